This is an optimization exercise on Yosys and OpenROAD, whose aim is small area, not a production implementation. Function was checked by simulation only, so behaviour that the tests miss may differ from the original. Order is by start time. A run may have started before the one above it ended, and the first run may already hold edits. Not every run is shown, and edits may drop behaviour that the tests do not exercise. No activity file was given, so power comes from the tool's default toggle rates. No driver is modelled on the clock port, so clocking that relies on it looks cheaper here than on a real chip.

## flow/config.mk

```make
export PLATFORM = sky130hd
export DESIGN_NAME = dmem_responder
export DESIGN_NICKNAME = dmem_responder
export VERILOG_FILES = /design/flow/design.v
export SDC_FILE = /design/flow/constraint.sdc
export NUM_CORES = 4
export LEC_CHECK = 0
export CAP_MARGIN = 20
export CORE_MARGIN = 2
export CORE_UTILIZATION = 40
export SLEW_MARGIN = 20
```

## flow/constraint.sdc

```tcl
create_clock -name core_clock -period 5.5 [get_ports {clk}]
set_input_delay 1.1000 -clock core_clock [delete_from_list [all_inputs] [get_ports {clk}]]
set_output_delay 1.1000 -clock core_clock [all_outputs]
set_load 0.01 [all_outputs]
```

## flow/design.v

```verilog
package dmem_pkg;
  localparam int          CNT_W         = 4;
  localparam logic [31:0] MMIO_SW_ADDR  = 32'hFFFF_0000;
  localparam logic [31:0] MMIO_HEX_ADDR = 32'hFFFF_0004;
  typedef enum logic [1:0] {
    IDLE = 2'd0,
    WAIT = 2'd1,
    RESP = 2'd2
  } state_e;
endpackage
module dmem_array #(
  parameter  int DEPTH  = 64,
  parameter  int DATA_W = 32,
  localparam int AW     = $clog2(DEPTH)
) (
  input  logic              clk,
  input  logic              reset,
  input  logic              we,
  input  logic              re,
  input  logic [AW-1:0]     addr,
  input  logic [DATA_W-1:0] wdata,
  output logic [DATA_W-1:0] rdata
);
  logic [DATA_W-1:0] mem [DEPTH];
  always_ff @(posedge clk) begin
    if (we) mem[addr] <= wdata;
  end
  always_ff @(posedge clk or negedge reset) begin
    if (!reset)  rdata <= '0;
    else if (re) rdata <= mem[addr];
  end
endmodule
module dmem_responder
#(
  parameter int DEPTH       = 64,
  parameter int WAIT_CYCLES = 2,
  parameter int DATA_W      = 32,
  parameter int ADDR_W      = 32
) (
  input  logic        clk,
  input  logic        reset,
  input  logic        req_valid,
  input  logic        req_we,
  input  logic [31:0] req_addr,
  input  logic [31:0] req_wdata,
  output logic        req_ready,
  output logic        rsp_valid,
  output logic [31:0] rsp_rdata,
  output logic        rsp_err,
  output logic        busy,
  input  logic [3:0]  sw_in,
  output logic [31:0] hex_out
);
  localparam int AW = $clog2(DEPTH);
  localparam logic [dmem_pkg::CNT_W-1:0] CNT_LOAD =
    (WAIT_CYCLES > 0) ? dmem_pkg::CNT_W'(WAIT_CYCLES - 1) : '0;
  dmem_pkg::state_e            state;
  logic [dmem_pkg::CNT_W-1:0]  cnt;
  logic              we_q;
  logic [ADDR_W-1:0] addr_q;
  logic [DATA_W-1:0] wdata_q;
  logic              rsp_err_q;
  logic              use_arr_q;
  logic [DATA_W-1:0] rsp_data_q;
  logic              accept;
  logic              enter_resp;
  logic              cur_we;
  logic [ADDR_W-1:0] cur_addr;
  logic [DATA_W-1:0] cur_wdata;
  logic              in_range;
  logic              is_sw;
  logic              is_hex;
  logic              acc_err;
  logic              arr_we;
  logic              arr_re;
  logic [DATA_W-1:0] arr_rdata;
  logic [DATA_W-1:0] mmio_rdata;
  logic [31:0]       hex_q;
  assign req_ready = (state == dmem_pkg::IDLE);
  assign busy      = (state != dmem_pkg::IDLE);
  assign rsp_valid = (state == dmem_pkg::RESP);
  assign rsp_err   = rsp_err_q;
  assign rsp_rdata = use_arr_q ? arr_rdata : rsp_data_q;
  assign accept     = req_valid && req_ready;
  assign enter_resp = (state == dmem_pkg::IDLE && accept && WAIT_CYCLES == 0) ||
                      (state == dmem_pkg::WAIT && cnt == '0);
  always_comb begin
    cur_we     = we_q;
    cur_addr   = addr_q;
    cur_wdata  = wdata_q;
    is_sw      = 1'b0;
    is_hex     = 1'b0;
    mmio_rdata = '0;
    if (state == dmem_pkg::IDLE) begin
      cur_we    = req_we;
      cur_addr  = req_addr;
      cur_wdata = req_wdata;
    end
    in_range = (cur_addr >> 2) < ADDR_W'(DEPTH);
    is_sw  = (cur_addr == dmem_pkg::MMIO_SW_ADDR);
    is_hex = (cur_addr == dmem_pkg::MMIO_HEX_ADDR);
    if (is_sw)       mmio_rdata = {28'b0, sw_in};
    else if (is_hex) mmio_rdata = hex_q;
    acc_err = (cur_addr[1:0] != 2'b00) ||
              !(in_range || is_hex || (is_sw && !cur_we));
    arr_we  = enter_resp && !acc_err && in_range &&  cur_we;
    arr_re  = enter_resp && !acc_err && in_range && !cur_we;
  end
  always_ff @(posedge clk or negedge reset) begin
    if (!reset) begin
      state      <= dmem_pkg::IDLE;
      cnt        <= '0;
      we_q       <= 1'b0;
      addr_q     <= '0;
      wdata_q    <= '0;
      rsp_err_q  <= 1'b0;
      use_arr_q  <= 1'b0;
      rsp_data_q <= '0;
    end else begin
      if (enter_resp) begin
        rsp_err_q  <= acc_err;
        use_arr_q  <= arr_re;
        rsp_data_q <= (!acc_err && !cur_we && !in_range) ? mmio_rdata : '0;
      end
      case (state)
        dmem_pkg::IDLE: if (accept) begin
          we_q    <= req_we;
          addr_q  <= req_addr;
          wdata_q <= req_wdata;
          if (WAIT_CYCLES == 0) begin
            state <= dmem_pkg::RESP;
          end else begin
            state <= dmem_pkg::WAIT;
            cnt   <= CNT_LOAD;
          end
        end
        dmem_pkg::WAIT: begin
          if (cnt == '0) state <= dmem_pkg::RESP;
          else           cnt   <= cnt - 1'b1;
        end
        dmem_pkg::RESP:    state <= dmem_pkg::IDLE;
        default: state <= dmem_pkg::IDLE;
      endcase
    end
  end
  always_ff @(posedge clk or negedge reset) begin
    if (!reset) hex_q <= '0;
    else if (enter_resp && cur_we && is_hex && !acc_err) hex_q <= cur_wdata;
  end
  assign hex_out = hex_q;
  dmem_array #(
    .DEPTH  (DEPTH),
    .DATA_W (DATA_W)
  ) u_array (
    .clk   (clk),
    .reset (reset),
    .we    (arr_we),
    .re    (arr_re),
    .addr  (cur_addr[AW+1:2]),
    .wdata (cur_wdata),
    .rdata (arr_rdata)
  );
endmodule
```

## flow/run.sh

```bash
#!/bin/bash
# synth_recipe.tcl (not shown) runs the flow's synth.tcl, then flattens the netlist and writes it again
# the make line also repeats each setting of config.mk as NAME=value (left out here)
make -C /OpenROAD-flow-scripts/flow DESIGN_CONFIG=/design/flow/config.mk WORK_HOME=/design/flow/orfs CLKGATE_MAP_FILE= SYNTH_SCRIPT=/design/flow/synth_recipe.tcl finish
```

==> tab_implementation.tex, run 1 <==
\begin{tabular}{lr}
\hline
Metric & Value \\
\hline
\multicolumn{2}{l}{\textbf{Setup path}} \\
\quad Crit path arrival time & about 5.3 ns \\
\quad Data required time of the critical path & 6.28 ns \\
\quad Largest fanout of any net on the critical path & 20 \\
\quad End of the critical path & u\_array.rdata[1] \\
\quad Crit path capture type & flip-flop \\
\quad Critical path launch point type & flip-flop \\
\quad Kind of critical path & reg -> reg \\
\quad CP Launch Point & state[0] \\
\quad FF-to-FF setup slack & around 1.0 ns \\
\quad Reg-to-reg critical path endpoint & u\_array.rdata[1] \\
\quad Critical R2R Launch & state[0] \\
\quad Logic depth of the worst register-to-register path & 10 \\
\multicolumn{2}{l}{\textbf{Floorplan}} \\
\quad Die X-Extent & 471.9 um \\
\quad Die height & around 470 um \\
\quad Number of primary I/O pins & 140 \\
\quad Floorplan die area & approximately 220000 um2 \\
\quad Initial core utilization & 40.28\% \\
\quad Area inside the core boundary & $\sim$220000 um2 \\
\quad Number of placement rows & 171 \\
\multicolumn{2}{l}{\textbf{STA}} \\
\quad Setup repair after global routing missed its margin & no \\
\quad Actual transition at the worst max-transition pin & 1.282 ns \\
\quad Post-route setup TNS & 0 ns \\
\quad Final-report setup violation count & 0 \\
\quad Min cycle time layout & between 4 and 5 ns \\
\quad Clk\_skew & roughly 0.047 ns \\
\quad Final hold slack & about 0.32 ns \\
\quad Count of endpoints failing hold in the final timing report & 0 \\
\quad Maximum clock frequency & between 200 and 250 MHz \\
\quad Pins Over Slew Limit & 0 \\
\quad Post-route clock period utilization & between 80 and 90\% \\
\quad Max\_slew headroom & between 10 and 15\% \\
\multicolumn{2}{l}{\textbf{Place}} \\
\quad Buffers added on ports & 139 \\
\quad GPL Wtd Cong & 0.9790 \\
\quad HPWL after DPL & just over 200000 um \\
\multicolumn{2}{l}{\textbf{Worst hold path}} \\
\quad Hold/Removal Path Class & in -> async \\
\multicolumn{2}{l}{\textbf{Run}} \\
\quad Maximum Capacitance Violations & 0 \\
\multicolumn{2}{l}{\textbf{Synthesis}} \\
\quad Synthesized Nets & 5911 \\
\quad Average cell area after synthesis & $\sim$15 um2 \\
\quad Post-synth top flop & edfxtp\_1 \\
\quad Area share of the leading cell type in the synthesized netlist & a little over two thirds \\
\quad Library cell with the highest instance count after synthesis & edfxtp\_1 \\
\quad Post-synthesis cell count & 5837 \\
\quad Count of unique library cells instantiated by Yosys & 82 \\
\quad Yosys reg bits & 2217 \\
\quad Register area share after synthesis & 75.06\% \\
\quad Most area-hungry cell type in the Yosys netlist & edfxtp\_1 \\
\quad Leading cell types by total area after synthesis & edfxtp\_1 (70\%), nand2\_1 (5.0\%), dfrtp\_1 (4.8\%) \\
\quad Cell area after synthesis & approximately 88000 um2 \\
\quad Asr flop ratio synth & around 7.6\% \\
\quad Count of flip-flops with a built-in enable after synthesis & just over 2000 \\
\quad Number of warnings reported in the yosys synthesis log & 2 \\
\quad Most frequent cells after synthesis & edfxtp\_1 (2048), nand2\_1 (1163), nand3\_1 (416), a31oi\_1 (181), dfrtp\_1 (169) \\
\multicolumn{2}{l}{\textbf{Global route}} \\
\quad Vias in the first global route & around 54000 \\
\quad Total global routing overflow & 0 \\
\quad Largest net degree at the start of global routing & between 90 and 100 \\
\quad Overall routing resource usage & about 28\% \\
\quad Initial antenna violation count & 31 \\
\quad Wire length of the first global-routing pass & about 440000 um \\
\multicolumn{2}{l}{\textbf{Route}} \\
\quad DRC violation count after routing & 0 \\
\quad Wire length per cell after detailed routing & about 35 um \\
\quad Wire length reported by the detailed router & around 320000 um \\
\quad Detailed-route via count & around 58000 \\
\quad Detail-routed via count per cell & $\sim$6.3 \\
\quad DRT antenna net count & 0 \\
\quad Detailed-router iteration count before antenna repair & 6 \\
\quad Starting DRC count in detailed routing & 10040 \\
\multicolumn{2}{l}{\textbf{Clock network}} \\
\quad Clk buf depth & 3 \\
\quad Clk sinks & between 2000 and 2500 \\
\quad CTS tree & done \\
\quad Total setup buffers inserted after CTS & 0 \\
\quad CTS Root Cell & clkbuf\_16 \\
\quad H-tree depth reported by CTS & 4 \\
\quad Clk\_lat worst skew & between 0.8 and 0.9 ns \\
\quad CTS buffer count & around 220 \\
\quad Clock transition time at the flip-flop clock pins of the worst setup and hold paths & 0.06 ns \\
\quad PostCTS Resize Cnt & 0 \\
\quad Number of buffers inserted by hold repair at cts & 0 \\
\multicolumn{2}{l}{\textbf{Finish}} \\
\quad Fill cell total of the finished layout & 18630 \\
\quad Utilization after layout & between 40\% and 50\% \\
\quad Fraction of layout instances using a drive strength above 1 & $\sim$17\% \\
\quad Post-layout net count & around 6300 \\
\quad Area Overhead vs Synth & 17.21\% \\
\multicolumn{2}{l}{\textbf{Power}} \\
\quad P per Cell Area & 626.3 nW/um2 \\
\quad Leakage component of the power & 34.54 nW \\
\quad Worst IR drop on VDD & 0.6675 mV \\
\multicolumn{2}{l}{\textbf{Status}} \\
\quad Outcome & complete, no violations \\
\hline
\end{tabular}
-- through the flow --
step                      setup WS [ns]  cells  power (mW)  area, um2
after floorplan                  0.6787   5837       35.06      87570
after CTS                         1.146   9235       63.60     102600
after global routing             0.9312   9236       65.48     102600
after global placement           0.1408   8818       48.47      95420
final                             1.003   9238       64.28     102600
after detailed placement         0.4141   8818       48.67      95420
-- where the power goes --
part	switching (mW)	leakage [nW]	internal, mW	total [mW]
combinational	20.2	10.3	6.58	26.8
clock	6.67	3.52	8.47	15.1
sequential	0.199	20.7	22.1	22.3
total	27.1	34.5	37.2	64.3
-- sequential cells by signal, summed over array words and instances, names as in the netlist --
name	flops
wdata_q	32
cnt	4
u_array.rdata	32
we_q	1
rsp_data_q	32
hex_q	32
use_arr_q	1
state	2
addr_q	32
u_array.mem	2048
rsp_err_q	1
-- layout make-up --
class                      count  area, um2  area share (%)
sequential                  2217      65730           64.04
multi-input combinational   3217      20820           20.28
clock buffer                 275       5858           5.707
timing repair buffer         527       5296           5.160
tap                         2854       3571           3.479
clock inverter               142       1349           1.314
inverter                       4      15.01         0.01463
antenna                        2      5.005        0.004876
-- worst max-delay path, stage by stage, from the launching register on --
cell      delay [ns]
dfrtp_1         0.36
buf_4           0.21
or2_2           0.34
inv_2           0.31
mux2i_1         0.69
nand3_1         0.24
or3_1           0.86
buf_4           0.42
a221oi_1        0.23
nand4_1         0.32
o32a_1          0.39
-- cell families (layout without fill, tap and decap cells) --
family | count (synthesis) | in the layout | synth area share (%)
AO/OA/AOI/OAI | 796 | 796 | 6.470
XOR/XNOR | 2 | 2 | 0.02001
AND/OR/NAND/NOR | 2044 | 2044 | 10.48
multiplexers | 373 | 373 | 5.789
adder cells (fa/ha/maj) | 2 | 2 | 0.02857
flip-flops | 2217 | 2217 | 75.06
buffers and inverters | 403 | 948 | 2.150
other | 0 | 2 | 0
-- routing by layer --
layer,routed length (um),track usage [%],part of all wire [%]
met5,130,0,0.040
met4,19990,15.02,6.2
met3,44410,8.245,14
met2,137200,40.89,43
met1,120300,38.74,37
-- cells in the final DEF, fill, tap and decap left out, types with 81 or more instances in the layout --
master / netlist / routed
mux4_2: 92 / 92
dfrtp_1: 169 / 169
a21oi_1: 81 / 81
nand4_1: 104 / 104
and3_1: 134 / 134
clkdlybuf4s50_1: 0 / 138
mux2_2: 130 / 130
a211oi_1: 129 / 127
mux2i_1: 140 / 137
o21ai_0: 106 / 103
buf_4: 29 / 309
a31oi_1: 181 / 181
edfxtp_1: 2048 / 2048
nand2_1: 1163 / 1123
clkbuf_16: 0 / 225
nand3_1: 416 / 416
-- worst min-delay path by stage --
stage / start / end / cells after the start / slack (ns)
floorplan: rsp_data_q[0] / rsp_data_q[0] / 2 / 0.45
global placement: rsp_data_q[1] / rsp_data_q[1] / 2 / 0.46
detailed placement: rsp_data_q[0] / rsp_data_q[0] / 2 / 0.47
CTS: reset / addr_q[5] / 1 / 0.35
global route: reset / addr_q[24] / 1 / 0.38
finish: reset / addr_q[24] / 1 / 0.32
==> inputs of run 2 (changes only) <==
==> flow/design.v (replaced) <==
package dmem_pkg;
  localparam logic [31:0] MMIO_SW_ADDR  = 32'hFFFF_0000;
  localparam logic [31:0] MMIO_HEX_ADDR = 32'hFFFF_0004;
endpackage
module dmem_array (
  input  logic        clk,
  input  logic [15:0] wr_en,
  input  logic [31:0] wdata,
  input  logic [31:0] rsel,
  output logic [31:0] tap
);
  logic [31:0] pos [16][4];
  always_ff @(posedge clk) begin
    for (int r = 0; r < 16; r++) begin
      pos[r][0] <= wr_en[r] ? wdata : pos[r][3];
      pos[r][1] <= pos[r][0];
      pos[r][2] <= pos[r][1];
      pos[r][3] <= pos[r][2];
    end
  end
  always_comb begin
    tap = '0;
    for (int r = 0; r < 16; r++) begin
      tap = tap | ({32{rsel[2*r]}}   & pos[r][0])
                | ({32{rsel[2*r+1]}} & pos[r][2]);
    end
  end
endmodule
module dmem_responder (
  input  logic        clk,
  input  logic        reset,
  input  logic        req_valid,
  input  logic        req_we,
  input  logic [31:0] req_addr,
  input  logic [31:0] req_wdata,
  output logic        req_ready,
  output logic        rsp_valid,
  output logic [31:0] rsp_rdata,
  output logic        rsp_err,
  output logic        busy,
  input  logic [3:0]  sw_in,
  output logic [31:0] hex_out
);
  logic [1:0]  state;
  logic [1:0]  ph;
  logic [31:0] st_q;
  logic [5:0]  idx_q;
  logic        wp_q;
  logic        memrd_q, swrd_q, hexrd_q, hexwr_q, err_q;
  logic [31:0] hex_q;
  logic        accept;
  logic        aligned, lo_zero, hi_ones, is_mem, is_sw, is_hex, a_err;
  logic [1:0]  pslot;
  logic [15:0] wr_en;
  logic [31:0] rsel;
  logic [31:0] tap;
  logic        cap_mem, cap_io, st_en;
  logic [31:0] st_d;
  assign busy      = state != 2'd0;
  assign req_ready = state == 2'd0;
  assign rsp_valid = state == 2'd3;
  assign rsp_err   = err_q;
  assign hex_out   = hex_q;
  assign rsp_rdata = st_q & {32{memrd_q | swrd_q | hexrd_q}};
  assign accept = req_valid && state == 2'd0 && reset;
  assign aligned = req_addr[1:0] == 2'b00;
  assign lo_zero = req_addr[31:8] == 24'h0;
  assign hi_ones = req_addr[31:16] == 16'hFFFF && req_addr[15:3] == 13'h0;
  assign is_mem  = aligned && lo_zero;
  assign is_sw   = hi_ones && req_addr[2:0] == 3'b000;
  assign is_hex  = hi_ones && req_addr[2:0] == 3'b100;
  assign a_err   = !(is_mem || is_hex || (is_sw && !req_we));
  always_ff @(posedge clk or negedge reset) begin
    if (!reset) state <= 2'd0;
    else if (state != 2'd0 || accept) state <= state + 2'd1;
  end
  always_ff @(posedge clk) ph <= ph + 2'd1;
  always_ff @(posedge clk) begin
    if (accept) begin
      idx_q   <= req_addr[7:2];
      wp_q    <= is_mem && req_we;
      memrd_q <= is_mem && !req_we;
      swrd_q  <= is_sw && !req_we;
      hexrd_q <= is_hex && !req_we;
      hexwr_q <= is_hex && req_we;
      err_q   <= a_err;
    end
  end
  assign pslot = idx_q[1:0] + ph;
  always_comb begin
    for (int r = 0; r < 16; r++) begin
      wr_en[r]      = wp_q && idx_q[5:2] == 4'(r) && pslot == 2'd3;
      rsel[2*r]     = cap_mem && idx_q[5:2] == 4'(r) && !pslot[1];
      rsel[2*r+1]   = cap_mem && idx_q[5:2] == 4'(r) &&  pslot[1];
    end
  end
  assign cap_mem = memrd_q && state[1] != state[0] && !pslot[0];
  assign cap_io  = state == 2'd2 && (swrd_q || hexrd_q);
  assign st_en   = accept || cap_mem || cap_io;
  assign st_d    = ({32{accept}} & req_wdata)
                 | tap
                 | ({32{cap_io && hexrd_q}} & hex_q)
                 | ({32{cap_io && swrd_q}} & {28'b0, sw_in});
  always_ff @(posedge clk) begin
    if (st_en) st_q <= st_d;
  end
  always_ff @(posedge clk or negedge reset) begin
    if (!reset) hex_q <= '0;
    else if (state == 2'd2 && hexwr_q) hex_q <= st_q;
  end
  dmem_array u_array (
    .clk   (clk),
    .wr_en (wr_en),
    .wdata (st_q),
    .rsel  (rsel),
    .tap   (tap)
  );
endmodule
==> run 2 against run 1 <==
Still clean. Final cell count decreased by 30%. Synthesized cell count decreased by 30%. Design area decreased by 31%. Flip-flop and latch count decreased by 89. Critical path depth decreased by 6. Combinational power decreased by 85%. Sequential power decreased by 15%. Worst setup slack improved by 0.32 ns. Largest power group is now registers.
==> tab_implementation.tex, run 2 <==
\begin{tabular}{lr}
\hline
Metric & Value \\
\hline
\multicolumn{2}{l}{\textbf{Status}} \\
\quad Outcome & complete, no violations \\
\multicolumn{2}{l}{\textbf{Global route}} \\
\quad Initial antenna violation count & 13 (-58\%) \\
\quad Vias in the first global route & 35410 (-34\%) \\
\quad Wire length of the first global-routing pass & 285900 um (-35\%) \\
\quad Largest net degree at the start of global routing & 94 (-3.1\%) \\
\quad Overall routing resource usage & 26.98\% (-1.4 points) \\
\quad Total global routing overflow & 0 (unchanged) \\
\multicolumn{2}{l}{\textbf{Route}} \\
\quad Detailed-route via count & 36160 (-38\%) \\
\quad Wire length reported by the detailed router & 210000 um (-35\%) \\
\quad DRC violation count after routing & 0 (unchanged) \\
\quad Starting DRC count in detailed routing & 4133 (-59\%) \\
\quad Detailed-router iteration count before antenna repair & 7 (+1) \\
\quad Detail-routed via count per cell & 5.623 (-10\%) \\
\quad Wire length per cell after detailed routing & 32.67 um (-6.3\%) \\
\quad DRT antenna net count & 0 (unchanged) \\
\multicolumn{2}{l}{\textbf{Setup path}} \\
\quad Crit path capture type & output pin \\
\quad Data required time of the critical path & 4.40 ns (-1.88 ns) \\
\quad Logic depth of the worst register-to-register path & 7 (-3) \\
\quad Critical path launch point type & flip-flop \\
\quad Kind of critical path & reg -> out \\
\quad Largest fanout of any net on the critical path & 21 (+5.0\%) \\
\quad FF-to-FF setup slack & 1.85 ns (+0.85 ns) \\
\quad Reg-to-reg critical path endpoint & st\_q[8] \\
\quad Critical R2R Launch & idx\_q[2] \\
\quad Crit path arrival time & 3.08 ns (-2.19 ns) \\
\multicolumn{2}{l}{\textbf{Clock network}} \\
\quad Number of buffers inserted by hold repair at cts & 0 (unchanged) \\
\quad Total setup buffers inserted after CTS & 0 (unchanged) \\
\quad Clock transition time at the flip-flop clock pins of the worst setup and hold paths & 0.07 ns (about the same) \\
\quad Clk buf depth & 3 (unchanged) \\
\quad CTS buffer count & 198 (-11\%) \\
\quad Clk sinks & 2128 (-4.0\%) \\
\quad CTS tree & done \\
\quad Clk\_lat worst skew & 0.83 ns (-0.06 ns) \\
\quad CTS Root Cell & clkbuf\_16 \\
\quad H-tree depth reported by CTS & 4 (unchanged) \\
\quad PostCTS Resize Cnt & 0 (unchanged) \\
\multicolumn{2}{l}{\textbf{Floorplan}} \\
\quad Number of placement rows & 141 (-18\%) \\
\quad Area inside the core boundary & 148000 um2 (-32\%) \\
\quad Initial core utilization & 40.32\% (about the same) \\
\quad Floorplan die area & 152300 um2 (-32\%) \\
\quad Die height & 390.3 um (-17\%) \\
\quad Number of primary I/O pins & 140 (unchanged) \\
\quad Die X-Extent & 390.3 um (-17\%) \\
\multicolumn{2}{l}{\textbf{Worst hold path}} \\
\quad Launch point of the worst hold path & u\_array.pos[61][22] \\
\quad Hold/Removal Path Class & reg -> reg \\
\quad Worst-case hold path end point & u\_array.pos[62][22] \\
\quad Hold Path Cell Cnt & 0 \\
\multicolumn{2}{l}{\textbf{STA}} \\
\quad Max\_slew headroom & 14.11\% (+0.075 points) \\
\quad Maximum clock frequency & 239.4 MHz (+7.7\%) \\
\quad Pins Over Slew Limit & 0 (unchanged) \\
\quad Final-report setup violation count & 0 (unchanged) \\
\quad Post-route setup TNS & 0 ns (unchanged) \\
\quad Clk\_skew & 0.02742 ns (-0.02002 ns) \\
\quad Min cycle time layout & 4.177 ns (-0.3199 ns) \\
\quad Setup repair after global routing missed its margin & no \\
\quad Post-route clock period utilization & 75.94\% (-5.8 points) \\
\quad Count of endpoints failing hold in the final timing report & 0 (unchanged) \\
\quad Actual transition at the worst max-transition pin & 1.288 ns (+0.006612 ns) \\
\multicolumn{2}{l}{\textbf{Place}} \\
\quad HPWL after DPL & 131800 um (-36\%) \\
\quad GPL Wtd Cong & 0.9002 (-8.0\%) \\
\quad Buffers added on ports & 139 (unchanged) \\
\multicolumn{2}{l}{\textbf{Power}} \\
\quad P per Cell Area & 527.7 nW/um2 (-16\%) \\
\quad Worst IR drop on VDD & 0.2671 mV (-60\%) \\
\quad Leakage component of the power & 27.77 nW (-20\%) \\
\multicolumn{2}{l}{\textbf{Synthesis}} \\
\quad Number of warnings reported in the yosys synthesis log & 3 (+1) \\
\quad Leading cell types by total area after synthesis & dfxtp\_1 (69\%), mux2\_2 (12\%), a22oi\_1 (2.6\%) \\
\quad Average cell area after synthesis & 14.60 um2 (-2.7\%) \\
\quad Register area share after synthesis & 72.40\% (-2.7 points) \\
\quad Cell area after synthesis & 59680 um2 (-32\%) \\
\quad Count of flip-flops with a built-in enable after synthesis & 44 (-98\%) \\
\quad Count of unique library cells instantiated by Yosys & 84 (+2.4\%) \\
\quad Most area-hungry cell type in the Yosys netlist & dfxtp\_1 \\
\quad Library cell with the highest instance count after synthesis & dfxtp\_1 \\
\quad Synthesized Nets & 4165 (-30\%) \\
\quad Yosys reg bits & 2128 (-4.0\%) \\
\quad Most frequent cells after synthesis & dfxtp\_1 (2050), mux2\_2 (640), a22oi\_1 (209), buf\_2 (100), nand2\_1 (85) \\
\quad Asr flop ratio synth & 1.598\% (-6.0 points) \\
\quad Post-synth top flop & dfxtp\_1 \\
\quad Area share of the leading cell type in the synthesized netlist & 68.76\% (-1.5 points) \\
\quad Post-synthesis cell count & 4089 (-30\%) \\
\multicolumn{2}{l}{\textbf{Finish}} \\
\quad Most frequent standard cell in the layout excluding fill and tap cells & dfxtp\_1 \\
\quad Most frequent cells in the layout & dfxtp\_1 (2050), mux2\_2 (640), clkbuf\_16 (211) \\
\quad Flip-flop count of the largest register after layout & 2048 (unchanged) \\
\quad Utilization after layout & 47.64\% (+0.42 points) \\
\quad Fraction of layout instances using a drive strength above 1 & 26.64\% (+9.9 points) \\
\quad Area Overhead vs Synth & 18.16\% \\
\quad Largest register by flop count & u\_array.pos \\
\quad Fill cell total of the finished layout & 12830 (-31\%) \\
\quad Total area of multi-input combinational cells & 15420 um2 (-26\%) \\
\quad Sequential standard cell area & 43210 um2 (-34\%) \\
\quad Post-layout net count & 4403 (-30\%) \\
\quad Biggest regs & u\_array.pos (2048), hex\_q (32), st\_q (32) \\
\multicolumn{2}{l}{\textbf{Run}} \\
\quad Maximum Capacitance Violations & 0 (unchanged) \\
\hline
\end{tabular}
run 2: cell types whose count changed after synthesis, moves of 88 or more:
cell and delta:
a22oi_1 +185, dfrtp_1 -135, and3_1 -122, nand3_1 -387, mux2i_1 -88, a31oi_1 -155
edfxtp_1 -2004, nand2_1 -1078, clkbuf_1 -91, mux2_2 +510, dfxtp_1 +2050, a211oi_1 -124
nand4_1 -95
run 2: power by group:
part           switching (mW)  internal, mW
Clock                    5.92          8.28
Sequential               1.41          17.5
Combinational            2.48          1.58
run 2: per-stage QoR:
stage	instances	worst slack [ns]	total power [mW]	hold WS, ns	cell area, um2
6_report	6430	1.323	37.22	0.3142	70520
3_3_place_gp	6057	1.134	23.16	0.3095	63660
2_1_floorplan	4089	2.783	20.43	0.3096	59680
3_5_place_dp	6057	1.130	23.19	0.3121	63670
5_1_grt	6424	1.232	38.16	0.3263	70500
4_1_cts	6423	1.234	37.20	0.3181	70500
run 2: final cells by class:
cell class	instances	share of cell area, %
clock inverter	72	1.199
tap	1930	3.424
sequential	2128	61.28
multi-input combinational	1706	21.86
antenna	7	0.02484
inverter	10	0.05323
clock buffer	294	8.483
timing repair buffer	283	3.676
run 2: logic make-up after synthesis:
group                      Yosys count  synth area share (%)
xor gates and xnor gates             4                0.1069
DFF                               2128                 72.40
buffers and inverters              255                 2.310
and+or+nand+nor                    354                 3.403
adders and majority gates            4               0.08386
AOI/OAI and AO/OA                  628                 8.172
muxes                              716                 13.52
run 2: worst max-delay path by stage:
stage                     slack, ns       from  cells past startpoint             to
after floorplan                2.78      reset                      6       st_q[12]
after global placement         1.13  req_valid                      8        st_q[5]
after detailed placement       1.13  req_valid                      8        st_q[5]
after CTS                      1.23    memrd_q                      4  rsp_rdata[23]
after global routing           1.23    hexrd_q                      4  rsp_rdata[28]
final                          1.32    hexrd_q                      4  rsp_rdata[23]
run 2: critical path, cell delays in order (launching register included):
cell,delay (ns)
edfxtp_1,0.62
nor3_2,0.41
buf_4,0.56
nor2b_1,0.11
clkdlybuf4s50_1,0.50
run 2: layer usage:
| layer | GRT usage, % | share of wire, % |
|---|---|---|
| met1 | 35.98 | 42 |
| met2 | 40.71 | 44 |
| met3 | 6.884 | 9.3 |
| met4 | 13.24 | 5.4 |
| met5 | 0 | 0.037 |
==> inputs of run 3 (changes only) <==
--- a/flow/design.v
+++ b/flow/design.v
@@ -8,12 +8,13 @@
   input  logic [31:0] wdata,
-  input  logic [31:0] rsel,
+  input  logic [23:0] rsel,
   output logic [31:0] tap
 );
-  logic [31:0] pos [16][4];
+  logic [31:0] pos [8][8];
   always_ff @(posedge clk) begin
-    for (int r = 0; r < 16; r++) begin
-      pos[r][0] <= wr_en[r] ? wdata : pos[r][3];
-      pos[r][1] <= pos[r][0];
-      pos[r][2] <= pos[r][1];
-      pos[r][3] <= pos[r][2];
+    for (int r = 0; r < 8; r++) begin
+      for (int p = 0; p < 8; p++) begin
+        if (p == 0)      pos[r][p] <= wr_en[2*r]   ? wdata : pos[r][7];
+        else if (p == 4) pos[r][p] <= wr_en[2*r+1] ? wdata : pos[r][3];
+        else             pos[r][p] <= pos[r][p-1];
+      end
     end
@@ -22,5 +23,6 @@
     tap = '0;
-    for (int r = 0; r < 16; r++) begin
-      tap = tap | ({32{rsel[2*r]}}   & pos[r][0])
-                | ({32{rsel[2*r+1]}} & pos[r][2]);
+    for (int r = 0; r < 8; r++) begin
+      tap = tap | ({32{rsel[3*r]}}   & pos[r][0])
+                | ({32{rsel[3*r+1]}} & pos[r][3])
+                | ({32{rsel[3*r+2]}} & pos[r][6]);
     end
@@ -44,3 +46,3 @@
   logic [1:0]  state;
-  logic [1:0]  ph;
+  logic [2:0]  ph;
   logic [31:0] st_q;
@@ -52,7 +54,8 @@
   logic        aligned, lo_zero, hi_ones, is_mem, is_sw, is_hex, a_err;
-  logic [1:0]  pslot;
+  logic [2:0]  pslot, bslot;
+  logic        hit, rd_bus, rd_q;
   logic [15:0] wr_en;
-  logic [31:0] rsel;
+  logic [23:0] rsel;
   logic [31:0] tap;
-  logic        cap_mem, cap_io, st_en;
+  logic        cap_io, st_en;
   logic [31:0] st_d;
@@ -76,3 +79,3 @@
   end
-  always_ff @(posedge clk) ph <= ph + 2'd1;
+  always_ff @(posedge clk) ph <= ph + 3'd1;
   always_ff @(posedge clk) begin
@@ -88,17 +91,25 @@
   end
-  assign pslot = idx_q[1:0] + ph;
+  assign pslot  = idx_q[2:0] + ph;
+  assign bslot  = req_addr[4:2] + ph;
+  assign hit    = wp_q && idx_q == req_addr[7:2];
+  assign rd_bus = accept && is_mem && !req_we && !hit;
+  assign rd_q   = memrd_q && state[1] != state[0];
   always_comb begin
-    for (int r = 0; r < 16; r++) begin
-      wr_en[r]      = wp_q && idx_q[5:2] == 4'(r) && pslot == 2'd3;
-      rsel[2*r]     = cap_mem && idx_q[5:2] == 4'(r) && !pslot[1];
-      rsel[2*r+1]   = cap_mem && idx_q[5:2] == 4'(r) &&  pslot[1];
+    for (int r = 0; r < 8; r++) begin
+      wr_en[2*r]   = wp_q && idx_q[5:3] == 3'(r) && pslot == 3'd7;
+      wr_en[2*r+1] = wp_q && idx_q[5:3] == 3'(r) && pslot == 3'd3;
+      rsel[3*r]    = (rd_bus && req_addr[7:5] == 3'(r) && bslot == 3'd0) ||
+                     (rd_q   && idx_q[5:3]    == 3'(r) && pslot == 3'd0);
+      rsel[3*r+1]  = (rd_bus && req_addr[7:5] == 3'(r) && bslot == 3'd3) ||
+                     (rd_q   && idx_q[5:3]    == 3'(r) && pslot == 3'd3);
+      rsel[3*r+2]  = (rd_bus && req_addr[7:5] == 3'(r) && bslot == 3'd6) ||
+                     (rd_q   && idx_q[5:3]    == 3'(r) && pslot == 3'd6);
     end
   end
-  assign cap_mem = memrd_q && state[1] != state[0] && !pslot[0];
-  assign cap_io  = state == 2'd2 && (swrd_q || hexrd_q);
-  assign st_en   = accept || cap_mem || cap_io;
-  assign st_d    = ({32{accept}} & req_wdata)
-                 | tap
-                 | ({32{cap_io && hexrd_q}} & hex_q)
-                 | ({32{cap_io && swrd_q}} & {28'b0, sw_in});
+  assign cap_io = state == 2'd2 && (swrd_q || hexrd_q);
+  assign st_en  = (accept && !(is_mem && !req_we && hit)) || (|rsel) || cap_io;
+  assign st_d   = ({32{accept && !rd_bus}} & req_wdata)
+                | tap
+                | ({32{cap_io && hexrd_q}} & hex_q)
+                | ({32{cap_io && swrd_q}} & {28'b0, sw_in});
   always_ff @(posedge clk) begin
--- a/flow/config.mk
+++ b/flow/config.mk
@@ -9,3 +9,4 @@
 export CORE_MARGIN = 2
-export CORE_UTILIZATION = 40
+export CORE_UTILIZATION = 65
 export SLEW_MARGIN = 20
+export SYNTH_HIERARCHICAL = 1
==> run 3 against run 2 <==
Routed wire length decreased by 29%. Critical endpoint is now st_q[12]. Hold slack got worse by 0.0049 ns. Largest power group unchanged. Combinational power shrank 73%. Highest routed layer is now met4. Clock skew fell by 0.0025 ns. Flip-flop and latch count up 1. Power fell by 18%. First-iteration DRC count fell by 32%.
==> tab_implementation.tex, run 3 <==
\begin{tabular}{lr}
\hline
Metric & Value \\
\hline
\multicolumn{2}{l}{\textbf{Worst hold path}} \\
\quad Hold Path Cell Cnt & 0 (unchanged) \\
\quad Hold/Removal Path Class & reg -> reg \\
\multicolumn{2}{l}{\textbf{Floorplan}} \\
\quad Floorplan die area & 88100 um2 (-42\%) \\
\quad Die X-Extent & 296.8 um (-24\%) \\
\quad Number of placement rows & 107 (-24\%) \\
\quad Die height & 296.8 um (-24\%) \\
\quad Area inside the core boundary & 85010 um2 (-43\%) \\
\quad Number of primary I/O pins & 140 (unchanged) \\
\quad Initial core utilization & 65.55\% (+25 points) \\
\multicolumn{2}{l}{\textbf{Synthesis}} \\
\quad Post-synth top flop & dfxtp\_1 \\
\quad Library cell with the highest instance count after synthesis & dfxtp\_1 \\
\quad Post-synthesis cell count & 3634 (-11\%) \\
\quad Area share of the leading cell type in the synthesized netlist & 73.68\% (+4.9 points) \\
\quad Asr flop ratio synth & 1.597\% (about the same) \\
\quad Most area-hungry cell type in the Yosys netlist & dfxtp\_1 \\
\quad Cell area after synthesis & 55730 um2 (-6.6\%) \\
\quad Most frequent cells after synthesis & dfxtp\_1 (2051), mux2\_2 (507), a22oi\_1 (379), nand4\_1 (106), buf\_2 (99) \\
\quad Register area share after synthesis & 77.57\% (+5.2 points) \\
\quad Synthesized Nets & 3714 (-11\%) \\
\quad Number of warnings reported in the yosys synthesis log & 9 (+6) \\
\quad Leading cell types by total area after synthesis & dfxtp\_1 (74\%), mux2\_2 (10\%), a22oi\_1 (5.1\%) \\
\quad Average cell area after synthesis & 15.34 um2 (+5.1\%) \\
\quad Count of flip-flops with a built-in enable after synthesis & 44 (unchanged) \\
\quad Count of unique library cells instantiated by Yosys & 50 (-40\%) \\
\quad Yosys reg bits & 2129 (+0.047\%) \\
\multicolumn{2}{l}{\textbf{Clock network}} \\
\quad Total setup buffers inserted after CTS & 0 (unchanged) \\
\quad Number of buffers inserted by hold repair at cts & 0 (unchanged) \\
\quad Clk\_lat worst skew & 0.80 ns (-0.03 ns) \\
\quad Clk buf depth & 3 (unchanged) \\
\quad CTS buffer count & 185 (-6.6\%) \\
\quad H-tree depth reported by CTS & 4 (unchanged) \\
\quad CTS Root Cell & clkbuf\_16 \\
\quad Clock transition time at the flip-flop clock pins of the worst setup and hold paths & 0.06 ns (about the same) \\
\quad Clk sinks & 2129 (+0.047\%) \\
\quad CTS tree & done \\
\quad PostCTS Resize Cnt & 0 (unchanged) \\
\multicolumn{2}{l}{\textbf{Route}} \\
\quad DRC violation count after routing & 0 (unchanged) \\
\quad Detailed-route via count & 30260 (-16\%) \\
\quad Wire length reported by the detailed router & 148300 um (-29\%) \\
\quad Detailed-router iteration count before antenna repair & 6 (-1) \\
\quad DRT antenna net count & 0 (unchanged) \\
\quad Wire length per cell after detailed routing & 28.75 um (-12\%) \\
\quad Detail-routed via count per cell & 5.866 (+4.3\%) \\
\quad Starting DRC count in detailed routing & 2813 (-32\%) \\
\multicolumn{2}{l}{\textbf{Setup path}} \\
\quad Kind of critical path & in -> reg \\
\quad Cell-by-cell trace of the critical path & clkdlybuf4s50\_1 -> nor4\_1 -> nand4\_1 -> or3\_1 -> clkinv\_4 -> o21ai\_2 -> o31a\_1 -> inv\_2 -> buf\_4 -> a22oi\_1 -> nand4\_1 -> or3\_1 -> a221o\_1 \\
\quad Critical-path top delay cell & or3\_1 \\
\quad Crit path capture type & flip-flop \\
\quad Logic depth of the worst register-to-register path & 10 (+3) \\
\quad Data required time of the critical path & 6.16 ns (+1.76 ns) \\
\quad Largest fanout of any net on the critical path & 16 (-24\%) \\
\quad Crit path arrival time & 5.00 ns (+1.92 ns) \\
\quad Worst path max stage delay & 0.62 ns (about the same) \\
\quad Critical path launch point type & input pin \\
\multicolumn{2}{l}{\textbf{STA}} \\
\quad Min cycle time layout & 4.337 ns (+0.1603 ns) \\
\quad Actual transition at the worst max-transition pin & 1.088 ns (-0.2005 ns) \\
\quad Post-route setup slack & 1.163 ns (-0.1603 ns) \\
\quad Post-route setup TNS & 0 ns (unchanged) \\
\quad Count of endpoints failing hold in the final timing report & 0 (unchanged) \\
\quad Maximum clock frequency & 230.6 MHz (-3.7\%) \\
\quad Pins Over Slew Limit & 0 (unchanged) \\
\quad Final-report setup violation count & 0 (unchanged) \\
\quad Setup repair after global routing missed its margin & no \\
\quad Max\_slew headroom & 27.30\% (+13 points) \\
\quad Post-route clock period utilization & 78.86\% (+2.9 points) \\
\quad Clk\_skew & 0.02494 ns (-0.002481 ns) \\
\multicolumn{2}{l}{\textbf{Place}} \\
\quad HPWL after DPL & 83680 um (-37\%) \\
\quad GPL Wtd Cong & 0.8978 (-0.27\%) \\
\quad Total placed instance area & 58970 um2 (-7.4\%) \\
\quad Pre-CTS setup slack & 0.4306 ns (-0.6992 ns) \\
\quad Buffers added on ports & 139 (unchanged) \\
\multicolumn{2}{l}{\textbf{Global route}} \\
\quad Wire length of the first global-routing pass & 215200 um (-25\%) \\
\quad Total global routing overflow & 0 (unchanged) \\
\quad Initial antenna violation count & 1 (-12) \\
\quad Vias in the first global route & 31510 (-11\%) \\
\quad Largest net degree at the start of global routing & 33 (-65\%) \\
\quad Overall routing resource usage & 33.50\% (+6.5 points) \\
\multicolumn{2}{l}{\textbf{Finish}} \\
\quad Biggest regs & u\_array.pos (2048), hex\_q (32), st\_q (32) \\
\quad Final standard cell area without fillers & 65110 um2 (-7.7\%) \\
\quad Antenna diodes & 0 (-7) \\
\quad Largest register by flop count & u\_array.pos \\
\quad Post-layout net count & 3939 (-11\%) \\
\quad Most frequent cells in the layout & dfxtp\_1 (2051), mux2\_2 (507), a22oi\_1 (379) \\
\quad Area Overhead vs Synth & 16.82\% \\
\quad Flip-flop count of the largest register after layout & 2048 (unchanged) \\
\quad Most frequent standard cell in the layout excluding fill and tap cells & dfxtp\_1 \\
\quad Fraction of layout instances using a drive strength above 1 & 23.64\% (-3.0 points) \\
\quad Utilization after layout & 76.58\% (+29 points) \\
\multicolumn{2}{l}{\textbf{Status}} \\
\quad Outcome & complete, no violations \\
\multicolumn{2}{l}{\textbf{Power}} \\
\quad Leakage component of the power & 25.91 nW (-6.7\%) \\
\quad P per Cell Area & 469.4 nW/um2 (-11\%) \\
\quad Fraction of power spent switching nets & 21.96\% (-4.4 points) \\
\quad Int Pwr & 23.85 mW (-13\%) \\
\quad Logic pwr share & 3.6\% (-7.3 points) \\
\quad Worst IR drop on VDD & 0.3894 mV (+46\%) \\
\quad Fraction of power consumed by the clock network & 42.2\% (+4.0 points) \\
\quad Net switching power of the design & 6.712 mW (-32\%) \\
\quad Flop pwr share & 54.2\% (+3.3 points) \\
\multicolumn{2}{l}{\textbf{Run}} \\
\quad Maximum Capacitance Violations & 0 (unchanged) \\
\hline
\end{tabular}
## run 3: changes by cell type in the layout (fill, tap and decap cells not counted), moves of 52 or more
cell,change
mux2i_1,-52
a22oi_1,+170
buf_4,-72
mux2_2,-133
a22o_1,-79
nand2_1,-59
nand4_1,+97
## run 3: final timing paths
check                                    startpoint                  end  slack [ns]
worst min register to register  u_array.pos[33][30]  u_array.pos[34][30]        0.31
max in group asynchronous                     reset            hex_q[26]        4.01
worst min-delay path            u_array.pos[33][30]  u_array.pos[34][30]        0.31
worst max-delay path                   req_addr[20]             st_q[12]        1.16
min in group asynchronous                     reset            hex_q[10]        0.54
worst max register to register             idx_q[4]             st_q[12]        1.29
## run 3: modules after synthesis, one instance, submodules excluded
| module | times used | cells inside | cell area [um2] | flip-flops and latches |
|---|---|---|---|---|
| dmem_responder | 1 | 394 | 4423 | 81 |
| dmem_array | 1 | 3240 | 51310 | 2048 |
## run 3: power by group through the flow
| stage | logic (mW) | clock network [mW] | registers, mW |
|---|---|---|---|
| floorplan | 0.498 | 0 | 16.6 |
| global placement | 1.07 | 0 | 16.9 |
| detailed placement | 1.08 | 0 | 16.9 |
| CTS | 1.09 | 13.0 | 16.6 |
| global route | 1.13 | 13.6 | 16.6 |
| finish | 1.09 | 12.9 | 16.6 |
## run 3: per-stage QoR
stage | hold slack (ns) | total power, mW | instances
6_report | 0.3093 | 30.56 | 5159
3_3_place_gp | 0.3098 | 17.94 | 4816
4_1_cts | 0.3120 | 30.65 | 5159
2_1_floorplan | 0.3096 | 17.13 | 3634
3_5_place_dp | 0.3121 | 17.97 | 4816
5_1_grt | 0.3109 | 31.38 | 5159
## run 3: per-layer routing
| layer | GRT usage, % | up-vias | routed length (um) |
|---|---|---|---|
| met5 | 0 | - | 0 |
| met4 | 14.35 | 0 | 5979 |
| met3 | 6.583 | 350 | 9971 |
| met2 | 53.09 | 1276 | 68950 |
| met1 | 45.18 | 15340 | 63410 |
| li1 | - | 13300 | - |
## run 3: cell families (layout without fill, tap and decap cells)
kind of cell,count (synthesis),count (layout),share of synthesized area (%)
mux,545,545,11.01
flops,2129,2129,77.57
compound gates,456,456,6.286
simple gates,284,284,2.934
buf+inv,201,582,1.760
fa+ha+maj,8,8,0.2066
xor+xnor,11,11,0.2268
## run 3: worst max-delay path: cells and delay by family
family / cells / cell delay, ns
AO/OA/AOI/OAI: 4 / 0.96
AND/OR/NAND/NOR: 5 / 1.42
buffers and inverters: 4 / 1.49
## run 3: final cells by class
cell class | instances | area, um2
clock buffer | 274 | 5472
clock inverter | 69 | 661.9
fill | 5079 | 19910
inverter | 14 | 60.06
multi-input combinational | 1304 | 11920
sequential | 2129 | 43230
tap | 1144 | 1431
timing repair buffer | 225 | 2332
==> inputs of run 4 (changes only) <==
--- a/flow/config.mk
+++ b/flow/config.mk
@@ -7,6 +7,7 @@
 export LEC_CHECK = 0
-export CAP_MARGIN = 20
+export CAP_MARGIN = 0
 export CORE_MARGIN = 2
 export CORE_UTILIZATION = 65
-export SLEW_MARGIN = 20
+export CTS_BUF_LIST = sky130_fd_sc_hd__clkbuf_8
+export SLEW_MARGIN = 0
 export SYNTH_HIERARCHICAL = 1
==> run 4 against run 3 <==
Still clean on timing, DRC and antenna. Count of clock-buffer cells in the layout up 113. Flip-flop and latch count unchanged. Design area fell by 0.18%. Core utilization decreased by 0.14 points. Final cell count rose by 3.8%. Clock skew rose by 0.063 ns. Non-clock buffer count is the same. Synthesized cell count unchanged. Die area stayed put. Register-to-register slack got worse by 0.09 ns. Routed wire length is essentially flat. Power down 2.8%.
==> tab_implementation.tex, run 4 <==
\begin{tabular}{lr}
\hline
Metric & Value \\
\hline
\multicolumn{2}{l}{\textbf{Synthesis}} \\
\quad Xor and xnor fraction of the mapped netlist area & 0.2268\% (unchanged) \\
\quad Number of warnings reported in the yosys synthesis log & 9 (unchanged) \\
\quad Synthesized Nets & 3714 (unchanged) \\
\quad Post-synthesis compound-gate area fraction & 6.286\% (unchanged) \\
\quad Area share of the leading cell type in the synthesized netlist & 73.68\% (unchanged) \\
\quad Post-synthesis cell count & 3634 (unchanged) \\
\quad Count of unique library cells instantiated by Yosys & 50 (unchanged) \\
\quad Yosys reg bits & 2129 (unchanged) \\
\quad Multiplexer fraction of the synthesized cell area & 11.01\% (unchanged) \\
\quad Library cell with the highest instance count after synthesis & dfxtp\_1 \\
\quad Post-synth top flop & dfxtp\_1 \\
\quad Dominant combinational cell family by area after synthesis & multiplexers \\
\quad Most frequent cells after synthesis & dfxtp\_1 (2051), mux2\_2 (507), a22oi\_1 (379), nand4\_1 (106), buf\_2 (99) \\
\quad Leading cell types by total area after synthesis & dfxtp\_1 (74\%), mux2\_2 (10\%), a22oi\_1 (5.1\%) \\
\quad Cell area after synthesis & 55730 um2 (unchanged) \\
\quad Simple-gate portion of the synthesized area & 2.934\% (unchanged) \\
\quad Register area share after synthesis & 77.57\% (unchanged) \\
\quad Average cell area after synthesis & 15.34 um2 (unchanged) \\
\quad Adder and majority gate portion of the synthesized area & 0.2066\% (unchanged) \\
\quad Asr flop ratio synth & 1.597\% (unchanged) \\
\quad Count of flip-flops with a built-in enable after synthesis & 44 (unchanged) \\
\quad Most area-hungry cell type in the Yosys netlist & dfxtp\_1 \\
\multicolumn{2}{l}{\textbf{Floorplan}} \\
\quad Initial core utilization & 65.55\% (unchanged) \\
\quad Area inside the core boundary & 85010 um2 (unchanged) \\
\quad Floorplan die area & 88100 um2 (unchanged) \\
\quad Die height & 296.8 um (unchanged) \\
\quad Die X-Extent & 296.8 um (unchanged) \\
\quad Number of placement rows & 107 (unchanged) \\
\quad Number of primary I/O pins & 140 (unchanged) \\
\multicolumn{2}{l}{\textbf{STA}} \\
\quad Setup repair after global routing missed its margin & no \\
\quad Pins Over Slew Limit & 0 (unchanged) \\
\quad Post-route setup TNS & 0 ns (unchanged) \\
\quad Maximum clock frequency & 224.5 MHz (-2.6\%) \\
\quad Actual transition at the worst max-transition pin & 1.362 ns (+0.2745 ns) \\
\quad Final-report setup violation count & 0 (unchanged) \\
\quad Count of endpoints failing hold in the final timing report & 0 (unchanged) \\
\quad Final hold slack & 0.2758 ns (-0.03353 ns) \\
\quad Post-route clock period utilization & 81.00\% (+2.1 points) \\
\quad Min cycle time layout & 4.455 ns (+0.1181 ns) \\
\quad Clk\_skew & 0.08810 ns (+0.06316 ns) \\
\quad Max\_slew headroom & 9.041\% (-18 points) \\
\multicolumn{2}{l}{\textbf{Setup path}} \\
\quad Largest fanout of any net on the critical path & 24 (+8) \\
\quad Kind of critical path & reg -> out \\
\quad Data required time of the critical path & 4.40 ns (-1.76 ns) \\
\quad Buffering stage count on the worst path with inverters included & 2 (-2) \\
\quad Crit path arrival time & 3.36 ns (-1.64 ns) \\
\quad Worst path max stage delay & 0.65 ns (+0.03 ns) \\
\quad Cell-by-cell trace of the critical path & nor3\_2 -> buf\_4 -> nor2b\_1 -> clkdlybuf4s50\_1 \\
\quad Crit path capture type & output pin \\
\quad Family with the most delay on the worst path & buffers and inverters \\
\quad Critical-path top delay cell & edfxtp\_1 \\
\quad Critical path launch point type & flip-flop \\
\multicolumn{2}{l}{\textbf{Route}} \\
\quad Detailed-route via count & 30880 (+2.0\%) \\
\quad Detail-routed via count per cell & 5.767 (-1.7\%) \\
\quad DRC violation count after routing & 0 (unchanged) \\
\quad Starting DRC count in detailed routing & 2727 (-3.1\%) \\
\quad DRT antenna net count & 0 (unchanged) \\
\quad Wire length reported by the detailed router & 148300 um (about the same) \\
\quad Detailed-router iteration count before antenna repair & 8 (+2) \\
\quad Wire length per cell after detailed routing & 27.69 um (-3.7\%) \\
\multicolumn{2}{l}{\textbf{Finish}} \\
\quad Total area of multi-input combinational cells & 11920 um2 (unchanged) \\
\quad Most frequent standard cell in the layout excluding fill and tap cells & dfxtp\_1 \\
\quad Biggest regs & u\_array.pos (2048), hex\_q (32), st\_q (32) \\
\quad Largest register by flop count & u\_array.pos \\
\quad Most frequent cells in the layout & dfxtp\_1 (2051), mux2\_2 (507), clkbuf\_8 (387) \\
\quad Sequential standard cell area & 43230 um2 (unchanged) \\
\quad Flip-flop count of the largest register after layout & 2048 (unchanged) \\
\quad Post-layout net count & 4071 (+3.4\%) \\
\quad Fill cell total of the finished layout & 5224 (+2.9\%) \\
\quad Fraction of layout instances using a drive strength above 1 & 25.61\% (+2.0 points) \\
\quad Area Overhead vs Synth & 16.61\% \\
\multicolumn{2}{l}{\textbf{Power}} \\
\quad Net switching power of the design & 6.701 mW (-0.16\%) \\
\quad Fraction of power spent switching nets & 22.55\% (+0.59 points) \\
\quad Fraction of power consumed by the clock network & 40.5\% (-1.7 points) \\
\quad P per Cell Area & 457.2 nW/um2 (-2.6\%) \\
\quad Int Pwr & 23.01 mW (-3.5\%) \\
\quad Logic pwr share & 3.7\% (about the same) \\
\quad Flop pwr share & 55.8\% (+1.6 points) \\
\quad Worst IR drop on VDD & 0.3102 mV (-20\%) \\
\quad Leakage component of the power & 26.39 nW (+1.8\%) \\
\quad Design Power & 29.71 mW (-2.8\%) \\
\multicolumn{2}{l}{\textbf{Clock network}} \\
\quad H-tree depth reported by CTS & 5 (+1) \\
\quad Clk\_lat worst skew & 0.99 ns (+0.19 ns) \\
\quad Clk sinks & 2129 (unchanged) \\
\quad PostCTS Resize Cnt & 0 (unchanged) \\
\quad Number of buffers inserted by hold repair at cts & 0 (unchanged) \\
\quad CTS tree & done \\
\quad CTS buffer count & 317 (+71\%) \\
\quad Clock transition time at the flip-flop clock pins of the worst setup and hold paths & 0.06 ns (about the same) \\
\quad CTS Root Cell & clkbuf\_8 \\
\quad Total setup buffers inserted after CTS & 0 (unchanged) \\
\quad Clk buf depth & 4 (+1) \\
\multicolumn{2}{l}{\textbf{Global route}} \\
\quad Vias in the first global route & 32260 (+2.4\%) \\
\quad Wire length of the first global-routing pass & 215000 um (about the same) \\
\quad Initial antenna violation count & 1 (unchanged) \\
\quad Overall routing resource usage & 33.38\% (-0.12 points) \\
\quad Largest net degree at the start of global routing & 33 (unchanged) \\
\quad Total global routing overflow & 0 (unchanged) \\
\multicolumn{2}{l}{\textbf{Status}} \\
\quad Outcome & complete, no violations \\
\multicolumn{2}{l}{\textbf{Run}} \\
\quad Maximum Capacitance Violations & 0 (unchanged) \\
\multicolumn{2}{l}{\textbf{Place}} \\
\quad HPWL after DPL & 83860 um (+0.22\%) \\
\quad GPL Wtd Cong & 0.8978 (unchanged) \\
\quad Buffers added on ports & 139 (unchanged) \\
\multicolumn{2}{l}{\textbf{Worst hold path}} \\
\quad Hold/Removal Path Class & reg -> reg \\
\hline
\end{tabular}
-- run 4: cell counts after synthesis --
No cell type changed its count.
-- run 4: final cells by class --
cell class	count	share of cell area, %
clock inverter	147	1.049
tap	1144	2.202
clock buffer	387	8.196
timing repair buffer	225	3.589
inverter	14	0.08856
antenna	4	0.01540
multi-input combinational	1304	18.34
sequential	2129	66.52
-- run 4: kinds of logic after synthesis --
group,count (synthesis)
multiplexers,545
AO/OA/AOI/OAI,456
flip-flops,2129
XOR/XNOR,11
buffers and inverters,201
adder cells (fa/ha/maj),8
AND/OR/NAND/NOR,284
-- run 4: worst paths after layout --
check,start,to,slack (ns),cells past startpoint
setup / recovery,swrd_q,rsp_rdata[0],1.04,4
hold / removal,u_array.pos[45][13],u_array.pos[46][13],0.28,0
setup reg to reg,idx_q[0],st_q[24],1.20,12
hold reg to reg,u_array.pos[45][13],u_array.pos[46][13],0.28,0
max in group asynchronous,reset,hex_q[23],4.10,3
min in group asynchronous,reset,hex_q[30],0.39,2
-- run 4: modules after synthesis, one instance, submodules excluded --
module,flops+latches,times used,area [um2]
dmem_responder,81,1,4423
dmem_array,2048,1,51310
-- run 4: routing by layer --
| metal | up-vias | part of all wire, % | routed length (um) | track usage (%) |
|---|---|---|---|---|
| met3 | 390 | 7.0 | 10320 | 6.517 |
| met2 | 1415 | 46 | 68540 | 52.50 |
| met1 | 15480 | 43 | 63610 | 45.33 |
| met5 | - | 0 | 0 | 0 |
| li1 | 13590 | - | - | - |
| met4 | 0 | 3.9 | 5787 | 14.50 |
-- run 4: power groups by stage --
stage | Clock (mW) | Combinational [mW] | Sequential (mW)
after floorplan | 0 | 0.498 | 16.6
after global placement | 0 | 1.07 | 16.9
after detailed placement | 0 | 1.08 | 16.9
after CTS | 12.2 | 1.08 | 16.6
after global routing | 12.9 | 1.13 | 16.6
final | 12.0 | 1.08 | 16.6
-- run 4: through the flow --
stage	setup WS, ns	utilization (%)	area (um2)	instances
6_report	1.045	76.45	64990	5354
5_1_grt	1.035	76.44	64980	5351
4_1_cts	1.061	76.43	64980	5350
3_5_place_dp	0.4418	69.37	58970	4816
3_3_place_gp	0.5047	69.37	58970	4816
2_1_floorplan	1.190	-	55730	3634
==> inputs of run 5 (changes only) <==
--- a/flow/config.mk
+++ b/flow/config.mk
@@ -10,3 +10,5 @@
 export CORE_UTILIZATION = 65
-export CTS_BUF_LIST = sky130_fd_sc_hd__clkbuf_8
+export CTS_BUF_LIST = sky130_fd_sc_hd__clkbuf_16
+export CTS_CLUSTER_DIAMETER = 100
+export CTS_CLUSTER_SIZE = 24
 export SLEW_MARGIN = 0
==> run 5 against run 4 <==
Non-clock buffer count unchanged. Highest routed layer is now met5. Final cell count shrank 7.3%. Routed wire length shrank 2.9%.
==> tab_implementation.tex, run 5 <==
\begin{tabular}{lr}
\hline
Metric & Value \\
\hline
\multicolumn{2}{l}{\textbf{Setup path}} \\
\quad FF-to-FF setup slack & 1.24 ns (+0.04 ns) \\
\quad Logic depth of the worst register-to-register path & 12 (unchanged) \\
\quad Largest fanout of any net on the critical path & 19 (-21\%) \\
\quad Critical path launch point type & input pin \\
\quad Reg-to-reg critical path endpoint & st\_q[24] \\
\quad Critical R2R Launch & idx\_q[0] \\
\quad Kind of critical path & in -> reg \\
\quad Data required time of the critical path & 6.06 ns (+1.66 ns) \\
\quad Crit path capture type & flip-flop \\
\quad Crit path arrival time & 4.98 ns (+1.62 ns) \\
\multicolumn{2}{l}{\textbf{STA}} \\
\quad Actual transition at the worst max-transition pin & 1.307 ns (-0.05558 ns) \\
\quad Min cycle time layout & 4.418 ns (-0.03724 ns) \\
\quad Count of endpoints failing hold in the final timing report & 0 (unchanged) \\
\quad Clk\_skew & 0.03407 ns (-0.05403 ns) \\
\quad Post-route setup TNS & 0 ns (unchanged) \\
\quad Final-report setup violation count & 0 (unchanged) \\
\quad Maximum clock frequency & 226.3 MHz (+0.84\%) \\
\quad Pins Over Slew Limit & 0 (unchanged) \\
\quad Post-route setup slack & 1.082 ns (+0.03724 ns) \\
\quad Setup repair after global routing missed its margin & no \\
\quad Max\_slew headroom & 12.75\% (+3.7 points) \\
\quad Post-route clock period utilization & 80.33\% (-0.68 points) \\
\multicolumn{2}{l}{\textbf{Synthesis}} \\
\quad Register area share after synthesis & 77.57\% (unchanged) \\
\quad Count of flip-flops with a built-in enable after synthesis & 44 (unchanged) \\
\quad Most frequent cells after synthesis & dfxtp\_1 (2051), mux2\_2 (507), a22oi\_1 (379), nand4\_1 (106), buf\_2 (99) \\
\quad Number of warnings reported in the yosys synthesis log & 9 (unchanged) \\
\quad Cell area after synthesis & 55730 um2 (unchanged) \\
\quad Count of unique library cells instantiated by Yosys & 50 (unchanged) \\
\quad Leading cell types by total area after synthesis & dfxtp\_1 (74\%), mux2\_2 (10\%), a22oi\_1 (5.1\%) \\
\quad Asr flop ratio synth & 1.597\% (unchanged) \\
\quad Area share of the leading cell type in the synthesized netlist & 73.68\% (unchanged) \\
\quad Average cell area after synthesis & 15.34 um2 (unchanged) \\
\quad Most area-hungry cell type in the Yosys netlist & dfxtp\_1 \\
\quad Yosys reg bits & 2129 (unchanged) \\
\quad Post-synthesis cell count & 3634 (unchanged) \\
\quad Post-synth top flop & dfxtp\_1 \\
\quad Synthesized Nets & 3714 (unchanged) \\
\quad Library cell with the highest instance count after synthesis & dfxtp\_1 \\
\multicolumn{2}{l}{\textbf{Clock network}} \\
\quad Clk\_lat worst skew & 0.69 ns (-0.30 ns) \\
\quad H-tree depth reported by CTS & 3 (-2) \\
\quad Clock transition time at the flip-flop clock pins of the worst setup and hold paths & 0.09 ns (+0.03 ns) \\
\quad Number of buffers inserted by hold repair at cts & 0 (unchanged) \\
\quad CTS tree & done \\
\quad CTS Root Cell & clkbuf\_16 \\
\quad Total setup buffers inserted after CTS & 0 (unchanged) \\
\quad Clk buf depth & 3 (-1) \\
\quad PostCTS Resize Cnt & 0 (unchanged) \\
\quad CTS buffer count & 98 (-69\%) \\
\quad Clk sinks & 2129 (unchanged) \\
\multicolumn{2}{l}{\textbf{Power}} \\
\quad Leakage component of the power & 24.38 nW (-7.6\%) \\
\quad P per Cell Area & 414.0 nW/um2 (-9.5\%) \\
\quad Worst IR drop on VDD & 0.2979 mV (-4.0\%) \\
\multicolumn{2}{l}{\textbf{Route}} \\
\quad Detail-routed via count per cell & 5.914 (+2.5\%) \\
\quad Wire length per cell after detailed routing & 28.99 um (+4.7\%) \\
\quad Detailed-router iteration count before antenna repair & 7 (-1) \\
\quad Detailed-route via count & 29360 (-4.9\%) \\
\quad DRC violation count after routing & 0 (unchanged) \\
\quad Starting DRC count in detailed routing & 2634 (-3.4\%) \\
\quad Wire length reported by the detailed router & 143900 um (-2.9\%) \\
\quad DRT antenna net count & 0 (unchanged) \\
\multicolumn{2}{l}{\textbf{Finish}} \\
\quad Biggest regs & u\_array.pos (2048), hex\_q (32), st\_q (32) \\
\quad Area Overhead vs Synth & 10.80\% \\
\quad Final standard cell area without fillers & 61750 um2 (-5.0\%) \\
\quad Most frequent cells in the layout & dfxtp\_1 (2051), mux2\_2 (507), a22oi\_1 (379) \\
\quad Antenna diodes & 0 (-4) \\
\quad Largest register by flop count & u\_array.pos \\
\quad Most frequent standard cell in the layout excluding fill and tap cells & dfxtp\_1 \\
\quad Fraction of layout instances using a drive strength above 1 & 19.81\% (-5.8 points) \\
\quad Utilization after layout & 72.63\% (-3.8 points) \\
\quad Number of standard cells in the layout, taps in and fillers out & 4965 (-7.3\%) \\
\quad Post-layout net count & 3852 (-5.4\%) \\
\quad Flip-flop count of the largest register after layout & 2048 (unchanged) \\
\multicolumn{2}{l}{\textbf{Floorplan}} \\
\quad Die X-Extent & 296.8 um (unchanged) \\
\quad Area inside the core boundary & 85010 um2 (unchanged) \\
\quad Initial core utilization & 65.55\% (unchanged) \\
\quad Number of primary I/O pins & 140 (unchanged) \\
\quad Floorplan die area & 88100 um2 (unchanged) \\
\quad Die height & 296.8 um (unchanged) \\
\quad Number of placement rows & 107 (unchanged) \\
\multicolumn{2}{l}{\textbf{Worst hold path}} \\
\quad Hold Path Cell Cnt & 0 (unchanged) \\
\quad Worst-case hold path end point & u\_array.pos[35][0] \\
\quad Hold/Removal Path Class & reg -> reg \\
\quad Launch point of the worst hold path & u\_array.pos[34][0] \\
\multicolumn{2}{l}{\textbf{Place}} \\
\quad Pre-CTS setup slack & 0.4418 ns (unchanged) \\
\quad \# placed instances & 4816 (unchanged) \\
\quad Total placed instance area & 58970 um2 (unchanged) \\
\quad GPL Wtd Cong & 0.8978 (unchanged) \\
\quad HPWL after DPL & 83860 um (unchanged) \\
\quad Buffers added on ports & 139 (unchanged) \\
\multicolumn{2}{l}{\textbf{Global route}} \\
\quad Total global routing overflow & 0 (unchanged) \\
\quad Overall routing resource usage & 32.23\% (-1.2 points) \\
\quad Wire length of the first global-routing pass & 207400 um (-3.5\%) \\
\quad Largest net degree at the start of global routing & 33 (unchanged) \\
\quad Initial antenna violation count & 1 (unchanged) \\
\quad Vias in the first global route & 29890 (-7.4\%) \\
\multicolumn{2}{l}{\textbf{Run}} \\
\quad Maximum Capacitance Violations & 0 (unchanged) \\
\multicolumn{2}{l}{\textbf{Status}} \\
\quad Outcome & complete, no violations \\
\hline
\end{tabular}
## run 5: cell counts after synthesis
Identical to the previous run, type by type.
## run 5: cell families (layout without fill, tap and decap cells)
logic type	after synthesis	after routing	share of synthesized area, %
buf+inv	201	388	1.760
mux	545	545	11.01
fa+ha+maj	8	8	0.2066
compound gates	456	456	6.286
flops	2129	2129	77.57
simple gates	284	284	2.934
xor+xnor	11	11	0.2268
## run 5: worst max path at each step
stage | from | endpoint | slack (ns) | depth (start not counted)
after global routing | req_addr[16] | st_q[21] | 0.94 | 13
after global placement | req_addr[17] | st_q[12] | 0.50 | 13
after detailed placement | req_addr[20] | st_q[12] | 0.44 | 13
final | req_addr[2] | st_q[12] | 1.08 | 12
after CTS | req_addr[20] | st_q[12] | 1.18 | 13
after floorplan | req_addr[2] | st_q[0] | 1.19 | 8
## run 5: per-module statistics from Yosys (local to each module, per instance)
module | cells inside | flip-flops and latches
dmem_array | 3240 | 2048
dmem_responder | 394 | 81
## run 5: where the power goes
part / total, mW / internal, mW / switching (mW) / leakage, nW
Combinational: 1.08 / 0.567 / 0.517 / 5.48
Clock: 7.92 / 3.36 / 4.56 / 1.51
Sequential: 16.6 / 16.0 / 0.553 / 17.4
Total: 25.6 / 19.9 / 5.63 / 24.4
## run 5: cell type report
type                    instances  area (um2)
flip-flops and latches       2129       43230
fillers                      5537       23260
multi-input cells            1304       11920
clock buffers                 102        2552
repair buffers                225        2332
well taps                    1144        1431
clock inverters                47       225.2
inverters                      14       57.56
## run 5: through the flow
stage / hold WS (ns) / power [mW]
final: 0.3079 / 25.56
after global routing: 0.3200 / 26.30
after CTS: 0.3068 / 25.61
after detailed placement: 0.3121 / 17.97
after global placement: 0.3098 / 17.94
after floorplan: 0.3096 / 17.13
## run 5: worst max-delay path, stage by stage
cell and delay [ns]:
clkdlybuf4s50_1 0.51, ha_1 0.26, fa_1 0.36, xor3_1 0.33, nand3b_1 0.36, or4_1 0.64
o22ai_4 0.19, buf_4 0.53, a22oi_1 0.22, nand4_1 0.11, or3_1 0.19, a221o_1 0.13
## run 5: routing by layer
layer  global-route usage (%)  up-vias  wire (um)
li1                         -    13010          -
met1                    45.00    14920      62680
met2                    51.73     1153      67280
met3                    5.515      274       9430
met4                    9.983        4       4518
met5                        0        -         25
==> inputs of run 6 (changes only) <==
--- a/flow/config.mk
+++ b/flow/config.mk
@@ -9,3 +9,3 @@
 export CORE_MARGIN = 2
-export CORE_UTILIZATION = 65
+export CORE_UTILIZATION = 80
 export CTS_BUF_LIST = sky130_fd_sc_hd__clkbuf_16
@@ -13,2 +13,3 @@
 export CTS_CLUSTER_SIZE = 24
+export PLACE_DENSITY = 0.88
 export SLEW_MARGIN = 0
==> run 6 against run 5 <==
Count of clock-buffer cells in the layout did not move. Non-clock buffer count fell by 4. Routed wire length rose by 11%. Global-route usage rose by 12 points. Design area fell by 0.52%. Clock power rose by 2%. Critical path depth rose by 1. Register-to-register slack improved by 0.02 ns. Sequential power barely moved. Hold slack got worse by 0.0088 ns. Critical path type unchanged. Largest cell class unchanged.
==> tab_implementation.tex, run 6 <==
\begin{tabular}{lr}
\hline
Metric & Value \\
\hline
\multicolumn{2}{l}{\textbf{Status}} \\
\quad Outcome & complete, no violations \\
\multicolumn{2}{l}{\textbf{Global route}} \\
\quad Initial antenna violation count & 0 (-1) \\
\quad Overall routing resource usage & 44.23\% (+12 points) \\
\quad Wire length of the first global-routing pass & 226100 um (+9.0\%) \\
\quad Largest net degree at the start of global routing & 33 (unchanged) \\
\quad Total global routing overflow & 0 (unchanged) \\
\quad Vias in the first global route & 32940 (+10\%) \\
\multicolumn{2}{l}{\textbf{Route}} \\
\quad Starting DRC count in detailed routing & 3980 (+51\%) \\
\quad DRT antenna net count & 0 (unchanged) \\
\quad Wire length reported by the detailed router & 159600 um (+11\%) \\
\quad DRC violation count after routing & 0 (unchanged) \\
\quad Detailed-route via count & 31860 (+8.5\%) \\
\quad Detail-routed via count per cell & 6.703 (+13\%) \\
\quad Detailed-router iteration count before antenna repair & 6 (-1) \\
\quad Wire length per cell after detailed routing & 33.57 um (+16\%) \\
\multicolumn{2}{l}{\textbf{Synthesis}} \\
\quad Area share of the leading cell type in the synthesized netlist & 73.68\% (unchanged) \\
\quad Post-synth top flop & dfxtp\_1 \\
\quad Asr flop ratio synth & 1.597\% (unchanged) \\
\quad Library cell with the highest instance count after synthesis & dfxtp\_1 \\
\quad Leading cell types by total area after synthesis & dfxtp\_1 (74\%), mux2\_2 (10\%), a22oi\_1 (5.1\%) \\
\quad Post-synthesis cell count & 3634 (unchanged) \\
\quad Count of unique library cells instantiated by Yosys & 50 (unchanged) \\
\quad Register area share after synthesis & 77.57\% (unchanged) \\
\quad Most frequent cells after synthesis & dfxtp\_1 (2051), mux2\_2 (507), a22oi\_1 (379), nand4\_1 (106), buf\_2 (99) \\
\quad Count of flip-flops with a built-in enable after synthesis & 44 (unchanged) \\
\quad Yosys reg bits & 2129 (unchanged) \\
\quad Synthesized Nets & 3714 (unchanged) \\
\quad Most area-hungry cell type in the Yosys netlist & dfxtp\_1 \\
\quad Number of warnings reported in the yosys synthesis log & 9 (unchanged) \\
\quad Average cell area after synthesis & 15.34 um2 (unchanged) \\
\quad Cell area after synthesis & 55730 um2 (unchanged) \\
\multicolumn{2}{l}{\textbf{Run}} \\
\quad Maximum Capacitance Violations & 0 (unchanged) \\
\multicolumn{2}{l}{\textbf{Clock network}} \\
\quad Clk\_lat worst skew & 0.71 ns (+0.02 ns) \\
\quad PostCTS Resize Cnt & 0 (unchanged) \\
\quad Clock transition time at the flip-flop clock pins of the worst setup and hold paths & 0.10 ns (about the same) \\
\quad H-tree depth reported by CTS & 3 (unchanged) \\
\quad Clk buf depth & 3 (unchanged) \\
\quad Total setup buffers inserted after CTS & 0 (unchanged) \\
\quad CTS buffer count & 98 (unchanged) \\
\quad Number of buffers inserted by hold repair at cts & 0 (unchanged) \\
\quad CTS Root Cell & clkbuf\_16 \\
\quad CTS tree & done \\
\quad Clk sinks & 2129 (unchanged) \\
\multicolumn{2}{l}{\textbf{STA}} \\
\quad Post-route setup slack & 0.9660 ns (-0.1161 ns) \\
\quad Final hold slack & 0.2991 ns (-0.008835 ns) \\
\quad Post-route setup TNS & 0 ns (unchanged) \\
\quad Count of endpoints failing hold in the final timing report & 0 (unchanged) \\
\quad Max\_slew headroom & 15.00\% (+2.2 points) \\
\quad Min cycle time layout & 4.534 ns (+0.1161 ns) \\
\quad Pins Over Slew Limit & 0 (unchanged) \\
\quad Clk\_skew & 0.05267 ns (+0.01860 ns) \\
\quad Maximum clock frequency & 220.6 MHz (-2.6\%) \\
\quad Actual transition at the worst max-transition pin & 1.272 ns (-0.03486 ns) \\
\quad Final-report setup violation count & 0 (unchanged) \\
\quad Post-route clock period utilization & 82.44\% (+2.1 points) \\
\quad Setup repair after global routing missed its margin & no \\
\multicolumn{2}{l}{\textbf{Power}} \\
\quad P per Cell Area & 420.4 nW/um2 (+1.6\%) \\
\quad Design Power & 25.82 mW (+1.0\%) \\
\quad Leakage component of the power & 24.39 nW (about the same) \\
\quad Worst IR drop on VDD & 0.3630 mV (+22\%) \\
\multicolumn{2}{l}{\textbf{Finish}} \\
\quad Area Overhead vs Synth & 10.22\% \\
\quad Utilization after layout & 89.25\% (+17 points) \\
\quad Most frequent standard cell in the layout excluding fill and tap cells & dfxtp\_1 \\
\quad Final standard cell area without fillers & 61420 um2 (-0.52\%) \\
\quad Number of standard cells in the layout, taps in and fillers out & 4754 (-4.2\%) \\
\quad Fraction of layout instances using a drive strength above 1 & 19.70\% (-0.11 points) \\
\quad Antenna diodes & 0 (unchanged) \\
\quad Post-layout net count & 3848 (-0.10\%) \\
\quad Most frequent cells in the layout & dfxtp\_1 (2051), mux2\_2 (507), a22oi\_1 (379) \\
\quad Largest register by flop count & u\_array.pos \\
\quad Biggest regs & u\_array.pos (2048), hex\_q (32), st\_q (32) \\
\quad Flip-flop count of the largest register after layout & 2048 (unchanged) \\
\multicolumn{2}{l}{\textbf{Place}} \\
\quad HPWL after DPL & 85970 um (+2.5\%) \\
\quad Buffers added on ports & 139 (unchanged) \\
\quad GPL Wtd Cong & 0.8908 (-0.78\%) \\
\quad \# placed instances & 4599 (-4.5\%) \\
\quad Pre-CTS setup slack & 0.3874 ns (-0.05443 ns) \\
\quad Total placed instance area & 58620 um2 (-0.59\%) \\
\multicolumn{2}{l}{\textbf{Floorplan}} \\
\quad Number of placement rows & 96 (-10\%) \\
\quad Die height & 267.9 um (-9.7\%) \\
\quad Die X-Extent & 267.9 um (-9.7\%) \\
\quad Initial core utilization & 80.97\% (+15 points) \\
\quad Number of primary I/O pins & 140 (unchanged) \\
\quad Area inside the core boundary & 68830 um2 (-19\%) \\
\quad Floorplan die area & 71790 um2 (-19\%) \\
\multicolumn{2}{l}{\textbf{Setup path}} \\
\quad Crit path arrival time & 5.10 ns (+0.12 ns) \\
\quad Critical path launch point type & input pin \\
\quad Data required time of the critical path & 6.06 ns (about the same) \\
\quad Largest fanout of any net on the critical path & 19 (unchanged) \\
\quad Kind of critical path & in -> reg \\
\quad Crit path capture type & flip-flop \\
\multicolumn{2}{l}{\textbf{Worst hold path}} \\
\quad Hold/Removal Path Class & reg -> reg \\
\hline
\end{tabular}
-- run 6: path summary, 6_finish.rpt --
check                                        from                end  slack, ns  cells past startpoint
worst max-delay path                 req_addr[28]           st_q[11]       0.97                     13
max in group asynchronous                   reset          hex_q[16]       4.22                      2
min in group asynchronous                   reset          hex_q[10]       0.63                      2
worst min register to register  u_array.pos[2][0]  u_array.pos[3][0]       0.30                      0
worst max register to register           idx_q[0]            st_q[5]       1.26                     12
worst min-delay path            u_array.pos[2][0]  u_array.pos[3][0]       0.30                      0
-- run 6: cell type report --
type / instances / area [um2]
fillers: 2464 / 7402
repair buffers: 221 / 2252
well taps: 931 / 1165
flip-flops and latches: 2129 / 43230
clock buffers: 102 / 2552
clock inverters: 53 / 247.7
inverters: 14 / 57.56
multi-input cells: 1304 / 11920
-- run 6: per-layer routing --
metal / wire, um / part of all wire [%] / track usage, % / up-vias
met2: 72510 / 45 / 69.24 / 2429
met4: 12920 / 8.1 / 30.85 / 0
li1: - / - / - / 12990
met5: 0 / 0 / 0 / -
met1: 57340 / 36 / 54.16 / 15640
met3: 16830 / 11 / 11.34 / 803
-- run 6: per-module statistics from Yosys (local to each module, per instance) --
module          cells inside  area [um2]  flops+latches  times used
dmem_responder           394        4423             81           1
dmem_array              3240       51310           2048           1
-- run 6: critical path, stage by stage --
cell and delay (ns):
clkdlybuf4s50_1 0.42, nor4_1 0.33, nand4_1 0.20, or3_1 0.61
clkinv_4 0.12, o21ai_2 0.25, or4_1 0.72, o21ai_4 0.21
buf_4 0.45, a22oi_1 0.21, nand4_1 0.16, or3_1 0.15
a221o_1 0.13
-- run 6: cell families (layout without fill, tap and decap cells) --
family	after synthesis	count (layout)	synth area share (%)
xor+xnor	11	11	0.2268
flops	2129	2129	77.57
mux	545	545	11.01
fa+ha+maj	8	8	0.2066
simple gates	284	284	2.934
compound gates	456	456	6.286
buf+inv	201	390	1.760
-- run 6: power by group --
part / switching [mW] / internal, mW
Clock: 4.70 / 3.38
Sequential: 0.624 / 16.0
Combinational: 0.550 / 0.571
Total: 5.87 / 20.0
==> inputs of run 7 (changes only) <==
==> flow/flow/run.sh (new file) <==
#!/bin/bash
# Standard ORFS layout (standard.sh, unchanged synthesis), with two
# changes: clock tree synthesis without dummy loads, and the port buffers
# made with buf_1 instead of the default cell. Each tool's output goes to
# its own log here.
set -euo pipefail
CTS="-sink_clustering_enable -repair_clock_nets -sink_clustering_size 24 -sink_clustering_max_diameter 100 -buf_list sky130_fd_sc_hd__clkbuf_16 -dont_use_dummy_load"
bash standard.sh synth > log_synth.txt 2>&1
bash standard.sh floorplan > log_floorplan.txt 2>&1
BUFFER_PORTS_ARGS="-buffer_cell sky130_fd_sc_hd__buf_1" bash standard.sh place > log_place.txt 2>&1
CTS_ARGS="$CTS" bash standard.sh cts > log_cts.txt 2>&1
bash standard.sh finish > log_finish.txt 2>&1
==> flow/standard.sh (new file) <==
#!/bin/bash
# synth_recipe.tcl (not shown) runs the flow's synth.tcl, then flattens the netlist and writes it again
# the make line also repeats each setting of config.mk as NAME=value (left out here)
make -C /OpenROAD-flow-scripts/flow DESIGN_CONFIG=/design/flow/config.mk WORK_HOME=/design/flow/orfs CLKGATE_MAP_FILE= SYNTH_SCRIPT=/design/flow/synth_recipe.tcl "${@:-finish}"
--- a/flow/config.mk
+++ b/flow/config.mk
@@ -9,3 +9,3 @@
 export CORE_MARGIN = 2
-export CORE_UTILIZATION = 80
+export CORE_UTILIZATION = 65
 export CTS_BUF_LIST = sky130_fd_sc_hd__clkbuf_16
@@ -13,3 +13,2 @@
 export CTS_CLUSTER_SIZE = 24
-export PLACE_DENSITY = 0.88
 export SLEW_MARGIN = 0
removed: flow/run.sh
==> run 7 against run 6 <==
Sequential share of layout area grew 1.2 points. Die area grew 23%. Largest power group unchanged. Routed wire length shrank 9.6%. Sequential power is essentially flat. Non-clock buffer count shrank 9. Still clean on timing, DRC and antenna.
==> tab_implementation.tex, run 7 <==
\begin{tabular}{lr}
\hline
Metric & Value \\
\hline
\multicolumn{2}{l}{\textbf{Status}} \\
\quad Outcome & complete, no violations \\
\multicolumn{2}{l}{\textbf{Synthesis}} \\
\quad Average cell area after synthesis & 15.34 um2 (unchanged) \\
\quad Asr flop ratio synth & 1.597\% (unchanged) \\
\quad Post-synth top flop & dfxtp\_1 \\
\quad Yosys reg bits & 2129 (unchanged) \\
\quad Most frequent cells after synthesis & dfxtp\_1 (2051), mux2\_2 (507), a22oi\_1 (379), nand4\_1 (106), buf\_2 (99) \\
\quad Count of flip-flops with a built-in enable after synthesis & 44 (unchanged) \\
\quad Number of warnings reported in the yosys synthesis log & 9 (unchanged) \\
\quad Synthesized Nets & 3714 (unchanged) \\
\quad Area share of the leading cell type in the synthesized netlist & 73.68\% (unchanged) \\
\quad Post-synthesis cell count & 3634 (unchanged) \\
\quad Most area-hungry cell type in the Yosys netlist & dfxtp\_1 \\
\quad Count of unique library cells instantiated by Yosys & 50 (unchanged) \\
\quad Library cell with the highest instance count after synthesis & dfxtp\_1 \\
\quad Register area share after synthesis & 77.57\% (unchanged) \\
\quad Leading cell types by total area after synthesis & dfxtp\_1 (74\%), mux2\_2 (10\%), a22oi\_1 (5.1\%) \\
\quad Cell area after synthesis & 55730 um2 (unchanged) \\
\multicolumn{2}{l}{\textbf{Setup path}} \\
\quad Data required time of the critical path & 5.92 ns (-0.14 ns) \\
\quad Largest fanout of any net on the critical path & 24 (+5) \\
\quad Critical R2R Launch & idx\_q[0] \\
\quad Crit path arrival time & 4.77 ns (-0.33 ns) \\
\quad FF-to-FF setup slack & 1.16 ns (-0.10 ns) \\
\quad Kind of critical path & reg -> reg \\
\quad Reg-to-reg critical path endpoint & st\_q[19] \\
\quad Crit path capture type & flip-flop \\
\quad Critical path launch point type & flip-flop \\
\quad Logic depth of the worst register-to-register path & 12 (unchanged) \\
\multicolumn{2}{l}{\textbf{Place}} \\
\quad GPL Wtd Cong & 0.9242 (+3.7\%) \\
\quad HPWL after DPL & 82470 um (-4.1\%) \\
\quad \# placed instances & 4803 (+4.4\%) \\
\quad Pre-CTS setup slack & 0.6681 ns (+0.2807 ns) \\
\quad Buffers added on ports & 139 (unchanged) \\
\multicolumn{2}{l}{\textbf{Floorplan}} \\
\quad Area inside the core boundary & 85010 um2 (+24\%) \\
\quad Floorplan die area & 88100 um2 (+23\%) \\
\quad Initial core utilization & 65.55\% (-15 points) \\
\quad Die height & 296.8 um (+11\%) \\
\quad Die X-Extent & 296.8 um (+11\%) \\
\quad Number of placement rows & 107 (+11\%) \\
\quad Number of primary I/O pins & 140 (unchanged) \\
\multicolumn{2}{l}{\textbf{Route}} \\
\quad Wire length reported by the detailed router & 144200 um (-9.6\%) \\
\quad Detailed-router iteration count before antenna repair & 8 (+2) \\
\quad DRT antenna net count & 0 (unchanged) \\
\quad DRC violation count after routing & 0 (unchanged) \\
\quad Detailed-route via count & 29400 (-7.7\%) \\
\quad Starting DRC count in detailed routing & 2785 (-30\%) \\
\quad Detail-routed via count per cell & 5.999 (-11\%) \\
\quad Wire length per cell after detailed routing & 29.43 um (-12\%) \\
\multicolumn{2}{l}{\textbf{Clock network}} \\
\quad Number of buffers inserted by hold repair at cts & 0 (unchanged) \\
\quad Clock transition time at the flip-flop clock pins of the worst setup and hold paths & 0.10 ns (about the same) \\
\quad CTS tree & done \\
\quad H-tree depth reported by CTS & 3 (unchanged) \\
\quad Total setup buffers inserted after CTS & 0 (unchanged) \\
\quad CTS Root Cell & clkbuf\_16 \\
\quad PostCTS Resize Cnt & 0 (unchanged) \\
\quad Clk sinks & 2129 (unchanged) \\
\quad Clk buf depth & 3 (unchanged) \\
\quad Clk\_lat worst skew & 0.68 ns (-0.03 ns) \\
\quad CTS buffer count & 98 (unchanged) \\
\multicolumn{2}{l}{\textbf{STA}} \\
\quad Clk\_skew & 0.05665 ns (+0.003984 ns) \\
\quad Count of endpoints failing hold in the final timing report & 0 (unchanged) \\
\quad Post-route setup slack & 1.158 ns (+0.1916 ns) \\
\quad Final-report setup violation count & 0 (unchanged) \\
\quad Post-route clock period utilization & 78.95\% (-3.5 points) \\
\quad Setup repair after global routing missed its margin & no \\
\quad Post-route setup TNS & 0 ns (unchanged) \\
\quad Min cycle time layout & 4.342 ns (-0.1916 ns) \\
\quad Maximum clock frequency & 230.3 MHz (+4.4\%) \\
\quad Final hold slack & 0.2903 ns (-0.008802 ns) \\
\quad Max\_slew headroom & 25.50\% (+10 points) \\
\quad Pins Over Slew Limit & 0 (unchanged) \\
\quad Actual transition at the worst max-transition pin & 1.115 ns (-0.1571 ns) \\
\multicolumn{2}{l}{\textbf{Finish}} \\
\quad Flip-flop count of the largest register after layout & 2048 (unchanged) \\
\quad Most frequent cells in the layout & dfxtp\_1 (2051), mux2\_2 (507), a22oi\_1 (379) \\
\quad Antenna diodes & 0 (unchanged) \\
\quad Area Overhead vs Synth & 8.401\% \\
\quad Biggest regs & u\_array.pos (2048), hex\_q (32), st\_q (32) \\
\quad Most frequent standard cell in the layout excluding fill and tap cells & dfxtp\_1 \\
\quad Fraction of layout instances using a drive strength above 1 & 19.59\% (-0.11 points) \\
\quad Number of standard cells in the layout, taps in and fillers out & 4901 (+3.1\%) \\
\quad Post-layout net count & 3839 (-0.23\%) \\
\quad Largest register by flop count & u\_array.pos \\
\multicolumn{2}{l}{\textbf{Run}} \\
\quad Maximum Capacitance Violations & 0 (unchanged) \\
\multicolumn{2}{l}{\textbf{Power}} \\
\quad P per Cell Area & 414.1 nW/um2 (-1.5\%) \\
\quad Leakage component of the power & 23.64 nW (-3.1\%) \\
\quad Worst IR drop on VDD & 0.3377 mV (-7.0\%) \\
\multicolumn{2}{l}{\textbf{Global route}} \\
\quad Total global routing overflow & 0 (unchanged) \\
\quad Wire length of the first global-routing pass & 207600 um (-8.2\%) \\
\quad Overall routing resource usage & 32.27\% (-12 points) \\
\quad Vias in the first global route & 30110 (-8.6\%) \\
\quad Largest net degree at the start of global routing & 33 (unchanged) \\
\quad Initial antenna violation count & 1 (+1) \\
\multicolumn{2}{l}{\textbf{Worst hold path}} \\
\quad Worst-case hold path end point & u\_array.pos[61][27] \\
\quad Launch point of the worst hold path & u\_array.pos[60][27] \\
\quad Hold/Removal Path Class & reg -> reg \\
\quad Hold Path Cell Cnt & 0 (unchanged) \\
\hline
\end{tabular}
[run 7: cell count changes in the layout (fill, tap and decap cells not counted)]
cell             previous run  this run
buf_1                       0       138
buf_4                      62        53
clkbuf_16                 102        98
clkdlybuf4s50_1           138         0
clkinv_16                   1         0
clkinv_8                    1         0
inv_1                      60        11
inv_6                       2         0
[run 7: kinds of logic (layout without fill, tap and decap cells)]
| family | after synthesis | after routing | share of synthesized area (%) |
|---|---|---|---|
| and+or+nand+nor | 284 | 284 | 2.934 |
| buffers and inverters | 201 | 324 | 1.760 |
| adders and majority gates | 8 | 8 | 0.2066 |
| xor gates and xnor gates | 11 | 11 | 0.2268 |
| DFF | 2129 | 2129 | 77.57 |
| AOI/OAI and AO/OA | 456 | 456 | 6.286 |
| muxes | 545 | 545 | 11.01 |
[run 7: worst max-delay path by stage]
stage / from / end / depth (start not counted)
6_report: idx_q[0] / st_q[19] / 12
5_1_grt: req_addr[17] / st_q[4] / 13
4_1_cts: idx_q[4] / st_q[16] / 10
3_5_place_dp: req_addr[20] / st_q[16] / 13
3_3_place_gp: req_addr[28] / st_q[17] / 13
2_1_floorplan: req_addr[2] / st_q[0] / 8
[run 7: worst max-delay path, cell delays in order (launching register included)]
cell and delay [ns]:
edfxtp_1 0.45, ha_1 0.23, fa_1 0.37, xor3_1 0.39, or3_1 0.40, nor3_1 0.11, a31oi_1 0.38, inv_2 0.26
buf_4 0.42, a22oi_1 0.34, nand4_1 0.12, or3_1 0.36, a221o_1 0.27
[run 7: cell type report]
class / instances / area, um2
Multi-Input combinational cell: 1304 / 11920
Fill cell: 5679 / 24600
Clock buffer: 98 / 2452
Timing Repair Buffer: 212 / 1321
Inverter: 14 / 57.56
Tap cell: 1144 / 1431
Sequential cell: 2129 / 43230
[run 7: modules after synthesis (local to each module, per instance)]
module | area, um2 | flops+latches | times used | cells inside
dmem_responder | 4423 | 81 | 1 | 394
dmem_array | 51310 | 2048 | 1 | 3240
[run 7: layer usage]
layer	GRT usage, %	share of wire (%)
met4	10.85	3.6
met3	4.777	6.6
met1	44.14	42
met2	52.99	47
met5	0	0
[run 7: where the power goes]
group          switching [mW]  internal [mW]
clock network            4.42           3.18
registers               0.570           16.0
logic                   0.508          0.336
total                    5.50           19.5
[run 7: through the flow]
stage | instance area, um2 | utilization [%] | total power [mW]
4_1_cts | 60410 | 71.06 | 25.07
2_1_floorplan | 55730 | - | 17.13
3_5_place_dp | 57960 | 68.18 | 17.74
6_report | 60410 | 71.06 | 25.02
3_3_place_gp | 57960 | 68.18 | 17.72
5_1_grt | 60410 | 71.06 | 25.72
==> inputs of run 8 (changes only) <==
--- a/flow/flow/run.sh
+++ b/flow/flow/run.sh
@@ -6,3 +6,3 @@
 set -euo pipefail
-CTS="-sink_clustering_enable -repair_clock_nets -sink_clustering_size 24 -sink_clustering_max_diameter 100 -buf_list sky130_fd_sc_hd__clkbuf_16 -dont_use_dummy_load"
+CTS="-sink_clustering_enable -repair_clock_nets -sink_clustering_size 30 -sink_clustering_max_diameter 70 -buf_list sky130_fd_sc_hd__clkbuf_16 -dont_use_dummy_load"
 bash standard.sh synth > log_synth.txt 2>&1
==> run 8 against run 7 <==
Still clean. Global-route usage decreased by 0.081 points. Clock skew rose by 0.0042 ns. Fmax increased by 0.33%. Non-clock buffer count did not move. Register-to-register slack about the same. Flip-flop and latch count unchanged. Routed wire length shrank 0.31%.
==> tab_implementation.tex, run 8 <==
\begin{tabular}{lr}
\hline
Metric & Value \\
\hline
\multicolumn{2}{l}{\textbf{Floorplan}} \\
\quad Number of placement rows & 107 (unchanged) \\
\quad Initial core utilization & 65.55\% (unchanged) \\
\quad Number of primary I/O pins & 140 (unchanged) \\
\quad Die height & 296.8 um (unchanged) \\
\quad Die X-Extent & 296.8 um (unchanged) \\
\quad Area inside the core boundary & 85010 um2 (unchanged) \\
\quad Floorplan die area & 88100 um2 (unchanged) \\
\multicolumn{2}{l}{\textbf{STA}} \\
\quad Post-route setup TNS & 0 ns (unchanged) \\
\quad Post-route setup slack & 1.172 ns (+0.01441 ns) \\
\quad Clk\_skew & 0.06088 ns (+0.004225 ns) \\
\quad Count of endpoints failing hold in the final timing report & 0 (unchanged) \\
\quad Pins Over Slew Limit & 0 (unchanged) \\
\quad Max\_slew headroom & 25.34\% (-0.16 points) \\
\quad Final-report setup violation count & 0 (unchanged) \\
\quad Post-route clock period utilization & 78.69\% (-0.26 points) \\
\quad Actual transition at the worst max-transition pin & 1.117 ns (+0.002350 ns) \\
\quad Min cycle time layout & 4.328 ns (-0.01441 ns) \\
\quad Maximum clock frequency & 231.1 MHz (+0.33\%) \\
\quad Setup repair after global routing missed its margin & no \\
\multicolumn{2}{l}{\textbf{Global route}} \\
\quad Vias in the first global route & 29890 (-0.72\%) \\
\quad Largest net degree at the start of global routing & 33 (unchanged) \\
\quad Total global routing overflow & 0 (unchanged) \\
\quad Overall routing resource usage & 32.18\% (-0.081 points) \\
\quad Initial antenna violation count & 1 (unchanged) \\
\quad Wire length of the first global-routing pass & 207100 um (-0.20\%) \\
\multicolumn{2}{l}{\textbf{Clock network}} \\
\quad Total setup buffers inserted after CTS & 0 (unchanged) \\
\quad CTS tree & done \\
\quad Clk sinks & 2129 (unchanged) \\
\quad CTS buffer count & 82 (-16\%) \\
\quad Clk\_lat worst skew & 0.68 ns (about the same) \\
\quad PostCTS Resize Cnt & 0 (unchanged) \\
\quad H-tree depth reported by CTS & 3 (unchanged) \\
\quad CTS Root Cell & clkbuf\_16 \\
\quad Number of buffers inserted by hold repair at cts & 0 (unchanged) \\
\quad Clock transition time at the flip-flop clock pins of the worst setup and hold paths & 0.10 ns (about the same) \\
\quad Clk buf depth & 3 (unchanged) \\
\multicolumn{2}{l}{\textbf{Synthesis}} \\
\quad Post-synthesis cell count & 3634 (unchanged) \\
\quad Post-synthesis compound-gate area fraction & 6.286\% (unchanged) \\
\quad Leading cell types by total area after synthesis & dfxtp\_1 (74\%), mux2\_2 (10\%), a22oi\_1 (5.1\%) \\
\quad Average cell area after synthesis & 15.34 um2 (unchanged) \\
\quad Simple-gate portion of the synthesized area & 2.934\% (unchanged) \\
\quad Count of unique library cells instantiated by Yosys & 50 (unchanged) \\
\quad Most frequent cells after synthesis & dfxtp\_1 (2051), mux2\_2 (507), a22oi\_1 (379), nand4\_1 (106), buf\_2 (99) \\
\quad Library cell with the highest instance count after synthesis & dfxtp\_1 \\
\quad Cell area after synthesis & 55730 um2 (unchanged) \\
\quad Post-synth top flop & dfxtp\_1 \\
\quad Multiplexer fraction of the synthesized cell area & 11.01\% (unchanged) \\
\quad Adder and majority gate portion of the synthesized area & 0.2066\% (unchanged) \\
\quad Dominant combinational cell family by area after synthesis & multiplexers \\
\quad Asr flop ratio synth & 1.597\% (unchanged) \\
\quad Most area-hungry cell type in the Yosys netlist & dfxtp\_1 \\
\quad Register area share after synthesis & 77.57\% (unchanged) \\
\quad Count of flip-flops with a built-in enable after synthesis & 44 (unchanged) \\
\quad Xor and xnor fraction of the mapped netlist area & 0.2268\% (unchanged) \\
\quad Area share of the leading cell type in the synthesized netlist & 73.68\% (unchanged) \\
\quad Yosys reg bits & 2129 (unchanged) \\
\quad Number of warnings reported in the yosys synthesis log & 9 (unchanged) \\
\quad Synthesized Nets & 3714 (unchanged) \\
\multicolumn{2}{l}{\textbf{Place}} \\
\quad Buffers added on ports & 139 (unchanged) \\
\quad GPL Wtd Cong & 0.9242 (unchanged) \\
\quad Total placed instance area & 57960 um2 (unchanged) \\
\quad Pre-CTS setup slack & 0.6681 ns (unchanged) \\
\quad HPWL after DPL & 82470 um (unchanged) \\
\multicolumn{2}{l}{\textbf{Setup path}} \\
\quad Crit path capture type & flip-flop \\
\quad Kind of critical path & reg -> reg \\
\quad Critical path launch point type & flip-flop \\
\quad Worst path max stage delay & 0.80 ns (+0.35 ns) \\
\quad Critical-path top delay cell & o21ai\_2 \\
\quad Crit path arrival time & 4.75 ns (-0.02 ns) \\
\quad Buffering stage count on the worst path with inverters included & 2 (unchanged) \\
\quad Cell-by-cell trace of the critical path & xnor2\_1 -> nand3\_1 -> o21ai\_2 -> o31a\_1 -> inv\_2 -> buf\_4 -> a22oi\_1 -> nand4\_1 -> or3\_1 -> a221o\_1 \\
\quad Family with the most delay on the worst path & compound AO/OA/AOI/OAI gates \\
\quad Data required time of the critical path & 5.92 ns (about the same) \\
\quad Largest fanout of any net on the critical path & 24 (unchanged) \\
\multicolumn{2}{l}{\textbf{Finish}} \\
\quad Most frequent standard cell in the layout excluding fill and tap cells & dfxtp\_1 \\
\quad Most frequent cells in the layout & dfxtp\_1 (2051), mux2\_2 (507), a22oi\_1 (379) \\
\quad Flip-flop count of the largest register after layout & 2048 (unchanged) \\
\quad Area Overhead vs Synth & 7.687\% \\
\quad Final standard cell area without fillers & 60010 um2 (-0.66\%) \\
\quad Fraction of layout instances using a drive strength above 1 & 19.25\% (-0.34 points) \\
\quad Largest register by flop count & u\_array.pos \\
\quad Fill cell total of the finished layout & 5739 (+1.1\%) \\
\quad Post-layout net count & 3823 (-0.42\%) \\
\quad Biggest regs & u\_array.pos (2048), hex\_q (32), st\_q (32) \\
\multicolumn{2}{l}{\textbf{Run}} \\
\quad Maximum Capacitance Violations & 0 (unchanged) \\
\multicolumn{2}{l}{\textbf{Route}} \\
\quad Detail-routed via count per cell & 5.981 (-0.29\%) \\
\quad DRC violation count after routing & 0 (unchanged) \\
\quad Starting DRC count in detailed routing & 2745 (-1.4\%) \\
\quad Wire length reported by the detailed router & 143800 um (-0.31\%) \\
\quad Detailed-route via count & 29220 (-0.60\%) \\
\quad Detailed-router iteration count before antenna repair & 7 (-1) \\
\quad DRT antenna net count & 0 (unchanged) \\
\quad Wire length per cell after detailed routing & 29.42 um (about the same) \\
\multicolumn{2}{l}{\textbf{Power}} \\
\quad P per Cell Area & 407.7 nW/um2 (-1.5\%) \\
\quad Design Power & 24.47 mW (-2.2\%) \\
\quad Leakage component of the power & 23.44 nW (-0.83\%) \\
\quad Worst IR drop on VDD & 0.3529 mV (+4.5\%) \\
\multicolumn{2}{l}{\textbf{Status}} \\
\quad Outcome & complete, no violations \\
\multicolumn{2}{l}{\textbf{Worst hold path}} \\
\quad Hold/Removal Path Class & reg -> reg \\
\hline
\end{tabular}
-- run 8: cell count changes in the layout (fill, tap and decap cells not counted) --
cell / change
clkbuf_16: -16
diode_2: +1
-- run 8: worst register-to-register path: stages, from the launching register on --
cell and delay [ns]:
edfxtp_1 0.77, xnor2_1 0.21, nand3_1 0.19, o21ai_2 0.80, o31a_1 0.30, inv_2 0.37, buf_4 0.48, a22oi_1 0.20
nand4_1 0.13, or3_1 0.40, a221o_1 0.26
-- run 8: power by group --
part / internal (mW) / switching (mW)
Clock: 2.70 / 4.35
Combinational: 0.336 / 0.510
Sequential: 16.0 / 0.568
-- run 8: Yosys stat by module, one instance, submodules excluded --
module,cell area [um2],times used
dmem_array,51310,1
dmem_responder,4423,1
-- run 8: through the flow --
step           hold WS [ns]  utilization, %  cells
4_1_cts              0.2808           70.59   4885
2_1_floorplan        0.3096               -   3634
3_3_place_gp         0.3097           68.18   4803
5_1_grt              0.2803           70.59   4885
3_5_place_dp         0.3121           68.18   4803
6_report             0.2821           70.59   4886
-- run 8: layer usage --
layer | GRT usage (%) | up-vias | wire length, um | share of wire (%)
li1 | - | 12890 | - | -
met1 | 44.25 | 14970 | 62390 | 43
met2 | 52.55 | 1073 | 67650 | 47
met3 | 4.360 | 292 | 8281 | 5.8
met4 | 11.59 | 0 | 5442 | 3.8
met5 | 0 | - | 0 | 0
-- run 8: area by class of cell --
class                      count  area (um2)  area share (%)
clock buffer                  82        2052           3.419
antenna                        1       2.502        0.004170
multi-input combinational   1304       11920           19.86
inverter                      14       57.56         0.09590
tap                         1144        1431           2.385
sequential                  2129       43230           72.04
timing repair buffer         212        1321           2.202
-- run 8: final timing paths --
path / slack [ns] / depth (start not counted) / startpoint / endpoint
min: 0.28 / 0 / u_array.pos[42][21] / u_array.pos[43][21]
max: 1.17 / 10 / idx_q[4] / st_q[16]
max reg2reg: 1.17 / 10 / idx_q[4] / st_q[16]
min in group asynchronous: 0.41 / 1 / reset / hex_q[30]
max in group asynchronous: 3.91 / 2 / reset / hex_q[4]
min reg2reg: 0.28 / 0 / u_array.pos[42][21] / u_array.pos[43][21]
-- run 8: cells by family (layout without fill, tap and decap cells) --
logic type / Yosys count / count (layout)
other: 0 / 1
AOI/OAI and AO/OA: 456 / 456
adders and majority gates: 8 / 8
and+or+nand+nor: 284 / 284
buffers and inverters: 201 / 308
muxes: 545 / 545
DFF: 2129 / 2129
xor gates and xnor gates: 11 / 11
==> inputs of run 9 (changes only) <==
--- a/flow/design.v
+++ b/flow/design.v
@@ -64,5 +64,5 @@
   assign rsp_valid = state == 2'd3;
-  assign rsp_err   = err_q;
+  assign rsp_err   = err_q && rsp_valid;
   assign hex_out   = hex_q;
-  assign rsp_rdata = st_q & {32{memrd_q | swrd_q | hexrd_q}};
+  assign rsp_rdata = st_q & {32{(memrd_q | swrd_q | hexrd_q) && rsp_valid}};
   assign accept = req_valid && state == 2'd0 && reset;
==> run 9 against run 8 <==
Still clean. Clock power down 1%. Sequential share of layout area is 0.051 points higher. Critical path depth down 1. Sequential power rose by 14%. Die area rose by 0.20%. Critical endpoint is now st_q[0]. Highest routed layer unchanged.
==> tab_implementation.tex, run 9 <==
\begin{tabular}{lr}
\hline
Metric & Value \\
\hline
\multicolumn{2}{l}{\textbf{Status}} \\
\quad Outcome & complete, no violations \\
\multicolumn{2}{l}{\textbf{Setup path}} \\
\quad Crit path arrival time & 4.79 ns (+0.04 ns) \\
\quad Kind of critical path & reg -> reg \\
\quad Critical path launch point type & flip-flop \\
\quad Largest fanout of any net on the critical path & 26 (+8.3\%) \\
\quad Data required time of the critical path & 5.77 ns (-0.15 ns) \\
\quad FF-to-FF setup slack & 0.98 ns (-0.19 ns) \\
\quad Crit path capture type & flip-flop \\
\multicolumn{2}{l}{\textbf{Route}} \\
\quad DRT antenna net count & 0 (unchanged) \\
\quad Starting DRC count in detailed routing & 2810 (+2.4\%) \\
\quad Detail-routed via count per cell & 5.962 (-0.32\%) \\
\quad Wire length per cell after detailed routing & 29.12 um (-1.0\%) \\
\quad Wire length reported by the detailed router & 142200 um (-1.1\%) \\
\quad DRC violation count after routing & 0 (unchanged) \\
\quad Detailed-router iteration count before antenna repair & 6 (-1) \\
\quad Detailed-route via count & 29110 (-0.40\%) \\
\multicolumn{2}{l}{\textbf{Synthesis}} \\
\quad Asr flop ratio synth & 1.597\% (unchanged) \\
\quad Average cell area after synthesis & 15.33 um2 (about the same) \\
\quad Post-synthesis cell count & 3643 (+0.25\%) \\
\quad Count of flip-flops with a built-in enable after synthesis & 44 (unchanged) \\
\quad Area share of the leading cell type in the synthesized netlist & 73.53\% (-0.15 points) \\
\quad Post-synth top flop & dfxtp\_1 \\
\quad Yosys reg bits & 2129 (unchanged) \\
\quad Register area share after synthesis & 77.42\% (-0.16 points) \\
\quad Synthesized Nets & 3723 (+0.24\%) \\
\quad Cell area after synthesis & 55840 um2 (+0.20\%) \\
\quad Leading cell types by total area after synthesis & dfxtp\_1 (74\%), mux2\_2 (10\%), a22oi\_1 (5.1\%) \\
\quad Library cell with the highest instance count after synthesis & dfxtp\_1 \\
\quad Most area-hungry cell type in the Yosys netlist & dfxtp\_1 \\
\quad Number of warnings reported in the yosys synthesis log & 9 (unchanged) \\
\quad Count of unique library cells instantiated by Yosys & 63 (+26\%) \\
\quad Most frequent cells after synthesis & dfxtp\_1 (2051), mux2\_2 (506), a22oi\_1 (379), nand4\_1 (102), buf\_2 (96) \\
\multicolumn{2}{l}{\textbf{Place}} \\
\quad Buffers added on ports & 139 (unchanged) \\
\quad Total placed instance area & 57940 um2 (about the same) \\
\quad HPWL after DPL & 79720 um (-3.3\%) \\
\quad GPL Wtd Cong & 0.8924 (-3.4\%) \\
\multicolumn{2}{l}{\textbf{Power}} \\
\quad Worst IR drop on VDD & 0.3409 mV (-3.4\%) \\
\quad Leakage component of the power & 23.53 nW (+0.37\%) \\
\quad P per Cell Area & 464.1 nW/um2 (+14\%) \\
\multicolumn{2}{l}{\textbf{Global route}} \\
\quad Overall routing resource usage & 31.65\% (-0.53 points) \\
\quad Vias in the first global route & 29900 (+0.023\%) \\
\quad Initial antenna violation count & 2 (+1) \\
\quad Wire length of the first global-routing pass & 204300 um (-1.4\%) \\
\quad Total global routing overflow & 0 (unchanged) \\
\quad Largest net degree at the start of global routing & 36 (+9.1\%) \\
\multicolumn{2}{l}{\textbf{Floorplan}} \\
\quad Number of primary I/O pins & 140 (unchanged) \\
\quad Number of placement rows & 107 (unchanged) \\
\quad Floorplan die area & 88270 um2 (+0.20\%) \\
\quad Die X-Extent & 297.1 um (+0.10\%) \\
\quad Area inside the core boundary & 85150 um2 (+0.16\%) \\
\quad Initial core utilization & 65.59\% (about the same) \\
\quad Die height & 297.1 um (+0.10\%) \\
\multicolumn{2}{l}{\textbf{Clock network}} \\
\quad CTS tree & done \\
\quad Clk buf depth & 3 (unchanged) \\
\quad CTS Root Cell & clkbuf\_16 \\
\quad Number of buffers inserted by hold repair at cts & 0 (unchanged) \\
\quad CTS buffer count & 81 (-1.2\%) \\
\quad Clk sinks & 2129 (unchanged) \\
\quad PostCTS Resize Cnt & 0 (unchanged) \\
\quad Clk\_lat worst skew & 0.67 ns (about the same) \\
\quad Clock transition time at the flip-flop clock pins of the worst setup and hold paths & 0.10 ns (about the same) \\
\quad H-tree depth reported by CTS & 3 (unchanged) \\
\quad Total setup buffers inserted after CTS & 0 (unchanged) \\
\multicolumn{2}{l}{\textbf{STA}} \\
\quad Min cycle time layout & 4.522 ns (+0.1940 ns) \\
\quad Final-report setup violation count & 0 (unchanged) \\
\quad Clk\_skew & 0.07481 ns (+0.01394 ns) \\
\quad Final hold slack & 0.2947 ns (+0.01257 ns) \\
\quad Post-route setup TNS & 0 ns (unchanged) \\
\quad Maximum clock frequency & 221.1 MHz (-4.3\%) \\
\quad Max\_slew headroom & 19.85\% (-5.5 points) \\
\quad Post-route clock period utilization & 82.22\% (+3.5 points) \\
\quad Pins Over Slew Limit & 0 (unchanged) \\
\quad Count of endpoints failing hold in the final timing report & 0 (unchanged) \\
\quad Setup repair after global routing missed its margin & no \\
\quad Actual transition at the worst max-transition pin & 1.202 ns (+0.08497 ns) \\
\multicolumn{2}{l}{\textbf{Finish}} \\
\quad Fraction of layout instances using a drive strength above 1 & 19.07\% (-0.17 points) \\
\quad Total area of multi-input combinational cells & 12020 um2 (+0.89\%) \\
\quad Post-layout net count & 3820 (-0.078\%) \\
\quad Antenna diodes & 0 (-1) \\
\quad Sequential standard cell area & 43230 um2 (unchanged) \\
\quad Final standard cell area without fillers & 59970 um2 (about the same) \\
\quad Area Overhead vs Synth & 7.392\% \\
\quad Largest register by flop count & u\_array.pos \\
\quad Most frequent cells in the layout & dfxtp\_1 (2051), mux2\_2 (506), a22oi\_1 (379) \\
\quad Biggest regs & u\_array.pos (2048), hex\_q (32), st\_q (32) \\
\quad Most frequent standard cell in the layout excluding fill and tap cells & dfxtp\_1 \\
\quad Fill cell total of the finished layout & 5754 (+0.26\%) \\
\quad Flip-flop count of the largest register after layout & 2048 (unchanged) \\
\multicolumn{2}{l}{\textbf{Worst hold path}} \\
\quad Hold/Removal Path Class & reg -> reg \\
\multicolumn{2}{l}{\textbf{Run}} \\
\quad Maximum Capacitance Violations & 0 (unchanged) \\
\hline
\end{tabular}
## run 9: changes by cell type in the layout (fill, tap and decap cells not counted), moves of 4 or more
cell / before / now
and2_1: 0 / 33
buf_4: 53 / 46
nand3_1: 9 / 13
nand4_1: 106 / 102
nor2_1: 13 / 19
nor2b_1: 32 / 3
nor3_1: 10 / 6
nor3b_1: 0 / 4
o22ai_4: 7 / 11
or3_1: 39 / 34
## run 9: cells by family (layout without fill, tap and decap cells)
| group | count (synthesis) | in the layout | synth area share (%) |
|---|---|---|---|
| multiplexers | 544 | 544 | 10.97 |
| XOR/XNOR | 14 | 14 | 0.2577 |
| flip-flops | 2129 | 2129 | 77.42 |
| AND/OR/NAND/NOR | 293 | 293 | 3.161 |
| buffers and inverters | 201 | 296 | 1.752 |
| AO/OA/AOI/OAI | 454 | 454 | 6.238 |
| adder cells (fa/ha/maj) | 8 | 8 | 0.2061 |
## run 9: per-module statistics from Yosys (local to each module, per instance)
| module | flops+latches | cells inside | area [um2] | times used |
|---|---|---|---|---|
| dmem_array | 2048 | 3240 | 51310 | 1 |
| dmem_responder | 81 | 403 | 4537 | 1 |
## run 9: through the flow
step	std cells	utilization [%]	power [mW]	setup WS, ns
floorplan	3643	-	19.77	1.110
global placement	4801	68.05	20.99	0.4945
detailed placement	4801	68.05	21.12	0.4680
CTS	4882	70.43	27.83	1.104
global route	4882	70.43	28.68	0.9563
finish	4882	70.43	27.83	0.9780
## run 9: layer usage
| metal | global-route usage, % | vias to the layer above | wire [um] |
|---|---|---|---|
| li1 | - | 12880 | - |
| met1 | 44.03 | 14810 | 61590 |
| met3 | 3.929 | 280 | 8349 |
| met2 | 51.56 | 1139 | 66880 |
| met4 | 11.14 | 0 | 5359 |
| met5 | 0 | - | 0 |
## run 9: report_power, final
| part | internal (mW) | switching, mW |
|---|---|---|
| logic | 0.790 | 1.08 |
| registers | 17.5 | 1.46 |
| clock network | 2.67 | 4.30 |
| total | 21.0 | 6.84 |
## run 9: critical path, cell delays in order, from the launching register on
cell	delay, ns
edfxtp_1	0.44
ha_1	0.22
fa_1	0.41
xnor2_1	0.16
xnor2_1	0.29
nand3b_1	0.56
o22ai_4	1.10
nand4b_1	0.23
or4_2	0.14
buf_4	0.61
## run 9: cell type report
type                       count  share of cell area, %
clock buffer                  81                  3.380
multi-input combinational   1313                  20.05
inverter                      13                0.08137
tap                         1144                  2.387
sequential                  2129                  72.09
timing repair buffer         202                  2.015
## run 9: worst paths after layout
| kind | start | end | depth (start not counted) |
|---|---|---|---|
| min in group asynchronous | reset | hex_q[29] | 2 |
| max in group asynchronous | reset | hex_q[1] | 2 |
| worst min register to register | u_array.pos[5][1] | u_array.pos[6][1] | 0 |
| worst max register to register | idx_q[0] | st_q[0] | 9 |
| worst max-delay path | idx_q[0] | st_q[0] | 9 |
| worst min-delay path | u_array.pos[5][1] | u_array.pos[6][1] | 0 |
==> inputs of run 10 (changes only) <==
--- a/flow/flow/run.sh
+++ b/flow/flow/run.sh
@@ -6,3 +6,3 @@
 set -euo pipefail
-CTS="-sink_clustering_enable -repair_clock_nets -sink_clustering_size 30 -sink_clustering_max_diameter 70 -buf_list sky130_fd_sc_hd__clkbuf_16 -dont_use_dummy_load"
+CTS="-sink_clustering_enable -repair_clock_nets -sink_clustering_size 16 -sink_clustering_max_diameter 50 -buf_list sky130_fd_sc_hd__clkbuf_8 -dont_use_dummy_load"
 bash standard.sh synth > log_synth.txt 2>&1
==> run 10 against run 9 <==
Sequential power hardly changed. Worst setup slack better by 0.0047 ns. Still clean on timing, DRC and antenna. Clock skew hardly changed. Routed wire length is 0.38% higher. Area after synthesis stayed put. Largest cell class unchanged. Count of clock-buffer cells in the layout is 74 higher. Core utilization is 0.13 points higher. Clock power hardly changed. First-iteration DRC count is 0.53% lower. Hold slack worse by 0.017 ns. Global-route usage is 0.36 points higher. Synthesized cell count stayed put.
==> tab_implementation.tex, run 10 <==
\begin{tabular}{lr}
\hline
Metric & Value \\
\hline
\multicolumn{2}{l}{\textbf{Status}} \\
\quad Outcome & complete, no violations \\
\multicolumn{2}{l}{\textbf{STA}} \\
\quad Post-route setup TNS & 0 ns (unchanged) \\
\quad Min cycle time layout & 4.517 ns (-0.004661 ns) \\
\quad Pins Over Slew Limit & 0 (unchanged) \\
\quad Clk\_skew & 0.07498 ns (+0.0001702 ns) \\
\quad Max\_slew headroom & 19.70\% (-0.15 points) \\
\quad Post-route clock period utilization & 82.13\% (-0.085 points) \\
\quad Actual transition at the worst max-transition pin & 1.205 ns (+0.002322 ns) \\
\quad Maximum clock frequency & 221.4 MHz (+0.10\%) \\
\quad Final hold slack & 0.2779 ns (-0.01677 ns) \\
\quad Final-report setup violation count & 0 (unchanged) \\
\quad Setup repair after global routing missed its margin & no \\
\quad Count of endpoints failing hold in the final timing report & 0 (unchanged) \\
\multicolumn{2}{l}{\textbf{Setup path}} \\
\quad Critical path launch point type & flip-flop \\
\quad Crit path arrival time & 4.94 ns (+0.15 ns) \\
\quad Family with the most delay on the worst path & compound AO/OA/AOI/OAI gates \\
\quad Cell-by-cell trace of the critical path & ha\_1 -> fa\_1 -> xnor2\_1 -> xnor2\_1 -> nand3b\_1 -> o22ai\_4 -> nand4b\_1 -> or4\_2 -> buf\_4 \\
\quad Critical-path top delay cell & o22ai\_4 \\
\quad Data required time of the critical path & 5.92 ns (+0.15 ns) \\
\quad Buffering stage count on the worst path with inverters included & 1 (unchanged) \\
\quad Logic depth of the worst register-to-register path & 9 (unchanged) \\
\quad Kind of critical path & reg -> reg \\
\quad Worst path max stage delay & 1.09 ns (about the same) \\
\quad Crit path capture type & flip-flop \\
\quad Crit. path cell count & 9 (unchanged) \\
\quad Critical path's most frequent cell & xnor2\_1 \\
\quad Largest fanout of any net on the critical path & 26 (unchanged) \\
\multicolumn{2}{l}{\textbf{Global route}} \\
\quad Overall routing resource usage & 32.01\% (+0.36 points) \\
\quad Largest net degree at the start of global routing & 36 (unchanged) \\
\quad Wire length of the first global-routing pass & 205800 um (+0.72\%) \\
\quad Vias in the first global route & 30540 (+2.2\%) \\
\quad Initial antenna violation count & 3 (+1) \\
\quad Total global routing overflow & 0 (unchanged) \\
\multicolumn{2}{l}{\textbf{Clock network}} \\
\quad Clk sinks & 2129 (unchanged) \\
\quad Clk buf depth & 3 (unchanged) \\
\quad CTS buffer count & 155 (+91\%) \\
\quad PostCTS Resize Cnt & 0 (unchanged) \\
\quad Number of buffers inserted by hold repair at cts & 0 (unchanged) \\
\quad H-tree depth reported by CTS & 4 (+1) \\
\quad Clock transition time at the flip-flop clock pins of the worst setup and hold paths & 0.09 ns (about the same) \\
\quad Clk\_lat worst skew & 0.84 ns (+0.17 ns) \\
\quad CTS Root Cell & clkbuf\_8 \\
\quad Total setup buffers inserted after CTS & 0 (unchanged) \\
\quad CTS tree & done \\
\multicolumn{2}{l}{\textbf{Floorplan}} \\
\quad Die height & 297.1 um (unchanged) \\
\quad Number of primary I/O pins & 140 (unchanged) \\
\quad Area inside the core boundary & 85150 um2 (unchanged) \\
\quad Initial core utilization & 65.59\% (unchanged) \\
\quad Floorplan die area & 88270 um2 (unchanged) \\
\quad Number of placement rows & 107 (unchanged) \\
\quad Die X-Extent & 297.1 um (unchanged) \\
\multicolumn{2}{l}{\textbf{Route}} \\
\quad Wire length reported by the detailed router & 142700 um (+0.38\%) \\
\quad DRC violation count after routing & 0 (unchanged) \\
\quad Detailed-route via count & 29520 (+1.4\%) \\
\quad Wire length per cell after detailed routing & 28.79 um (-1.2\%) \\
\quad Starting DRC count in detailed routing & 2795 (-0.53\%) \\
\quad Detail-routed via count per cell & 5.954 (-0.14\%) \\
\quad DRT antenna net count & 0 (unchanged) \\
\quad Detailed-router iteration count before antenna repair & 7 (+1) \\
\multicolumn{2}{l}{\textbf{Finish}} \\
\quad Most frequent cells in the layout & dfxtp\_1 (2051), mux2\_2 (506), a22oi\_1 (379) \\
\quad Post-layout net count & 3894 (+1.9\%) \\
\quad Biggest regs & u\_array.pos (2048), hex\_q (32), st\_q (32) \\
\quad Fill cell total of the finished layout & 5747 (-0.12\%) \\
\quad Largest register by flop count & u\_array.pos \\
\quad Flip-flop count of the largest register after layout & 2048 (unchanged) \\
\quad Most frequent standard cell in the layout excluding fill and tap cells & dfxtp\_1 \\
\quad Fraction of layout instances using a drive strength above 1 & 20.65\% (+1.6 points) \\
\quad Total area of multi-input combinational cells & 12020 um2 (unchanged) \\
\quad Area Overhead vs Synth & 7.591\% \\
\quad Sequential standard cell area & 43230 um2 (unchanged) \\
\multicolumn{2}{l}{\textbf{Power}} \\
\quad Leakage component of the power & 23.64 nW (+0.49\%) \\
\quad Worst IR drop on VDD & 0.2807 mV (-18\%) \\
\quad Fraction of power spent switching nets & 25.03\% (+0.47 points) \\
\quad Fraction of power consumed by the clock network & 25.0\% (about the same) \\
\quad P per Cell Area & 463.0 nW/um2 (-0.23\%) \\
\quad Net switching power of the design & 6.964 mW (+1.9\%) \\
\quad Logic pwr share & 6.7\% (about the same) \\
\quad Flop pwr share & 68.3\% (about the same) \\
\quad Design Power & 27.82 mW (about the same) \\
\quad Int Pwr & 20.85 mW (-0.67\%) \\
\multicolumn{2}{l}{\textbf{Synthesis}} \\
\quad Most frequent cells after synthesis & dfxtp\_1 (2051), mux2\_2 (506), a22oi\_1 (379), nand4\_1 (102), buf\_2 (96) \\
\quad Adder and majority gate portion of the synthesized area & 0.2061\% (unchanged) \\
\quad Synthesized Nets & 3723 (unchanged) \\
\quad Xor and xnor fraction of the mapped netlist area & 0.2577\% (unchanged) \\
\quad Leading cell types by total area after synthesis & dfxtp\_1 (74\%), mux2\_2 (10\%), a22oi\_1 (5.1\%) \\
\quad Library cell with the highest instance count after synthesis & dfxtp\_1 \\
\quad Post-synth top flop & dfxtp\_1 \\
\quad Register area share after synthesis & 77.42\% (unchanged) \\
\quad Asr flop ratio synth & 1.597\% (unchanged) \\
\quad Post-synthesis compound-gate area fraction & 6.238\% (unchanged) \\
\quad Count of unique library cells instantiated by Yosys & 63 (unchanged) \\
\quad Dominant combinational cell family by area after synthesis & multiplexers \\
\quad Post-synthesis cell count & 3643 (unchanged) \\
\quad Yosys reg bits & 2129 (unchanged) \\
\quad Average cell area after synthesis & 15.33 um2 (unchanged) \\
\quad Number of warnings reported in the yosys synthesis log & 9 (unchanged) \\
\quad Cell area after synthesis & 55840 um2 (unchanged) \\
\quad Multiplexer fraction of the synthesized cell area & 10.97\% (unchanged) \\
\quad Count of flip-flops with a built-in enable after synthesis & 44 (unchanged) \\
\quad Area share of the leading cell type in the synthesized netlist & 73.53\% (unchanged) \\
\quad Simple-gate portion of the synthesized area & 3.161\% (unchanged) \\
\quad Most area-hungry cell type in the Yosys netlist & dfxtp\_1 \\
\multicolumn{2}{l}{\textbf{Run}} \\
\quad Maximum Capacitance Violations & 0 (unchanged) \\
\multicolumn{2}{l}{\textbf{Worst hold path}} \\
\quad Hold/Removal Path Class & reg -> reg \\
\quad Hold Path Cell Cnt & 0 (unchanged) \\
\multicolumn{2}{l}{\textbf{Place}} \\
\quad Buffers added on ports & 139 (unchanged) \\
\quad GPL Wtd Cong & 0.8924 (unchanged) \\
\quad HPWL after DPL & 79720 um (unchanged) \\
\hline
\end{tabular}
## run 10: per-stage QoR
stage               cell area (um2)  util (%)  worst slack (ns)  std cells
floorplan                     55840         -             1.110       3643
global placement              57940     68.05            0.4945       4801
detailed placement            57940     68.05            0.4680       4801
CTS                           60080     70.56             1.061       4956
global route                  60080     70.56            0.8942       4957
finish                        60080     70.56            0.9827       4958
## run 10: per-layer routing
layer	track usage [%]	vias up	routed length, um
met5	0	-	0
met4	12.57	0	5115
met3	4.725	299	8421
met2	51.56	1219	66920
met1	43.99	14970	62270
li1	-	13030	-
## run 10: cells by family after synthesis
group | after synthesis
flip-flops | 2129
buffers and inverters | 201
AND/OR/NAND/NOR | 293
adder cells (fa/ha/maj) | 8
XOR/XNOR | 14
multiplexers | 544
AO/OA/AOI/OAI | 454
## run 10: final timing paths
path                                    start                  to  slack [ns]
setup / recovery                     idx_q[0]            st_q[19]        0.98
setup reg to reg                     idx_q[0]            st_q[19]        0.98
hold reg to reg            u_array.pos[28][3]  u_array.pos[29][3]        0.28
hold / removal             u_array.pos[28][3]  u_array.pos[29][3]        0.28
min in group asynchronous               reset           hex_q[10]        0.51
max in group asynchronous               reset           hex_q[17]        4.36
## run 10: final cells by class
cell class                 instances  area share, %
antenna                            2       0.008330
clock buffer                     155          3.551
inverter                          13        0.08122
multi-input combinational       1313          20.01
sequential                      2129          71.95
tap                             1144          2.382
timing repair buffer             202          2.012
## run 10: power groups by stage
stage          registers [mW]  clock network, mW  logic [mW]
3_5_place_dp             19.3                  0        1.84
3_3_place_gp             19.2                  0        1.79
4_1_cts                  19.0               7.04        1.86
2_1_floorplan            18.5                  0        1.25
6_report                 19.0               6.96        1.87
5_1_grt                  19.2               7.59        1.95
## run 10: modules after synthesis, one instance, submodules excluded
module          times used  flip-flops and latches
dmem_array               1                    2048
dmem_responder           1                      81
==> inputs of run 11 (changes only) <==
--- a/flow/flow/run.sh
+++ b/flow/flow/run.sh
@@ -6,3 +6,3 @@
 set -euo pipefail
-CTS="-sink_clustering_enable -repair_clock_nets -sink_clustering_size 16 -sink_clustering_max_diameter 50 -buf_list sky130_fd_sc_hd__clkbuf_8 -dont_use_dummy_load"
+CTS="-sink_clustering_enable -repair_clock_nets -sink_clustering_size 34 -sink_clustering_max_diameter 50 -buf_list sky130_fd_sc_hd__clkbuf_16 -dont_use_dummy_load"
 bash standard.sh synth > log_synth.txt 2>&1
==> run 11 against run 10 <==
Count of clock-buffer cells in the layout is 14 lower. Via count is 0.16% higher. Power is 8.1% higher. Largest power group unchanged.
==> tab_implementation.tex, run 11 <==
\begin{tabular}{lr}
\hline
Metric & Value \\
\hline
\multicolumn{2}{l}{\textbf{Status}} \\
\quad Outcome & complete, no violations \\
\multicolumn{2}{l}{\textbf{Clock network}} \\
\quad CTS buffer count & 141 (-9.0\%) \\
\quad PostCTS Resize Cnt & 0 (unchanged) \\
\quad Clock transition time at the flip-flop clock pins of the worst setup and hold paths & 0.09 ns (about the same) \\
\quad H-tree depth reported by CTS & 4 (unchanged) \\
\quad CTS Root Cell & clkbuf\_16 \\
\quad Clk sinks & 2129 (unchanged) \\
\quad Clk buf depth & 3 (unchanged) \\
\quad CTS tree & done \\
\quad Number of buffers inserted by hold repair at cts & 0 (unchanged) \\
\quad Clk\_lat worst skew & 0.75 ns (-0.09 ns) \\
\quad Total setup buffers inserted after CTS & 0 (unchanged) \\
\multicolumn{2}{l}{\textbf{STA}} \\
\quad Post-route clock period utilization & 82.80\% (+0.67 points) \\
\quad Maximum clock frequency & 219.6 MHz (-0.80\%) \\
\quad Actual transition at the worst max-transition pin & 1.232 ns (+0.02709 ns) \\
\quad Min cycle time layout & 4.554 ns (+0.03661 ns) \\
\quad Post-route setup TNS & 0 ns (unchanged) \\
\quad Pins Over Slew Limit & 0 (unchanged) \\
\quad Setup repair after global routing missed its margin & no \\
\quad Max\_slew headroom & 17.89\% (-1.8 points) \\
\quad Count of endpoints failing hold in the final timing report & 0 (unchanged) \\
\quad Final-report setup violation count & 0 (unchanged) \\
\quad Clk\_skew & 0.06779 ns (-0.007194 ns) \\
\multicolumn{2}{l}{\textbf{Setup path}} \\
\quad Crit path capture type & flip-flop \\
\quad Data required time of the critical path & 5.83 ns (-0.09 ns) \\
\quad Kind of critical path & reg -> reg \\
\quad Cell-by-cell trace of the critical path & ha\_1 -> fa\_1 -> xnor2\_1 -> xnor2\_1 -> nand3b\_1 -> o22ai\_4 -> nand4b\_1 -> or4\_2 -> buf\_4 \\
\quad Largest fanout of any net on the critical path & 26 (unchanged) \\
\quad Critical-path top delay cell & o22ai\_4 \\
\quad Worst path max stage delay & 1.12 ns (+0.03 ns) \\
\quad Crit path arrival time & 4.88 ns (-0.06 ns) \\
\quad Critical path's most frequent cell & xnor2\_1 \\
\quad Critical path launch point type & flip-flop \\
\multicolumn{2}{l}{\textbf{Synthesis}} \\
\quad Most frequent cells after synthesis & dfxtp\_1 (2051), mux2\_2 (506), a22oi\_1 (379), nand4\_1 (102), buf\_2 (96) \\
\quad Synthesized Nets & 3723 (unchanged) \\
\quad Post-synth top flop & dfxtp\_1 \\
\quad Average cell area after synthesis & 15.33 um2 (unchanged) \\
\quad Yosys reg bits & 2129 (unchanged) \\
\quad Library cell with the highest instance count after synthesis & dfxtp\_1 \\
\quad Register area share after synthesis & 77.42\% (unchanged) \\
\quad Post-synthesis cell count & 3643 (unchanged) \\
\quad Cell area after synthesis & 55840 um2 (unchanged) \\
\quad Number of warnings reported in the yosys synthesis log & 9 (unchanged) \\
\quad Leading cell types by total area after synthesis & dfxtp\_1 (74\%), mux2\_2 (10\%), a22oi\_1 (5.1\%) \\
\quad Area share of the leading cell type in the synthesized netlist & 73.53\% (unchanged) \\
\quad Most area-hungry cell type in the Yosys netlist & dfxtp\_1 \\
\quad Count of flip-flops with a built-in enable after synthesis & 44 (unchanged) \\
\quad Count of unique library cells instantiated by Yosys & 63 (unchanged) \\
\quad Asr flop ratio synth & 1.597\% (unchanged) \\
\multicolumn{2}{l}{\textbf{Route}} \\
\quad Detailed-router iteration count before antenna repair & 6 (-1) \\
\quad Detail-routed via count per cell & 5.980 (+0.44\%) \\
\quad Starting DRC count in detailed routing & 2935 (+5.0\%) \\
\quad Detailed-route via count & 29570 (+0.16\%) \\
\quad DRC violation count after routing & 0 (unchanged) \\
\quad Wire length per cell after detailed routing & 29.00 um (+0.74\%) \\
\quad DRT antenna net count & 0 (unchanged) \\
\quad Wire length reported by the detailed router & 143400 um (+0.46\%) \\
\multicolumn{2}{l}{\textbf{Floorplan}} \\
\quad Die X-Extent & 297.1 um (unchanged) \\
\quad Die height & 297.1 um (unchanged) \\
\quad Area inside the core boundary & 85150 um2 (unchanged) \\
\quad Floorplan die area & 88270 um2 (unchanged) \\
\quad Number of primary I/O pins & 140 (unchanged) \\
\quad Number of placement rows & 107 (unchanged) \\
\quad Initial core utilization & 65.59\% (unchanged) \\
\multicolumn{2}{l}{\textbf{Place}} \\
\quad Buffers added on ports & 139 (unchanged) \\
\quad Total placed instance area & 57940 um2 (unchanged) \\
\quad HPWL after DPL & 79720 um (unchanged) \\
\quad GPL Wtd Cong & 0.8924 (unchanged) \\
\quad \# placed instances & 4801 (unchanged) \\
\multicolumn{2}{l}{\textbf{Finish}} \\
\quad Flip-flop count of the largest register after layout & 2048 (unchanged) \\
\quad Post-layout net count & 3880 (-0.36\%) \\
\quad Number of standard cells in the layout, taps in and fillers out & 4944 (-0.28\%) \\
\quad Fraction of layout instances using a drive strength above 1 & 20.35\% (-0.29 points) \\
\quad Total area of multi-input combinational cells & 12020 um2 (unchanged) \\
\quad Most frequent cells in the layout & dfxtp\_1 (2051), mux2\_2 (506), a22oi\_1 (379) \\
\quad Sequential standard cell area & 43230 um2 (unchanged) \\
\quad Most frequent standard cell in the layout excluding fill and tap cells & dfxtp\_1 \\
\quad Biggest regs & u\_array.pos (2048), hex\_q (32), st\_q (32) \\
\quad Largest register by flop count & u\_array.pos \\
\quad Final standard cell area without fillers & 61480 um2 (+2.3\%) \\
\quad Area Overhead vs Synth & 10.09\% \\
\quad Fill cell total of the finished layout & 5543 (-3.5\%) \\
\multicolumn{2}{l}{\textbf{Power}} \\
\quad Design Power & 30.08 mW (+8.1\%) \\
\quad P per Cell Area & 489.4 nW/um2 (+5.7\%) \\
\quad Worst IR drop on VDD & 0.3385 mV (+21\%) \\
\quad Leakage component of the power & 24.27 nW (+2.6\%) \\
\multicolumn{2}{l}{\textbf{Global route}} \\
\quad Initial antenna violation count & 1 (-2) \\
\quad Overall routing resource usage & 32.22\% (+0.21 points) \\
\quad Largest net degree at the start of global routing & 36 (unchanged) \\
\quad Wire length of the first global-routing pass & 207400 um (+0.78\%) \\
\quad Vias in the first global route & 30580 (+0.12\%) \\
\quad Total global routing overflow & 0 (unchanged) \\
\multicolumn{2}{l}{\textbf{Run}} \\
\quad Maximum Capacitance Violations & 0 (unchanged) \\
\multicolumn{2}{l}{\textbf{Worst hold path}} \\
\quad Hold/Removal Path Class & reg -> reg \\
\hline
\end{tabular}
[run 11: path summary, 6_finish.rpt]
kind / from / to / slack [ns] / cells after the start
worst max-delay path: idx_q[0] / st_q[14] / 0.95 / 9
worst max register to register: idx_q[0] / st_q[14] / 0.95 / 9
min in group asynchronous: reset / hex_q[29] / 0.61 / 2
worst min register to register: u_array.pos[5][18] / u_array.pos[6][18] / 0.29 / 0
worst min-delay path: u_array.pos[5][18] / u_array.pos[6][18] / 0.29 / 0
max in group asynchronous: reset / hex_q[4] / 4.27 / 2
[run 11: cell type report]
cell class | count | share of cell area (%)
sequential | 2129 | 70.32
multi-input combinational | 1313 | 19.56
clock buffer | 141 | 5.739
tap | 1144 | 2.328
timing repair buffer | 202 | 1.966
inverter | 13 | 0.07937
antenna | 2 | 0.008141
[run 11: worst max-delay path: cells and delay by family, from the launching register on]
| family | cells | cell delay (ns) |
|---|---|---|
| xor+xnor | 2 | 0.44 |
| fa+ha+maj | 2 | 0.63 |
| buf+inv | 1 | 0.61 |
| flops | 1 | 0.43 |
| compound gates | 1 | 1.12 |
| simple gates | 3 | 0.93 |
[run 11: per-module statistics from Yosys (local to each module, per instance)]
module,copies in the design,cells,flops+latches
dmem_array,1,3240,2048
dmem_responder,1,403,81
[run 11: metal layers]
layer	track usage, %	vias up	wire [um]
met1	44.18	14950	61380
li1	-	13030	-
met4	13.12	0	5817
met2	51.79	1251	67100
met5	0	-	0
met3	4.769	336	9078
[run 11: logic make-up (layout without fill, tap and decap cells)]
logic type / Yosys count / count (layout) / share of synthesized area, %
simple gates: 293 / 293 / 3.161
mux: 544 / 544 / 10.97
other cells: 0 / 2 / 0
flops: 2129 / 2129 / 77.42
buf+inv: 201 / 356 / 1.752
compound gates: 454 / 454 / 6.238
xor+xnor: 14 / 14 / 0.2577
fa+ha+maj: 8 / 8 / 0.2061
[run 11: through the flow]
stage          hold WS (ns)  setup slack (ns)  utilization, %
2_1_floorplan        0.3096             1.110               -
3_3_place_gp         0.3099            0.4945           68.05
3_5_place_dp         0.3121            0.4680           68.05
4_1_cts              0.2907             1.066           72.20
5_1_grt              0.2935            0.9073           72.20
6_report             0.2924            0.9461           72.20
[run 11: report_power, final]
| group | switching (mW) | internal, mW |
|---|---|---|
| combinational | 1.08 | 0.790 |
| clock | 4.68 | 4.53 |
| sequential | 1.46 | 17.5 |
==> inputs of run 12 (changes only) <==
--- a/flow/design.v
+++ b/flow/design.v
@@ -15,4 +15,4 @@
       for (int p = 0; p < 8; p++) begin
-        if (p == 0)      pos[r][p] <= wr_en[2*r]   ? wdata : pos[r][7];
-        else if (p == 4) pos[r][p] <= wr_en[2*r+1] ? wdata : pos[r][3];
+        if (p == 0)      pos[r][p] <= ~(wr_en[2*r]   ? wdata : pos[r][7]);
+        else if (p == 4) pos[r][p] <= ~(wr_en[2*r+1] ? ~wdata : pos[r][3]);
         else             pos[r][p] <= pos[r][p-1];
@@ -24,4 +24,4 @@
     for (int r = 0; r < 8; r++) begin
-      tap = tap | ({32{rsel[3*r]}}   & pos[r][0])
-                | ({32{rsel[3*r+1]}} & pos[r][3])
+      tap = tap | ({32{rsel[3*r]}}   & ~pos[r][0])
+                | ({32{rsel[3*r+1]}} & ~pos[r][3])
                 | ({32{rsel[3*r+2]}} & pos[r][6]);
--- a/flow/flow/run.sh
+++ b/flow/flow/run.sh
@@ -6,3 +6,3 @@
 set -euo pipefail
-CTS="-sink_clustering_enable -repair_clock_nets -sink_clustering_size 34 -sink_clustering_max_diameter 50 -buf_list sky130_fd_sc_hd__clkbuf_16 -dont_use_dummy_load"
+CTS="-sink_clustering_enable -repair_clock_nets -sink_clustering_size 30 -sink_clustering_max_diameter 70 -buf_list sky130_fd_sc_hd__clkbuf_16 -dont_use_dummy_load"
 bash standard.sh synth > log_synth.txt 2>&1
==> run 12 against run 11 <==
Still clean. Sequential power hardly changed. Power decreased by 6.3%. Worst setup slack better by 0.18 ns. Design area is 4.2% lower. Synthesized cell count rose by 12%. Count of clock-buffer cells in the layout shrank 59. Core utilization decreased by 1.8 points. Die area fell by 1.6%. Routed wire length up 0.23%. Largest power group unchanged.
==> tab_implementation.tex, run 12 <==
\begin{tabular}{lr}
\hline
Metric & Value \\
\hline
\multicolumn{2}{l}{\textbf{Status}} \\
\quad Outcome & complete, no violations \\
\multicolumn{2}{l}{\textbf{Synthesis}} \\
\quad Number of warnings reported in the yosys synthesis log & 9 (unchanged) \\
\quad Asr flop ratio synth & 1.597\% (unchanged) \\
\quad Yosys reg bits & 2129 (unchanged) \\
\quad Area share of the leading cell type in the synthesized netlist & 74.72\% (+1.2 points) \\
\quad Most frequent cells after synthesis & dfxtp\_1 (2051), nand2\_1 (400), o21ai\_0 (381), mux2i\_1 (264), o22ai\_1 (188) \\
\quad Most area-hungry cell type in the Yosys netlist & dfxtp\_1 \\
\quad Average cell area after synthesis & 13.44 um2 (-12\%) \\
\quad Count of flip-flops with a built-in enable after synthesis & 44 (unchanged) \\
\quad Library cell with the highest instance count after synthesis & dfxtp\_1 \\
\quad Register area share after synthesis & 78.67\% (+1.3 points) \\
\quad Synthesized Nets & 4169 (+12\%) \\
\quad Post-synthesis cell count & 4089 (+12\%) \\
\quad Post-synth top flop & dfxtp\_1 \\
\quad Count of unique library cells instantiated by Yosys & 58 (-7.9\%) \\
\quad Leading cell types by total area after synthesis & dfxtp\_1 (75\%), mux2i\_1 (4.8\%), o21ai\_0 (3.5\%) \\
\quad Cell area after synthesis & 54950 um2 (-1.6\%) \\
\multicolumn{2}{l}{\textbf{STA}} \\
\quad Actual transition at the worst max-transition pin & 1.183 ns (-0.04832 ns) \\
\quad Min cycle time layout & 4.375 ns (-0.1789 ns) \\
\quad Post-route clock period utilization & 79.55\% (-3.3 points) \\
\quad Max\_slew headroom & 20.93\% (+3.0 points) \\
\quad Final-report setup violation count & 0 (unchanged) \\
\quad Post-route setup TNS & 0 ns (unchanged) \\
\quad Clk\_skew & 0.06405 ns (-0.003742 ns) \\
\quad Maximum clock frequency & 228.6 MHz (+4.1\%) \\
\quad Count of endpoints failing hold in the final timing report & 0 (unchanged) \\
\quad Setup repair after global routing missed its margin & no \\
\quad Pins Over Slew Limit & 0 (unchanged) \\
\multicolumn{2}{l}{\textbf{Finish}} \\
\quad Fill cell total of the finished layout & 5767 (+4.0\%) \\
\quad Number of standard cells in the layout, taps in and fillers out & 5281 (+6.8\%) \\
\quad Flip-flop count of the largest register after layout & 2048 (unchanged) \\
\quad Fraction of layout instances using a drive strength above 1 & 6.126\% (-14 points) \\
\quad Sequential standard cell area & 43230 um2 (unchanged) \\
\quad Total area of multi-input combinational cells & 10790 um2 (-10\%) \\
\quad Biggest regs & u\_array.pos (2048), hex\_q (32), st\_q (32) \\
\quad Most frequent cells in the layout & dfxtp\_1 (2051), nand2\_1 (399), o21ai\_0 (380) \\
\quad Most frequent standard cell in the layout excluding fill and tap cells & dfxtp\_1 \\
\quad Largest register by flop count & u\_array.pos \\
\quad Area Overhead vs Synth & 7.227\% \\
\quad Post-layout net count & 4228 (+9.0\%) \\
\multicolumn{2}{l}{\textbf{Clock network}} \\
\quad Clk sinks & 2129 (unchanged) \\
\quad Number of buffers inserted by hold repair at cts & 0 (unchanged) \\
\quad CTS Root Cell & clkbuf\_16 \\
\quad Clock transition time at the flip-flop clock pins of the worst setup and hold paths & 0.11 ns (+0.02 ns) \\
\quad PostCTS Resize Cnt & 0 (unchanged) \\
\quad Total setup buffers inserted after CTS & 0 (unchanged) \\
\quad H-tree depth reported by CTS & 3 (-1) \\
\quad CTS tree & done \\
\quad Clk\_lat worst skew & 0.67 ns (-0.08 ns) \\
\quad CTS buffer count & 82 (-42\%) \\
\quad Clk buf depth & 3 (unchanged) \\
\multicolumn{2}{l}{\textbf{Power}} \\
\quad Fraction of power consumed by the clock network & 24.8\% (-5.8 points) \\
\quad Flop pwr share & 68.6\% (+5.4 points) \\
\quad Net switching power of the design & 7.068 mW (-2.1\%) \\
\quad Worst IR drop on VDD & 0.3497 mV (+3.3\%) \\
\quad Logic pwr share & 6.6\% (+0.4 points) \\
\quad Int Pwr & 21.13 mW (-7.6\%) \\
\quad Fraction of power spent switching nets & 25.07\% (+1.1 points) \\
\quad Leakage component of the power & 21.88 nW (-9.8\%) \\
\quad P per Cell Area & 478.5 nW/um2 (-2.2\%) \\
\multicolumn{2}{l}{\textbf{Global route}} \\
\quad Initial antenna violation count & 0 (-1) \\
\quad Wire length of the first global-routing pass & 206400 um (-0.47\%) \\
\quad Total global routing overflow & 0 (unchanged) \\
\quad Largest net degree at the start of global routing & 64 (+78\%) \\
\quad Overall routing resource usage & 32.86\% (+0.64 points) \\
\quad Vias in the first global route & 30880 (+0.99\%) \\
\multicolumn{2}{l}{\textbf{Floorplan}} \\
\quad Number of primary I/O pins & 140 (unchanged) \\
\quad Die X-Extent & 294.8 um (-0.79\%) \\
\quad Number of placement rows & 106 (-0.93\%) \\
\quad Floorplan die area & 86890 um2 (-1.6\%) \\
\quad Area inside the core boundary & 83690 um2 (-1.7\%) \\
\quad Die height & 294.8 um (-0.79\%) \\
\quad Initial core utilization & 65.67\% (+0.080 points) \\
\multicolumn{2}{l}{\textbf{Route}} \\
\quad Post-Route M1 WL & 61500 um (+0.19\%) \\
\quad Detail-routed via count per cell & 5.864 (-2.0\%) \\
\quad Detailed-route via count & 30970 (+4.7\%) \\
\quad Starting DRC count in detailed routing & 3538 (+21\%) \\
\quad Top layer in use & met4 \\
\quad Met2 Wirelength & 65850 um (-1.9\%) \\
\quad DRT antenna net count & 0 (unchanged) \\
\quad DRC violation count after routing & 0 (unchanged) \\
\quad Wire length per cell after detailed routing & 27.21 um (-6.2\%) \\
\quad Sum of met3 wire segment lengths after detailed routing & 10170 um (+12\%) \\
\quad Wire length reported by the detailed router & 143700 um (+0.23\%) \\
\quad Detailed-router iteration count before antenna repair & 9 (+3) \\
\multicolumn{2}{l}{\textbf{Setup path}} \\
\quad Data required time of the critical path & 5.90 ns (+0.07 ns) \\
\quad Critical R2R Launch & idx\_q[0] \\
\quad CP Launch Point & idx\_q[0] \\
\quad Crit path capture type & flip-flop \\
\quad Crit path arrival time & 4.77 ns (-0.11 ns) \\
\quad Kind of critical path & reg -> reg \\
\quad Largest fanout of any net on the critical path & 20 (-23\%) \\
\quad Critical path launch point type & flip-flop \\
\multicolumn{2}{l}{\textbf{Place}} \\
\quad \# placed instances & 5198 (+8.3\%) \\
\quad Buffers added on ports & 139 (unchanged) \\
\quad HPWL after DPL & 86520 um (+8.5\%) \\
\quad GPL Wtd Cong & 0.8943 (+0.21\%) \\
\multicolumn{2}{l}{\textbf{Worst hold path}} \\
\quad Hold/Removal Path Class & reg -> reg \\
\quad Launch point of the worst hold path & u\_array.pos[37][6] \\
\multicolumn{2}{l}{\textbf{Run}} \\
\quad Maximum Capacitance Violations & 0 (unchanged) \\
\hline
\end{tabular}
run 12: Yosys stat by module, one instance, submodules excluded:
module	area, um2	copies in the design
dmem_array	50540	1
dmem_responder	4417	1
run 12: path summary, 6_finish.rpt:
| kind | slack, ns | endpoint | cells past startpoint |
|---|---|---|---|
| hold / removal | 0.27 | u_array.pos[38][6] | 0 |
| max in group asynchronous | 3.80 | state[1] | 3 |
| setup reg to reg | 1.12 | st_q[10] | 12 |
| min in group asynchronous | 0.68 | hex_q[18] | 2 |
| setup / recovery | 1.12 | st_q[10] | 12 |
| hold reg to reg | 0.27 | u_array.pos[38][6] | 0 |
run 12: logic make-up after synthesis:
| kind of cell | synth area share (%) |
|---|---|
| compound gates | 7.837 |
| xor+xnor | 0.2595 |
| flops | 78.67 |
| buf+inv | 2.115 |
| simple gates | 5.426 |
| fa+ha+maj | 0.2095 |
| mux | 5.485 |
run 12: layer usage:
metal | vias up | track usage, %
li1 | 13940 | -
met1 | 15310 | 45.42
met2 | 1379 | 52.36
met3 | 338 | 4.690
met4 | 0 | 13.56
met5 | - | 0
run 12: power by group through the flow:
stage                     Sequential [mW]  Combinational [mW]  Clock (mW)
after global placement               19.6                1.79           0
after global routing                 19.6                1.95        7.58
after detailed placement             19.6                1.83           0
final                                19.3                1.85        6.99
after CTS                            19.3                1.84        7.05
after floorplan                      18.6                1.45           0
run 12: stage by stage:
stage / setup slack [ns] / power [mW] / cell area (um2) / utilization, % / hold slack, ns
floorplan: 1.260 / 20.07 / 54950 / - / 0.3096
global placement: 0.7843 / 21.35 / 56870 / 67.96 / 0.3095
detailed placement: 0.8118 / 21.46 / 56870 / 67.96 / 0.3121
CTS: 1.213 / 28.21 / 58920 / 70.41 / 0.2810
global route: 1.042 / 29.09 / 58920 / 70.41 / 0.2753
finish: 1.125 / 28.19 / 58930 / 70.41 / 0.2725
run 12: cell type report:
type / count / share of cell area [%]
flip-flops and latches: 2129 / 73.37
repair buffers: 218 / 2.255
inverters: 27 / 0.1720
multi-input cells: 1690 / 18.31
well taps: 1134 / 2.408
diodes: 1 / 0.004247
clock buffers: 82 / 3.482
run 12: critical path, stage by stage (launching register included):
cell and delay [ns]:
edfxtp_1 0.42, ha_1 0.21, fa_1 0.37, xnor3_2 0.36, or3b_1 0.60, nor2_1 0.17, a41oi_2 0.22, inv_2 0.36
buf_4 0.40, a22o_1 0.24, nor4_1 0.25, nand4_1 0.18, a221o_1 0.31

-- afterwards: timing with drivers on the ports --
No port has a modelled driver above. Below, the same layouts with a new extraction and two added sets of constraints.
Step 1 assumes that a clkbuf_16 drives the clock port and a buf_2 every other input.
Step 2 moves the port delays by t, midway between the first and last clock arrival at a register: inputs arrive t later, outputs are due t later. That takes back most of the time a late clock gives input paths.
Slacks: no drivers / after step 1 / after step 2; pairs: no drivers / after step 1.
run	shift t [ns]	slack for setup (ns)	worst data-port slew with drivers (ns)
run 1	0.963	1.003 / 1.003 / 0.326	0.10
run 2	0.899	1.323 / 1.241 / 1.087	0.06
run 3	0.855	1.163 / 1.157 / 0.354	0.05
run 4	1.016	1.045 / 0.975 / 0.329	0.06
run 5	0.744	1.082 / 1.128 / 0.384	0.06
run 6	0.746	0.966 / 1.004 / 0.258	0.07
run 7	0.724	1.158 / 1.158 / 0.550	0.05
run 8	0.720	1.172 / 1.172 / 0.543	0.05
run 9	0.705	0.978 / 0.978 / 0.375	0.05
run 10	0.866	0.983 / 0.983 / 0.332	0.06
run 11	0.787	0.946 / 0.946 / 0.299	0.06
run 12	0.706	1.125 / 1.125 / 0.681	0.05
After both steps setup and hold are still met in every run listed. The setup slack of run 3, which loses most, moves by -0.006 ns with the drivers and by -0.809 ns with both steps.
